From an optimization exercise on the open Yosys and OpenROAD flow, aimed at small area, a short achievable clock period and few clock cycles; shortcuts taken in it are not production practice.
Function was checked by simulation only, so behaviour that the tests miss may differ from the original.
Runs are listed by start time; runs that overlapped did not see each other's results, and the first one shown may already differ from the original design.
The series may have gaps, and a smaller design here may also do less where the tests do not look.
Power figures rest on the tool's default switching activity, not on a simulated workload. No driver is modelled on the clock port, so clocking that relies on it looks cheaper here than on a real chip.

<file path="flow/config.mk">
export PLATFORM = sky130hd
export DESIGN_NAME = sys_user_stream_top
export DESIGN_NICKNAME = sys_user_stream_top
export VERILOG_FILES = /design/flow/design.v
export SDC_FILE = /design/flow/constraint.sdc
export NUM_CORES = 4
export LEC_CHECK = 0
export CAP_MARGIN = 20
export CORE_MARGIN = 2
export CORE_UTILIZATION = 40
export SLEW_MARGIN = 20
</file>
<file path="flow/constraint.sdc">
create_clock -name core_clock -period 5.5 [get_ports {clk_i}]
set_input_delay 1.1000 -clock core_clock [delete_from_list [all_inputs] [get_ports {clk_i}]]
set_output_delay 1.1000 -clock core_clock [all_outputs]
set_load 0.01 [all_outputs]
</file>
<file path="flow/design.v">
`default_nettype none
package strm_pkg;
  typedef logic [128-1:0] data_t;
  typedef logic [32-1:0] addr_t;
  typedef logic [32-1:0]  len_t;
  typedef logic [8-1:0]  tag_t;
  typedef logic [$clog2(256):0]                  req_len_t;   
  typedef logic [32-$clog2(16)-1:0]     beat_cnt_t;  
  typedef logic [$clog2(16)-1:0]                chunk_cnt_t;  
  typedef enum logic [2:0] {
    IDLE,
    REQ_A,
    WAIT_A_ACK,
    REQ_B,
    WAIT_B_ACK,
    WAIT_DONE,
    DRAIN
  } seq_state_t;
endpackage
`default_nettype wire
`timescale 1ns/100ps
`default_nettype none
module rd_req_sequencer
(
  input  logic     clk_i,
  input  logic     rst_n,
  input  logic     strm_en_i,
  input  strm_pkg::addr_t    dma_src_addr_i,
  input  strm_pkg::len_t     dma_len_i,
  output logic     dma_done_o,
  input  logic     dma_done_ack_i,
  output logic     dma_rd_req_o,
  output strm_pkg::addr_t    dma_rd_req_addr_o,
  output strm_pkg::req_len_t dma_rd_req_len_o,
  output strm_pkg::tag_t     dma_tag_o,
  input  logic     dma_req_ack_i,
  input  logic     a_stored_i,
  input  logic     b_stored_i,
  input  logic     a_empty_i,
  input  logic     b_empty_i,
  output logic     restart_o
);
  localparam int   BEAT_SHIFT = $clog2(16);
  localparam strm_pkg::len_t CHUNK_LEN  = strm_pkg::len_t'(256);
  strm_pkg::seq_state_t state;
  strm_pkg::len_t       rem_len;       
  logic       last_req;      
  strm_pkg::beat_cnt_t  total_beats;
  strm_pkg::beat_cnt_t  rcvd_beats;
  strm_pkg::beat_cnt_t  a_exp;
  strm_pkg::beat_cnt_t  a_rcv;
  strm_pkg::beat_cnt_t  b_exp;
  strm_pkg::beat_cnt_t  b_rcv;
  strm_pkg::req_len_t   next_len;
  logic       next_last;
  logic       issue_a;
  logic       issue_b;
  assign next_last = (rem_len <= CHUNK_LEN);
  assign next_len  = next_last ? strm_pkg::req_len_t'(rem_len) : strm_pkg::req_len_t'(256);
  assign issue_a = (state == strm_pkg::REQ_A) && (a_rcv >= a_exp) && a_empty_i;
  assign issue_b = (state == strm_pkg::REQ_B) && (b_rcv >= b_exp) && b_empty_i;
  always_ff @(posedge clk_i)
  begin
    if (!rst_n)
    begin
      state        <= strm_pkg::IDLE;
      dma_rd_req_o <= 1'b0;
      dma_done_o   <= 1'b0;
      restart_o    <= 1'b0;
      last_req     <= 1'b0;
    end
    else
    begin
      restart_o <= 1'b0;
      case (state)
        strm_pkg::IDLE:
        begin
          last_req          <= 1'b0;
          rem_len           <= dma_len_i;           
          dma_rd_req_addr_o <= dma_src_addr_i;
          total_beats       <= strm_pkg::beat_cnt_t'(dma_len_i >> BEAT_SHIFT);
          if (strm_en_i)
          begin
            restart_o <= 1'b1;
            state     <= (dma_len_i == '0) ? strm_pkg::WAIT_DONE : strm_pkg::REQ_A;   
          end
        end
        strm_pkg::REQ_A, strm_pkg::REQ_B:
        begin
          if (issue_a || issue_b)
          begin
            dma_rd_req_o     <= 1'b1;
            dma_rd_req_len_o <= next_len;
            last_req         <= next_last;
            dma_tag_o        <= issue_a ? strm_pkg::tag_t'(1) : strm_pkg::tag_t'(2);
            state            <= issue_a ? strm_pkg::WAIT_A_ACK : strm_pkg::WAIT_B_ACK;
          end
        end
        strm_pkg::WAIT_A_ACK, strm_pkg::WAIT_B_ACK:
        begin
          if (dma_req_ack_i)
          begin
            dma_rd_req_o <= 1'b0;
            if (last_req)
              state <= strm_pkg::WAIT_DONE;
            else
            begin
              rem_len           <= rem_len - CHUNK_LEN;
              dma_rd_req_addr_o <= dma_rd_req_addr_o + strm_pkg::addr_t'(256);
              state             <= (state == strm_pkg::WAIT_A_ACK) ? strm_pkg::REQ_B : strm_pkg::REQ_A;   
            end
          end
        end
        strm_pkg::WAIT_DONE:
        begin
          if (rcvd_beats >= total_beats)
            dma_done_o <= 1'b1;
          if (dma_done_o && !strm_en_i && dma_done_ack_i)
          begin
            dma_done_o <= 1'b0;
            state      <= strm_pkg::DRAIN;
          end
        end
        strm_pkg::DRAIN:
        begin
          if (a_empty_i && b_empty_i)   
            state <= strm_pkg::IDLE;
        end
        default: state <= strm_pkg::IDLE;
      endcase
    end
  end
  always_ff @(posedge clk_i)
  begin
    if (!rst_n || (state == strm_pkg::IDLE))
    begin
      rcvd_beats <= '0;
      a_exp      <= '0;
      a_rcv      <= '0;
      b_exp      <= '0;
      b_rcv      <= '0;
    end
    else
    begin
      rcvd_beats <= rcvd_beats + strm_pkg::beat_cnt_t'(a_stored_i) + strm_pkg::beat_cnt_t'(b_stored_i);
      if (issue_a)
      begin
        a_exp <= strm_pkg::beat_cnt_t'(next_len >> BEAT_SHIFT);
        a_rcv <= '0;
      end
      else if (a_stored_i)
        a_rcv <= a_rcv + 1'b1;
      if (issue_b)
      begin
        b_exp <= strm_pkg::beat_cnt_t'(next_len >> BEAT_SHIFT);
        b_rcv <= '0;
      end
      else if (b_stored_i)
        b_rcv <= b_rcv + 1'b1;
    end
  end
endmodule
`default_nettype wire
`timescale 1ns/100ps
`default_nettype none
module tag_fifo
#(
  parameter strm_pkg::tag_t TAG = strm_pkg::tag_t'(1)
)
(
  input  logic  clk_i,
  input  logic  rst_n,
  input  logic  dma_data_valid_i,
  input  strm_pkg::tag_t  dma_tag_i,
  input  strm_pkg::data_t dma_data_i,
  output logic  beat_stored_o,
  output logic  empty_o,
  output logic  out_valid_o,
  input  logic  out_ready_i,
  output strm_pkg::data_t out_data_o
);
  localparam int FILL_W = $clog2(16) + 1;
  logic              hit_q;      
  strm_pkg::data_t             data_q;
  strm_pkg::data_t             mem [16];
  strm_pkg::chunk_cnt_t        wr_ptr;
  strm_pkg::chunk_cnt_t        rd_ptr;
  logic [FILL_W-1:0] fill;
  logic              rd_en;
  logic              full;
  always_ff @(posedge clk_i)
  begin
    if (!rst_n)
      hit_q <= 1'b0;
    else
      hit_q <= dma_data_valid_i && (dma_tag_i == TAG);
    data_q <= dma_data_i;
  end
  always_ff @(posedge clk_i)
  begin
    if (hit_q)
      mem[wr_ptr] <= data_q;
  end
  always_ff @(posedge clk_i)
  begin
    if (!rst_n)
    begin
      wr_ptr <= '0;
      rd_ptr <= '0;
      fill   <= '0;
    end
    else
    begin
      if (hit_q)
        wr_ptr <= wr_ptr + 1'b1;
      if (rd_en)
        rd_ptr <= rd_ptr + 1'b1;
      fill <= fill + FILL_W'(hit_q) - FILL_W'(rd_en);
    end
  end
  assign rd_en         = out_valid_o && out_ready_i;
  assign full          = (fill == FILL_W'(16));
  assign empty_o       = (fill == '0);
  assign out_valid_o   = !empty_o;
  assign out_data_o    = mem[rd_ptr];    
  assign beat_stored_o = hit_q;
endmodule
`default_nettype wire
`timescale 1ns/100ps
`default_nettype none
module stream_reorder
(
  input  logic  clk_i,
  input  logic  rst_n,
  input  logic  restart_i,
  input  logic  a_valid_i,
  input  logic  b_valid_i,
  input  strm_pkg::data_t a_data_i,
  input  strm_pkg::data_t b_data_i,
  output logic  a_ready_o,
  output logic  b_ready_o,
  output logic  stream_valid_o,
  input  logic  stream_ready_i,
  output strm_pkg::data_t stream_data_o
);
  localparam strm_pkg::chunk_cnt_t LAST_BEAT = strm_pkg::chunk_cnt_t'(16 - 1);
  logic       sel_b;       
  strm_pkg::chunk_cnt_t beat_cnt;
  logic       xfer;
  assign xfer = stream_valid_o && stream_ready_i;
  always_ff @(posedge clk_i)
  begin
    if (!rst_n || restart_i)
    begin
      sel_b    <= 1'b0;
      beat_cnt <= '0;
    end
    else if (xfer)
    begin
      beat_cnt <= beat_cnt + 1'b1;
      if (beat_cnt == LAST_BEAT)
        sel_b <= !sel_b;
    end
  end
  assign stream_valid_o = sel_b ? b_valid_i : a_valid_i;
  assign stream_data_o  = sel_b ? b_data_i : a_data_i;
  assign a_ready_o      = !sel_b && stream_ready_i;
  assign b_ready_o      = sel_b && stream_ready_i;
endmodule
`default_nettype wire
`timescale 1ns/100ps
`default_nettype none
module sys_user_stream_top
(
  input  logic     clk_i,
  input  logic     rst_n,
  input  logic     strm_en_i,
  input  strm_pkg::addr_t    dma_src_addr_i,
  input  strm_pkg::len_t     dma_len_i,
  output logic     dma_done_o,
  input  logic     dma_done_ack_i,
  output logic     dma_rd_req_o,
  output strm_pkg::addr_t    dma_rd_req_addr_o,
  output strm_pkg::req_len_t dma_rd_req_len_o,
  output strm_pkg::tag_t     dma_tag_o,
  input  logic     dma_req_ack_i,
  input  logic     dma_data_valid_i,
  input  strm_pkg::tag_t     dma_tag_i,
  input  strm_pkg::data_t    dma_data_i,
  output logic     stream_valid_o,
  input  logic     stream_ready_i,
  output strm_pkg::data_t    stream_data_o
);
  logic  a_stored;
  logic  b_stored;
  logic  a_empty;
  logic  b_empty;
  logic  restart;
  logic  a_valid;
  logic  b_valid;
  logic  a_ready;
  logic  b_ready;
  strm_pkg::data_t a_data;
  strm_pkg::data_t b_data;
  rd_req_sequencer u_seq (
    .clk_i             (clk_i),
    .rst_n             (rst_n),
    .strm_en_i         (strm_en_i),
    .dma_src_addr_i    (dma_src_addr_i),
    .dma_len_i         (dma_len_i),
    .dma_done_o        (dma_done_o),
    .dma_done_ack_i    (dma_done_ack_i),
    .dma_rd_req_o      (dma_rd_req_o),
    .dma_rd_req_addr_o (dma_rd_req_addr_o),
    .dma_rd_req_len_o  (dma_rd_req_len_o),
    .dma_tag_o         (dma_tag_o),
    .dma_req_ack_i     (dma_req_ack_i),
    .a_stored_i        (a_stored),
    .b_stored_i        (b_stored),
    .a_empty_i         (a_empty),
    .b_empty_i         (b_empty),
    .restart_o         (restart)
  );
  tag_fifo #(.TAG(strm_pkg::tag_t'(1))) u_buf_a (
    .clk_i            (clk_i),
    .rst_n            (rst_n),
    .dma_data_valid_i (dma_data_valid_i),
    .dma_tag_i        (dma_tag_i),
    .dma_data_i       (dma_data_i),
    .beat_stored_o    (a_stored),
    .empty_o          (a_empty),
    .out_valid_o      (a_valid),
    .out_ready_i      (a_ready),
    .out_data_o       (a_data)
  );
  tag_fifo #(.TAG(strm_pkg::tag_t'(2))) u_buf_b (
    .clk_i            (clk_i),
    .rst_n            (rst_n),
    .dma_data_valid_i (dma_data_valid_i),
    .dma_tag_i        (dma_tag_i),
    .dma_data_i       (dma_data_i),
    .beat_stored_o    (b_stored),
    .empty_o          (b_empty),
    .out_valid_o      (b_valid),
    .out_ready_i      (b_ready),
    .out_data_o       (b_data)
  );
  stream_reorder u_reorder (
    .clk_i          (clk_i),
    .rst_n          (rst_n),
    .restart_i      (restart),
    .a_valid_i      (a_valid),
    .b_valid_i      (b_valid),
    .a_data_i       (a_data),
    .b_data_i       (b_data),
    .a_ready_o      (a_ready),
    .b_ready_o      (b_ready),
    .stream_valid_o (stream_valid_o),
    .stream_ready_i (stream_ready_i),
    .stream_data_o  (stream_data_o)
  );
endmodule
`default_nettype wire
</file>
<file path="flow/run.sh">
#!/bin/bash
# synth_recipe.tcl (not shown) runs the flow's synth.tcl, then flattens the netlist and writes it again
# the make line also repeats each setting of config.mk as NAME=value (left out here)
make -C /OpenROAD-flow-scripts/flow DESIGN_CONFIG=/design/flow/config.mk WORK_HOME=/design/flow/orfs CLKGATE_MAP_FILE= SYNTH_SCRIPT=/design/flow/synth_recipe.tcl finish
</file>
==> out/results.tsv, run 1 <==
metric	value	unit
cp.arrival	4230	ps
vdd_drop_max	0.000383	V
power_density	394	nW/µm²
synth-main-ff-cell	edfxtp_1	
fin_crit_sh	96.9	%
cts_tree	done	
p_leak	0.0595	µW
yosysTopAreaCell	edfxtp_1	
setup_viol	0	
syn_area_per_cell	23.5	µm²
fin_skew	63.9	ps
reg2reg_from	u_buf_b.hit_q	
slew_violations	0	
fmax	188	MHz
overflow	0	
nNetsFinal	8151	
initial_utilization	40.2	%
worstHoldPathType	flop to flop	
cts_resized	0	
cts.sinks	4469	
slew_headroom	25.1	%
postPlaceCellArea	182000	µm²
hold_violations	0	
worstPathMaxFanout	30	
dieHeight	655	µm
period_minus_slack	5330	ps
cp-start-kind	flop	
syn_area	169000	µm²
drive_gt1_share	28.2	%
synth_top_area_share	74.5	%
core_area	421000	µm²
die_x	655	µm
globalplace.congestion	0.766	
path_clk_slew	60	ps
fin_area	197000	µm²
synth_edf_count	4199	
hold_start	u_seq.dma_rd_req_o	
synth_common_cells	edfxtp_1 (4199), mux4_2 (1280), dfxtp_1 (270), clkbuf_1 (181), nor2_1 (167)	
die_area	428000	µm²
insertion_delay	1000	ps
routedWlPerCell	31.2	µm
ys_types	58	
grtUsageMet1	28.0	%
rsz0062_at_grt	false	
syn_inst	7192	
drt_iter0_drc	9543	
setup_tns	0	ps
outcome	timing/DRC/antenna clean	
clockBufferDepth	4	
synth-async-reset-ratio	0	%
grt-busiest-layer	met2	
synth-seq-area-share	77.7	%
first_pass_iters	6	
grt.total_usage	20.0	%
synthTopCellsByArea	edfxtp_1 (74%), mux4_2 (17%), dfxtp_1 (3.2%)	
grt_first_pass_wirelength	610	mm
cts_made_buffers	447	
synth.ff_latch_count	4469	
crit_path_end_kind	primary output	
ctsHtreeMaxLevel	5	
drt-vias-per-instance	5.64	
grt_use_met3	2.89	%
fp-row-count	238	
ys_warn_count	4	
tightest_slew	1120	ps
yosysMostFrequentCell	edfxtp_1	
worstSetupPathType	flop to primary output	
portBuffers	380	
grt_pass1_vias	81200	
top_level_ports	387	
grt_antenna_before_repair	26	
syn_to_final_growth	16.2	%
hold_buffers	0	
ant_nets	0	
max-cap-violations	0	
routed_wl	434	mm
grt_max_degree	110	
drc	0	
num_vias	78600	
cp.required	4400	ps
gr-usage-met2	33.0	%
dp_hpwl	216	mm
cts_root_buf	clkbuf_16	
critical path, stage by stage, from the launching register on:
cell and delay, ps:
dfxtp_4 900, buf_4 450, mux4_2 370, mux4_2 510
mux2_2 310, clkdlybuf4s50_1 700
routing by layer:
| layer | up-vias | share of wire (%) |
|---|---|---|
| li1 | 31900 | - |
| met1 | 43200 | 42 |
| met2 | 2888 | 49 |
| met3 | 566 | 6.3 |
| met4 | 12 | 2.3 |
| met5 | - | 0.018 |
metrics by stage:
step	setup slack (ps)	util [%]	power, µW	hold slack [ps]	cells
finish	169	46.8	77500	469	13900
global route	28.8	46.8	80000	508	13900
CTS	12.0	46.7	78300	466	13900
detailed placement	1090	43.2	47500	473	13100
global placement	1120	43.2	47400	457	13100
floorplan	292	-	44300	452	7197
what timing repair did:
item / CTS / global route
endpoints found under the hold margin: 0 / 0
setup endpoints to repair: 0 / 7
setup buffers: 0 / 7
path summary, 6_finish.rpt:
check                    endpoint  cells after the start  slack (ps)
max             stream_data_o[69]                      5         170
min            u_seq.dma_rd_req_o                      2         470
max reg2reg  u_seq.rcvd_beats[26]                      9        1900
min reg2reg    u_seq.dma_rd_req_o                      2         470
cell usage in the layout (no fill, tap or decap), types with 10 or more instances in the layout:
| cell type | instances |
|---|---|
| clkinvlp_4 | 20 |
| xnor2_1 | 64 |
| nand3_1 | 36 |
| diode_2 | 19 |
| edfxtp_1 | 4199 |
| bufinv_16 | 48 |
| nand2_1 | 119 |
| nor3_1 | 26 |
| o21ai_0 | 58 |
| mux4_2 | 1280 |
| xor2_1 | 81 |
| clkbuf_16 | 452 |
| buf_12 | 122 |
| ha_1 | 67 |
| nand2b_1 | 10 |
| buf_4 | 67 |
| nor2_1 | 167 |
| nand4_1 | 41 |
| mux2_2 | 128 |
| and3_1 | 16 |
| a21oi_1 | 17 |
| and2_4 | 32 |
| clkdlybuf4s50_1 | 380 |
| clkinv_1 | 59 |
| inv_6 | 12 |
| inv_1 | 75 |
| clkinv_2 | 70 |
| mux2i_1 | 20 |
| and2_1 | 26 |
| clkbuf_8 | 42 |
| dfxtp_1 | 252 |
| nor4_1 | 29 |
| clkbuf_1 | 117 |
where the power goes:
| group | switching, µW | internal [µW] |
|---|---|---|
| logic | 3960 | 4410 |
| registers | 668 | 37600 |
| clock network | 12900 | 18000 |
| total | 17600 | 60000 |
registers in the layout, indices dropped and copies added, names as in the netlist, 9 cells and up, named ones only:
| name | cells |
|---|---|
| u_buf_a.mem | 2048 |
| u_buf_b.data_q | 128 |
| u_buf_b.mem | 2048 |
| u_seq.a_rcv | 28 |
| u_seq.b_rcv | 28 |
| u_seq.dma_rd_req_addr_o | 32 |
| u_seq.dma_rd_req_len_o | 9 |
| u_seq.rcvd_beats | 28 |
| u_seq.rem_len | 32 |
| u_seq.total_beats | 28 |
kinds of logic (layout without fill, tap and decap cells):
kind of cell	count (synthesis)	in the layout	share of synthesized area (%)
xor+xnor	145	145	0.750
flops	4469	4469	77.7
other cells	1	25	0.00222
mux	1428	1428	18.0
compound gates	104	104	0.360
buf+inv	416	1483	1.02
fa+ha+maj	70	70	0.531
simple gates	559	559	1.66
final cells by class:
type / instances / area, µm²
clock inverter: 228 / 2570
clock buffer: 611 / 12300
multi-input combinational: 2312 / 36200
sequential: 4469 / 132000
timing repair buffer: 569 / 6750
fill: 34000 / 224000
tap: 5640 / 7060
antenna: 19 / 47.5
inverter: 75 / 282
Testbench counts, summed over its fixed seeds: cycles 21,842.
==> inputs of run 2 (changes only) <==
==> flow/design.v (replaced) <==
`default_nettype none
package strm_pkg;
  typedef logic [128-1:0] data_t;
  typedef logic [32-1:0] addr_t;
  typedef logic [32-1:0]  len_t;
  typedef logic [8-1:0]  tag_t;
  typedef logic [$clog2(256):0]                  req_len_t;   
  typedef logic [32-$clog2(16)-1:0]     beat_cnt_t;  
  typedef logic [$clog2(16)-1:0]                chunk_cnt_t;  
  typedef enum logic [2:0] {
    IDLE,
    REQ_A,
    WAIT_A_ACK,
    REQ_B,
    WAIT_B_ACK,
    WAIT_DONE,
    DRAIN
  } seq_state_t;
endpackage
`default_nettype wire
`timescale 1ns/100ps
`default_nettype none
module sys_user_stream_top
(
  input  logic     clk_i,
  input  logic     rst_n,
  input  logic     strm_en_i,
  input  strm_pkg::addr_t    dma_src_addr_i,
  input  strm_pkg::len_t     dma_len_i,
  output logic     dma_done_o,
  input  logic     dma_done_ack_i,
  output logic     dma_rd_req_o,
  output strm_pkg::addr_t    dma_rd_req_addr_o,
  output strm_pkg::req_len_t dma_rd_req_len_o,
  output strm_pkg::tag_t     dma_tag_o,
  input  logic     dma_req_ack_i,
  input  logic     dma_data_valid_i,
  input  strm_pkg::tag_t     dma_tag_i,
  input  strm_pkg::data_t    dma_data_i,
  output logic     stream_valid_o,
  input  logic     stream_ready_i,
  output strm_pkg::data_t    stream_data_o
);
  localparam int NM = 16 - 1;     
  logic          act;         
  logic [16:0]   rem;         
  logic          tagb;        
  logic [4:0]    len_b;       
  logic [4:0]    out;         
  strm_pkg::data_t mem [NM];
  logic [NM-1:0] wp;          
  logic [NM-1:0] rp;          
  logic [3:0]    cnt;         
  logic          ne;          
  logic          start;
  logic [16:0]   src_rem;
  logic          nxt_tagb;
  logic          is_last;
  logic [4:0]    nxt_len;
  logic          out_free;
  logic [5:0]    occ_nxt;
  logic          present;
  logic          acc;
  logic          hit;
  logic          take;
  logic          oe;          
  logic          move;
  logic          byp;
  logic          wr;
  strm_pkg::data_t rd;
  assign start    = strm_en_i && !act && !dma_done_o;
  assign src_rem  = act ? rem : dma_len_i[20:4];
  assign nxt_tagb = act && !tagb;
  assign is_last  = (src_rem[16:4] == '0) || (src_rem == 17'd16);
  assign nxt_len  = is_last ? src_rem[4:0] : 5'd16;
  assign acc      = dma_rd_req_o && dma_req_ack_i;
  assign hit      = dma_data_valid_i && (dma_tag_i[7:2] == '0) && (dma_tag_i[1] != dma_tag_i[0]);
  assign out_free = (out == '0) || ((out == 5'd1) && hit);
  assign take     = stream_valid_o && stream_ready_i;
  assign oe       = !stream_valid_o || stream_ready_i;
  assign move     = ne && oe;
  assign byp      = hit && !ne && oe;
  assign wr       = hit && !byp;
  assign occ_nxt  = 6'(cnt) + 6'(stream_valid_o && !stream_ready_i) + 6'(hit) + 6'(nxt_len);
  assign present  = (act || start) && (src_rem != '0) && !dma_rd_req_o && out_free
                    && (occ_nxt <= 6'(16));
  assign dma_rd_req_len_o = {len_b, 4'b0};
  assign dma_tag_o        = {6'b0, tagb, !tagb};
  always_ff @(posedge clk_i)
  begin
    if (!rst_n)
    begin
      act          <= 1'b0;
      dma_done_o   <= 1'b0;
      dma_rd_req_o <= 1'b0;
      out          <= '0;
    end
    else
    begin
      if (start)
      begin
        dma_rd_req_addr_o <= dma_src_addr_i;
        act               <= (src_rem != '0);
        dma_done_o        <= (src_rem == '0);       
        tagb              <= 1'b1;                  
        rem               <= src_rem;
      end
      else if (acc)
        dma_rd_req_addr_o[31:8] <= dma_rd_req_addr_o[31:8] + 24'd1;
      if (present)
      begin
        dma_rd_req_o <= 1'b1;
        tagb         <= nxt_tagb;
        len_b        <= nxt_len;
        rem          <= is_last ? '0 : {src_rem[16:4] - 13'd1, src_rem[3:0]};
        out          <= nxt_len;
      end
      else
      begin
        if (acc)
          dma_rd_req_o <= 1'b0;
        if (hit)
          out <= out - 5'd1;
      end
      if (act && !dma_rd_req_o && (rem == '0) && out_free)
      begin
        act        <= 1'b0;
        dma_done_o <= 1'b1;
      end
      if (dma_done_o && !strm_en_i && dma_done_ack_i)
        dma_done_o <= 1'b0;
    end
  end
  always_ff @(posedge clk_i)
  begin
    for (int i = 0; i < NM; i++)
      if (wr && wp[i])
        mem[i] <= dma_data_i;
  end
  always_comb
  begin
    rd = '0;
    for (int i = 0; i < NM; i++)
      rd = rd | (mem[i] & {128{rp[i]}});
  end
  always_ff @(posedge clk_i)
  begin
    if (!rst_n)
    begin
      wp             <= NM'(1);
      rp             <= NM'(1);
      cnt            <= '0;
      ne             <= 1'b0;
      stream_valid_o <= 1'b0;
    end
    else
    begin
      if (wr)
        wp <= {wp[NM-2:0], wp[NM-1]};
      if (move)
        rp <= {rp[NM-2:0], rp[NM-1]};
      cnt <= cnt + 4'(wr) - 4'(move);
      ne  <= (cnt + 4'(wr) - 4'(move)) != '0;
      if (move || byp)
        stream_valid_o <= 1'b1;
      else if (take)
        stream_valid_o <= 1'b0;
    end
  end
  always_ff @(posedge clk_i)
  begin
    if (move || byp)
      stream_data_o <= ne ? rd : dma_data_i;
  end
endmodule
`default_nettype wire
==> run 2 against run 1 <==
Net effect:
- critical path type is now flop to flop
- register-to-register slack got worse by 1200 ps
- design area down 53%
- still clean on timing, DRC and antenna
- non-clock buffer count is 73 lower
- synthesized cell count decreased by 41%
- die area down 54%
==> out/results.tsv, run 2 <==
metric	value	unit
dieHeight	446	µm
grt_first_pass_wirelength	321	mm
drt-vias-per-instance	5.99	
grt.total_usage	22.3	%
crit_path_end_kind	flop	
cp.required	6100	ps
syn_area_per_cell	18.4	µm²
fillers	16200	
worstHoldPathType	flop to flop	
grt-busiest-layer	met2	
first_pass_iters	5	
synth.ff_latch_count	2147	
tightest_slew	1090	ps
worstPathMaxFanout	19	
synth-seq-area-share	81.9	%
cts_resized	0	
ant_nets	0	
grt_antenna_before_repair	34	
drc	0	
dpl_worst_slack	-0.777	ps
cp.arrival	5440	ps
outcome	timing/DRC/antenna clean	
grt_use_met3	3.69	%
drt_iter0_drc	5020	
synth_top_area_share	80.8	%
ys_warn_count	2	
layout_common_cells	edfxtp_1 (2103), a22oi_1 (588), clkdlybuf4s50_1 (361)	
syn_inst	4250	
worstSetupPathType	flop to flop	
cts_made_buffers	210	
ys_types	58	
period_minus_slack	4840	ps
largestRegisters	mem (1920), stream_data_o (128), dma_rd_req_addr_o (32)	
mostFrequentLayoutCell	edfxtp_1	
nNetsFinal	4920	
yosysTopAreaCell	edfxtp_1	
ctsHtreeMaxLevel	4	
place_inst	7022	
synth_edf_count	2103	
drive_gt1_share	9.83	%
grt_max_degree	119	
cts.sinks	2147	
die_area	199000	µm²
hold_violations	0	
setup_viol	0	
syn_to_final_growth	18.6	%
largest_reg_flops	1920	
vdd_drop_max	0.000311	V
r2r_slack	660	ps
grt_pass1_vias	44300	
grtUsageMet1	30.8	%
path_clk_slew	60	ps
synthTopCellsByArea	edfxtp_1 (81%), a22oi_1 (5.6%), nand4_1 (1.8%)	
routed_wl	225	mm
power_density	416	nW/µm²
worst_slack	664	ps
synth-main-ff-cell	edfxtp_1	
top_register	mem	
syn_area	78200	µm²
yosysMostFrequentCell	edfxtp_1	
gr-usage-met2	36.6	%
top_level_ports	387	
cp-start-kind	flop	
setup_tns	0	ps
cts_root_buf	clkbuf_16	
final_util	47.6	%
dp_hpwl	114	mm
overflow	0	
synth_common_cells	edfxtp_1 (2103), a22oi_1 (588), nand4_1 (231), clkbuf_1 (217), nand2_1 (211)	
hold_buffers	0	
num_vias	44500	
post_cts_buffers	0	
fin_crit_sh	87.9	%
fmax	207	MHz
insertion_delay	870	ps
slew_headroom	27.1	%
p_leak	0.0287	µW
max-cap-violations	0	
total_power	38600	µW
fin_skew	49.1	ps
slew_violations	0	
clockBufferDepth	3	
die_x	446	µm
routedWlPerCell	30.3	µm
rsz0062_at_grt	false	
core_area	195000	µm²
cts_tree	done	
initial_utilization	40.2	%
fp-row-count	162	
layoutNonFillerInstCount	7427	
globalplace.congestion	0.795	
synth-async-reset-ratio	0	%
portBuffers	361	
## run 2: cell types whose count changed in the layout (fill, tap and decap cells not counted), sizes merged, moves of 155 or more
| cell | before | now |
|---|---|---|
| mux4 | 1280 | 0 |
| edfxtp | 4199 | 2103 |
| clkbuf | 611 | 266 |
| nand4 | 41 | 231 |
| a22oi | 0 | 588 |
| dfxtp | 270 | 44 |
| a22o | 0 | 155 |
## run 2: cell type report
| type | instances | area, µm² | area share [%] |
|---|---|---|---|
| multi-input combinational | 1819 | 13000 | 14.1 |
| tap | 2542 | 3180 | 3.43 |
| sequential | 2147 | 64100 | 69.1 |
| antenna | 12 | 30.0 | 0.0324 |
| clock inverter | 127 | 1470 | 1.59 |
| clock buffer | 266 | 5540 | 5.97 |
| timing repair buffer | 496 | 5300 | 5.72 |
| inverter | 18 | 67.6 | 0.0729 |
## run 2: power breakdown
group	switching (µW)	total [µW]	internal, µW	leakage (µW)
logic	2650	4680	2040	0.00592
clock network	6280	14500	8260	0.00339
registers	541	19400	18800	0.0194
total	9470	38600	29100	0.0287
## run 2: path summary, 6_finish.rpt
check | start | endpoint | cells after the start
min | wp[0] | wp[0] | 2
max reg2reg | act | rem[2] | 14
max | act | rem[2] | 14
min reg2reg | wp[0] | wp[0] | 2
## run 2: routing by layer
layer / share of wire [%] / up-vias / routed length, µm
met3: 7.5 / 321 / 17000
met5: 0.056 / - / 126
li1: - / 18700 / -
met1: 42 / 23400 / 94100
met2: 49 / 2022 / 109000
met4: 2.1 / 24 / 4760
## run 2: worst max-delay path, cell delays in order, from the launching register on
cell and delay, ps:
dfxtp_1 540, buf_4 300, nor3_1 430, o22ai_1 240, a2111o_1 450, nor2_1 220, ha_1 300, fa_1 420
a21o_1 180, a21oi_1 170, xnor2_1 100, a2111o_1 680, buf_4 250, nor2_1 210, nor2_1 80
## run 2: per-stage QoR
stage,cell area [µm²],hold slack [ps]
global route,92700,509
finish,92700,469
detailed placement,85700,456
floorplan,78200,430
CTS,92700,470
global placement,85700,449
## run 2: kinds of logic after synthesis
group / Yosys count / share of synthesized area [%]
xor gates and xnor gates: 32 / 0.359
AOI/OAI and AO/OA: 1122 / 11.4
DFF: 2147 / 81.9
and+or+nand+nor: 606 / 4.09
buffers and inverters: 293 / 1.51
other: 1 / 0.00480
adders and majority gates: 21 / 0.365
muxes: 28 / 0.363
Testbench counts for the RTL of run 2, summed over its fixed seeds: cycles 31,821.
==> inputs of run 3 (changes only) <==
--- a/flow/design.v
+++ b/flow/design.v
@@ -43,22 +43,28 @@
 );
   localparam int NM = 16 - 1;     
   logic          act;         
-  logic [16:0]   rem;         
+  logic          pend;        
+  logic [12:0]   full_left;   
+  logic          fl_nz;       
+  logic          fl_one;      
+  logic [3:0]    tail;        
+  logic [4:0]    room;        
   logic          tagb;        
   logic [4:0]    len_b;       
   logic [4:0]    out;         
+  logic          out0;        
+  logic          out1;        
   strm_pkg::data_t mem [NM];
   logic [NM-1:0] wp;          
   logic [NM-1:0] rp;          
   logic [3:0]    cnt;         
   logic          ne;          
+  logic [4:0]    occ;         
   logic          start;
-  logic [16:0]   src_rem;
-  logic          nxt_tagb;
-  logic          is_last;
-  logic [4:0]    nxt_len;
+  logic [4:0]    nlen;
+  logic          fl_nz_n;
   logic          out_free;
-  logic [5:0]    occ_nxt;
+  logic          space_ok;
   logic          present;
   logic          acc;
   logic          hit;
@@ -69,21 +75,26 @@
   logic          wr;
   strm_pkg::data_t rd;
   assign start    = strm_en_i && !act && !dma_done_o;
-  assign src_rem  = act ? rem : dma_len_i[20:4];
-  assign nxt_tagb = act && !tagb;
-  assign is_last  = (src_rem[16:4] == '0) || (src_rem == 17'd16);
-  assign nxt_len  = is_last ? src_rem[4:0] : 5'd16;
   assign acc      = dma_rd_req_o && dma_req_ack_i;
   assign hit      = dma_data_valid_i && (dma_tag_i[7:2] == '0) && (dma_tag_i[1] != dma_tag_i[0]);
-  assign out_free = (out == '0) || ((out == 5'd1) && hit);
+  assign out_free = out0 || (out1 && hit);
   assign take     = stream_valid_o && stream_ready_i;
   assign oe       = !stream_valid_o || stream_ready_i;
   assign move     = ne && oe;
   assign byp      = hit && !ne && oe;
   assign wr       = hit && !byp;
-  assign occ_nxt  = 6'(cnt) + 6'(stream_valid_o && !stream_ready_i) + 6'(hit) + 6'(nxt_len);
-  assign present  = (act || start) && (src_rem != '0) && !dma_rd_req_o && out_free
-                    && (occ_nxt <= 6'(16));
+  always_comb
+  begin
+    if (hit && !take)
+      space_ok = (occ < room);
+    else if (take && !hit)
+      space_ok = (occ <= room + 5'd1);
+    else
+      space_ok = (occ <= room);
+  end
+  assign present  = pend && !dma_rd_req_o && out_free && space_ok;
+  assign nlen     = fl_nz ? 5'd16 : {1'b0, tail};
+  assign fl_nz_n  = fl_nz && !fl_one;               
   assign dma_rd_req_len_o = {len_b, 4'b0};
   assign dma_tag_o        = {6'b0, tagb, !tagb};
   always_ff @(posedge clk_i)
@@ -91,38 +102,61 @@
     if (!rst_n)
     begin
       act          <= 1'b0;
+      pend         <= 1'b0;
       dma_done_o   <= 1'b0;
       dma_rd_req_o <= 1'b0;
       out          <= '0;
+      out0         <= 1'b1;
+      out1         <= 1'b0;
     end
     else
     begin
       if (start)
       begin
         dma_rd_req_addr_o <= dma_src_addr_i;
-        act               <= (src_rem != '0);
-        dma_done_o        <= (src_rem == '0);       
-        tagb              <= 1'b1;                  
-        rem               <= src_rem;
+        act               <= (dma_len_i[20:4] != '0);
+        pend              <= (dma_len_i[20:4] != '0);
+        dma_done_o        <= (dma_len_i[20:4] == '0);   
+        tagb              <= 1'b1;                      
+        full_left         <= dma_len_i[20:8];
+        fl_nz             <= (dma_len_i[20:8] != '0);
+        fl_one            <= (dma_len_i[20:8] == 13'd1);
+        tail              <= dma_len_i[7:4];
+        room              <= (dma_len_i[20:8] != '0) ? 5'd0 : 5'd16 - {1'b0, dma_len_i[7:4]};
       end
       else if (acc)
         dma_rd_req_addr_o[31:8] <= dma_rd_req_addr_o[31:8] + 24'd1;
       if (present)
       begin
         dma_rd_req_o <= 1'b1;
-        tagb         <= nxt_tagb;
-        len_b        <= nxt_len;
-        rem          <= is_last ? '0 : {src_rem[16:4] - 13'd1, src_rem[3:0]};
-        out          <= nxt_len;
+        tagb         <= !tagb;
+        len_b        <= nlen;
+        out          <= nlen;
+        out0         <= 1'b0;
+        out1         <= (nlen == 5'd1);
+        if (fl_nz)
+        begin
+          full_left <= full_left - 13'd1;
+          fl_nz     <= fl_nz_n;
+          fl_one    <= (full_left == 13'd2);
+          pend      <= fl_nz_n || (tail != '0);
+          room      <= fl_nz_n ? 5'd0 : 5'd16 - {1'b0, tail};
+        end
+        else
+          pend      <= 1'b0;
       end
       else
       begin
         if (acc)
           dma_rd_req_o <= 1'b0;
         if (hit)
-          out <= out - 5'd1;
-      end
-      if (act && !dma_rd_req_o && (rem == '0) && out_free)
+        begin
+          out  <= out - 5'd1;
+          out0 <= out1;
+          out1 <= (out == 5'd2);
+        end
+      end
+      if (act && !pend && !dma_rd_req_o && out_free)
       begin
         act        <= 1'b0;
         dma_done_o <= 1'b1;
@@ -151,6 +185,7 @@
       rp             <= NM'(1);
       cnt            <= '0;
       ne             <= 1'b0;
+      occ            <= '0;
       stream_valid_o <= 1'b0;
     end
     else
@@ -161,6 +196,7 @@
         rp <= {rp[NM-2:0], rp[NM-1]};
       cnt <= cnt + 4'(wr) - 4'(move);
       ne  <= (cnt + 4'(wr) - 4'(move)) != '0;
+      occ <= occ + 5'(hit) - 5'(take);
       if (move || byp)
         stream_valid_o <= 1'b1;
       else if (take)
--- a/flow/config.mk
+++ b/flow/config.mk
@@ -7,5 +7,6 @@
 export LEC_CHECK = 0
 export CAP_MARGIN = 20
 export CORE_MARGIN = 2
-export CORE_UTILIZATION = 40
+export CORE_UTILIZATION = 50
+export SETUP_SLACK_MARGIN = 2.7
 export SLEW_MARGIN = 20
==> run 3 against run 2 <==
Net effect:
- global-route usage rose by 5.4 points
- highest routed layer unchanged
- sequential cell count rose by 15
- worst setup slack improved by 1900 ps
- synthesized cell count rose by 2.4%
- clock-buffer cell count fell by 4
- clock power fell by 5%
- area after synthesis rose by 0.76%
- combinational power rose by 8.3%
- critical endpoint is now full_left[5]
- still clean
- sequential share of layout area fell by 0.32 points
- register-to-register slack improved by 1900 ps
==> out/results.tsv, run 3 <==
metric	value	unit
synth.ff_latch_count	2162	
grt_max_degree	104	
synth_edf_count	2110	
globalplace.congestion	0.790	
portBuffers	361	
yosysTopAreaCell	edfxtp_1	
drt-vias-per-instance	6.42	
fillers	11600	
hold_violations	0	
worstSetupPathType	flop to flop	
hold_buffers	0	
r2r_slack	2610	ps
largestRegisters	mem (1920), stream_data_o (128), dma_rd_req_addr_o (32)	
drc	0	
max-cap-violations	0	
grt.total_usage	27.7	%
top_level_ports	387	
initial_utilization	50.4	%
ys_warn_count	2	
gr-usage-met2	45.0	%
grt_use_met3	4.92	%
cp.required	6090	ps
fp-row-count	145	
routedWlPerCell	31.7	µm
fin_area	93700	µm²
grt_antenna_before_repair	27	
period_minus_slack	2890	ps
cts_tree	done	
synth-async-reset-ratio	0	%
drt_iter0_drc	5169	
outcome	timing/DRC/antenna clean	
slew_headroom	20.2	%
grt-busiest-layer	met2	
cts_root_buf	clkbuf_16	
grt_pass1_vias	44800	
mostFrequentLayoutCell	edfxtp_1	
synth-main-ff-cell	edfxtp_1	
routed_wl	226	mm
dp_hpwl	106	mm
crit_path_end_kind	flop	
vdd_drop_max	0.000369	V
cts.sinks	2162	
top_register	mem	
dieHeight	401	µm
power_density	410	nW/µm²
final_util	59.9	%
syn_area_per_cell	18.1	µm²
insertion_delay	850	ps
ys_types	56	
cts_made_buffers	212	
cp.arrival	3490	ps
drive_gt1_share	11.9	%
layout_common_cells	edfxtp_1 (2110), a22oi_1 (580), nand4_1 (234)	
synth_top_area_share	80.5	%
syn_area	78700	µm²
path_clk_slew	60	ps
syn_to_final_growth	19.0	%
grt_first_pass_wirelength	323	mm
num_vias	45600	
rsz0062_at_grt	true	
ctsHtreeMaxLevel	4	
tightest_slew	1200	ps
total_power	38400	µW
p_leak	0.0297	µW
synth-seq-area-share	81.8	%
syn_inst	4354	
slowest_delay	370	ps
synth_common_cells	edfxtp_1 (2110), a22oi_1 (580), nand2_1 (239), nand4_1 (234), clkbuf_1 (213)	
fmax	346	MHz
die_area	161000	µm²
holdWs	465	ps
worstHoldPathType	flop to flop	
yosysMostFrequentCell	edfxtp_1	
path_cells	ha_2 > nand3_2 > xnor2_2 > ha_1 > nand4_1 > o221ai_1 > a211oi_2 > and3_4 > mux2_4 > o221a_4	
cp_slowest_cell	edfxtp_1	
slew_violations	0	
die_x	401	µm
first_pass_iters	10	
clockBufferDepth	3	
grtUsageMet1	39.2	%
overflow	0	
worstPathMaxFanout	6	
postPlaceCellArea	85500	µm²
setup_tns	0	ps
synthTopCellsByArea	edfxtp_1 (80%), a22oi_1 (5.5%), nand4_1 (1.9%)	
nNetsFinal	5111	
cp-start-kind	flop	
multiInputGateArea	13400	µm²
seqCellArea	64500	µm²
fin_skew	22.8	ps
core_area	156000	µm²
ant_nets	0	
setup_viol	0	
largest_reg_flops	1920	
fin_crit_sh	52.6	%
-- run 3: logic make-up (layout without fill, tap and decap cells) --
family | after synthesis | count (layout) | synth area share [%]
AO/OA/AOI/OAI | 1148 | 1148 | 11.4
XOR/XNOR | 40 | 40 | 0.445
adder cells (fa/ha/maj) | 31 | 31 | 0.512
buffers and inverters | 329 | 1012 | 1.63
flip-flops | 2162 | 2162 | 81.8
multiplexers | 8 | 8 | 0.106
other | 1 | 15 | 0.00476
AND/OR/NAND/NOR | 635 | 637 | 4.11
-- run 3: cell type report --
type / count / share of cell area (%)
multi-input cells: 1874 / 14.3
clock inverters: 127 / 1.05
repair inverters: 2 / 0.0134
flip-flops and latches: 2162 / 68.8
well taps: 2058 / 2.75
diodes: 5 / 0.0134
clock buffers: 262 / 5.99
repair buffers: 568 / 6.80
inverters: 53 / 0.282
-- run 3: final timing paths --
path | end | depth (start not counted) | from
hold reg to reg | wp[11] | 2 | wp[11]
setup / recovery | full_left[5] | 10 | room[1]
setup reg to reg | full_left[5] | 10 | room[1]
hold / removal | wp[11] | 2 | wp[11]
-- run 3: stage by stage --
step / std cells / setup WS [ps]
2_1_floorplan: 4363 / 1420
3_3_place_gp: 6608 / 822
3_5_place_dp: 6608 / 884
4_1_cts: 7092 / 2240
5_1_grt: 7108 / 2490
6_report: 7111 / 2610
-- run 3: where the power goes --
group	switching, µW	leakage [µW]	internal [µW]
sequential	487	0.0195	19000
combinational	3020	0.00698	2050
clock	6070	0.00322	7770
-- run 3: worst max-delay path: cells and delay by family, from the launching register on --
kind,cells,cell delay [ps]
mux,1,320
xor+xnor,1,160
flops,1,370
simple gates,3,540
fa+ha+maj,2,540
compound gates,3,710
-- run 3: per-layer routing --
| layer | routed length [µm] | share of wire [%] |
|---|---|---|
| met2 | 109000 | 48 |
| met4 | 4420 | 2.0 |
| met5 | 148 | 0.066 |
| met3 | 19200 | 8.5 |
| met1 | 93200 | 41 |
-- run 3: timing repair --
item	4_1_cts	5_1_grt
resized for setup	240	42
gates cloned	16	1
pin swaps	14	17
setup buffers	79	13
endpoints found under the setup margin	2188	1537
Testbench counts for the RTL of run 3, summed over its fixed seeds: cycles 31,690.
==> inputs of run 4 (changes only) <==
--- a/flow/design.v
+++ b/flow/design.v
@@ -41,7 +41,8 @@
   input  logic     stream_ready_i,
   output strm_pkg::data_t    stream_data_o
 );
-  localparam int NM = 16 - 1;     
+  localparam int NS = 16;         
+  localparam logic [NS-1:0] INJ = 16'hC101;     
   logic          act;         
   logic          pend;        
   logic [12:0]   full_left;   
@@ -54,45 +55,41 @@
   logic [4:0]    out;         
   logic          out0;        
   logic          out1;        
-  strm_pkg::data_t mem [NM];
-  logic [NM-1:0] wp;          
-  logic [NM-1:0] rp;          
-  logic [3:0]    cnt;         
-  logic          ne;          
+  strm_pkg::data_t stg [NS];
+  logic [NS-1:0] v;           
   logic [4:0]    occ;         
+  logic          fit0;        
+  logic          fitp;        
+  logic          fitm;        
+  logic [NS-1:0] full_up;     
+  logic [NS-1:0] v_n;
+  logic [NS-1:0] fu_n;
+  logic [NS-1:0] stuck;       
+  logic [NS-1:0] adv;         
+  logic [NS-1:0] low_empty;   
+  logic [NS-1:0] sel;         
+  logic [NS-1:0] inj;         
   logic          start;
   logic [4:0]    nlen;
   logic          fl_nz_n;
   logic          out_free;
-  logic          space_ok;
   logic          present;
   logic          acc;
   logic          hit;
   logic          take;
-  logic          oe;          
-  logic          move;
-  logic          byp;
-  logic          wr;
-  strm_pkg::data_t rd;
+  logic [4:0]    room_n;
+  logic [4:0]    room_st;
+  logic [4:0]    fit_r;
+  logic [4:0]    fit_s;
+  logic [4:0]    fit_k;
+  logic [5:0]    occ_t;
   assign start    = strm_en_i && !act && !dma_done_o;
   assign acc      = dma_rd_req_o && dma_req_ack_i;
   assign hit      = dma_data_valid_i && (dma_tag_i[7:2] == '0) && (dma_tag_i[1] != dma_tag_i[0]);
   assign out_free = out0 || (out1 && hit);
   assign take     = stream_valid_o && stream_ready_i;
-  assign oe       = !stream_valid_o || stream_ready_i;
-  assign move     = ne && oe;
-  assign byp      = hit && !ne && oe;
-  assign wr       = hit && !byp;
-  always_comb
-  begin
-    if (hit && !take)
-      space_ok = (occ < room);
-    else if (take && !hit)
-      space_ok = (occ <= room + 5'd1);
-    else
-      space_ok = (occ <= room);
-  end
-  assign present  = pend && !dma_rd_req_o && out_free && space_ok;
+  assign present  = hit ? (pend && !dma_rd_req_o && (out0 || out1) && (take ? fit0 : fitp))
+                        : (pend && !dma_rd_req_o && out0 && (take ? fitm : fit0));
   assign nlen     = fl_nz ? 5'd16 : {1'b0, tail};
   assign fl_nz_n  = fl_nz && !fl_one;               
   assign dma_rd_req_len_o = {len_b, 4'b0};
@@ -122,7 +119,6 @@
         fl_nz             <= (dma_len_i[20:8] != '0);
         fl_one            <= (dma_len_i[20:8] == 13'd1);
         tail              <= dma_len_i[7:4];
-        room              <= (dma_len_i[20:8] != '0) ? 5'd0 : 5'd16 - {1'b0, dma_len_i[7:4]};
       end
       else if (acc)
         dma_rd_req_addr_o[31:8] <= dma_rd_req_addr_o[31:8] + 24'd1;
@@ -140,7 +136,6 @@
           fl_nz     <= fl_nz_n;
           fl_one    <= (full_left == 13'd2);
           pend      <= fl_nz_n || (tail != '0);
-          room      <= fl_nz_n ? 5'd0 : 5'd16 - {1'b0, tail};
         end
         else
           pend      <= 1'b0;
@@ -165,48 +160,99 @@
         dma_done_o <= 1'b0;
     end
   end
-  always_ff @(posedge clk_i)
-  begin
-    for (int i = 0; i < NM; i++)
-      if (wr && wp[i])
-        mem[i] <= dma_data_i;
-  end
+  assign room_n    = (present && fl_nz) ? (fl_nz_n ? 5'd0 : 5'd16 - {1'b0, tail}) : room;
+  assign room_st   = (dma_len_i[20:8] != '0) ? 5'd0 : 5'd16 - {1'b0, dma_len_i[7:4]};
+  assign occ_t = {1'b0, occ} + {2'b0, dma_len_i[7:4]};
   always_comb
   begin
-    rd = '0;
-    for (int i = 0; i < NM; i++)
-      rd = rd | (mem[i] & {128{rp[i]}});
+    for (int k = 0; k < 5; k++)
+    begin
+      fit_r[k] = ({1'b0, occ} + 6'(k)) <= ({1'b0, room} + 6'd2);
+      if (dma_len_i[20:8] != '0)
+        fit_s[k] = ({1'b0, occ} + 6'(k)) <= 6'd2;
+      else
+        fit_s[k] = occ_t <= 6'(18 - k);
+    end
+    fit_k = start ? fit_s : fit_r;
   end
   always_ff @(posedge clk_i)
   begin
     if (!rst_n)
     begin
-      wp             <= NM'(1);
-      rp             <= NM'(1);
-      cnt            <= '0;
-      ne             <= 1'b0;
-      occ            <= '0;
-      stream_valid_o <= 1'b0;
+      occ  <= '0;
+      room <= '0;
+      fit0 <= 1'b1;
+      fitp <= 1'b0;
+      fitm <= 1'b1;
     end
     else
     begin
-      if (wr)
-        wp <= {wp[NM-2:0], wp[NM-1]};
-      if (move)
-        rp <= {rp[NM-2:0], rp[NM-1]};
-      cnt <= cnt + 4'(wr) - 4'(move);
-      ne  <= (cnt + 4'(wr) - 4'(move)) != '0;
-      occ <= occ + 5'(hit) - 5'(take);
-      if (move || byp)
-        stream_valid_o <= 1'b1;
-      else if (take)
-        stream_valid_o <= 1'b0;
-    end
-  end
-  always_ff @(posedge clk_i)
-  begin
-    if (move || byp)
-      stream_data_o <= ne ? rd : dma_data_i;
+      occ  <= occ + 5'(hit) - 5'(take);
+      room <= start ? room_st : room_n;
+      if (hit && !take)
+      begin
+        fit0 <= fit_k[3];
+        fitp <= fit_k[4];
+        fitm <= fit_k[2];
+      end
+      else if (take && !hit)
+      begin
+        fit0 <= fit_k[1];
+        fitp <= fit_k[2];
+        fitm <= fit_k[0];
+      end
+      else
+      begin
+        fit0 <= fit_k[2];
+        fitp <= fit_k[3];
+        fitm <= fit_k[1];
+      end
+    end
+  end
+  assign stream_valid_o = v[NS-1];
+  assign stream_data_o  = stg[NS-1];
+  always_comb
+  begin
+    for (int i = 0; i < NS; i++)
+      stuck[i] = full_up[i] && !stream_ready_i;
+    for (int i = 0; i < NS-1; i++)
+      adv[i] = v[i] && !stuck[i+1];
+    adv[NS-1] = take;
+    low_empty[0] = 1'b1;
+    for (int i = 1; i < NS; i++)
+      low_empty[i] = low_empty[i-1] && !v[i-1];
+    sel = '0;
+    for (int i = 0; i < NS; i++)
+      if (INJ[i] && low_empty[i] && (!v[i] || adv[i]))
+        sel = NS'(1) << i;
+    inj = sel & {NS{hit}};
+  end
+  always_ff @(posedge clk_i)
+  begin
+    for (int i = 0; i < NS; i++)
+      if (inj[i] || (i > 0 && adv[i > 0 ? i-1 : 0]))
+        stg[i] <= (sel[i] || i == 0) ? dma_data_i : stg[i > 0 ? i-1 : 0];
+  end
+  always_comb
+  begin
+    for (int i = 0; i < NS; i++)
+      v_n[i] = stuck[i] || inj[i] || (i > 0 && adv[i > 0 ? i-1 : 0]);
+    fu_n[NS-1] = v_n[NS-1];
+    for (int i = NS-2; i >= 0; i--)
+      fu_n[i] = v_n[i] && fu_n[i+1];
+  end
+  always_ff @(posedge clk_i)
+  begin
+    if (!rst_n)
+    begin
+      v       <= '0;
+      full_up <= '0;
+    end
+    else
+    begin
+      v       <= v_n;
+      full_up <= fu_n;
+    end
   end
 endmodule
 `default_nettype wire
==> flow/flow/run.sh (new file) <==
#!/bin/bash
# Layout flow: the standard ORFS flow (standard.sh), with
#  - port buffers made of buf_2 cells instead of the slow delay-buffer cell
#    buffer_ports picks by default (every port still gets its buffer);
#  - clock tree synthesis without dummy loads and with larger sink clusters.
# Each step's full log is in orfs/logs/; make's own output goes to flow_make.log.
set -euo pipefail
export BUFFER_PORTS_ARGS="-buffer_cell sky130_fd_sc_hd__buf_2"
export CTS_ARGS="-sink_clustering_enable -repair_clock_nets -dont_use_dummy_load -sink_clustering_size 30 -sink_clustering_max_diameter 100"
bash standard.sh finish > flow_make.log 2>&1
==> flow/standard.sh (new file) <==
#!/bin/bash
# synth_recipe.tcl (not shown) runs the flow's synth.tcl, then flattens the netlist and writes it again
# the make line also repeats each setting of config.mk as NAME=value (left out here)
make -C /OpenROAD-flow-scripts/flow DESIGN_CONFIG=/design/flow/config.mk WORK_HOME=/design/flow/orfs CLKGATE_MAP_FILE= SYNTH_SCRIPT=/design/flow/synth_recipe.tcl "${@:-finish}"
--- a/flow/config.mk
+++ b/flow/config.mk
@@ -7,6 +7,7 @@
 export LEC_CHECK = 0
 export CAP_MARGIN = 20
 export CORE_MARGIN = 2
-export CORE_UTILIZATION = 50
-export SETUP_SLACK_MARGIN = 2.7
+export CORE_UTILIZATION = 55
+export SETUP_SLACK_MARGIN = 3.0
 export SLEW_MARGIN = 20
+export TNS_END_PERCENT = 5
removed: flow/run.sh
==> run 4 against run 3 <==
Net effect:
- still clean
- register-to-register slack improved by 300 ps
- synthesized cell count decreased by 26%
- clock power decreased by 48%
- total power decreased by 32%
- combinational power decreased by 81%
- critical endpoint is now stg[8][99]
==> out/results.tsv, run 4 <==
metric	value	unit
portBuffers	361	
cts.sinks	2160	
first_pass_iters	5	
syn_to_final_growth	10.0	%
ys_types	71	
routedWlPerCell	25.2	µm
cp.arrival	3090	ps
fp-row-count	133	
fmax	371	MHz
grt_first_pass_wirelength	201	mm
ys_warn_count	2	
grt_pass1_vias	31600	
insertion_delay	700	ps
synth.ff_latch_count	2160	
layout_common_cells	edfxtp_1 (2105), mux2_2 (385), buf_2 (361)	
hold_buffers	0	
internal_power	21000	µW
drt_iter0_drc	3067	
nNetsFinal	3964	
worstSetupPathType	primary input to flop	
die_x	368	µm
grt_max_degree	129	
syn_area	72900	µm²
synth-xor-area-share	0.492	%
globalplace.congestion	0.792	
path_clk_slew	110	ps
layoutNonFillerInstCount	5455	
die_area	136000	µm²
drt-vias-per-instance	5.72	
synth_top_area_share	86.7	%
drc	0	
core_area	131000	µm²
power_frac_seq	69.0	%
switching_share	19.6	%
place_inst	5333	
top_level_ports	387	
comb_power_share	3.8	%
worstHoldPathType	flop to flop	
largest_reg_flops	2048	
tightest_slew	1010	ps
cp-start-kind	primary input	
outcome	timing/DRC/antenna clean	
clockBufferDepth	3	
yosysMostFrequentCell	edfxtp_1	
grt_antenna_before_repair	12	
routed_wl	137	mm
grt.total_usage	19.9	%
top_register	stg	
max-cap-violations	0	
syn_area_per_cell	22.5	µm²
rsz0062_at_grt	true	
fin_skew	59.2	ps
ctsHtreeMaxLevel	3	
cts_made_buffers	82	
dpl_worst_slack	1250	ps
cts_tree	done	
synth_compound_area_share	1.67	%
p_sw	5120	µW
worst_slack	2810	ps
initial_utilization	55.5	%
synth_common_cells	edfxtp_1 (2105), mux2_2 (385), nor2_1 (73), o21ai_0 (58), dfxtp_1 (55)	
clkPwrFrac	27.2	%
synth_simple_gate_area_share	1.97	%
vdd_drop_max	0.000225	V
synth_comb_area_leader	multiplexers	
largestRegisters	stg (2048), dma_rd_req_addr_o (32), full_up (16)	
dieHeight	368	µm
yosysTopAreaCell	edfxtp_1	
overflow	0	
crit_path_end_kind	flop	
synth-async-reset-ratio	0	%
synth_fa_ha_area_share	0.982	%
cp.required	5890	ps
final_util	61.0	%
setup_tns	0	ps
ant_nets	0	
power_density	326	nW/µm²
synthTopCellsByArea	edfxtp_1 (87%), mux2_2 (5.9%), dfxtp_1 (1.5%)	
dp_hpwl	75.1	mm
total_power	26100	µW
p_leak	0.0257	µW
period_minus_slack	2690	ps
muxShareOfSynthArea	5.96	%
fillers	9247	
synth-seq-area-share	88.2	%
setup_viol	0	
slew_headroom	32.8	%
hold_violations	0	
worstPathMaxFanout	128	
fin_crit_sh	48.9	%
num_vias	31200	
synth_edf_count	2105	
slew_violations	0	
drive_gt1_share	26.4	%
syn_inst	3234	
cts_root_buf	clkbuf_16	
synth-main-ff-cell	edfxtp_1	
mostFrequentLayoutCell	edfxtp_1	
## run 4: changes by cell type after synthesis, moves of 33 or more
cell and delta:
nor2_1 +33, a221oi_1 -158, a22o_1 -153, o22a_1 -128
nand2_1 -186, a22oi_1 -577, clkbuf_1 -179, buf_1 -43
mux2_2 +382, nand4_1 -225
## run 4: what timing repair did
action,in CTS,in global routing
setup endpoints to repair,1875,1241
gates cloned,4,1
pin swaps,11,9
resized for setup,40,22
setup buffers,28,6
## run 4: final timing paths
| path | start | endpoint | slack (ps) | cells after the start |
|---|---|---|---|---|
| worst max register to register | occ[3] | fit0 | 2910 | 10 |
| worst max-delay path | stream_ready_i | stg[8][99] | 2810 | 6 |
| worst min-delay path | stg[8][86] | stg[9][86] | 370 | 0 |
| worst min register to register | stg[8][86] | stg[9][86] | 370 | 0 |
## run 4: metrics by stage
step	hold WS, ps	instance area (µm²)
finish	373	80200
global route	385	80200
CTS	375	80100
detailed placement	405	77500
global placement	400	77400
floorplan	400	73100
## run 4: final cells by class
| class | instances | area (µm²) | share of cell area [%] |
|---|---|---|---|
| flip-flops and latches | 2160 | 64300 | 80.2 |
| multi-input cells | 964 | 8490 | 10.6 |
| repair buffers | 450 | 2990 | 3.73 |
| well taps | 1755 | 2200 | 2.74 |
| clock buffers | 82 | 2050 | 2.56 |
| inverters | 43 | 170 | 0.212 |
| diodes | 1 | 2.50 | 0.00312 |
## run 4: power by group through the flow
stage,clock [µW],sequential [µW],combinational (µW)
floorplan,0,18400,553
global placement,0,18400,868
detailed placement,0,18400,923
CTS,7380,18000,971
global route,7850,18100,1090
finish,7120,18000,986
## run 4: worst max-delay path: stages
cell and delay (ps):
buf_2 200, nand3b_1 200, and3_1 270, nand2_4 120
buf_16 630, mux2_2 410
## run 4: cells by family (layout without fill, tap and decap cells)
kind of cell,Yosys count,in the layout
flip-flops,2160,2160
multiplexers,386,386
AND/OR/NAND/NOR,279,280
AO/OA/AOI/OAI,191,191
buffers and inverters,120,575
adder cells (fa/ha/maj),56,56
XOR/XNOR,41,41
other,1,11
## run 4: routing by layer
layer	up-vias	share of wire (%)	routed length [µm]	track usage [%]
met5	-	0.0058	8	0
met4	2	1.4	1970	3.78
met3	142	5.6	7650	2.26
met2	984	48	66100	32.8
met1	16500	45	61700	29.5
li1	13600	-	-	-
Testbench counts for the RTL of run 4, summed over its fixed seeds: cycles 32,940.
==> inputs of run 5 (changes only) <==
--- a/flow/design.v
+++ b/flow/design.v
@@ -49,51 +49,127 @@
   logic          fl_nz;       
   logic          fl_one;      
   logic [3:0]    tail;        
-  logic [4:0]    room;        
   logic          tagb;        
   logic [4:0]    len_b;       
   logic [4:0]    out;         
   logic          out0;        
   logic          out1;        
-  strm_pkg::data_t stg [NS];
-  logic [NS-1:0] v;           
   logic [4:0]    occ;         
+  logic signed [5:0] q;       
   logic          fit0;        
   logic          fitp;        
   logic          fitm;        
+  strm_pkg::data_t stg [NS];
+  logic [NS-1:0] v;           
   logic [NS-1:0] full_up;     
-  logic [NS-1:0] v_n;
-  logic [NS-1:0] fu_n;
-  logic [NS-1:0] stuck;       
-  logic [NS-1:0] adv;         
   logic [NS-1:0] low_empty;   
-  logic [NS-1:0] sel;         
-  logic [NS-1:0] inj;         
   logic          start;
+  logic          acc;
+  logic          hit;
   logic [4:0]    nlen;
   logic          fl_nz_n;
+  logic [4:0]    room_nx;     
+  logic          present;
   logic          out_free;
-  logic          present;
-  logic          acc;
-  logic          hit;
-  logic          take;
-  logic [4:0]    room_n;
-  logic [4:0]    room_st;
-  logic [4:0]    fit_r;
-  logic [4:0]    fit_s;
-  logic [4:0]    fit_k;
-  logic [5:0]    occ_t;
   assign start    = strm_en_i && !act && !dma_done_o;
   assign acc      = dma_rd_req_o && dma_req_ack_i;
   assign hit      = dma_data_valid_i && (dma_tag_i[7:2] == '0) && (dma_tag_i[1] != dma_tag_i[0]);
   assign out_free = out0 || (out1 && hit);
-  assign take     = stream_valid_o && stream_ready_i;
-  assign present  = hit ? (pend && !dma_rd_req_o && (out0 || out1) && (take ? fit0 : fitp))
-                        : (pend && !dma_rd_req_o && out0 && (take ? fitm : fit0));
   assign nlen     = fl_nz ? 5'd16 : {1'b0, tail};
   assign fl_nz_n  = fl_nz && !fl_one;               
+  assign room_nx  = fl_nz_n ? 5'd0 : 5'd16 - {1'b0, tail};
   assign dma_rd_req_len_o = {len_b, 4'b0};
   assign dma_tag_o        = {6'b0, tagb, !tagb};
+  assign stream_valid_o   = v[NS-1];
+  assign stream_data_o    = stg[NS-1];
+  function automatic logic [NS-1:0] adv_of(input logic [NS-1:0] vv, input logic [NS-1:0] fu,
+                                           input logic r);
+    logic [NS-1:0] a;
+    for (int i = 0; i < NS-1; i++)
+      a[i] = vv[i] && !(fu[i+1] && !r);
+    a[NS-1] = vv[NS-1] && r;
+    adv_of = a;
+  endfunction
+  function automatic logic [NS-1:0] sel_of(input logic [NS-1:0] vv, input logic [NS-1:0] le,
+                                           input logic [NS-1:0] a);
+    logic [NS-1:0] s;
+    s = '0;
+    for (int i = 0; i < NS; i++)
+      if (INJ[i] && le[i] && (!vv[i] || a[i]))
+        s = NS'(1) << i;
+    sel_of = s;
+  endfunction
+  function automatic logic [2*NS-1:0] pipe_of(input logic [NS-1:0] vv, input logic [NS-1:0] fu,
+                                              input logic [NS-1:0] le, input logic h,
+                                              input logic r);
+    logic [NS-1:0] a;
+    logic [NS-1:0] s;
+    logic [NS-1:0] vn;
+    logic [NS-1:0] fn;
+    a = adv_of(vv, fu, r);
+    s = sel_of(vv, le, a);
+    for (int i = 0; i < NS; i++)
+      vn[i] = (fu[i] && !r) || (h && s[i]) || (i > 0 && a[i > 0 ? i-1 : 0]);
+    fn[NS-1] = vn[NS-1];
+    for (int i = NS-2; i >= 0; i--)
+      fn[i] = vn[i] && fn[i+1];
+    pipe_of = {fn, vn};
+  endfunction
+  logic [NS-1:0] adv0, adv1, sel0, sel1, en;
+  logic [2*NS-1:0] pn00, pn01, pn10, pn11, pn;
+  always_comb
+  begin
+    low_empty[0] = 1'b1;
+    for (int i = 1; i < NS; i++)
+      low_empty[i] = low_empty[i-1] && !v[i-1];
+    adv0 = adv_of(v, full_up, 1'b0);
+    adv1 = adv_of(v, full_up, 1'b1);
+    sel0 = sel_of(v, low_empty, adv0);
+    sel1 = sel_of(v, low_empty, adv1);
+    for (int i = 0; i < NS; i++)
+      if (stream_ready_i)
+        en[i] = (hit && sel1[i]) || (i > 0 && adv1[i > 0 ? i-1 : 0]);
+      else
+        en[i] = (hit && sel0[i]) || (i > 0 && adv0[i > 0 ? i-1 : 0]);
+    pn00 = pipe_of(v, full_up, low_empty, 1'b0, 1'b0);
+    pn01 = pipe_of(v, full_up, low_empty, 1'b0, 1'b1);
+    pn10 = pipe_of(v, full_up, low_empty, 1'b1, 1'b0);
+    pn11 = pipe_of(v, full_up, low_empty, 1'b1, 1'b1);
+    case ({hit, stream_ready_i})
+      2'b00:   pn = pn00;
+      2'b01:   pn = pn01;
+      2'b10:   pn = pn10;
+      default: pn = pn11;
+    endcase
+  end
+  always_ff @(posedge clk_i)
+  begin
+    for (int i = 0; i < NS; i++)
+      if (en[i])
+        stg[i] <= (i == 0 || (INJ[i] && low_empty[i])) ? dma_data_i : stg[i > 0 ? i-1 : 0];
+  end
+  always_ff @(posedge clk_i)
+  begin
+    if (!rst_n)
+    begin
+      v       <= '0;
+      full_up <= '0;
+    end
+    else
+    begin
+      v       <= pn[NS-1:0];
+      full_up <= pn[2*NS-1:NS];
+    end
+  end
+  always_comb
+  begin
+    case ({hit, stream_valid_o && stream_ready_i})
+      2'b00:   present = pend && !dma_rd_req_o && out0 && fit0;
+      2'b01:   present = pend && !dma_rd_req_o && out0 && fitm;
+      2'b10:   present = pend && !dma_rd_req_o && (out0 || out1) && fitp;
+      default: present = pend && !dma_rd_req_o && (out0 || out1) && fit0;
+    endcase
+  end
   always_ff @(posedge clk_i)
   begin
     if (!rst_n)
@@ -160,98 +236,80 @@
         dma_done_o <= 1'b0;
     end
   end
-  assign room_n    = (present && fl_nz) ? (fl_nz_n ? 5'd0 : 5'd16 - {1'b0, tail}) : room;
-  assign room_st   = (dma_len_i[20:8] != '0) ? 5'd0 : 5'd16 - {1'b0, dma_len_i[7:4]};
+  logic        big;           
+  logic [5:0]  occ_t;         
+  logic signed [5:0] qs;      
+  logic signed [5:0] qp;      
+  logic [4:0]  ge;            
+  logic signed [5:0] occ_s;
+  logic signed [5:0] occt_s;
+  logic signed [5:0] room_s;
+  logic signed [5:0] kk;
+  assign big   = (dma_len_i[20:8] != '0);
   assign occ_t = {1'b0, occ} + {2'b0, dma_len_i[7:4]};
+  assign occ_s  = {1'b0, occ};
+  assign occt_s = occ_t;
+  assign room_s = {1'b0, room_nx};
+  assign qs     = big ? -occ_s : 6'sd16 - occt_s;
+  assign qp     = q + room_s;
   always_comb
-  begin
     for (int k = 0; k < 5; k++)
     begin
-      fit_r[k] = ({1'b0, occ} + 6'(k)) <= ({1'b0, room} + 6'd2);
-      if (dma_len_i[20:8] != '0)
-        fit_s[k] = ({1'b0, occ} + 6'(k)) <= 6'd2;
-      else
-        fit_s[k] = occ_t <= 6'(18 - k);
-    end
-    fit_k = start ? fit_s : fit_r;
-  end
+      kk    = 6'(k - 2);
+      ge[k] = (q >= kk);
+    end
   always_ff @(posedge clk_i)
   begin
     if (!rst_n)
     begin
       occ  <= '0;
-      room <= '0;
+      q    <= '0;
       fit0 <= 1'b1;
       fitp <= 1'b0;
       fitm <= 1'b1;
     end
     else
     begin
-      occ  <= occ + 5'(hit) - 5'(take);
-      room <= start ? room_st : room_n;
-      if (hit && !take)
-      begin
-        fit0 <= fit_k[3];
-        fitp <= fit_k[4];
-        fitm <= fit_k[2];
-      end
-      else if (take && !hit)
-      begin
-        fit0 <= fit_k[1];
-        fitp <= fit_k[2];
-        fitm <= fit_k[0];
+      case ({hit, stream_valid_o && stream_ready_i})
+        2'b10:   occ <= occ + 5'd1;
+        2'b01:   occ <= occ - 5'd1;
+        default: occ <= occ;
+      endcase
+      if (start)
+      begin
+        q    <= (stream_valid_o && stream_ready_i) ? qs + 6'sd1 : qs;
+        fit0 <= (qs >= 6'sd0);
+        fitp <= (qs >= 6'sd1);
+        fitm <= (qs >= -6'sd1);
       end
       else
       begin
-        fit0 <= fit_k[2];
-        fitp <= fit_k[3];
-        fitm <= fit_k[1];
-      end
-    end
-  end
-  assign stream_valid_o = v[NS-1];
-  assign stream_data_o  = stg[NS-1];
-  always_comb
-  begin
-    for (int i = 0; i < NS; i++)
-      stuck[i] = full_up[i] && !stream_ready_i;
-    for (int i = 0; i < NS-1; i++)
-      adv[i] = v[i] && !stuck[i+1];
-    adv[NS-1] = take;
-    low_empty[0] = 1'b1;
-    for (int i = 1; i < NS; i++)
-      low_empty[i] = low_empty[i-1] && !v[i-1];
-    sel = '0;
-    for (int i = 0; i < NS; i++)
-      if (INJ[i] && low_empty[i] && (!v[i] || adv[i]))
-        sel = NS'(1) << i;
-    inj = sel & {NS{hit}};
-  end
-  always_ff @(posedge clk_i)
-  begin
-    for (int i = 0; i < NS; i++)
-      if (inj[i] || (i > 0 && adv[i > 0 ? i-1 : 0]))
-        stg[i] <= (sel[i] || i == 0) ? dma_data_i : stg[i > 0 ? i-1 : 0];
-  end
-  always_comb
-  begin
-    for (int i = 0; i < NS; i++)
-      v_n[i] = stuck[i] || inj[i] || (i > 0 && adv[i > 0 ? i-1 : 0]);
-    fu_n[NS-1] = v_n[NS-1];
-    for (int i = NS-2; i >= 0; i--)
-      fu_n[i] = v_n[i] && fu_n[i+1];
-  end
-  always_ff @(posedge clk_i)
-  begin
-    if (!rst_n)
-    begin
-      v       <= '0;
-      full_up <= '0;
-    end
-    else
-    begin
-      v       <= v_n;
-      full_up <= fu_n;
+        case ({hit, stream_valid_o && stream_ready_i})
+          2'b10:   q <= (present && fl_nz) ? qp - 6'sd1 : q - 6'sd1;
+          2'b01:   q <= (present && fl_nz) ? qp + 6'sd1 : q + 6'sd1;
+          default: q <= (present && fl_nz) ? qp : q;
+        endcase
+        case ({hit, stream_valid_o && stream_ready_i})
+          2'b10:
+          begin
+            fit0 <= ge[3];
+            fitp <= ge[4];
+            fitm <= ge[2];
+          end
+          2'b01:
+          begin
+            fit0 <= ge[1];
+            fitp <= ge[2];
+            fitm <= ge[0];
+          end
+          default:
+          begin
+            fit0 <= ge[2];
+            fitp <= ge[3];
+            fitm <= ge[1];
+          end
+        endcase
+      end
     end
   end
 endmodule
--- a/flow/config.mk
+++ b/flow/config.mk
@@ -7,7 +7,7 @@
 export LEC_CHECK = 0
 export CAP_MARGIN = 20
 export CORE_MARGIN = 2
-export CORE_UTILIZATION = 55
-export SETUP_SLACK_MARGIN = 3.0
+export CORE_UTILIZATION = 62
+export SETUP_SLACK_MARGIN = 3.3
 export SLEW_MARGIN = 20
 export TNS_END_PERCENT = 5
==> run 5 against run 4 <==
Net effect:
- still clean
- utilization grew 8.9 points
- synthesized cell count rose by 21%
- die area shrank 10%
- clock power up 0.6%
- area after synthesis increased by 1.1%
- global-route usage grew 4.3 points
- register-to-register slack worse by 470 ps
- sequential share of layout area decreased by 2.3 points
- wire length grew 9.5%
- worst hold slack got worse by 8.2 ps
==> out/results.tsv, run 5 <==
metric	value	unit
hold_buffers	0	
reg2reg_from	tail[1]	
syn_inst	3899	
grt_first_pass_wirelength	215	mm
outcome	timing/DRC/antenna clean	
top_level_ports	387	
drt_iter0_drc	3677	
slew_headroom	24.5	%
hold_violations	0	
r2r_slack	2440	ps
fp-row-count	126	
syn_to_final_growth	12.0	%
final_util	70.0	%
grt.total_usage	24.2	%
die_area	122000	µm²
cts_tree	done	
routed_wl	150	mm
clockBufferDepth	3	
worstHoldPathType	flop to flop	
reg2reg_depth	11	
cts.sinks	2161	
hold_start	stg[8][2]	
min_path_cells	0	
insertion_delay	700	ps
core_area	118000	µm²
yosysMostFrequentCell	edfxtp_1	
ctsHtreeMaxLevel	3	
p_leak	0.0283	µW
rsz0062_at_grt	true	
synth-async-reset-ratio	0	%
vdd_drop_max	0.000243	V
drive_gt1_share	20.4	%
cp.arrival	3690	ps
r2r-end	q[5]	
largestRegisters	stg (2048), dma_rd_req_addr_o (32), full_up (16)	
syn_area	73700	µm²
mostFrequentLayoutCell	edfxtp_1	
routedWlPerCell	25.3	µm
period_minus_slack	3160	ps
overflow	0	
fin_area	82600	µm²
yosysTopAreaCell	edfxtp_1	
dieHeight	349	µm
drt-vias-per-instance	5.80	
multiInputGateArea	9570	µm²
fin_crit_sh	57.4	%
largest_reg_flops	2048	
synth-main-ff-cell	edfxtp_1	
cts_made_buffers	82	
slew_violations	0	
crit_path_end_kind	flop	
setup_viol	0	
grt_pass1_vias	33500	
worstSetupPathType	primary input to flop	
grt_max_degree	129	
cts_root_buf	clkbuf_16	
syn_area_per_cell	18.9	µm²
synth_edf_count	2105	
num_vias	34500	
initial_utilization	62.4	%
nNetsFinal	4662	
fin_skew	69.1	ps
top_register	stg	
portBuffers	361	
drc	0	
synthTopCellsByArea	edfxtp_1 (86%), nand2_1 (4.4%), mux2_2 (2.0%)	
fillers	7435	
seqCellArea	64400	µm²
total_power	26900	µW
globalplace.congestion	0.806	
whs_endpoint	stg[9][2]	
dp_hpwl	79.1	mm
synth_top_area_share	85.7	%
synth_common_cells	edfxtp_1 (2105), nand2_1 (864), mux2_2 (130), nor2_1 (71), clkbuf_1 (70)	
ys_types	81	
ant_nets	0	
max-cap-violations	0	
first_pass_iters	5	
grt_antenna_before_repair	7	
ys_warn_count	2	
cp.required	6040	ps
synth-seq-area-share	87.3	%
power_density	325	nW/µm²
path_clk_slew	110	ps
setup_tns	0	ps
die_x	349	µm
worstPathMaxFanout	3	
tightest_slew	1130	ps
fmax	317	MHz
postPlaceCellArea	77900	µm²
cp-start-kind	primary input	
layout_common_cells	edfxtp_1 (2105), nand2_1 (855), buf_2 (359)	
synth.ff_latch_count	2161	
## run 5: cell count changes after synthesis, moves of 6 or more
cell and change:
nand2_1 +811, mux2_2 -255, clkbuf_1 +36, ha_1 -19, o21a_1 +18, nor2b_1 +16
xor2_1 +12, mux2i_1 +9, xnor2_1 +9, a211oi_1 -7, buf_2 +7, nor3_1 -6
## run 5: stage by stage
step | hold WS [ps] | cells | worst slack, ps
floorplan | 400 | 3908 | 820
global placement | 400 | 5744 | 1150
detailed placement | 405 | 5744 | 1160
CTS | 361 | 5902 | 2380
global route | 380 | 5952 | 2300
finish | 365 | 5953 | 2340
## run 5: cell families (layout without fill, tap and decap cells)
logic type               Yosys count  after routing  synth area share, %
XOR/XNOR                          62             62                0.736
AND/OR/NAND/NOR                 1114           1115                 6.32
AO/OA/AOI/OAI                    214            216                 1.87
buffers and inverters            167            671                0.988
adder cells (fa/ha/maj)           38             38                0.675
multiplexers                     142            142                 2.15
flip-flops                      2161           2161                 87.3
other                              1             12              0.00509
## run 5: layout make-up
cell class / instances / area share (%)
repair buffers: 549 / 5.50
multi-input cells: 1583 / 11.6
diodes: 2 / 0.00606
flip-flops and latches: 2161 / 77.9
clock buffers: 82 / 2.48
inverters: 40 / 0.188
well taps: 1536 / 2.33
## run 5: how the worst max path moves through the flow
stage,startpoint,endpoint,slack (ps)
finish,dma_tag_i[3],q[1],2340
global route,dma_tag_i[3],q[4],2300
CTS,tail[1],q[5],2380
detailed placement,dma_tag_i[3],q[4],1160
global placement,dma_tag_i[3],q[4],1150
floorplan,dma_tag_i[3],stg[8][0],820
## run 5: what timing repair did
item / in CTS / in global routing
gates cloned: 21 / 13
setup buffers: 55 / 35
setup endpoints to repair: 1897 / 1866
pin swaps: 27 / 35
gates resized for setup: 163 / 124
## run 5: critical path, stage by stage
cell and delay, ps:
buf_6 90, nor4b_4 300, nand3_4 150, inv_4 90, ha_4 150, mux2_4 310
and4b_2 240, mux2_4 320, nand2_2 90, nand2_2 70, ha_4 230, a221o_1 310
a41o_1 220
## run 5: metal layers
| layer | global-route usage [%] | up-vias | wire [µm] |
|---|---|---|---|
| li1 | - | 15400 | - |
| met3 | 3.25 | 149 | 10100 |
| met2 | 39.2 | 1235 | 72000 |
| met5 | 0 | - | 13 |
| met1 | 36.2 | 17800 | 65700 |
| met4 | 5.01 | 2 | 2670 |
## run 5: report_power, final
| part | switching [µW] | total, µW | internal (µW) |
|---|---|---|---|
| clock | 4460 | 7160 | 2700 |
| combinational | 852 | 1470 | 620 |
| sequential | 113 | 18200 | 18100 |
Testbench counts for the RTL of run 5, summed over its fixed seeds: cycles 32,884.
==> inputs of run 6 (changes only) <==
--- a/flow/design.v
+++ b/flow/design.v
@@ -63,6 +63,7 @@
   logic [NS-1:0] v;           
   logic [NS-1:0] full_up;     
   logic [NS-1:0] low_empty;   
+  logic [NS-1:0] le_n;
   logic          start;
   logic          acc;
   logic          hit;
@@ -71,6 +72,9 @@
   logic [4:0]    room_nx;     
   logic          present;
   logic          out_free;
+  logic          c00, c01, c10, c11;
+  logic          pend_n, req_n, out0_n, out1_n, arm_n;
+  logic          fit0_n, fitp_n, fitm_n;
   assign start    = strm_en_i && !act && !dma_done_o;
   assign acc      = dma_rd_req_o && dma_req_ack_i;
   assign hit      = dma_data_valid_i && (dma_tag_i[7:2] == '0) && (dma_tag_i[1] != dma_tag_i[0]);
@@ -119,9 +123,6 @@
   logic [2*NS-1:0] pn00, pn01, pn10, pn11, pn;
   always_comb
   begin
-    low_empty[0] = 1'b1;
-    for (int i = 1; i < NS; i++)
-      low_empty[i] = low_empty[i-1] && !v[i-1];
     adv0 = adv_of(v, full_up, 1'b0);
     adv1 = adv_of(v, full_up, 1'b1);
     sel0 = sel_of(v, low_empty, adv0);
@@ -148,28 +149,66 @@
       if (en[i])
         stg[i] <= (i == 0 || (INJ[i] && low_empty[i])) ? dma_data_i : stg[i > 0 ? i-1 : 0];
   end
+  always_comb
+  begin
+    le_n[0] = 1'b1;
+    for (int i = 1; i < NS; i++)
+      le_n[i] = le_n[i-1] && !pn[i-1];
+  end
   always_ff @(posedge clk_i)
   begin
     if (!rst_n)
     begin
-      v       <= '0;
-      full_up <= '0;
+      v         <= '0;
+      full_up   <= '0;
+      low_empty <= '1;
     end
     else
     begin
-      v       <= pn[NS-1:0];
-      full_up <= pn[2*NS-1:NS];
+      v         <= pn[NS-1:0];
+      full_up   <= pn[2*NS-1:NS];
+      low_empty <= le_n;
     end
   end
   always_comb
   begin
     case ({hit, stream_valid_o && stream_ready_i})
-      2'b00:   present = pend && !dma_rd_req_o && out0 && fit0;
-      2'b01:   present = pend && !dma_rd_req_o && out0 && fitm;
-      2'b10:   present = pend && !dma_rd_req_o && (out0 || out1) && fitp;
-      default: present = pend && !dma_rd_req_o && (out0 || out1) && fit0;
+      2'b00:   present = c00;
+      2'b01:   present = c01;
+      2'b10:   present = c10;
+      default: present = c11;
     endcase
   end
+  always_comb
+  begin
+    if (start)
+      pend_n = (dma_len_i[20:4] != '0);
+    else if (present)
+      pend_n = fl_nz && (fl_nz_n || (tail != '0));
+    else
+      pend_n = pend;
+    req_n  = present || (dma_rd_req_o && !acc);
+    out0_n = !present && (hit ? out1 : out0);
+    out1_n = present ? (nlen == 5'd1) : (hit ? (out == 5'd2) : out1);
+    arm_n  = pend_n && !req_n;
+  end
+  always_ff @(posedge clk_i)
+  begin
+    if (!rst_n)
+    begin
+      c00 <= 1'b0;
+      c01 <= 1'b0;
+      c10 <= 1'b0;
+      c11 <= 1'b0;
+    end
+    else
+    begin
+      c00 <= arm_n && out0_n && fit0_n;
+      c01 <= arm_n && out0_n && fitm_n;
+      c10 <= arm_n && (out0_n || out1_n) && fitp_n;
+      c11 <= arm_n && (out0_n || out1_n) && fit0_n;
+    end
+  end
   always_ff @(posedge clk_i)
   begin
     if (!rst_n)
@@ -188,7 +227,6 @@
       begin
         dma_rd_req_addr_o <= dma_src_addr_i;
         act               <= (dma_len_i[20:4] != '0);
-        pend              <= (dma_len_i[20:4] != '0);
         dma_done_o        <= (dma_len_i[20:4] == '0);   
         tagb              <= 1'b1;                      
         full_left         <= dma_len_i[20:8];
@@ -198,35 +236,24 @@
       end
       else if (acc)
         dma_rd_req_addr_o[31:8] <= dma_rd_req_addr_o[31:8] + 24'd1;
+      pend         <= pend_n;
+      dma_rd_req_o <= req_n;
+      out0         <= out0_n;
+      out1         <= out1_n;
       if (present)
       begin
-        dma_rd_req_o <= 1'b1;
         tagb         <= !tagb;
         len_b        <= nlen;
         out          <= nlen;
-        out0         <= 1'b0;
-        out1         <= (nlen == 5'd1);
         if (fl_nz)
         begin
           full_left <= full_left - 13'd1;
           fl_nz     <= fl_nz_n;
           fl_one    <= (full_left == 13'd2);
-          pend      <= fl_nz_n || (tail != '0);
-        end
-        else
-          pend      <= 1'b0;
-      end
-      else
-      begin
-        if (acc)
-          dma_rd_req_o <= 1'b0;
-        if (hit)
-        begin
-          out  <= out - 5'd1;
-          out0 <= out1;
-          out1 <= (out == 5'd2);
         end
       end
+      else if (hit)
+        out <= out - 5'd1;
       if (act && !pend && !dma_rd_req_o && out_free)
       begin
         act        <= 1'b0;
@@ -245,6 +272,10 @@
   logic signed [5:0] occt_s;
   logic signed [5:0] room_s;
   logic signed [5:0] kk;
+  logic        take_c;
+  logic [5:0]  q_dec, q_inc, qp_dec, qp_inc, q_nx;
+  logic        s_p, s_h, s_t, s_n;
+  logic [4:0]  occ_inc, occ_dec, occ_nx;
   assign big   = (dma_len_i[20:8] != '0);
   assign occ_t = {1'b0, occ} + {2'b0, dma_len_i[7:4]};
   assign occ_s  = {1'b0, occ};
@@ -252,6 +283,20 @@
   assign room_s = {1'b0, room_nx};
   assign qs     = big ? -occ_s : 6'sd16 - occt_s;
   assign qp     = q + room_s;
+  assign take_c = stream_valid_o && stream_ready_i;
+  assign q_dec  = q - 6'sd1;
+  assign q_inc  = q + 6'sd1;
+  assign qp_dec = qp - 6'sd1;
+  assign qp_inc = qp + 6'sd1;
+  assign s_p    = present && fl_nz;
+  assign s_h    = hit && !take_c;
+  assign s_t    = take_c && !hit;
+  assign s_n    = !(s_h || s_t);
+  assign q_nx   = ({6{!s_p && s_h}} & q_dec)  | ({6{!s_p && s_n}} & q)  | ({6{!s_p && s_t}} & q_inc)
+                | ({6{ s_p && s_h}} & qp_dec) | ({6{ s_p && s_n}} & qp) | ({6{ s_p && s_t}} & qp_inc);
+  assign occ_inc = occ + 5'd1;
+  assign occ_dec = occ - 5'd1;
+  assign occ_nx  = ({5{s_h}} & occ_inc) | ({5{s_n}} & occ) | ({5{s_t}} & occ_dec);
   always_comb
     for (int k = 0; k < 5; k++)
     begin
@@ -270,47 +315,42 @@
     end
     else
     begin
+      occ <= occ_nx;
+      q    <= start ? ((stream_valid_o && stream_ready_i) ? qs + 6'sd1 : qs) : q_nx;
+      fit0 <= fit0_n;
+      fitp <= fitp_n;
+      fitm <= fitm_n;
+    end
+  end
+  always_comb
+  begin
+    if (start)
+    begin
+      fit0_n = (qs >= 6'sd0);
+      fitp_n = (qs >= 6'sd1);
+      fitm_n = (qs >= -6'sd1);
+    end
+    else
       case ({hit, stream_valid_o && stream_ready_i})
-        2'b10:   occ <= occ + 5'd1;
-        2'b01:   occ <= occ - 5'd1;
-        default: occ <= occ;
+        2'b10:
+        begin
+          fit0_n = ge[3];
+          fitp_n = ge[4];
+          fitm_n = ge[2];
+        end
+        2'b01:
+        begin
+          fit0_n = ge[1];
+          fitp_n = ge[2];
+          fitm_n = ge[0];
+        end
+        default:
+        begin
+          fit0_n = ge[2];
+          fitp_n = ge[3];
+          fitm_n = ge[1];
+        end
       endcase
-      if (start)
-      begin
-        q    <= (stream_valid_o && stream_ready_i) ? qs + 6'sd1 : qs;
-        fit0 <= (qs >= 6'sd0);
-        fitp <= (qs >= 6'sd1);
-        fitm <= (qs >= -6'sd1);
-      end
-      else
-      begin
-        case ({hit, stream_valid_o && stream_ready_i})
-          2'b10:   q <= (present && fl_nz) ? qp - 6'sd1 : q - 6'sd1;
-          2'b01:   q <= (present && fl_nz) ? qp + 6'sd1 : q + 6'sd1;
-          default: q <= (present && fl_nz) ? qp : q;
-        endcase
-        case ({hit, stream_valid_o && stream_ready_i})
-          2'b10:
-          begin
-            fit0 <= ge[3];
-            fitp <= ge[4];
-            fitm <= ge[2];
-          end
-          2'b01:
-          begin
-            fit0 <= ge[1];
-            fitp <= ge[2];
-            fitm <= ge[0];
-          end
-          default:
-          begin
-            fit0 <= ge[2];
-            fitp <= ge[3];
-            fitm <= ge[1];
-          end
-        endcase
-      end
-    end
   end
 endmodule
 `default_nettype wire
==> run 6 against run 5 <==
Net effect:
- wire length fell by 0.34%
- area after synthesis barely moved
- utilization fell by 0.37 points
- sequential power barely moved
- highest routed layer is now met4
==> out/results.tsv, run 6 <==
metric	value	unit
outcome	timing/DRC/antenna clean	
cts_tree	done	
syn_area_per_cell	21.9	µm²
num_vias	32800	
synthTopCellsByArea	edfxtp_1 (86%), mux2_2 (5.9%), dfxtp_1 (1.6%)	
ys_types	82	
syn_to_final_growth	11.4	%
drc	0	
yosysMostFrequentCell	edfxtp_1	
worstHoldPathType	flop to flop	
insertion_delay	710	ps
min_path_cells	0	
seqCellArea	64400	µm²
synth_edf_count	2105	
nNetsFinal	4120	
hold_violations	0	
fmax	367	MHz
p_sw	5100	µW
cp-start-kind	primary input	
period_minus_slack	2720	ps
top_level_ports	387	
fillers	7242	
fp-row-count	126	
p_leak	0.0266	µW
synth-main-ff-cell	edfxtp_1	
die_area	122000	µm²
fin_skew	77.1	ps
ant_nets	0	
synth-async-reset-ratio	0	%
final_util	69.6	%
vdd_drop_max	0.000296	V
dieHeight	349	µm
largestRegisters	stg (2048), dma_rd_req_addr_o (32), v (16)	
clockBufferDepth	3	
drt-vias-per-instance	6.06	
max-cap-violations	0	
hold_start	stg[0][13]	
clkPwrFrac	27.2	%
grt_antenna_before_repair	5	
whs_endpoint	stg[1][13]	
routed_wl	150	mm
switching_share	19.4	%
rsz0062_at_grt	true	
layout_common_cells	edfxtp_1 (2105), mux2_2 (384), buf_2 (356)	
drt_iter0_drc	3672	
ctsHtreeMaxLevel	3	
synth-seq-area-share	87.3	%
globalplace.congestion	0.803	
synth.ff_latch_count	2165	
crit_path_end_kind	flop	
power_frac_seq	68.7	%
cts_root_buf	clkbuf_16	
grt_first_pass_wirelength	215	mm
yosysTopAreaCell	edfxtp_1	
r2r_slack	2850	ps
power_density	320	nW/µm²
slew_headroom	24.4	%
setup_viol	0	
syn_area	73700	µm²
tightest_slew	1130	ps
ys_warn_count	2	
fin_crit_sh	49.5	%
grt_pass1_vias	33100	
internal_power	21200	µW
reg2reg_depth	11	
cp.required	6040	ps
initial_utilization	62.4	%
drive_gt1_share	29.2	%
first_pass_iters	5	
comb_power_share	4.1	%
synth_common_cells	edfxtp_1 (2105), mux2_2 (384), nand2_1 (111), o21ai_0 (69), clkbuf_1 (67)	
slew_violations	0	
portBuffers	361	
worstSetupPathType	primary input to flop	
worstPathMaxFanout	5	
r2r-end	q[2]	
largest_reg_flops	2048	
cp.arrival	3270	ps
total_power	26300	µW
grt.total_usage	24.3	%
overflow	0	
mostFrequentLayoutCell	edfxtp_1	
die_x	349	µm
reg2reg_from	fl_one	
cts.sinks	2165	
syn_inst	3367	
setup_tns	0	ps
top_register	stg	
path_clk_slew	100	ps
dp_hpwl	77.6	mm
routedWlPerCell	27.7	µm
cts_made_buffers	83	
core_area	118000	µm²
synth_top_area_share	85.7	%
grt_max_degree	129	
multiInputGateArea	9660	µm²
-- run 6: layout make-up --
class,count,area share [%]
Tap cell,1536,2.34
Sequential cell,2165,78.4
Clock buffer,83,2.53
Timing Repair Buffer,511,4.75
Antenna cell,4,0.0122
Multi-Input combinational cell,1073,11.8
Inverter,42,0.203
-- run 6: power by group through the flow --
stage	Combinational [µW]	Sequential [µW]	Clock [µW]
floorplan	515	18400	0
global placement	814	18400	0
detailed placement	838	18400	0
CTS	1020	18000	7380
global route	1170	18100	7890
finish	1090	18000	7150
-- run 6: critical path: stages --
cell and delay, ps:
buf_6 90, nor4b_4 240, nand3_1 110, buf_6 160, inv_6 80, ha_4 160
a21oi_4 40, a32oi_1 230, buf_4 200, buf_6 100, and2_4 200, a21oi_2 80
buf_4 140, nor2_4 80, o31ai_2 60, and2_1 180
-- run 6: stage by stage --
stage	instances	setup slack (ps)	area, µm²	hold WS (ps)
2_1_floorplan	3376	1080	73900	400
3_3_place_gp	5224	1240	77900	400
3_5_place_dp	5225	1130	77900	405
4_1_cts	5380	2860	81500	375
5_1_grt	5410	2720	82200	383
6_report	5414	2780	82200	377
-- run 6: cell families after synthesis --
logic type / Yosys count / share of synthesized area (%)
AOI/OAI and AO/OA: 233 / 2.05
xor gates and xnor gates: 62 / 0.736
adders and majority gates: 37 / 0.648
buffers and inverters: 143 / 0.820
DFF: 2165 / 87.3
muxes: 394 / 6.00
other: 1 / 0.00509
and+or+nand+nor: 332 / 2.39
-- run 6: how the worst max path moves through the flow --
| stage | startpoint | depth (start not counted) | to | slack, ps |
|---|---|---|---|---|
| 2_1_floorplan | dma_tag_i[3] | 7 | stg[15][0] | 1080 |
| 3_3_place_gp | stream_ready_i | 11 | full_left[11] | 1240 |
| 3_5_place_dp | stream_ready_i | 11 | full_left[11] | 1130 |
| 4_1_cts | fl_one | 11 | q[2] | 2860 |
| 5_1_grt | fl_one | 11 | q[2] | 2720 |
| 6_report | dma_tag_i[7] | 16 | q[0] | 2780 |
-- run 6: layer usage --
metal | global-route usage [%] | part of all wire [%]
met5 | 0 | 0
met4 | 5.51 | 2.1
met3 | 2.79 | 6.1
met2 | 40.0 | 49
met1 | 35.7 | 43
-- run 6: repair_timing --
action	4_1_cts	5_1_grt
resized for setup	158	60
setup endpoints to repair	2226	1271
pin swaps	53	35
hold buffers	0	0
hold endpoints to repair	0	0
setup buffers	57	24
cloned	15	5
Testbench counts for the RTL of run 6, summed over its fixed seeds: cycles 32,884.
==> inputs of run 7 (changes only) <==
--- a/flow/design.v
+++ b/flow/design.v
@@ -274,7 +274,7 @@
   logic signed [5:0] kk;
   logic        take_c;
   logic [5:0]  q_dec, q_inc, qp_dec, qp_inc, q_nx;
-  logic        s_p, s_h, s_t, s_n;
+  logic [5:0]  q_00, q_01, q_10, q_11;
   logic [4:0]  occ_inc, occ_dec, occ_nx;
   assign big   = (dma_len_i[20:8] != '0);
   assign occ_t = {1'b0, occ} + {2'b0, dma_len_i[7:4]};
@@ -288,15 +288,25 @@
   assign q_inc  = q + 6'sd1;
   assign qp_dec = qp - 6'sd1;
   assign qp_inc = qp + 6'sd1;
-  assign s_p    = present && fl_nz;
-  assign s_h    = hit && !take_c;
-  assign s_t    = take_c && !hit;
-  assign s_n    = !(s_h || s_t);
-  assign q_nx   = ({6{!s_p && s_h}} & q_dec)  | ({6{!s_p && s_n}} & q)  | ({6{!s_p && s_t}} & q_inc)
-                | ({6{ s_p && s_h}} & qp_dec) | ({6{ s_p && s_n}} & qp) | ({6{ s_p && s_t}} & qp_inc);
+  assign q_00   = (c00 && fl_nz) ? qp     : q;
+  assign q_01   = (c01 && fl_nz) ? qp_inc : q_inc;
+  assign q_10   = (c10 && fl_nz) ? qp_dec : q_dec;
+  assign q_11   = (c11 && fl_nz) ? qp     : q;
+  always_comb
+    case ({hit, take_c})
+      2'b00:   q_nx = q_00;
+      2'b01:   q_nx = q_01;
+      2'b10:   q_nx = q_10;
+      default: q_nx = q_11;
+    endcase
   assign occ_inc = occ + 5'd1;
   assign occ_dec = occ - 5'd1;
-  assign occ_nx  = ({5{s_h}} & occ_inc) | ({5{s_n}} & occ) | ({5{s_t}} & occ_dec);
+  always_comb
+    case ({hit, take_c})
+      2'b01:   occ_nx = occ_dec;
+      2'b10:   occ_nx = occ_inc;
+      default: occ_nx = occ;
+    endcase
   always_comb
     for (int k = 0; k < 5; k++)
     begin
--- a/flow/flow/run.sh
+++ b/flow/flow/run.sh
@@ -6,5 +6,5 @@
 # Each step's full log is in orfs/logs/; make's own output goes to flow_make.log.
 set -euo pipefail
 export BUFFER_PORTS_ARGS="-buffer_cell sky130_fd_sc_hd__buf_2"
-export CTS_ARGS="-sink_clustering_enable -repair_clock_nets -dont_use_dummy_load -sink_clustering_size 30 -sink_clustering_max_diameter 100"
+export CTS_ARGS="-sink_clustering_enable -repair_clock_nets -dont_use_dummy_load -sink_clustering_size 25 -sink_clustering_max_diameter 100"
 bash standard.sh finish > flow_make.log 2>&1
--- a/flow/config.mk
+++ b/flow/config.mk
@@ -7,7 +7,7 @@
 export LEC_CHECK = 0
 export CAP_MARGIN = 20
 export CORE_MARGIN = 2
-export CORE_UTILIZATION = 62
-export SETUP_SLACK_MARGIN = 3.3
+export CORE_UTILIZATION = 60
+export SETUP_SLACK_MARGIN = 3.1
 export SLEW_MARGIN = 20
 export TNS_END_PERCENT = 5
==> run 7 against run 6 <==
Net effect:
- largest power group unchanged
- still clean on timing, DRC and antenna
- sequential power is essentially flat
- via count grew 1.3%
- wire length grew 1.8%
- critical path type is now flop to flop
==> out/results.tsv, run 7 <==
metric	value	unit
outcome	timing/DRC/antenna clean	
nNetsFinal	4158	
drive_gt1_share	28.6	%
num_vias	33200	
worst-path-buf-inv	1	
globalplace.congestion	0.834	
largestRegisters	stg (2048), dma_rd_req_addr_o (32), full_up (16)	
path_cells	inv_2 > ha_4 > and2_4 > fa_2 > a21o_1 > a21oi_2 > xnor2_2 > nor3b_2 > xnor2_1 > o211a_1 > a2111o_1	
p_leak	0.0267	µW
power_density	328	nW/µm²
ys_types	77	
synth-seq-area-share	87.5	%
core_area	122000	µm²
cp.arrival	3530	ps
vdd_drop_max	0.000267	V
insertion_delay	700	ps
routedWlPerCell	27.6	µm
slew_headroom	33.2	%
grt_antenna_before_repair	9	
slew_violations	0	
drt-vias-per-instance	6.00	
worstSetupPathType	flop to flop	
syn_area_per_cell	21.8	µm²
fin_crit_sh	54.7	%
cts_made_buffers	97	
synth_top_area_share	85.8	%
fmax	332	MHz
syn_inst	3380	
fin_area	82400	µm²
reg2reg_from	tail[1]	
cp.required	6020	ps
top_register	stg	
grt_first_pass_wirelength	218	mm
setup_viol	0	
synthTopCellsByArea	edfxtp_1 (86%), mux2_2 (5.9%), dfxtp_1 (1.6%)	
hold_start	stg[12][68]	
grt_pass1_vias	33300	
grt.total_usage	23.7	%
top_level_ports	387	
setup_tns	0	ps
mostFrequentLayoutCell	edfxtp_1	
rsz0062_at_grt	true	
worstPathMaxFanout	4	
fin_skew	67.2	ps
die_x	354	µm
synth.ff_latch_count	2165	
cp_slowest_cell	edfxtp_1	
ant_nets	0	
largest_reg_flops	2048	
synth-main-ff-cell	edfxtp_1	
slowest_delay	500	ps
dp_hpwl	83.6	mm
overflow	0	
syn_to_final_growth	11.9	%
path_clk_slew	90	ps
yosysMostFrequentCell	edfxtp_1	
grt_max_degree	110	
cts_root_buf	clkbuf_16	
dieHeight	354	µm
synth-async-reset-ratio	0	%
ctsHtreeMaxLevel	3	
ys_warn_count	2	
cts.sinks	2165	
clockBufferDepth	3	
die_area	126000	µm²
first_pass_iters	8	
yosysTopAreaCell	edfxtp_1	
hold_buffers	0	
crit_path_end_kind	flop	
tightest_slew	1000	ps
portBuffers	361	
fp-row-count	128	
layout_common_cells	edfxtp_1 (2105), mux2_2 (385), buf_2 (360)	
initial_utilization	60.4	%
synth_edf_count	2105	
worstHoldPathType	flop to flop	
synth_common_cells	edfxtp_1 (2105), mux2_2 (384), nor2_1 (97), nand2_1 (94), a21oi_1 (75)	
fillers	7819	
syn_area	73700	µm²
postPlaceCellArea	78200	µm²
drt_iter0_drc	3696	
period_minus_slack	3010	ps
hold_violations	0	
cp_top_family	compound AO/OA/AOI/OAI gates	
critPathLaunch	tail[1]	
routed_wl	153	mm
cts_tree	done	
max-cap-violations	0	
drc	0	
cp-start-kind	flop	
[run 7: metrics by stage]
| step | hold WS [ps] | total power (µW) | setup WS, ps | utilization, % | instances |
|---|---|---|---|---|---|
| after floorplan | 400 | 19000 | 885 | - | 3389 |
| after global placement | 400 | 19400 | 1120 | 64.1 | 5342 |
| after detailed placement | 405 | 19400 | 1070 | 64.2 | 5344 |
| after CTS | 374 | 27200 | 2550 | 67.1 | 5508 |
| after global routing | 364 | 27800 | 2360 | 67.6 | 5535 |
| final | 362 | 27000 | 2490 | 67.6 | 5535 |
[run 7: path summary, 6_finish.rpt]
check	endpoint	slack, ps	depth (start not counted)
hold reg to reg	stg[13][68]	360	0
setup / recovery	q[5]	2490	11
setup reg to reg	q[5]	2490	11
hold / removal	stg[13][68]	360	0
[run 7: power breakdown]
group / total [µW] / internal (µW) / leakage, µW / switching, µW
clock network: 7740 / 3160 / 0.00120 / 4580
logic: 1080 / 460 / 0.00602 / 619
registers: 18200 / 18100 / 0.0195 / 108
[run 7: per-layer routing]
metal  part of all wire, %  vias to the layer above  GRT usage [%]
met3                   5.8                      195           2.76
li1                      -                    14200              -
met5                     0                        -              0
met2                    49                     1314           38.9
met4                   2.1                        0           4.73
met1                    43                    17500           35.1
[run 7: final cells by class]
class	instances	area [µm²]	share of cell area, %
antenna	1	2.50	0.00304
clock buffer	97	2430	2.95
inverter	42	188	0.228
multi-input combinational	1083	9310	11.3
sequential	2165	64400	78.2
tap	1625	2030	2.47
timing repair buffer	521	3990	4.85
timing repair inverter	1	8.76	0.0106
[run 7: logic make-up (layout without fill, tap and decap cells)]
group	count (synthesis)	count (layout)	share of synthesized area [%]
AO/OA/AOI/OAI	249	249	2.09
XOR/XNOR	59	59	0.720
adder cells (fa/ha/maj)	40	40	0.710
buffers and inverters	141	661	0.802
flip-flops	2165	2165	87.5
multiplexers	396	396	6.04
other	1	11	0.00509
AND/OR/NAND/NOR	329	329	2.18
[run 7: repair_timing]
action,CTS,global route
cloned,6,8
pin swaps,50,17
gates resized for setup,118,48
setup buffers,61,16
setup endpoints to repair,1357,1305
Testbench counts for the RTL of run 7, summed over its fixed seeds: cycles 32,884.
==> inputs of run 8 (changes only) <==
--- a/flow/design.v
+++ b/flow/design.v
@@ -54,11 +54,10 @@
   logic [4:0]    out;         
   logic          out0;        
   logic          out1;        
-  logic [4:0]    occ;         
-  logic signed [5:0] q;       
-  logic          fit0;        
-  logic          fitp;        
-  logic          fitm;        
+  logic [NS-1:0] th;
+  logic [NS-1:0] th_n;
+  logic [2:0]    tf;          
+  logic [2:0]    tf_n;
   strm_pkg::data_t stg [NS];
   logic [NS-1:0] v;           
   logic [NS-1:0] full_up;     
@@ -67,21 +66,20 @@
   logic          start;
   logic          acc;
   logic          hit;
+  logic          take;
   logic [4:0]    nlen;
   logic          fl_nz_n;
-  logic [4:0]    room_nx;     
   logic          present;
   logic          out_free;
-  logic          c00, c01, c10, c11;
-  logic          pend_n, req_n, out0_n, out1_n, arm_n;
-  logic          fit0_n, fitp_n, fitm_n;
+  logic          arm;
+  logic [3:0]    tail_n;
   assign start    = strm_en_i && !act && !dma_done_o;
   assign acc      = dma_rd_req_o && dma_req_ack_i;
   assign hit      = dma_data_valid_i && (dma_tag_i[7:2] == '0) && (dma_tag_i[1] != dma_tag_i[0]);
+  assign take     = stream_valid_o && stream_ready_i;
   assign out_free = out0 || (out1 && hit);
   assign nlen     = fl_nz ? 5'd16 : {1'b0, tail};
   assign fl_nz_n  = fl_nz && !fl_one;               
-  assign room_nx  = fl_nz_n ? 5'd0 : 5'd16 - {1'b0, tail};
   assign dma_rd_req_len_o = {len_b, 4'b0};
   assign dma_tag_o        = {6'b0, tagb, !tagb};
   assign stream_valid_o   = v[NS-1];
@@ -170,44 +168,18 @@
       low_empty <= le_n;
     end
   end
+  assign arm = pend && !dma_rd_req_o;
   always_comb
   begin
-    case ({hit, stream_valid_o && stream_ready_i})
-      2'b00:   present = c00;
-      2'b01:   present = c01;
-      2'b10:   present = c10;
-      default: present = c11;
-    endcase
-  end
-  always_comb
-  begin
-    if (start)
-      pend_n = (dma_len_i[20:4] != '0);
-    else if (present)
-      pend_n = fl_nz && (fl_nz_n || (tail != '0));
+    if (fl_nz)
+      present = arm && out0 && !hit && (!th[0] || (take && !th[1]));
     else
-      pend_n = pend;
-    req_n  = present || (dma_rd_req_o && !acc);
-    out0_n = !present && (hit ? out1 : out0);
-    out1_n = present ? (nlen == 5'd1) : (hit ? (out == 5'd2) : out1);
-    arm_n  = pend_n && !req_n;
-  end
-  always_ff @(posedge clk_i)
-  begin
-    if (!rst_n)
-    begin
-      c00 <= 1'b0;
-      c01 <= 1'b0;
-      c10 <= 1'b0;
-      c11 <= 1'b0;
-    end
-    else
-    begin
-      c00 <= arm_n && out0_n && fit0_n;
-      c01 <= arm_n && out0_n && fitm_n;
-      c10 <= arm_n && (out0_n || out1_n) && fitp_n;
-      c11 <= arm_n && (out0_n || out1_n) && fit0_n;
-    end
+      case ({hit, take})
+        2'b10:   present = arm && (out0 || out1) && tf[2];
+        2'b01:   present = arm && out0 && tf[0];
+        2'b11:   present = arm && (out0 || out1) && tf[1];
+        default: present = arm && out0 && tf[1];
+      endcase
   end
   always_ff @(posedge clk_i)
   begin
@@ -227,6 +199,7 @@
       begin
         dma_rd_req_addr_o <= dma_src_addr_i;
         act               <= (dma_len_i[20:4] != '0);
+        pend              <= (dma_len_i[20:4] != '0);
         dma_done_o        <= (dma_len_i[20:4] == '0);   
         tagb              <= 1'b1;                      
         full_left         <= dma_len_i[20:8];
@@ -236,24 +209,35 @@
       end
       else if (acc)
         dma_rd_req_addr_o[31:8] <= dma_rd_req_addr_o[31:8] + 24'd1;
-      pend         <= pend_n;
-      dma_rd_req_o <= req_n;
-      out0         <= out0_n;
-      out1         <= out1_n;
       if (present)
       begin
+        dma_rd_req_o <= 1'b1;
         tagb         <= !tagb;
         len_b        <= nlen;
         out          <= nlen;
+        out0         <= 1'b0;
+        out1         <= (nlen == 5'd1);
         if (fl_nz)
         begin
           full_left <= full_left - 13'd1;
           fl_nz     <= fl_nz_n;
           fl_one    <= (full_left == 13'd2);
+          pend      <= fl_nz_n || (tail != '0);
+        end
+        else
+          pend      <= 1'b0;
+      end
+      else
+      begin
+        if (acc)
+          dma_rd_req_o <= 1'b0;
+        if (hit)
+        begin
+          out  <= out - 5'd1;
+          out0 <= out1;
+          out1 <= (out == 5'd2);
         end
       end
-      else if (hit)
-        out <= out - 5'd1;
       if (act && !pend && !dma_rd_req_o && out_free)
       begin
         act        <= 1'b0;
@@ -263,104 +247,76 @@
         dma_done_o <= 1'b0;
     end
   end
-  logic        big;           
-  logic [5:0]  occ_t;         
-  logic signed [5:0] qs;      
-  logic signed [5:0] qp;      
-  logic [4:0]  ge;            
-  logic signed [5:0] occ_s;
-  logic signed [5:0] occt_s;
-  logic signed [5:0] room_s;
-  logic signed [5:0] kk;
-  logic        take_c;
-  logic [5:0]  q_dec, q_inc, qp_dec, qp_inc, q_nx;
-  logic [5:0]  q_00, q_01, q_10, q_11;
-  logic [4:0]  occ_inc, occ_dec, occ_nx;
-  assign big   = (dma_len_i[20:8] != '0);
-  assign occ_t = {1'b0, occ} + {2'b0, dma_len_i[7:4]};
-  assign occ_s  = {1'b0, occ};
-  assign occt_s = occ_t;
-  assign room_s = {1'b0, room_nx};
-  assign qs     = big ? -occ_s : 6'sd16 - occt_s;
-  assign qp     = q + room_s;
-  assign take_c = stream_valid_o && stream_ready_i;
-  assign q_dec  = q - 6'sd1;
-  assign q_inc  = q + 6'sd1;
-  assign qp_dec = qp - 6'sd1;
-  assign qp_inc = qp + 6'sd1;
-  assign q_00   = (c00 && fl_nz) ? qp     : q;
-  assign q_01   = (c01 && fl_nz) ? qp_inc : q_inc;
-  assign q_10   = (c10 && fl_nz) ? qp_dec : q_dec;
-  assign q_11   = (c11 && fl_nz) ? qp     : q;
-  always_comb
-    case ({hit, take_c})
-      2'b00:   q_nx = q_00;
-      2'b01:   q_nx = q_01;
-      2'b10:   q_nx = q_10;
-      default: q_nx = q_11;
-    endcase
-  assign occ_inc = occ + 5'd1;
-  assign occ_dec = occ - 5'd1;
-  always_comb
-    case ({hit, take_c})
-      2'b01:   occ_nx = occ_dec;
-      2'b10:   occ_nx = occ_inc;
-      default: occ_nx = occ;
-    endcase
+  function automatic logic [NS-1:0] th_move(input logic [NS-1:0] t, input logic up,
+                                            input logic down);
+    logic [NS-1:0] r;
+    if (up && !down)
+      r = {t[NS-2:0], 1'b1};
+    else if (down && !up)
+      r = {1'b0, t[NS-1:1]};
+    else
+      r = t;
+    th_move = r;
+  endfunction
+  function automatic logic fits(input logic [NS-1:0] t, input logic [3:0] tl, input int d);
+    logic f;
+    f = 1'b0;
+    for (int tv = 0; tv < 16; tv++)
+      if (tl == 4'(tv))
+      begin
+        if (16 - tv - d >= NS)
+          f = 1'b1;
+        else if (16 - tv - d < 0)
+          f = 1'b0;
+        else
+          f = !t[16 - tv - d];
+      end
+    fits = f;
+  endfunction
+  logic [NS-1:0] th00, th01, th10;
+  logic [2:0]    tf00, tf01, tf10;
+  assign tail_n = start ? dma_len_i[7:4] : tail;
   always_comb
-    for (int k = 0; k < 5; k++)
+  begin
+    th00 = th;
+    th01 = th_move(th, 1'b0, 1'b1);
+    th10 = th_move(th, 1'b1, 1'b0);
+    for (int k = 0; k < 3; k++)
     begin
-      kk    = 6'(k - 2);
-      ge[k] = (q >= kk);
+      tf00[k] = fits(th00, tail_n, k - 1);
+      tf01[k] = fits(th01, tail_n, k - 1);
+      tf10[k] = fits(th10, tail_n, k - 1);
     end
+    case ({hit, take})
+      2'b01:
+      begin
+        th_n = th01;
+        tf_n = tf01;
+      end
+      2'b10:
+      begin
+        th_n = th10;
+        tf_n = tf10;
+      end
+      default:
+      begin
+        th_n = th00;
+        tf_n = tf00;
+      end
+    endcase
+  end
   always_ff @(posedge clk_i)
   begin
     if (!rst_n)
     begin
-      occ  <= '0;
-      q    <= '0;
-      fit0 <= 1'b1;
-      fitp <= 1'b0;
-      fitm <= 1'b1;
+      th <= '0;
+      tf <= '0;
     end
     else
     begin
-      occ <= occ_nx;
-      q    <= start ? ((stream_valid_o && stream_ready_i) ? qs + 6'sd1 : qs) : q_nx;
-      fit0 <= fit0_n;
-      fitp <= fitp_n;
-      fitm <= fitm_n;
+      th <= th_n;
+      tf <= tf_n;
     end
   end
-  always_comb
-  begin
-    if (start)
-    begin
-      fit0_n = (qs >= 6'sd0);
-      fitp_n = (qs >= 6'sd1);
-      fitm_n = (qs >= -6'sd1);
-    end
-    else
-      case ({hit, stream_valid_o && stream_ready_i})
-        2'b10:
-        begin
-          fit0_n = ge[3];
-          fitp_n = ge[4];
-          fitm_n = ge[2];
-        end
-        2'b01:
-        begin
-          fit0_n = ge[1];
-          fitp_n = ge[2];
-          fitm_n = ge[0];
-        end
-        default:
-        begin
-          fit0_n = ge[2];
-          fitp_n = ge[3];
-          fitm_n = ge[1];
-        end
-      endcase
-  end
 endmodule
 `default_nettype wire
==> run 8 against run 7 <==
Net effect:
- first-iteration DRC count down 0.92%
- synthesized cell count up 0.21%
- utilization down 0.39 points
- sequential share of layout area up 0.55 points
- global-route usage up 0.44 points
- clock power down 0.8%
- worst hold slack better by 20 ps
- via count up 0.27%
- cell count down 0.43%
- clock skew up 8.5 ps
- worst setup slack better by 110 ps
- critical endpoint is now out[0]
- largest cell class unchanged
==> out/results.tsv, run 8 <==
metric	value	unit
gr-usage-met2	39.0	%
cp.required	6090	ps
setup_tns	0	ps
cp.arrival	3490	ps
p_leak	0.0264	µW
cts_root_buf	clkbuf_16	
ant_nets	0	
synth_edf_count	2105	
largest_reg_flops	2048	
hold_violations	0	
overflow	0	
worstPathMaxFanout	6	
syn_to_final_growth	11.2	%
grtUsageMet1	36.2	%
synthTopCellsByArea	edfxtp_1 (86%), mux2_2 (6.0%), dfxtp_1 (1.7%)	
outcome	timing/DRC/antenna clean	
synth-seq-area-share	87.5	%
setup_viol	0	
synth-main-ff-cell	edfxtp_1	
num_vias	33300	
tightest_slew	1010	ps
grt_pass1_vias	33500	
synth_top_area_share	85.8	%
nNetsFinal	4102	
syn_inst	3387	
cts.sinks	2169	
top_register	stg	
mostFrequentLayoutCell	edfxtp_1	
insertion_delay	720	ps
synth-async-reset-ratio	0	%
dp_hpwl	81.4	mm
drive_gt1_share	28.2	%
slew_violations	0	
cts_made_buffers	97	
grt-busiest-layer	met2	
slew_headroom	32.7	%
period_minus_slack	2900	ps
core_area	122000	µm²
layout_common_cells	edfxtp_1 (2105), mux2_2 (388), buf_2 (356)	
rsz0062_at_grt	true	
clockBufferDepth	3	
portBuffers	361	
grt_first_pass_wirelength	222	mm
drt-vias-per-instance	6.05	
worstHoldPathType	flop to flop	
globalplace.congestion	0.890	
syn_area	73700	µm²
total_power	27300	µW
grt_use_met3	3.07	%
largestRegisters	stg (2048), dma_rd_req_addr_o (32)	
synth.ff_latch_count	2169	
hold_buffers	0	
fp-row-count	128	
ys_warn_count	2	
path_clk_slew	100	ps
top_level_ports	387	
ys_types	77	
worstSetupPathType	primary input to flop	
cts_tree	done	
fin_skew	75.7	ps
max-cap-violations	0	
cp-start-kind	primary input	
yosysTopAreaCell	edfxtp_1	
initial_utilization	60.4	%
routedWlPerCell	27.8	µm
die_x	354	µm
yosysMostFrequentCell	edfxtp_1	
first_pass_iters	5	
routed_wl	153	mm
grt_antenna_before_repair	7	
dieHeight	354	µm
grt_max_degree	129	
syn_area_per_cell	21.8	µm²
power_density	334	nW/µm²
synth_common_cells	edfxtp_1 (2105), mux2_2 (391), nor2_1 (112), clkbuf_1 (87), nand2_1 (81)	
fmax	345	MHz
drc	0	
die_area	126000	µm²
ctsHtreeMaxLevel	3	
grt.total_usage	24.1	%
fin_crit_sh	52.8	%
crit_path_end_kind	flop	
vdd_drop_max	0.000305	V
drt_iter0_drc	3662	
-- run 8: cell count changes in the layout (fill, tap and decap cells not counted), moves of 8 or more --
| cell | before | now |
|---|---|---|
| xor2_1 | 29 | 13 |
| o21ai_1 | 14 | 5 |
| xnor2_1 | 24 | 15 |
| mux2i_4 | 0 | 8 |
| buf_6 | 32 | 12 |
| buf_4 | 70 | 87 |
| nor4bb_1 | 0 | 10 |
| ha_1 | 28 | 6 |
| nand4b_1 | 1 | 11 |
| nor2_1 | 87 | 107 |
| nand2_1 | 90 | 77 |
-- run 8: area by class of cell --
| type | instances | area [µm²] |
|---|---|---|
| Antenna cell | 1 | 2.50 |
| Clock buffer | 97 | 2430 |
| Fill cell | 7888 | 40000 |
| Inverter | 32 | 139 |
| Multi-Input combinational cell | 1081 | 9170 |
| Sequential cell | 2169 | 64500 |
| Tap cell | 1625 | 2030 |
| Timing Repair Buffer | 505 | 3620 |
| Timing Repair inverter | 1 | 8.76 |
-- run 8: power breakdown --
part / internal, µW / leakage [µW] / switching, µW
clock network: 3160 / 0.00120 / 4520
logic: 567 / 0.00563 / 753
registers: 18200 / 0.0196 / 145
total: 21900 / 0.0264 / 5420
-- run 8: worst paths after layout --
kind                startpoint           to  slack [ps]  cells past startpoint
setup / recovery  dma_tag_i[5]       out[0]        2600                     12
hold / removal      stg[9][16]  stg[10][16]         380                      0
setup reg to reg   full_up[10]   full_up[0]        2750                      7
hold reg to reg     stg[9][16]  stg[10][16]         380                      0
-- run 8: stage by stage --
| stage | worst slack (ps) | std cells | util, % | area [µm²] | hold slack, ps |
|---|---|---|---|---|---|
| finish | 2600 | 5511 | 67.2 | 81900 | 383 |
| global route | 2570 | 5510 | 67.2 | 81900 | 404 |
| CTS | 2620 | 5488 | 66.9 | 81600 | 381 |
| global placement | 1220 | 5322 | 64.0 | 78000 | 400 |
| floorplan | 907 | 3396 | - | 74000 | 400 |
| detailed placement | 1170 | 5322 | 64.0 | 78000 | 405 |
-- run 8: logic make-up after synthesis --
kind of cell | count (synthesis) | synth area share (%)
AO/OA/AOI/OAI | 260 | 2.25
XOR/XNOR | 29 | 0.345
adder cells (fa/ha/maj) | 8 | 0.136
buffers and inverters | 149 | 0.851
flip-flops | 2169 | 87.5
multiplexers | 417 | 6.40
other | 1 | 0.00509
AND/OR/NAND/NOR | 354 | 2.47
-- run 8: metal layers --
metal,vias up,part of all wire [%]
li1,14200,-
met4,4,1.7
met5,-,0.018
met1,17700,45
met3,160,5.6
met2,1240,48
-- run 8: worst max-delay path, stage by stage --
cell and delay, ps:
buf_6 100, nor4b_4 370, nand3_4 240, ha_4 240, mux2_4 190, nand2_2 40
mux2_4 290, buf_6 120, o41ai_4 320, buf_6 190, nor2_1 50, a211oi_1 230
-- run 8: repair_timing --
action	CTS	global route
pin swaps	19	10
setup buffers	60	20
cloned	9	2
setup endpoints to repair	2356	1616
endpoints found under the hold margin	0	0
gates resized for setup	80	41
Testbench counts for the RTL of run 8, summed over its fixed seeds: cycles 32,940.
==> inputs of run 9 (changes only) <==
--- a/flow/flow/run.sh
+++ b/flow/flow/run.sh
@@ -6,5 +6,5 @@
 # Each step's full log is in orfs/logs/; make's own output goes to flow_make.log.
 set -euo pipefail
 export BUFFER_PORTS_ARGS="-buffer_cell sky130_fd_sc_hd__buf_2"
-export CTS_ARGS="-sink_clustering_enable -repair_clock_nets -dont_use_dummy_load -sink_clustering_size 25 -sink_clustering_max_diameter 100"
+export CTS_ARGS="-sink_clustering_enable -repair_clock_nets -dont_use_dummy_load -sink_clustering_size 30 -sink_clustering_max_diameter 100"
 bash standard.sh finish > flow_make.log 2>&1
--- a/flow/config.mk
+++ b/flow/config.mk
@@ -7,7 +7,7 @@
 export LEC_CHECK = 0
 export CAP_MARGIN = 20
 export CORE_MARGIN = 2
-export CORE_UTILIZATION = 60
+export CORE_UTILIZATION = 56
 export SETUP_SLACK_MARGIN = 3.1
 export SLEW_MARGIN = 20
 export TNS_END_PERCENT = 5
==> run 9 against run 8 <==
Net effect:
- still clean
- non-clock buffer count fell by 33
- maximum frequency rose by 1.8%
- total power fell by 1.8%
- clock skew shrank 17 ps
- clock power shrank 6.0%
- cell count increased by 1.5%
- critical path depth is 3 lower
- worst hold slack improved by 2.5 ps
- sequential share of layout area rose by 0.56 points
- global-route usage down 2.0 points
==> out/results.tsv, run 9 <==
metric	value	unit
outcome	timing/DRC/antenna clean	
reg2reg_depth	9	
comb_power_share	4.8	%
ys_warn_count	2	
grt_pass1_vias	33200	
cts.sinks	2169	
power_density	330	nW/µm²
drt-vias-per-instance	5.89	
critPathLaunch	dma_tag_i[0]	
cp.required	5880	ps
drc	0	
insertion_delay	710	ps
nNetsFinal	4053	
hold_violations	0	
muxShareOfSynthArea	6.40	%
dp_hpwl	79.8	mm
slew_headroom	33.5	%
fin_area	81300	µm²
endpoint	len_b[4]	
synth.ff_latch_count	2169	
cts_made_buffers	83	
max-cap-violations	0	
largest_reg_flops	2048	
vdd_drop_max	0.000245	V
top_register	stg	
cp-start-kind	primary input	
ctsHtreeMaxLevel	3	
syn_area	73700	µm²
synth_edf_count	2105	
synth-xor-area-share	0.345	%
ys_types	77	
slew_violations	0	
synthTopCellsByArea	edfxtp_1 (86%), mux2_2 (6.0%), dfxtp_1 (1.7%)	
drt_iter0_drc	3446	
internal_power	21500	µW
syn_to_final_growth	10.4	%
worstSetupPathType	primary input to flop	
grt_first_pass_wirelength	221	mm
overflow	0	
fmax	351	MHz
r2r_slack	2830	ps
yosysTopAreaCell	edfxtp_1	
globalplace.congestion	0.865	
top_level_ports	387	
synth_compound_area_share	2.25	%
rsz0062_at_grt	true	
grt.total_usage	22.1	%
postPlaceCellArea	78200	µm²
fin_crit_sh	51.8	%
synth-async-reset-ratio	0	%
portBuffers	361	
largestRegisters	stg (2048), dma_rd_req_addr_o (32)	
die_x	367	µm
fp-row-count	133	
cts_tree	done	
synth-main-ff-cell	edfxtp_1	
routedWlPerCell	27.1	µm
clockBufferDepth	3	
period_minus_slack	2850	ps
routed_wl	152	mm
dieHeight	367	µm
fin_skew	59.0	ps
switching_share	20.0	%
cp.arrival	3230	ps
first_pass_iters	7	
path_clk_slew	110	ps
reg2reg_from	dma_done_o	
r2r-end	tf[2]	
clkPwrFrac	26.9	%
synth_comb_area_leader	multiplexers	
power_frac_seq	68.3	%
synth_top_area_share	85.8	%
hold_buffers	0	
synth_simple_gate_area_share	2.47	%
layout_common_cells	edfxtp_1 (2105), mux2_2 (388), buf_2 (355)	
p_sw	5370	µW
syn_area_per_cell	21.8	µm²
initial_utilization	56.3	%
tightest_slew	997	ps
yosysMostFrequentCell	edfxtp_1	
core_area	131000	µm²
mostFrequentLayoutCell	edfxtp_1	
grt_antenna_before_repair	3	
fillers	9217	
synth_fa_ha_area_share	0.136	%
syn_inst	3387	
drive_gt1_share	27.0	%
synth-seq-area-share	87.5	%
worstHoldPathType	flop to flop	
worstPathMaxFanout	5	
setup_tns	0	ps
ant_nets	0	
synth_common_cells	edfxtp_1 (2105), mux2_2 (391), nor2_1 (112), clkbuf_1 (87), nand2_1 (81)	
crit_path_end_kind	flop	
num_vias	33000	
die_area	134000	µm²
cts_root_buf	clkbuf_16	
p_leak	0.0261	µW
setup_viol	0	
grt_max_degree	129	
-- run 9: cell types whose count changed in the layout (fill, tap and decap cells not counted), sizes merged --
cell	before	now
a21boi	13	12
a21oi	78	77
buf	502	464
clkbuf	97	88
clkinvlp	1	0
diode	1	2
inv	30	31
-- run 9: cell families after synthesis --
logic type,after synthesis
compound gates,260
xor+xnor,29
fa+ha+maj,8
buf+inv,149
flops,2169
mux,417
other cells,1
simple gates,354
-- run 9: power groups by stage --
stage / Combinational, µW / Clock (µW) / Sequential, µW
4_1_cts: 1240 / 7470 / 18300
2_1_floorplan: 688 / 0 / 18700
3_5_place_dp: 1120 / 0 / 18700
5_1_grt: 1410 / 7980 / 18300
3_3_place_gp: 1090 / 0 / 18700
6_report: 1300 / 7220 / 18300
-- run 9: repair_timing --
| item | in CTS | in global routing |
|---|---|---|
| cloned | 4 | 3 |
| pin swaps | 21 | 8 |
| setup endpoints to repair | 2002 | 2137 |
| setup buffers | 32 | 21 |
| gates resized for setup | 42 | 42 |
-- run 9: through the flow --
| step | power [µW] | instances | worst slack (ps) | utilization, % | hold WS, ps |
|---|---|---|---|---|---|
| 2_1_floorplan | 19400 | 3396 | 907 | - | 400 |
| 3_3_place_gp | 19800 | 5447 | 1340 | 59.6 | 400 |
| 3_5_place_dp | 19800 | 5448 | 1260 | 59.7 | 405 |
| 4_1_cts | 27000 | 5567 | 2620 | 61.8 | 385 |
| 5_1_grt | 27700 | 5591 | 2610 | 62.1 | 401 |
| 6_report | 26800 | 5593 | 2650 | 62.1 | 385 |
-- run 9: worst min path at each step --
stage                      from           to  depth (start not counted)
floorplan             stg[9][0]   stg[10][0]                          0
finish              stg[11][89]  stg[12][89]                          0
detailed placement    stg[9][0]   stg[10][0]                          0
global route        stg[11][89]  stg[12][89]                          0
global placement     stg[1][37]   stg[2][37]                          0
CTS                 stg[11][89]  stg[12][89]                          0
-- run 9: layout make-up --
class | count | area, µm² | area share, %
timing repair buffer | 472 | 3290 | 4.04
antenna | 2 | 5.00 | 0.00615
multi-input combinational | 1079 | 9120 | 11.2
tap | 1755 | 2200 | 2.70
sequential | 2169 | 64500 | 79.3
inverter | 32 | 135 | 0.166
clock buffer | 83 | 2080 | 2.55
timing repair inverter | 1 | 8.76 | 0.0108
-- run 9: metal layers --
layer,part of all wire [%],global-route usage (%),up-vias
met5,0.0086,0,-
met4,1.6,4.26,2
met3,5.6,2.63,147
met2,47,35.4,1108
met1,46,33.7,17600
li1,-,-,14100
-- run 9: worst max-delay path, stage by stage --
cell	delay [ps]
buf_2	100
xor2_1	340
nand3_4	230
ha_4	230
mux2_4	190
nand2_1	50
mux2_4	290
or4_4	480
a21oi_4	220
==> inputs of run 10 (changes only) <==
--- a/flow/design.v
+++ b/flow/design.v
@@ -195,28 +195,25 @@
     end
     else
     begin
+      if (!dma_rd_req_o)
+        len_b <= nlen;
+      dma_rd_req_o <= present || (dma_rd_req_o && !acc);
       if (start)
       begin
         dma_rd_req_addr_o <= dma_src_addr_i;
         act               <= (dma_len_i[20:4] != '0);
         pend              <= (dma_len_i[20:4] != '0);
         dma_done_o        <= (dma_len_i[20:4] == '0);   
-        tagb              <= 1'b1;                      
+        tagb              <= 1'b0;                      
         full_left         <= dma_len_i[20:8];
         fl_nz             <= (dma_len_i[20:8] != '0);
         fl_one            <= (dma_len_i[20:8] == 13'd1);
         tail              <= dma_len_i[7:4];
       end
       else if (acc)
-        dma_rd_req_addr_o[31:8] <= dma_rd_req_addr_o[31:8] + 24'd1;
-      if (present)
       begin
-        dma_rd_req_o <= 1'b1;
-        tagb         <= !tagb;
-        len_b        <= nlen;
-        out          <= nlen;
-        out0         <= 1'b0;
-        out1         <= (nlen == 5'd1);
+        dma_rd_req_addr_o[31:8] <= dma_rd_req_addr_o[31:8] + 24'd1;
+        tagb <= !tagb;
         if (fl_nz)
         begin
           full_left <= full_left - 13'd1;
@@ -227,16 +224,17 @@
         else
           pend      <= 1'b0;
       end
-      else
+      if (acc)
       begin
-        if (acc)
-          dma_rd_req_o <= 1'b0;
-        if (hit)
-        begin
-          out  <= out - 5'd1;
-          out0 <= out1;
-          out1 <= (out == 5'd2);
-        end
+        out  <= len_b;
+        out0 <= 1'b0;
+        out1 <= (len_b == 5'd1);
+      end
+      else if (hit)
+      begin
+        out  <= out - 5'd1;
+        out0 <= out1;
+        out1 <= (out == 5'd2);
       end
       if (act && !pend && !dma_rd_req_o && out_free)
       begin
--- a/flow/config.mk
+++ b/flow/config.mk
@@ -7,7 +7,7 @@
 export LEC_CHECK = 0
 export CAP_MARGIN = 20
 export CORE_MARGIN = 2
-export CORE_UTILIZATION = 56
-export SETUP_SLACK_MARGIN = 3.1
+export CORE_UTILIZATION = 55
+export SETUP_SLACK_MARGIN = 3.0
 export SLEW_MARGIN = 20
 export TNS_END_PERCENT = 5
==> run 10 against run 9 <==
Net effect:
- still clean on timing, DRC and antenna
- worst hold slack gained 6.7 ps
- total power shrank 1.2%
- first-iteration DRC count decreased by 10%
- critical path depth increased by 5
- synthesized cell count fell by 1.1%
- cell count fell by 0.34%
- design area hardly changed
- clock-buffer cell count did not move
- utilization shrank 0.46 points
- largest power group unchanged
==> out/results.tsv, run 10 <==
metric	value	unit
muxShareOfSynthArea	6.22	%
cts_made_buffers	83	
layoutNonFillerInstCount	5574	
overflow	0	
vdd_drop_max	0.000245	V
min_path_cells	0	
outcome	timing/DRC/antenna clean	
slew_violations	0	
p_leak	0.0260	µW
die_area	136000	µm²
slew_headroom	32.7	%
worstHoldPathType	flop to flop	
total_power	26500	µW
portBuffers	361	
synth.ff_latch_count	2169	
synth-xor-area-share	0.442	%
syn_inst	3350	
cp.required	5920	ps
largestRegisters	stg (2048), dma_rd_req_addr_o (32)	
seqCellArea	64500	µm²
power_density	326	nW/µm²
synth_fa_ha_area_share	0.136	%
grt_first_pass_wirelength	215	mm
core_area	132000	µm²
path_clk_slew	100	ps
synth_compound_area_share	2.16	%
ys_warn_count	2	
switching_share	19.6	%
tightest_slew	1010	ps
route.met2.wl	70.6	mm
multiInputGateArea	8780	µm²
grt_max_degree	124	
p_sw	5180	µW
synth-main-ff-cell	edfxtp_1	
fin_area	81400	µm²
dieHeight	369	µm
cts_root_buf	clkbuf_16	
drt-vias-per-instance	5.79	
whs_endpoint	stg[11][26]	
num_vias	32300	
postPlaceCellArea	77900	µm²
worstPathMaxFanout	6	
critPathLaunch	dma_tag_i[7]	
setup_tns	0	ps
reg2reg_depth	8	
setup_viol	0	
grt_antenna_before_repair	11	
maxUsedRoutingLayer	met5	
cts_tree	done	
reg2reg_from	dma_done_o	
r2r-end	tf[1]	
grt.total_usage	21.4	%
synth_top_area_share	86.2	%
drive_gt1_share	26.8	%
synth_common_cells	edfxtp_1 (2105), mux2_2 (389), nand2_1 (112), nor2_1 (86), clkbuf_1 (78)	
synth_simple_gate_area_share	2.30	%
slowest_delay	310	ps
layout_common_cells	edfxtp_1 (2105), mux2_2 (388), buf_2 (357)	
ant_nets	0	
top_level_ports	387	
fin_crit_sh	48.7	%
synth_edf_count	2105	
fmax	373	MHz
rsz0062_at_grt	true	
routed_wl	149	mm
max-cap-violations	0	
path_common_cell	buf_12	
grt_pass1_vias	32700	
largest_reg_flops	2048	
globalplace.congestion	0.867	
internal_power	21300	µW
synth_comb_area_leader	multiplexers	
r2r_slack	2910	ps
insertion_delay	710	ps
synth-seq-area-share	87.9	%
cp.arrival	3100	ps
holdWs	392	ps
hold_violations	0	
met3_wirelength	8.25	mm
yosysMostFrequentCell	edfxtp_1	
drc	0	
cp-start-kind	primary input	
drt_iter0_drc	3087	
power_frac_seq	68.8	%
crit_path_end_kind	flop	
comb_power_share	4.0	%
ctsHtreeMaxLevel	3	
top_register	stg	
nNetsFinal	4033	
worstSetupPathType	primary input to flop	
first_pass_iters	7	
path_cells	buf_6 > nor4b_4 > nand3_2 > buf_12 > inv_16 > buf_12 > buf_8 > nor2_4 > o21ai_2 > o21a_4 > buf_12 > buf_12 > buf_12 > clkbuf_16	
place_inst	5423	
synth-async-reset-ratio	0	%
clkPwrFrac	27.2	%
syn_to_final_growth	10.9	%
dp_hpwl	79.7	mm
routedWlPerCell	26.7	µm
syn_area_per_cell	21.9	µm²
die_x	369	µm
period_minus_slack	2680	ps
fp-row-count	133	
hold_start	stg[10][26]	
yosysTopAreaCell	edfxtp_1	
clockBufferDepth	3	
fin_skew	52.2	ps
cts.sinks	2169	
wl_met1	67.5	mm
ys_types	73	
synthTopCellsByArea	edfxtp_1 (86%), mux2_2 (6.0%), dfxtp_1 (1.7%)	
cp_slowest_cell	nor4b_4	
mostFrequentLayoutCell	edfxtp_1	
fillers	9156	
syn_area	73300	µm²
initial_utilization	55.6	%
run 10: cell count changes after synthesis, sizes merged, moves of 8 or more:
cell    change
clkbuf      -9
mux2i       -9
nand2      +31
a211oi      +8
a21oi      -17
nor2       -26
run 10: timing repair:
action | CTS | global route
setup endpoints to repair | 1162 | 902
gates resized for setup | 56 | 34
pin swaps | 8 | 10
cloned | 12 | 4
hold buffers | 0 | 0
setup buffers | 36 | 13
run 10: worst max-delay path by stage:
stage	to	slack, ps	depth (start not counted)
after floorplan	stg[14][0]	910	8
after CTS	low_empty[15]	2620	6
after detailed placement	tf[1]	1310	8
final	stg[8][40]	2820	14
after global placement	tf[1]	1390	8
after global routing	stg[14][64]	2750	13
run 10: worst max-delay path: cells and delay by family:
family                 cells  cell delay [ps]
buffers and inverters      9             1080
AND/OR/NAND/NOR            3              500
AO/OA/AOI/OAI              2              400
run 10: cells by family (layout without fill, tap and decap cells):
family                     after synthesis  after routing
buffers and inverters                  138            593
adders and majority gates                8              8
and+or+nand+nor                        342            343
AOI/OAI and AO/OA                      251            252
DFF                                   2169           2169
muxes                                  404            404
other                                    1             13
xor gates and xnor gates                37             37
run 10: cell type report:
class	count	area share, %
sequential	2169	79.3
multi-input combinational	1054	10.8
timing repair buffer	480	4.49
tap	1755	2.70
clock buffer	83	2.55
inverter	30	0.168
antenna	3	0.00923
run 10: metal layers:
| layer | global-route usage [%] | vias to the layer above |
|---|---|---|
| met1 | 32.1 | 17100 |
| met3 | 2.96 | 148 |
| met2 | 34.1 | 1045 |
| li1 | - | 14000 |
| met5 | 0 | - |
| met4 | 4.09 | 4 |
run 10: stage by stage:
stage | utilization, % | setup slack, ps
after floorplan | - | 913
after global placement | 59.0 | 1390
after detailed placement | 59.0 | 1310
after CTS | 61.3 | 2620
after global routing | 61.6 | 2750
final | 61.6 | 2820
run 10: power by group through the flow:
stage                     clock network (µW)  registers (µW)  logic, µW
after floorplan                            0           18600        515
after detailed placement                   0           18600        909
after CTS                               7480           18300       1020
after global routing                    7960           18300       1140
after global placement                     0           18600        893
final                                   7210           18300       1050
Testbench counts for the RTL of run 10, summed over its fixed seeds: cycles 32,940.
==> inputs of run 11 (changes only) <==
==> flow/design.v (replaced) <==
`default_nettype none
package strm_pkg;
  typedef logic [128-1:0] data_t;
  typedef logic [32-1:0] addr_t;
  typedef logic [32-1:0]  len_t;
  typedef logic [8-1:0]  tag_t;
  typedef logic [$clog2(256):0]                  req_len_t;   
  typedef logic [32-$clog2(16)-1:0]     beat_cnt_t;  
  typedef logic [$clog2(16)-1:0]                chunk_cnt_t;  
  typedef enum logic [2:0] {
    IDLE,
    REQ_A,
    WAIT_A_ACK,
    REQ_B,
    WAIT_B_ACK,
    WAIT_DONE,
    DRAIN
  } seq_state_t;
endpackage
`default_nettype wire
`timescale 1ns/100ps
`default_nettype none
module sys_user_stream_top
(
  input  logic     clk_i,
  input  logic     rst_n,
  input  logic     strm_en_i,
  input  strm_pkg::addr_t    dma_src_addr_i,
  input  strm_pkg::len_t     dma_len_i,
  output logic     dma_done_o,
  input  logic     dma_done_ack_i,
  output logic     dma_rd_req_o,
  output strm_pkg::addr_t    dma_rd_req_addr_o,
  output strm_pkg::req_len_t dma_rd_req_len_o,
  output strm_pkg::tag_t     dma_tag_o,
  input  logic     dma_req_ack_i,
  input  logic     dma_data_valid_i,
  input  strm_pkg::tag_t     dma_tag_i,
  input  strm_pkg::data_t    dma_data_i,
  output logic     stream_valid_o,
  input  logic     stream_ready_i,
  output strm_pkg::data_t    stream_data_o
);
  localparam int NS = 16;         
  localparam logic [NS-1:0] INJ = 16'hC101;     
  logic          act;         
  logic          pend;        
  logic [12:0]   full_left;   
  logic          fl_nz;       
  logic          fl_one;      
  logic [3:0]    tail;        
  logic [4:0]    room;        
  logic          tagb;        
  logic [4:0]    len_b;       
  logic [4:0]    out;         
  logic          out0;        
  logic          out1;        
  strm_pkg::data_t stg [NS];
  logic [NS-1:0] v;           
  logic [4:0]    occ;         
  logic          fit0;        
  logic          fitp;        
  logic          fitm;        
  logic [NS-1:0] full_up;     
  logic [NS-1:0] v_n;
  logic [NS-1:0] fu_n;
  logic [NS-1:0] stuck;       
  logic [NS-1:0] adv;         
  logic [NS-1:0] low_empty;   
  logic [NS-1:0] sel;         
  logic [NS-1:0] inj;         
  logic          start;
  logic [4:0]    nlen;
  logic          fl_nz_n;
  logic          out_free;
  logic          present;
  logic          acc;
  logic          hit;
  logic          take;
  logic [4:0]    room_n;
  logic [4:0]    room_st;
  logic [4:0]    fit_r;
  logic [4:0]    fit_s;
  logic [4:0]    fit_k;
  logic [5:0]    occ_t;
  assign start    = strm_en_i && !act && !dma_done_o;
  assign acc      = dma_rd_req_o && dma_req_ack_i;
  assign hit      = dma_data_valid_i && (dma_tag_i[7:2] == '0) && (dma_tag_i[1] != dma_tag_i[0]);
  assign out_free = out0 || (out1 && hit);
  assign take     = stream_valid_o && stream_ready_i;
  assign present  = hit ? (pend && !dma_rd_req_o && (out0 || out1) && (take ? fit0 : fitp))
                        : (pend && !dma_rd_req_o && out0 && (take ? fitm : fit0));
  assign nlen     = fl_nz ? 5'd16 : {1'b0, tail};
  assign fl_nz_n  = fl_nz && !fl_one;               
  assign dma_rd_req_len_o = {len_b, 4'b0};
  assign dma_tag_o        = {6'b0, tagb, !tagb};
  always_ff @(posedge clk_i)
  begin
    if (!rst_n)
    begin
      act          <= 1'b0;
      pend         <= 1'b0;
      dma_done_o   <= 1'b0;
      dma_rd_req_o <= 1'b0;
      out          <= '0;
      out0         <= 1'b1;
      out1         <= 1'b0;
    end
    else
    begin
      if (start)
      begin
        dma_rd_req_addr_o <= dma_src_addr_i;
        act               <= (dma_len_i[20:4] != '0);
        pend              <= (dma_len_i[20:4] != '0);
        dma_done_o        <= (dma_len_i[20:4] == '0);   
        tagb              <= 1'b1;                      
        full_left         <= dma_len_i[20:8];
        fl_nz             <= (dma_len_i[20:8] != '0);
        fl_one            <= (dma_len_i[20:8] == 13'd1);
        tail              <= dma_len_i[7:4];
      end
      else if (acc)
        dma_rd_req_addr_o[31:8] <= dma_rd_req_addr_o[31:8] + 24'd1;
      if (present)
      begin
        dma_rd_req_o <= 1'b1;
        tagb         <= !tagb;
        len_b        <= nlen;
        out          <= nlen;
        out0         <= 1'b0;
        out1         <= (nlen == 5'd1);
        if (fl_nz)
        begin
          full_left <= full_left - 13'd1;
          fl_nz     <= fl_nz_n;
          fl_one    <= (full_left == 13'd2);
          pend      <= fl_nz_n || (tail != '0);
        end
        else
          pend      <= 1'b0;
      end
      else
      begin
        if (acc)
          dma_rd_req_o <= 1'b0;
        if (hit)
        begin
          out  <= out - 5'd1;
          out0 <= out1;
          out1 <= (out == 5'd2);
        end
      end
      if (act && !pend && !dma_rd_req_o && out_free)
      begin
        act        <= 1'b0;
        dma_done_o <= 1'b1;
      end
      if (dma_done_o && !strm_en_i && dma_done_ack_i)
        dma_done_o <= 1'b0;
    end
  end
  assign room_n    = (present && fl_nz) ? (fl_nz_n ? 5'd0 : 5'd16 - {1'b0, tail}) : room;
  assign room_st   = (dma_len_i[20:8] != '0) ? 5'd0 : 5'd16 - {1'b0, dma_len_i[7:4]};
  assign occ_t = {1'b0, occ} + {2'b0, dma_len_i[7:4]};
  always_comb
  begin
    for (int k = 0; k < 5; k++)
    begin
      fit_r[k] = ({1'b0, occ} + 6'(k)) <= ({1'b0, room} + 6'd2);
      if (dma_len_i[20:8] != '0)
        fit_s[k] = ({1'b0, occ} + 6'(k)) <= 6'd2;
      else
        fit_s[k] = occ_t <= 6'(18 - k);
    end
    fit_k = start ? fit_s : fit_r;
  end
  always_ff @(posedge clk_i)
  begin
    if (!rst_n)
    begin
      occ  <= '0;
      room <= '0;
      fit0 <= 1'b1;
      fitp <= 1'b0;
      fitm <= 1'b1;
    end
    else
    begin
      occ  <= occ + 5'(hit) - 5'(take);
      room <= start ? room_st : room_n;
      if (hit && !take)
      begin
        fit0 <= fit_k[3];
        fitp <= fit_k[4];
        fitm <= fit_k[2];
      end
      else if (take && !hit)
      begin
        fit0 <= fit_k[1];
        fitp <= fit_k[2];
        fitm <= fit_k[0];
      end
      else
      begin
        fit0 <= fit_k[2];
        fitp <= fit_k[3];
        fitm <= fit_k[1];
      end
    end
  end
  assign stream_valid_o = v[NS-1];
  assign stream_data_o  = stg[NS-1];
  always_comb
  begin
    for (int i = 0; i < NS; i++)
      stuck[i] = full_up[i] && !stream_ready_i;
    for (int i = 0; i < NS-1; i++)
      adv[i] = v[i] && !stuck[i+1];
    adv[NS-1] = take;
    low_empty[0] = 1'b1;
    for (int i = 1; i < NS; i++)
      low_empty[i] = low_empty[i-1] && !v[i-1];
    sel = '0;
    for (int i = 0; i < NS; i++)
      if (INJ[i] && low_empty[i] && (!v[i] || adv[i]))
        sel = NS'(1) << i;
    inj = sel & {NS{hit}};
  end
  always_ff @(posedge clk_i)
  begin
    for (int i = 0; i < NS; i++)
      if (inj[i] || (i > 0 && adv[i > 0 ? i-1 : 0]))
        stg[i] <= (i == 0 || (INJ[i] && low_empty[i])) ? dma_data_i : stg[i > 0 ? i-1 : 0];
  end
  always_comb
  begin
    for (int i = 0; i < NS; i++)
      v_n[i] = stuck[i] || inj[i] || (i > 0 && adv[i > 0 ? i-1 : 0]);
    fu_n[NS-1] = v_n[NS-1];
    for (int i = NS-2; i >= 0; i--)
      fu_n[i] = v_n[i] && fu_n[i+1];
  end
  always_ff @(posedge clk_i)
  begin
    if (!rst_n)
    begin
      v       <= '0;
      full_up <= '0;
    end
    else
    begin
      v       <= v_n;
      full_up <= fu_n;
    end
  end
endmodule
`default_nettype wire
==> run 11 against run 10 <==
Net effect:
- maximum frequency grew 1.1%
- still clean
- clock-buffer cell count is the same
- via count down 2.0%
- worst hold slack improved by 3.2 ps
- sequential share of layout area is 0.48 points higher
- clock skew rose by 46 ps
- synthesized cell count fell by 2.4%
- design area is 0.87% lower
==> out/results.tsv, run 11 <==
metric	value	unit
cts_made_buffers	83	
slew_headroom	24.2	%
fillers	9125	
initial_utilization	55.5	%
cp-start-kind	primary input	
fin_skew	98.3	ps
hold_violations	0	
rsz0062_at_grt	true	
mostFrequentLayoutCell	edfxtp_1	
synthTopCellsByArea	edfxtp_1 (86%), mux2_2 (5.9%), dfxtp_1 (1.5%)	
slowest_delay	360	ps
yosysTopAreaCell	edfxtp_1	
largest_reg_flops	2048	
hold_buffers	0	
fin_crit_sh	48.2	%
portBuffers	361	
setup_tns	0	ps
cp.arrival	3280	ps
worstHoldPathType	flop to flop	
drt_iter0_drc	3341	
path_cells	buf_2 > ha_4 > fa_2 > xor2_2 > nor4_1 > mux2i_1 > a211o_1 > a31o_2 > nor3_2 > a211o_1	
synth-seq-area-share	88.0	%
syn_inst	3269	
synth_edf_count	2105	
syn_area_per_cell	22.4	µm²
first_pass_iters	5	
fp-row-count	133	
outcome	timing/DRC/antenna clean	
r2r-end	full_up[4]	
vdd_drop_max	0.000218	V
reg2reg_from	v[4]	
syn_to_final_growth	10.3	%
routed_wl	146	mm
postPlaceCellArea	77600	µm²
ctsHtreeMaxLevel	3	
clockBufferDepth	3	
dieHeight	369	µm
nNetsFinal	4007	
synth.ff_latch_count	2160	
ant_nets	0	
drt-vias-per-instance	5.75	
grt.total_usage	21.2	%
cts_root_buf	clkbuf_16	
setup_viol	0	
yosysMostFrequentCell	edfxtp_1	
cts_tree	done	
ys_types	70	
fmax	377	MHz
routedWlPerCell	26.5	µm
slew_violations	0	
min_path_cells	0	
p_leak	0.0258	µW
crit_path_end_kind	flop	
holdWs	395	ps
reg2reg_depth	8	
tightest_slew	1140	ps
r2r_slack	2900	ps
layout_common_cells	edfxtp_1 (2105), mux2_2 (385), buf_2 (359)	
synth_top_area_share	86.5	%
synth-main-ff-cell	edfxtp_1	
cp_slowest_cell	fa_2	
grt_antenna_before_repair	9	
synth-async-reset-ratio	0	%
core_area	132000	µm²
worstSetupPathType	primary input to flop	
top_register	stg	
largestRegisters	stg (2048), dma_rd_req_addr_o (32), v (16)	
insertion_delay	720	ps
grt_pass1_vias	31700	
dpl_worst_slack	1490	ps
die_x	369	µm
path_clk_slew	110	ps
die_area	136000	µm²
grt_first_pass_wirelength	210	mm
overflow	0	
max-cap-violations	0	
cp.required	6130	ps
cp_top_family	compound AO/OA/AOI/OAI gates	
drc	0	
synth_common_cells	edfxtp_1 (2105), mux2_2 (385), nand2_1 (91), clkbuf_1 (62), o21ai_0 (59)	
period_minus_slack	2650	ps
worstPathMaxFanout	6	
grt_max_degree	129	
worst_slack	2850	ps
ys_warn_count	2	
path_common_cell	a211o_1	
top_level_ports	387	
syn_area	73100	µm²
fin_area	80600	µm²
worst-path-buf-inv	1	
whs_endpoint	stg[12][70]	
drive_gt1_share	27.3	%
cts.sinks	2160	
num_vias	31700	
dp_hpwl	77.2	mm
globalplace.congestion	0.825	
power_density	323	nW/µm²
hold_start	stg[11][70]	
[run 11: cell count changes in the layout (fill, tap and decap cells not counted), moves of 15 or more]
cell	change
a21oi_1	-21
a211oi_1	-20
nor2b_1	+15
buf_12	-15
nor2_1	-29
nand2_1	-28
ha_1	+41
[run 11: worst max path at each step]
stage	end	cells past startpoint	slack, ps	startpoint
2_1_floorplan	stg[0][0]	5	1160	dma_tag_i[6]
3_3_place_gp	full_left[7]	8	1460	stream_ready_i
3_5_place_dp	full_left[8]	8	1490	stream_ready_i
4_1_cts	fitp	10	2800	dma_len_i[4]
5_1_grt	occ[4]	14	2800	dma_tag_i[3]
6_report	fitp	10	2850	dma_len_i[4]
[run 11: where the power goes]
group | leakage [µW] | total, µW | internal [µW] | switching (µW)
clock network | 0.00102 | 7190 | 2730 | 4460
registers | 0.0194 | 18000 | 17900 | 84.5
logic | 0.00540 | 858 | 355 | 504
total | 0.0258 | 26100 | 21000 | 5050
[run 11: metrics by stage]
step	total power [µW]	utilization, %	std cells
floorplan	18900	-	3278
global placement	19200	58.9	5366
detailed placement	19200	58.9	5366
CTS	26300	60.9	5475
global route	26900	61.3	5500
finish	26100	61.3	5503
[run 11: cells by family (layout without fill, tap and decap cells)]
logic type	count (synthesis)	in the layout	share of synthesized area, %
fa+ha+maj	56	56	0.979
mux	388	388	5.97
other cells	1	16	0.00513
simple gates	316	321	2.26
xor+xnor	43	43	0.515
compound gates	186	186	1.60
buf+inv	119	578	0.668
flops	2160	2160	88.0
[run 11: final cells by class]
type	instances	area (µm²)	share of cell area (%)
antenna	6	15.0	0.0186
multi-input combinational	1004	8920	11.1
timing repair buffer	453	2930	3.63
clock buffer	83	2080	2.58
tap	1755	2200	2.72
sequential	2160	64300	79.8
inverter	42	178	0.220
[run 11: metal layers]
| metal | wire length [µm] | up-vias | part of all wire [%] | GRT usage (%) |
|---|---|---|---|---|
| li1 | - | 13700 | - | - |
| met1 | 66000 | 16800 | 45 | 31.5 |
| met2 | 68900 | 985 | 47 | 33.6 |
| met3 | 7310 | 173 | 5.0 | 2.94 |
| met4 | 3880 | 2 | 2.7 | 5.86 |
| met5 | 13 | - | 0.0089 | 0 |
[run 11: worst register-to-register path: cells and delay by family, from the launching register on]
family                 cells  cell delay (ps)
buffers and inverters      1              200
AND/OR/NAND/NOR            7             1930
flip-flops                 1              370
[run 11: what timing repair did]
| item | in CTS | in global routing |
|---|---|---|
| resized for setup | 37 | 64 |
| setup buffers | 17 | 22 |
| pin swaps | 7 | 24 |
| endpoints found under the setup margin | 874 | 619 |
| cloned | 9 | 0 |
Testbench counts for the RTL of run 11, summed over its fixed seeds: cycles 32,940.
==> inputs of run 12 (changes only) <==
==> flow/design.v (replaced) <==
`default_nettype none
package strm_pkg;
  typedef logic [128-1:0] data_t;
  typedef logic [32-1:0] addr_t;
  typedef logic [32-1:0]  len_t;
  typedef logic [8-1:0]  tag_t;
  typedef logic [$clog2(256):0]                  req_len_t;   
  typedef logic [32-$clog2(16)-1:0]     beat_cnt_t;  
  typedef logic [$clog2(16)-1:0]                chunk_cnt_t;  
  typedef enum logic [2:0] {
    IDLE,
    REQ_A,
    WAIT_A_ACK,
    REQ_B,
    WAIT_B_ACK,
    WAIT_DONE,
    DRAIN
  } seq_state_t;
endpackage
`default_nettype wire
`timescale 1ns/100ps
`default_nettype none
module sys_user_stream_top
(
  input  logic     clk_i,
  input  logic     rst_n,
  input  logic     strm_en_i,
  input  strm_pkg::addr_t    dma_src_addr_i,
  input  strm_pkg::len_t     dma_len_i,
  output logic     dma_done_o,
  input  logic     dma_done_ack_i,
  output logic     dma_rd_req_o,
  output strm_pkg::addr_t    dma_rd_req_addr_o,
  output strm_pkg::req_len_t dma_rd_req_len_o,
  output strm_pkg::tag_t     dma_tag_o,
  input  logic     dma_req_ack_i,
  input  logic     dma_data_valid_i,
  input  strm_pkg::tag_t     dma_tag_i,
  input  strm_pkg::data_t    dma_data_i,
  output logic     stream_valid_o,
  input  logic     stream_ready_i,
  output strm_pkg::data_t    stream_data_o
);
  localparam int NS = 16;         
  localparam logic [NS-1:0] INJ = 16'hC101;     
  logic          act;         
  logic          pend;        
  logic [12:0]   full_left;   
  logic          fl_nz;       
  logic          fl_one;      
  logic [3:0]    tail;        
  logic          tagb;        
  logic [4:0]    len_b;       
  logic [4:0]    out;         
  logic          out0;        
  logic          out1;        
  logic [NS-1:0] th;
  logic [NS-1:0] th_n;
  logic [2:0]    tf;          
  logic [2:0]    tf_n;
  strm_pkg::data_t stg [NS];
  logic [NS-1:0] v;           
  logic [NS-1:0] full_up;     
  logic [NS-1:0] low_empty;   
  logic [NS-1:0] le_n;
  logic          start;
  logic          acc;
  logic          hit;
  logic          take;
  logic [4:0]    nlen;
  logic          fl_nz_n;
  logic          present;
  logic          out_free;
  logic          arm;
  assign start    = strm_en_i && !act && !dma_done_o;
  assign acc      = dma_rd_req_o && dma_req_ack_i;
  assign hit      = dma_data_valid_i && (dma_tag_i[7:2] == '0) && (dma_tag_i[1] != dma_tag_i[0]);
  assign take     = stream_valid_o && stream_ready_i;
  assign out_free = out0 || (out1 && hit);
  assign nlen     = fl_nz ? 5'd16 : {1'b0, tail};
  assign fl_nz_n  = fl_nz && !fl_one;               
  assign dma_rd_req_len_o = {len_b, 4'b0};
  assign dma_tag_o        = {6'b0, tagb, !tagb};
  assign stream_valid_o   = v[NS-1];
  assign stream_data_o    = stg[NS-1];
  function automatic logic [NS-1:0] adv_of(input logic [NS-1:0] vv, input logic [NS-1:0] fu,
                                           input logic r);
    logic [NS-1:0] a;
    for (int i = 0; i < NS-1; i++)
      a[i] = vv[i] && !(fu[i+1] && !r);
    a[NS-1] = vv[NS-1] && r;
    adv_of = a;
  endfunction
  function automatic logic [NS-1:0] sel_of(input logic [NS-1:0] vv, input logic [NS-1:0] le,
                                           input logic [NS-1:0] a);
    logic [NS-1:0] s;
    s = '0;
    for (int i = 0; i < NS; i++)
      if (INJ[i] && le[i] && (!vv[i] || a[i]))
        s = NS'(1) << i;
    sel_of = s;
  endfunction
  function automatic logic [2*NS-1:0] pipe_of(input logic [NS-1:0] vv, input logic [NS-1:0] fu,
                                              input logic [NS-1:0] le, input logic h,
                                              input logic r);
    logic [NS-1:0] a;
    logic [NS-1:0] s;
    logic [NS-1:0] vn;
    logic [NS-1:0] fn;
    a = adv_of(vv, fu, r);
    s = sel_of(vv, le, a);
    for (int i = 0; i < NS; i++)
      vn[i] = (fu[i] && !r) || (h && s[i]) || (i > 0 && a[i > 0 ? i-1 : 0]);
    fn[NS-1] = vn[NS-1];
    for (int i = NS-2; i >= 0; i--)
      fn[i] = vn[i] && fn[i+1];
    pipe_of = {fn, vn};
  endfunction
  logic [NS-1:0] adv0, adv1, sel0, sel1, en;
  logic [2*NS-1:0] pn00, pn01, pn10, pn11, pn;
  always_comb
  begin
    adv0 = adv_of(v, full_up, 1'b0);
    adv1 = adv_of(v, full_up, 1'b1);
    sel0 = sel_of(v, low_empty, adv0);
    sel1 = sel_of(v, low_empty, adv1);
    for (int i = 0; i < NS; i++)
      if (stream_ready_i)
        en[i] = sel1[i] || (i > 0 && adv1[i > 0 ? i-1 : 0]);
      else
        en[i] = sel0[i] || (i > 0 && adv0[i > 0 ? i-1 : 0]);
    pn00 = pipe_of(v, full_up, low_empty, 1'b0, 1'b0);
    pn01 = pipe_of(v, full_up, low_empty, 1'b0, 1'b1);
    pn10 = pipe_of(v, full_up, low_empty, 1'b1, 1'b0);
    pn11 = pipe_of(v, full_up, low_empty, 1'b1, 1'b1);
    case ({hit, stream_ready_i})
      2'b00:   pn = pn00;
      2'b01:   pn = pn01;
      2'b10:   pn = pn10;
      default: pn = pn11;
    endcase
  end
  always_ff @(posedge clk_i)
  begin
    for (int i = 0; i < NS; i++)
      if (en[i])
        stg[i] <= (i == 0 || (INJ[i] && low_empty[i])) ? dma_data_i : stg[i > 0 ? i-1 : 0];
  end
  always_comb
  begin
    le_n[0] = 1'b1;
    for (int i = 1; i < NS; i++)
      le_n[i] = le_n[i-1] && !pn[i-1];
  end
  always_ff @(posedge clk_i)
  begin
    if (!rst_n)
    begin
      v         <= '0;
      full_up   <= '0;
      low_empty <= '1;
    end
    else
    begin
      v         <= pn[NS-1:0];
      full_up   <= pn[2*NS-1:NS];
      low_empty <= le_n;
    end
  end
  assign arm = pend && !dma_rd_req_o;
  always_comb
  begin
    if (fl_nz)
      present = arm && out0 && !hit && (!th[0] || (take && !th[1]));
    else
      case ({hit, take})
        2'b10:   present = arm && (out0 || out1) && tf[2];
        2'b01:   present = arm && out0 && tf[0];
        2'b11:   present = arm && (out0 || out1) && tf[1];
        default: present = arm && out0 && tf[1];
      endcase
  end
  always_ff @(posedge clk_i)
  begin
    if (!rst_n)
    begin
      act          <= 1'b0;
      pend         <= 1'b0;
      dma_done_o   <= 1'b0;
      dma_rd_req_o <= 1'b0;
      out          <= '0;
      out0         <= 1'b1;
      out1         <= 1'b0;
    end
    else
    begin
      if (!dma_rd_req_o)
        len_b <= nlen;
      dma_rd_req_o <= present || (dma_rd_req_o && !acc);
      if (start)
      begin
        dma_rd_req_addr_o <= dma_src_addr_i;
        act               <= (dma_len_i[20:4] != '0);
        pend              <= (dma_len_i[20:4] != '0);
        dma_done_o        <= (dma_len_i[20:4] == '0);   
        tagb              <= 1'b0;                      
        full_left         <= dma_len_i[20:8];
        fl_nz             <= (dma_len_i[20:8] != '0);
        fl_one            <= (dma_len_i[20:8] == 13'd1);
        tail              <= dma_len_i[7:4];
      end
      else if (acc)
      begin
        dma_rd_req_addr_o[31:8] <= dma_rd_req_addr_o[31:8] + 24'd1;
        tagb <= !tagb;
        if (fl_nz)
        begin
          full_left <= full_left - 13'd1;
          fl_nz     <= fl_nz_n;
          fl_one    <= (full_left == 13'd2);
          pend      <= fl_nz_n || (tail != '0);
        end
        else
          pend      <= 1'b0;
      end
      if (acc)
      begin
        out  <= len_b;
        out0 <= 1'b0;
        out1 <= (len_b == 5'd1);
      end
      else if (hit)
      begin
        out  <= out - 5'd1;
        out0 <= out1;
        out1 <= (out == 5'd2);
      end
      if (act && !pend && !dma_rd_req_o && out_free)
      begin
        act        <= 1'b0;
        dma_done_o <= 1'b1;
      end
      if (dma_done_o && !strm_en_i && dma_done_ack_i)
        dma_done_o <= 1'b0;
    end
  end
  function automatic logic [NS-1:0] th_move(input logic [NS-1:0] t, input logic up,
                                            input logic down);
    logic [NS-1:0] r;
    if (up && !down)
      r = {t[NS-2:0], 1'b1};
    else if (down && !up)
      r = {1'b0, t[NS-1:1]};
    else
      r = t;
    th_move = r;
  endfunction
  function automatic logic fits(input logic [NS-1:0] t, input logic [3:0] tl, input int d);
    logic f;
    f = 1'b0;
    for (int tv = 0; tv < 16; tv++)
      if (tl == 4'(tv))
      begin
        if (16 - tv - d >= NS)
          f = 1'b1;
        else if (16 - tv - d < 0)
          f = 1'b0;
        else
          f = !t[16 - tv - d];
      end
    fits = f;
  endfunction
  logic [NS-1:0] th00, th01, th10;
  logic [3:0]    tail_n;
  logic [2:0]    tf00, tf01, tf10;
  assign tail_n = start ? dma_len_i[7:4] : tail;
  always_comb
  begin
    th00 = th;
    th01 = th_move(th, 1'b0, 1'b1);
    th10 = th_move(th, 1'b1, 1'b0);
    for (int k = 0; k < 3; k++)
    begin
      tf00[k] = fits(th00, tail_n, k - 1);
      tf01[k] = fits(th01, tail_n, k - 1);
      tf10[k] = fits(th10, tail_n, k - 1);
    end
    case ({hit, take})
      2'b01:
      begin
        th_n = th01;
        tf_n = tf01;
      end
      2'b10:
      begin
        th_n = th10;
        tf_n = tf10;
      end
      default:
      begin
        th_n = th00;
        tf_n = tf00;
      end
    endcase
  end
  always_ff @(posedge clk_i)
  begin
    if (!rst_n)
    begin
      th <= '0;
      tf <= '0;
    end
    else
    begin
      th <= th_n;
      tf <= tf_n;
    end
  end
endmodule
`default_nettype wire
==> run 12 against run 11 <==
Net effect:
- synthesized cell count increased by 2.4%
- sequential share of layout area about the same
- cell count increased by 1.1%
- design area increased by 0.26%
- first-iteration DRC count decreased by 2.1%
- total power increased by 0.83%
- combinational power increased by 5.2%
- clock-buffer cell count unchanged
- area after synthesis increased by 0.45%
- wire length increased by 2.2%
- critical path type is now flop to primary output
==> out/results.tsv, run 12 <==
metric	value	unit
synth.ff_latch_count	2169	
ctsHtreeMaxLevel	3	
final_util	60.8	%
synth-seq-area-share	87.9	%
tightest_slew	1010	ps
worst_slack	2970	ps
grt_max_degree	106	
syn_inst	3349	
synth_edf_count	2105	
power_density	325	nW/µm²
hold_violations	0	
worst-path-buf-inv	1	
die_x	369	µm
drt-vias-per-instance	5.85	
first_pass_iters	5	
fp-row-count	134	
outcome	timing/DRC/antenna clean	
cts_tree	done	
clkPwrFrac	27.4	%
cp-start-kind	flop	
hold_buffers	0	
insertion_delay	720	ps
dpl_worst_slack	1370	ps
top_level_ports	387	
dieHeight	369	µm
slew_headroom	33.0	%
fillers	9375	
globalplace.congestion	0.805	
ys_types	75	
synth_fa_ha_area_share	0.136	%
setup_viol	0	
worstHoldPathType	flop to flop	
fin_skew	68.7	ps
syn_area_per_cell	21.9	µm²
crit_path_end_kind	primary output	
yosysTopAreaCell	edfxtp_1	
rsz0062_at_grt	true	
largestRegisters	stg (2048), dma_rd_req_addr_o (32)	
routed_wl	149	mm
syn_area	73400	µm²
drt_iter0_drc	3272	
grt_pass1_vias	32200	
vdd_drop_max	0.000257	V
clockBufferDepth	3	
dp_hpwl	80.3	mm
setup_tns	0	ps
synth_simple_gate_area_share	2.36	%
cts_root_buf	clkbuf_16	
cp.arrival	1430	ps
routedWlPerCell	26.8	µm
top_register	stg	
muxShareOfSynthArea	6.39	%
drc	0	
cp_top_family	flip-flops	
cts_made_buffers	83	
path_cells	buf_2	
path_clk_slew	120	ps
internal_power	21200	µW
p_leak	0.0259	µW
layout_common_cells	edfxtp_1 (2105), mux2_2 (389), buf_2 (360)	
grt_first_pass_wirelength	216	mm
overflow	0	
power_frac_seq	69.1	%
slew_violations	0	
ys_warn_count	2	
switching_share	19.4	%
grt.total_usage	21.6	%
drive_gt1_share	26.9	%
synthTopCellsByArea	edfxtp_1 (86%), mux2_2 (6.0%), dfxtp_1 (1.7%)	
syn_to_final_growth	10.1	%
die_area	136000	µm²
synth_top_area_share	86.1	%
mostFrequentLayoutCell	edfxtp_1	
worstPathMaxFanout	8	
cp.required	4400	ps
num_vias	32500	
worstSetupPathType	flop to primary output	
nNetsFinal	4011	
slowest_delay	560	ps
comb_power_share	3.4	%
core_area	133000	µm²
synth-xor-area-share	0.441	%
initial_utilization	55.2	%
p_sw	5090	µW
synth_compound_area_share	2.00	%
fin_crit_sh	46.0	%
cp_slowest_cell	dfxtp_1	
fmax	395	MHz
holdWs	407	ps
r2r_slack	3030	ps
portBuffers	361	
synth-async-reset-ratio	0	%
max-cap-violations	0	
largest_reg_flops	2048	
synth-main-ff-cell	edfxtp_1	
grt_antenna_before_repair	11	
period_minus_slack	2530	ps
cts.sinks	2169	
ant_nets	0	
synth_common_cells	edfxtp_1 (2105), mux2_2 (392), nand2_1 (96), nor2_1 (92), clkbuf_1 (85)	
yosysMostFrequentCell	edfxtp_1	
synth_comb_area_leader	multiplexers	
==> run 12: metrics by stage <==
stage	cells	cell area [µm²]	power, µW
after detailed placement	5429	77900	19400
final	5566	80900	26300
after floorplan	3358	73700	19000
after global placement	5428	77800	19300
after CTS	5528	80400	26500
after global routing	5564	80900	27100
==> run 12: logic make-up after synthesis <==
kind of cell / count (synthesis)
flip-flops: 2169
AO/OA/AOI/OAI: 231
adder cells (fa/ha/maj): 8
other: 1
XOR/XNOR: 37
multiplexers: 417
AND/OR/NAND/NOR: 344
buffers and inverters: 142
==> run 12: layout make-up <==
| type | instances | area (µm²) | area share [%] |
|---|---|---|---|
| inverter | 29 | 139 | 0.172 |
| tap | 1768 | 2210 | 2.74 |
| clock buffer | 83 | 2080 | 2.57 |
| timing repair buffer | 463 | 3010 | 3.73 |
| antenna | 4 | 10.0 | 0.0124 |
| multi-input combinational | 1050 | 8900 | 11.0 |
| sequential | 2169 | 64500 | 79.8 |
==> run 12: worst reg2reg max path, cell delays in order (launching register included) <==
cell       delay, ps
edfxtp_1         590
mux2_2           400
a2111oi_0        790
nor4_2           140
nand2_1          110
nand3_1          100
a311oi_2         300
==> run 12: metal layers <==
metal  track usage [%]  vias up  part of all wire, %
li1                  -    14000                    -
met1              32.8    17400                   46
met2              34.4     1024                   47
met3              2.61      149                  5.2
met4              4.42        0                  1.5
met5                 0        -                    0
==> run 12: power by group through the flow <==
stage	Combinational, µW	Sequential [µW]	Clock (µW)
after CTS	844	18200	7480
after global placement	789	18500	0
after global routing	980	18200	7980
after detailed placement	807	18600	0
after floorplan	435	18600	0
final	903	18200	7210
==> run 12: final timing paths <==
kind / start / depth (start not counted) / endpoint
worst min-delay path: stg[2][70] / 0 / stg[3][70]
worst max-delay path: dma_done_o / 1 / dma_done_o
worst min register to register: stg[2][70] / 0 / stg[3][70]
worst max register to register: tail[0] / 6 / tf[0]
==> run 12: repair_timing <==
item                       4_1_cts  5_1_grt
setup buffers                   11       34
gates cloned                     5        0
setup endpoints to repair     1130      377
pin swaps                        5       15
resized for setup               35       43
Testbench counts for the RTL of run 12, summed over its fixed seeds: cycles 32,940.
==> inputs of run 13 (changes only) <==
==> flow/design.v: back to that of run 11 <==
--- a/flow/config.mk
+++ b/flow/config.mk
@@ -10,4 +10,4 @@
 export CORE_UTILIZATION = 55
 export SETUP_SLACK_MARGIN = 3.0
 export SLEW_MARGIN = 20
-export TNS_END_PERCENT = 5
+export TNS_END_PERCENT = 20
==> run 13 against run 12 <==
Net effect:
- clock skew grew 3.0 ps
- via count shrank 3.1%
- sequential cell count down 9
- still clean on timing, DRC and antenna
- highest routed layer is now met5
- sequential share of layout area about the same
- register-to-register slack worse by 160 ps
- design area fell by 0.24%
- wire length shrank 3.8%
- utilization is 0.46 points higher
- first-iteration DRC count is 2.8% lower
- worst hold slack worse by 11 ps
- global-route usage shrank 0.87 points
- die area down 0.44%
==> out/results.tsv, run 13 <==
metric	value	unit
worst-path-buf-inv	5	
synth-main-ff-cell	edfxtp_1	
hold_start	stg[1][86]	
cp.required	5860	ps
num_vias	31500	
die_x	369	µm
reg2reg_depth	8	
synth.ff_latch_count	2160	
fin_area	80700	µm²
globalplace.congestion	0.817	
fin_crit_sh	49.5	%
path_clk_slew	110	ps
setup_viol	0	
cp_slowest_cell	buf_6	
slowest_delay	490	ps
portBuffers	361	
cts_root_buf	clkbuf_16	
mostFrequentLayoutCell	edfxtp_1	
nNetsFinal	4008	
synthTopCellsByArea	edfxtp_1 (86%), mux2_2 (5.9%), dfxtp_1 (1.5%)	
grt_pass1_vias	31800	
clockBufferDepth	3	
synth_common_cells	edfxtp_1 (2105), mux2_2 (385), nand2_1 (91), clkbuf_1 (62), o21ai_0 (59)	
ys_types	70	
drc	0	
cts.sinks	2160	
grt_antenna_before_repair	13	
syn_to_final_growth	10.4	%
layout_common_cells	edfxtp_1 (2105), mux2_2 (384), buf_2 (357)	
dieHeight	369	µm
syn_inst	3269	
fmax	367	MHz
worstSetupPathType	primary input to flop	
power_density	324	nW/µm²
p_leak	0.0258	µW
first_pass_iters	7	
cts_tree	done	
top_register	stg	
drt-vias-per-instance	5.73	
fin_skew	71.7	ps
fillers	9173	
ys_warn_count	2	
yosysTopAreaCell	edfxtp_1	
overflow	0	
insertion_delay	720	ps
dp_hpwl	76.2	mm
synth_edf_count	2105	
drive_gt1_share	27.3	%
routedWlPerCell	26.1	µm
largest_reg_flops	2048	
die_area	136000	µm²
r2r_slack	2870	ps
cp-start-kind	primary input	
period_minus_slack	2720	ps
hold_buffers	0	
ctsHtreeMaxLevel	3	
max-cap-violations	0	
postPlaceCellArea	77600	µm²
ant_nets	0	
worstHoldPathType	flop to flop	
min_path_cells	0	
layoutNonFillerInstCount	5503	
synth-async-reset-ratio	0	%
slew_headroom	27.5	%
grt_max_degree	124	
vdd_drop_max	0.000282	V
fp-row-count	133	
worstPathMaxFanout	48	
setup_tns	0	ps
tightest_slew	1090	ps
initial_utilization	55.5	%
yosysMostFrequentCell	edfxtp_1	
routed_wl	144	mm
cp.arrival	3080	ps
cts_made_buffers	83	
reg2reg_from	v[0]	
crit_path_end_kind	flop	
largestRegisters	stg (2048), dma_rd_req_addr_o (32), v (16)	
outcome	timing/DRC/antenna clean	
syn_area_per_cell	22.4	µm²
r2r-end	full_up[1]	
path_cells	buf_6 > nor4b_4 > nand4b_4 > buf_12 > nor2_4 > buf_4 > nor2_1 > nor2_4 > buf_12 > buf_6	
rsz0062_at_grt	true	
top_level_ports	387	
drt_iter0_drc	3180	
synth-seq-area-share	88.0	%
grt_first_pass_wirelength	207	mm
synth_top_area_share	86.5	%
grt.total_usage	20.8	%
place_inst	5361	
whs_endpoint	stg[2][86]	
slew_violations	0	
cp_top_family	buffers and inverters	
hold_violations	0	
syn_area	73100	µm²
core_area	132000	µm²
run 13: routing by layer:
| metal | global-route usage, % | wire (µm) | up-vias |
|---|---|---|---|
| met4 | 5.11 | 3430 | 8 |
| met1 | 31.0 | 65000 | 16600 |
| met2 | 32.7 | 67400 | 993 |
| li1 | - | - | 13700 |
| met5 | 0 | 49 | - |
| met3 | 3.03 | 7750 | 173 |
run 13: cell families (layout without fill, tap and decap cells):
logic type	count (synthesis)	in the layout	share of synthesized area (%)
DFF	2160	2160	88.0
muxes	388	388	5.97
and+or+nand+nor	316	322	2.26
AOI/OAI and AO/OA	186	187	1.60
buffers and inverters	119	577	0.668
adders and majority gates	56	56	0.979
xor gates and xnor gates	43	43	0.515
other	1	15	0.00513
run 13: cell type report:
type | instances | area [µm²] | area share [%]
diodes | 5 | 12.5 | 0.0155
clock buffers | 83 | 2080 | 2.57
flip-flops and latches | 2160 | 64300 | 79.8
well taps | 1755 | 2200 | 2.72
multi-input cells | 1006 | 8980 | 11.1
repair buffers | 452 | 2890 | 3.58
inverters | 42 | 174 | 0.216
run 13: how the worst max path moves through the flow:
stage | start | to | cells past startpoint
floorplan | dma_tag_i[6] | stg[0][0] | 5
global placement | stream_ready_i | full_left[2] | 8
finish | dma_tag_i[6] | stg[15][17] | 10
global route | dma_tag_i[6] | occ[4] | 14
CTS | v[6] | full_up[1] | 7
detailed placement | stream_ready_i | full_left[8] | 8
run 13: where the power goes:
part	switching (µW)	internal (µW)	leakage [µW]
combinational	513	369	0.00539
clock	4460	2730	0.00102
sequential	83.5	17900	0.0194
total	5060	21000	0.0258
run 13: repair_timing:
| action | in CTS | in global routing |
|---|---|---|
| endpoints found under the hold margin | 0 | 0 |
| gates cloned | 6 | 4 |
| setup endpoints to repair | 854 | 553 |
| pin swaps | 18 | 29 |
| setup buffers | 19 | 25 |
| gates resized for setup | 67 | 40 |
run 13: stage by stage:
stage	hold slack (ps)	setup WS (ps)	util [%]	total power, µW
floorplan	400	1160	-	18900
global placement	400	1530	58.9	19200
detailed placement	405	1290	59.0	19200
CTS	392	2840	61.0	26300
global route	404	2710	61.3	27000
finish	396	2780	61.3	26100
Testbench counts for the RTL of run 13, summed over its fixed seeds: cycles 32,940.
==> inputs of run 14 (changes only) <==
==> flow/design.v (replaced) <==
`default_nettype none
package strm_pkg;
  typedef logic [128-1:0] data_t;
  typedef logic [32-1:0] addr_t;
  typedef logic [32-1:0]  len_t;
  typedef logic [8-1:0]  tag_t;
  typedef logic [$clog2(256):0]                  req_len_t;   
  typedef logic [32-$clog2(16)-1:0]     beat_cnt_t;  
  typedef logic [$clog2(16)-1:0]                chunk_cnt_t;  
  typedef enum logic [2:0] {
    IDLE,
    REQ_A,
    WAIT_A_ACK,
    REQ_B,
    WAIT_B_ACK,
    WAIT_DONE,
    DRAIN
  } seq_state_t;
endpackage
`default_nettype wire
`timescale 1ns/100ps
`default_nettype none
module sys_user_stream_top
(
  input  logic     clk_i,
  input  logic     rst_n,
  input  logic     strm_en_i,
  input  strm_pkg::addr_t    dma_src_addr_i,
  input  strm_pkg::len_t     dma_len_i,
  output logic     dma_done_o,
  input  logic     dma_done_ack_i,
  output logic     dma_rd_req_o,
  output strm_pkg::addr_t    dma_rd_req_addr_o,
  output strm_pkg::req_len_t dma_rd_req_len_o,
  output strm_pkg::tag_t     dma_tag_o,
  input  logic     dma_req_ack_i,
  input  logic     dma_data_valid_i,
  input  strm_pkg::tag_t     dma_tag_i,
  input  strm_pkg::data_t    dma_data_i,
  output logic     stream_valid_o,
  input  logic     stream_ready_i,
  output strm_pkg::data_t    stream_data_o
);
  localparam int NS = 16;         
  localparam logic [NS-1:0] INJ = 16'hC101;     
  logic          act;         
  logic          pend;        
  logic [12:0]   full_left;   
  logic          fl_nz;       
  logic          fl_one;      
  logic [3:0]    tail;        
  logic          tagb;        
  logic [4:0]    len_b;       
  logic [4:0]    out;         
  logic          out0;        
  logic          out1;        
  logic [NS-1:0] th;
  logic [NS-1:0] th_n;
  logic [2:0]    tf;          
  logic [2:0]    tf_n;
  strm_pkg::data_t stg [NS];
  logic [NS-1:0] v;           
  logic [NS-1:0] full_up;     
  logic [NS-1:0] low_empty;   
  logic [NS-1:0] le_n;
  logic          start;
  logic          acc;
  logic          hit;
  logic          take;
  logic [4:0]    nlen;
  logic          fl_nz_n;
  logic          present;
  logic          out_free;
  logic          arm;
  assign start    = strm_en_i && !act && !dma_done_o;
  assign acc      = dma_rd_req_o && dma_req_ack_i;
  assign hit      = dma_data_valid_i && (dma_tag_i[7:2] == '0) && (dma_tag_i[1] != dma_tag_i[0]);
  assign take     = stream_valid_o && stream_ready_i;
  assign out_free = out0 || (out1 && hit);
  assign nlen     = fl_nz ? 5'd16 : {1'b0, tail};
  assign fl_nz_n  = fl_nz && !fl_one;               
  assign dma_rd_req_len_o = {len_b, 4'b0};
  assign dma_tag_o        = {6'b0, tagb, !tagb};
  assign stream_valid_o   = v[NS-1];
  assign stream_data_o    = stg[NS-1];
  function automatic logic [NS-1:0] adv_of(input logic [NS-1:0] vv, input logic [NS-1:0] fu,
                                           input logic r);
    logic [NS-1:0] a;
    for (int i = 0; i < NS-1; i++)
      a[i] = vv[i] && !(fu[i+1] && !r);
    a[NS-1] = vv[NS-1] && r;
    adv_of = a;
  endfunction
  function automatic logic [NS-1:0] sel_of(input logic [NS-1:0] vv, input logic [NS-1:0] le,
                                           input logic [NS-1:0] a);
    logic [NS-1:0] s;
    s = '0;
    for (int i = 0; i < NS; i++)
      if (INJ[i] && le[i] && (!vv[i] || a[i]))
        s = NS'(1) << i;
    sel_of = s;
  endfunction
  function automatic logic [2*NS-1:0] pipe_of(input logic [NS-1:0] vv, input logic [NS-1:0] fu,
                                              input logic [NS-1:0] le, input logic h,
                                              input logic r);
    logic [NS-1:0] a;
    logic [NS-1:0] s;
    logic [NS-1:0] vn;
    logic [NS-1:0] fn;
    a = adv_of(vv, fu, r);
    s = sel_of(vv, le, a);
    for (int i = 0; i < NS; i++)
      vn[i] = (fu[i] && !r) || (h && s[i]) || (i > 0 && a[i > 0 ? i-1 : 0]);
    fn[NS-1] = vn[NS-1];
    for (int i = NS-2; i >= 0; i--)
      fn[i] = vn[i] && fn[i+1];
    pipe_of = {fn, vn};
  endfunction
  logic [NS-1:0] adv0, adv1, sel0, sel1, en;
  logic [2*NS-1:0] pn00, pn01, pn10, pn11, pn;
  always_comb
  begin
    adv0 = adv_of(v, full_up, 1'b0);
    adv1 = adv_of(v, full_up, 1'b1);
    sel0 = sel_of(v, low_empty, adv0);
    sel1 = sel_of(v, low_empty, adv1);
    for (int i = 0; i < NS; i++)
      if (stream_ready_i)
        en[i] = sel1[i] || (i > 0 && adv1[i > 0 ? i-1 : 0]);
      else
        en[i] = sel0[i] || (i > 0 && adv0[i > 0 ? i-1 : 0]);
    pn00 = pipe_of(v, full_up, low_empty, 1'b0, 1'b0);
    pn01 = pipe_of(v, full_up, low_empty, 1'b0, 1'b1);
    pn10 = pipe_of(v, full_up, low_empty, 1'b1, 1'b0);
    pn11 = pipe_of(v, full_up, low_empty, 1'b1, 1'b1);
    case ({hit, stream_ready_i})
      2'b00:   pn = pn00;
      2'b01:   pn = pn01;
      2'b10:   pn = pn10;
      default: pn = pn11;
    endcase
  end
  always_ff @(posedge clk_i)
  begin
    for (int i = 0; i < NS; i++)
      if (en[i])
        stg[i] <= (i == 0 || (INJ[i] && low_empty[i])) ? dma_data_i : stg[i > 0 ? i-1 : 0];
  end
  always_comb
  begin
    le_n[0] = 1'b1;
    for (int i = 1; i < NS; i++)
      le_n[i] = le_n[i-1] && !pn[i-1];
  end
  always_ff @(posedge clk_i)
  begin
    if (!rst_n)
    begin
      v         <= '0;
      full_up   <= '0;
      low_empty <= '1;
    end
    else
    begin
      v         <= pn[NS-1:0];
      full_up   <= pn[2*NS-1:NS];
      low_empty <= le_n;
    end
  end
  assign arm = pend && !dma_rd_req_o;
  always_comb
  begin
    if (fl_nz)
      present = arm && out0 && !hit && (!th[0] || (take && !th[1]));
    else
      case ({hit, take})
        2'b10:   present = arm && (out0 || out1) && tf[2];
        2'b01:   present = arm && out0 && tf[0];
        2'b11:   present = arm && (out0 || out1) && tf[1];
        default: present = arm && out0 && tf[1];
      endcase
  end
  always_ff @(posedge clk_i)
  begin
    if (!rst_n)
    begin
      act          <= 1'b0;
      pend         <= 1'b0;
      dma_done_o   <= 1'b0;
      dma_rd_req_o <= 1'b0;
      out          <= '0;
      out0         <= 1'b1;
      out1         <= 1'b0;
    end
    else
    begin
      if (!dma_rd_req_o)
        len_b <= nlen;
      dma_rd_req_o <= present || (dma_rd_req_o && !acc);
      if (start)
      begin
        dma_rd_req_addr_o <= dma_src_addr_i;
        act               <= (dma_len_i[20:4] != '0);
        pend              <= (dma_len_i[20:4] != '0);
        dma_done_o        <= (dma_len_i[20:4] == '0);   
        tagb              <= 1'b0;                      
        full_left         <= dma_len_i[20:8];
        fl_nz             <= (dma_len_i[20:8] != '0);
        fl_one            <= (dma_len_i[20:8] == 13'd1);
        tail              <= dma_len_i[7:4];
      end
      else if (acc)
      begin
        dma_rd_req_addr_o[31:8] <= dma_rd_req_addr_o[31:8] + 24'd1;
        tagb <= !tagb;
        if (fl_nz)
        begin
          full_left <= full_left - 13'd1;
          fl_nz     <= fl_nz_n;
          fl_one    <= (full_left == 13'd2);
          pend      <= fl_nz_n || (tail != '0);
        end
        else
          pend      <= 1'b0;
      end
      if (acc)
      begin
        out  <= len_b;
        out0 <= 1'b0;
        out1 <= (len_b == 5'd1);
      end
      else if (hit)
      begin
        out  <= out - 5'd1;
        out0 <= out1;
        out1 <= (out == 5'd2);
      end
      if (act && !pend && !dma_rd_req_o && out_free)
      begin
        act        <= 1'b0;
        dma_done_o <= 1'b1;
      end
      if (dma_done_o && !strm_en_i && dma_done_ack_i)
        dma_done_o <= 1'b0;
    end
  end
  function automatic logic [NS-1:0] th_move(input logic [NS-1:0] t, input logic up,
                                            input logic down);
    logic [NS-1:0] r;
    if (up && !down)
      r = {t[NS-2:0], 1'b1};
    else if (down && !up)
      r = {1'b0, t[NS-1:1]};
    else
      r = t;
    th_move = r;
  endfunction
  function automatic logic fits(input logic [NS-1:0] t, input logic [3:0] tl, input int d);
    logic f;
    f = 1'b0;
    for (int tv = 0; tv < 16; tv++)
      if (tl == 4'(tv))
      begin
        if (16 - tv - d >= NS)
          f = 1'b1;
        else if (16 - tv - d < 0)
          f = 1'b0;
        else
          f = !t[16 - tv - d];
      end
    fits = f;
  endfunction
  logic [NS-1:0] th00, th01, th10;
  logic [2:0]    tf00, tf01, tf10;
  always_comb
  begin
    th00 = th;
    th01 = th_move(th, 1'b0, 1'b1);
    th10 = th_move(th, 1'b1, 1'b0);
    for (int k = 0; k < 3; k++)
    begin
      tf00[k] = start ? fits(th00, dma_len_i[7:4], k - 1) : fits(th00, tail, k - 1);
      tf01[k] = start ? fits(th01, dma_len_i[7:4], k - 1) : fits(th01, tail, k - 1);
      tf10[k] = start ? fits(th10, dma_len_i[7:4], k - 1) : fits(th10, tail, k - 1);
    end
    case ({hit, take})
      2'b01:
      begin
        th_n = th01;
        tf_n = tf01;
      end
      2'b10:
      begin
        th_n = th10;
        tf_n = tf10;
      end
      default:
      begin
        th_n = th00;
        tf_n = tf00;
      end
    endcase
  end
  always_ff @(posedge clk_i)
  begin
    if (!rst_n)
    begin
      th <= '0;
      tf <= '0;
    end
    else
    begin
      th <= th_n;
      tf <= tf_n;
    end
  end
endmodule
`default_nettype wire
--- a/flow/config.mk
+++ b/flow/config.mk
@@ -10,4 +10,4 @@
 export CORE_UTILIZATION = 55
 export SETUP_SLACK_MARGIN = 3.0
 export SLEW_MARGIN = 20
-export TNS_END_PERCENT = 20
+export TNS_END_PERCENT = 5
==> run 14 against run 13 <==
Net effect:
- still clean
- non-clock buffer count down 5
- combinational power down 16%
- sequential cell count up 9
- clock-buffer cell count up 1
- clock skew up 19 ps
- largest cell class unchanged
- largest power group unchanged
==> out/results.tsv, run 14 <==
metric	value	unit
outcome	timing/DRC/antenna clean	
die_x	370	µm
cp_slowest_cell	or4b_4	
yosysMostFrequentCell	edfxtp_1	
hold_buffers	0	
mostFrequentLayoutCell	edfxtp_1	
largest_reg_flops	2048	
overflow	0	
clockBufferDepth	3	
setup_viol	0	
synth_top_area_share	85.6	%
p_leak	0.0259	µW
max-cap-violations	0	
grt_pass1_vias	33100	
internal_power	21100	µW
largestRegisters	stg (2048), dma_rd_req_addr_o (32)	
path_clk_slew	110	ps
syn_to_final_growth	9.70	%
syn_area	73800	µm²
layout_common_cells	edfxtp_1 (2105), mux2_2 (394), buf_2 (359)	
power_frac_seq	69.4	%
synth.ff_latch_count	2169	
fin_skew	90.3	ps
setup_tns	0	ps
top_register	stg	
top_level_ports	387	
synth-seq-area-share	87.4	%
fin_crit_sh	50.3	%
grt.total_usage	21.1	%
routedWlPerCell	26.0	µm
dp_hpwl	82.1	mm
core_area	133000	µm²
rsz0062_at_grt	true	
routed_wl	146	mm
syn_area_per_cell	21.5	µm²
initial_utilization	55.4	%
drive_gt1_share	25.3	%
drt-vias-per-instance	5.75	
portBuffers	361	
slowest_delay	550	ps
cts_tree	done	
grt-busiest-layer	met2	
die_area	137000	µm²
synth-main-ff-cell	edfxtp_1	
cp.arrival	3360	ps
first_pass_iters	6	
synth_edf_count	2105	
grt_use_met3	2.47	%
worstHoldPathType	flop to flop	
hold_violations	0	
num_vias	32300	
yosysTopAreaCell	edfxtp_1	
cp-start-kind	primary input	
dpl_worst_slack	1100	ps
worstPathMaxFanout	3	
cts.sinks	2169	
ant_nets	0	
switching_share	19.2	%
crit_path_end_kind	flop	
cts_root_buf	clkbuf_16	
fp-row-count	134	
path_cells	buf_6 > or4b_4 > nor4b_4 > inv_1 > ha_4 > buf_12 > nand3b_1 > nor2_1 > o31ai_1 > a31oi_1 > a21oi_1 > o211ai_1	
syn_inst	3431	
power_density	323	nW/µm²
globalplace.congestion	0.807	
insertion_delay	710	ps
fmax	361	MHz
drt_iter0_drc	3025	
dieHeight	370	µm
cp.required	6090	ps
drc	0	
gr-usage-met2	34.4	%
worstSetupPathType	primary input to flop	
grt_max_degree	129	
grtUsageMet1	30.8	%
cts_made_buffers	84	
vdd_drop_max	0.000241	V
ctsHtreeMaxLevel	3	
ys_warn_count	2	
p_sw	5020	µW
grt_antenna_before_repair	5	
comb_power_share	2.8	%
worst_slack	2730	ps
period_minus_slack	2770	ps
synth-async-reset-ratio	0	%
grt_first_pass_wirelength	214	mm
slew_violations	0	
synthTopCellsByArea	edfxtp_1 (86%), mux2_2 (6.0%), dfxtp_1 (1.7%)	
tightest_slew	988	ps
ys_types	78	
clkPwrFrac	27.8	%
holdWs	358	ps
synth_common_cells	edfxtp_1 (2105), mux2_2 (394), nor2_1 (120), clkbuf_1 (99), nand2_1 (93)	
slew_headroom	34.1	%
nNetsFinal	4062	
run 14: cell count changes after synthesis, sizes merged, moves of 10 or more:
cell,delta
a211oi,+13
inv,-19
a21oi,+27
nand2b,+14
nor2b,-26
clkbuf,+37
nand3b,+12
nor2,+62
xor2,-10
mux2i,+23
o21a,-13
buf,+12
ha,-46
run 14: cell families after synthesis:
family | synth area share, %
flip-flops | 87.4
XOR/XNOR | 0.439
other | 0.00508
multiplexers | 6.36
adder cells (fa/ha/maj) | 0.136
buffers and inverters | 0.827
AND/OR/NAND/NOR | 2.60
AO/OA/AOI/OAI | 2.25
run 14: worst paths after layout:
check	start	endpoint	slack [ps]	depth (start not counted)
max	dma_tag_i[6]	tf[2]	2730	12
min	stg[4][124]	stg[5][124]	360	0
max reg2reg	tail[2]	tf[2]	2840	7
min reg2reg	stg[4][124]	stg[5][124]	360	0
run 14: area by class of cell:
| cell class | instances | area [µm²] |
|---|---|---|
| diodes | 4 | 10.0 |
| clock buffers | 84 | 2100 |
| fillers | 9454 | 52300 |
| inverters | 24 | 116 |
| multi-input cells | 1121 | 9020 |
| flip-flops and latches | 2169 | 64500 |
| well taps | 1768 | 2210 |
| repair buffers | 447 | 3000 |
run 14: repair_timing:
| item | in CTS | in global routing |
|---|---|---|
| endpoints found under the setup margin | 1290 | 401 |
| cloned | 2 | 0 |
| pin swaps | 9 | 1 |
| setup buffers | 22 | 2 |
| gates resized for setup | 29 | 4 |
run 14: layer usage:
| metal | wire, µm | part of all wire, % | vias to the layer above |
|---|---|---|---|
| li1 | - | - | 14200 |
| met2 | 70900 | 49 | 843 |
| met5 | 13 | 0.0089 | - |
| met4 | 3020 | 2.1 | 2 |
| met1 | 65700 | 45 | 17100 |
| met3 | 6470 | 4.4 | 159 |
run 14: per-stage QoR:
stage | total power, µW | area [µm²] | instances | util [%]
global placement | 19200 | 78300 | 5500 | 58.8
detailed placement | 19300 | 78400 | 5503 | 58.8
global route | 27000 | 81000 | 5613 | 60.7
floorplan | 18900 | 74100 | 3440 | -
finish | 26100 | 81000 | 5617 | 60.7
CTS | 26400 | 80900 | 5611 | 60.7
run 14: critical path: cells and delay by family:
family / cells / cell delay, ps
buf+inv: 3 / 340
compound gates: 4 / 490
fa+ha+maj: 1 / 240
simple gates: 4 / 1180
run 14: power groups by stage:
| stage | combinational (µW) | clock [µW] | sequential [µW] |
|---|---|---|---|
| after floorplan | 368 | 0 | 18500 |
| after global placement | 720 | 0 | 18500 |
| after detailed placement | 736 | 0 | 18500 |
| after CTS | 751 | 7520 | 18100 |
| after global routing | 812 | 8050 | 18200 |
| final | 744 | 7250 | 18100 |
Testbench counts for the RTL of run 14, summed over its fixed seeds: cycles 32,940.
==> inputs of run 15 (changes only) <==
--- a/flow/design.v
+++ b/flow/design.v
@@ -44,6 +44,7 @@
   localparam int NS = 16;         
   localparam logic [NS-1:0] INJ = 16'hC101;     
   logic          act;         
+  logic          idle;        
   logic          pend;        
   logic [12:0]   full_left;   
   logic          fl_nz;       
@@ -72,7 +73,7 @@
   logic          present;
   logic          out_free;
   logic          arm;
-  assign start    = strm_en_i && !act && !dma_done_o;
+  assign start    = strm_en_i && idle;
   assign acc      = dma_rd_req_o && dma_req_ack_i;
   assign hit      = dma_data_valid_i && (dma_tag_i[7:2] == '0) && (dma_tag_i[1] != dma_tag_i[0]);
   assign take     = stream_valid_o && stream_ready_i;
@@ -185,6 +186,7 @@
     if (!rst_n)
     begin
       act          <= 1'b0;
+      idle         <= 1'b1;
       pend         <= 1'b0;
       dma_done_o   <= 1'b0;
       dma_rd_req_o <= 1'b0;
@@ -201,6 +203,7 @@
       begin
         dma_rd_req_addr_o <= dma_src_addr_i;
         act               <= (dma_len_i[20:4] != '0);
+        idle              <= 1'b0;
         pend              <= (dma_len_i[20:4] != '0);
         dma_done_o        <= (dma_len_i[20:4] == '0);   
         tagb              <= 1'b0;                      
@@ -241,7 +244,10 @@
         dma_done_o <= 1'b1;
       end
       if (dma_done_o && !strm_en_i && dma_done_ack_i)
+      begin
         dma_done_o <= 1'b0;
+        idle       <= 1'b1;
+      end
     end
   end
   function automatic logic [NS-1:0] th_move(input logic [NS-1:0] t, input logic up,
@@ -271,7 +277,9 @@
     fits = f;
   endfunction
   logic [NS-1:0] th00, th01, th10;
+  logic [3:0]    tail_n;
   logic [2:0]    tf00, tf01, tf10;
+  assign tail_n = start ? dma_len_i[7:4] : tail;
   always_comb
   begin
     th00 = th;
@@ -279,9 +287,9 @@
     th10 = th_move(th, 1'b1, 1'b0);
     for (int k = 0; k < 3; k++)
     begin
-      tf00[k] = start ? fits(th00, dma_len_i[7:4], k - 1) : fits(th00, tail, k - 1);
-      tf01[k] = start ? fits(th01, dma_len_i[7:4], k - 1) : fits(th01, tail, k - 1);
-      tf10[k] = start ? fits(th10, dma_len_i[7:4], k - 1) : fits(th10, tail, k - 1);
+      tf00[k] = fits(th00, tail_n, k - 1);
+      tf01[k] = fits(th01, tail_n, k - 1);
+      tf10[k] = fits(th10, tail_n, k - 1);
     end
     case ({hit, take})
       2'b01:
==> run 15 against run 14 <==
Net effect:
- still clean
- die area decreased by 0.64%
- utilization up 0.26 points
- non-clock buffer count is 1 higher
- clock power is essentially flat
- area after synthesis decreased by 0.65%
- sequential share of layout area grew 0.49 points
- clock skew shrank 35 ps
- critical path type unchanged
- largest cell class unchanged
==> out/results.tsv, run 15 <==
metric	value	unit
outcome	timing/DRC/antenna clean	
cts_tree	done	
total_power	26100	µW
rsz0062_at_grt	true	
fin_skew	55.7	ps
cts_root_buf	clkbuf_16	
cts_made_buffers	83	
syn_to_final_growth	9.78	%
syn_area	73300	µm²
slew_violations	0	
worstHoldPathType	flop to flop	
routed_wl	148	mm
path_clk_slew	110	ps
period_minus_slack	2600	ps
ctsHtreeMaxLevel	3	
worstPathMaxFanout	40	
max-cap-violations	0	
core_area	132000	µm²
fin_crit_sh	47.2	%
yosysMostFrequentCell	edfxtp_1	
routedWlPerCell	26.8	µm
drive_gt1_share	26.1	%
syn_area_per_cell	22.0	µm²
synth-seq-area-share	88.0	%
synth-main-ff-cell	edfxtp_1	
clockBufferDepth	3	
hold_violations	0	
synth_comb_area_leader	multiplexers	
first_pass_iters	5	
cts.sinks	2170	
setup_tns	0	ps
internal_power	21100	µW
slew_headroom	35.3	%
synth_top_area_share	86.2	%
grt_pass1_vias	32600	
power_density	324	nW/µm²
fmax	385	MHz
muxShareOfSynthArea	6.09	%
top_level_ports	387	
synth_simple_gate_area_share	2.15	%
synthTopCellsByArea	edfxtp_1 (86%), mux2_2 (5.9%), dfxtp_1 (1.8%)	
yosysTopAreaCell	edfxtp_1	
vdd_drop_max	0.000283	V
insertion_delay	720	ps
drt_iter0_drc	3277	
drt-vias-per-instance	5.85	
cp.required	5810	ps
p_leak	0.0258	µW
die_area	136000	µm²
ys_warn_count	2	
clkPwrFrac	27.7	%
dieHeight	369	µm
tightest_slew	971	ps
initial_utilization	55.6	%
largestRegisters	stg (2048), dma_rd_req_addr_o (32)	
synth_compound_area_share	2.41	%
synth_common_cells	edfxtp_1 (2105), mux2_2 (385), nor2_1 (88), nand2_1 (87), o21ai_0 (80)	
ys_types	82	
cp.arrival	2910	ps
grt_antenna_before_repair	13	
mostFrequentLayoutCell	edfxtp_1	
portBuffers	361	
grt_first_pass_wirelength	216	mm
syn_inst	3336	
top_register	stg	
fillers	9288	
synth.ff_latch_count	2170	
grt.total_usage	21.5	%
grt_max_degree	129	
layout_common_cells	edfxtp_1 (2105), mux2_2 (385), buf_2 (358)	
overflow	0	
die_x	369	µm
crit_path_end_kind	flop	
synth-xor-area-share	0.430	%
nNetsFinal	3988	
comb_power_share	2.8	%
fp-row-count	133	
power_frac_seq	69.5	%
worstSetupPathType	primary input to flop	
synth_fa_ha_area_share	0.137	%
ant_nets	0	
synth_edf_count	2105	
largest_reg_flops	2048	
p_sw	5000	µW
setup_viol	0	
globalplace.congestion	0.796	
switching_share	19.2	%
cp-start-kind	primary input	
num_vias	32300	
drc	0	
synth-async-reset-ratio	0	%
dp_hpwl	77.9	mm
==> run 15: cell types whose count changed after synthesis, sizes merged, moves of 13 or more <==
cell,previous run,this run
buf,27,41
clkbuf,99,66
mux2i,26,13
nor2,120,89
o21ai,63,89
==> run 15: cell type report <==
| class | instances | area (µm²) | area share, % |
|---|---|---|---|
| repair buffers | 448 | 2970 | 3.69 |
| diodes | 5 | 12.5 | 0.0155 |
| clock buffers | 83 | 2080 | 2.58 |
| flip-flops and latches | 2170 | 64500 | 80.2 |
| inverters | 24 | 114 | 0.141 |
| multi-input cells | 1046 | 8600 | 10.7 |
| well taps | 1755 | 2200 | 2.73 |
==> run 15: kinds of logic (layout without fill, tap and decap cells) <==
logic type / count (synthesis) / in the layout
AO/OA/AOI/OAI: 271 / 272
XOR/XNOR: 36 / 36
adder cells (fa/ha/maj): 8 / 8
buffers and inverters: 131 / 555
flip-flops: 2170 / 2170
multiplexers: 398 / 398
other: 1 / 15
AND/OR/NAND/NOR: 321 / 322
==> run 15: layer usage <==
metal	track usage, %	vias up	part of all wire [%]
met5	0	-	0.026
met4	4.20	6	1.5
met3	2.54	161	5.1
met2	34.8	993	48
met1	32.1	17300	46
li1	-	13900	-
==> run 15: worst paths after layout <==
path	start	endpoint	slack, ps	cells past startpoint
max	stream_ready_i	stg[0][102]	2900	5
min	stg[2][1]	stg[3][1]	370	0
max reg2reg	full_up[15]	full_up[0]	3080	7
min reg2reg	stg[2][1]	stg[3][1]	370	0
==> run 15: worst max-delay path, stage by stage <==
cell and delay, ps:
buf_4 330, inv_12 140, or4_1 600, o21ai_4 210, buf_6 490
==> run 15: through the flow <==
step	worst slack, ps	std cells	cell area [µm²]	hold slack (ps)	utilization, %
6_report	2900	5531	80500	373	61.0
5_1_grt	2880	5530	80500	379	61.0
4_1_cts	2910	5508	80200	377	60.8
3_5_place_dp	1660	5402	77700	405	58.9
3_3_place_gp	1660	5401	77700	400	58.9
2_1_floorplan	-23.0	3345	73600	400	-
==> run 15: timing repair <==
item / 4_1_cts / 5_1_grt
cloned: 1 / 3
setup buffers: 22 / 15
hold buffers: 0 / 0
setup endpoints to repair: 992 / 428
pin swaps: 4 / 3
resized for setup: 26 / 24
==> run 15: power groups by stage <==
| stage | logic, µW | clock network (µW) | registers [µW] |
|---|---|---|---|
| 2_1_floorplan | 345 | 0 | 18500 |
| 3_3_place_gp | 683 | 0 | 18500 |
| 3_5_place_dp | 692 | 0 | 18500 |
| 4_1_cts | 719 | 7520 | 18100 |
| 5_1_grt | 793 | 7980 | 18100 |
| 6_report | 733 | 7230 | 18100 |
Testbench counts for the RTL of run 15, summed over its fixed seeds: cycles 32,940.
==> inputs of run 16 (changes only) <==
--- a/flow/design.v
+++ b/flow/design.v
@@ -44,7 +44,6 @@
   localparam int NS = 16;         
   localparam logic [NS-1:0] INJ = 16'hC101;     
   logic          act;         
-  logic          idle;        
   logic          pend;        
   logic [12:0]   full_left;   
   logic          fl_nz;       
@@ -73,7 +72,7 @@
   logic          present;
   logic          out_free;
   logic          arm;
-  assign start    = strm_en_i && idle;
+  assign start    = strm_en_i && !act && !dma_done_o;
   assign acc      = dma_rd_req_o && dma_req_ack_i;
   assign hit      = dma_data_valid_i && (dma_tag_i[7:2] == '0) && (dma_tag_i[1] != dma_tag_i[0]);
   assign take     = stream_valid_o && stream_ready_i;
@@ -186,7 +185,6 @@
     if (!rst_n)
     begin
       act          <= 1'b0;
-      idle         <= 1'b1;
       pend         <= 1'b0;
       dma_done_o   <= 1'b0;
       dma_rd_req_o <= 1'b0;
@@ -203,7 +201,6 @@
       begin
         dma_rd_req_addr_o <= dma_src_addr_i;
         act               <= (dma_len_i[20:4] != '0);
-        idle              <= 1'b0;
         pend              <= (dma_len_i[20:4] != '0);
         dma_done_o        <= (dma_len_i[20:4] == '0);   
         tagb              <= 1'b0;                      
@@ -244,10 +241,7 @@
         dma_done_o <= 1'b1;
       end
       if (dma_done_o && !strm_en_i && dma_done_ack_i)
-      begin
         dma_done_o <= 1'b0;
-        idle       <= 1'b1;
-      end
     end
   end
   function automatic logic [NS-1:0] th_move(input logic [NS-1:0] t, input logic up,
--- a/flow/config.mk
+++ b/flow/config.mk
@@ -7,7 +7,7 @@
 export LEC_CHECK = 0
 export CAP_MARGIN = 20
 export CORE_MARGIN = 2
-export CORE_UTILIZATION = 55
+export CORE_UTILIZATION = 50
 export SETUP_SLACK_MARGIN = 3.0
 export SLEW_MARGIN = 20
 export TNS_END_PERCENT = 5
==> run 16 against run 15 <==
Net effect:
- still clean
- total power is 0.81% higher
- sequential share of layout area is 0.29 points lower
- register-to-register slack worse by 20 ps
- sequential power hardly changed
- critical endpoint is now tf[2]
==> out/results.tsv, run 16 <==
metric	value	unit
first_pass_iters	5	
largestRegisters	stg (2048), dma_rd_req_addr_o (32)	
drt_iter0_drc	2689	
top_register	stg	
worstHoldPathType	flop to flop	
fin_area	80800	µm²
grt.total_usage	18.5	%
core_area	146000	µm²
grt_antenna_before_repair	9	
drt-vias-per-instance	5.52	
grt_first_pass_wirelength	206	mm
die_x	387	µm
r2r-end	tf[2]	
slew_headroom	34.3	%
grt_max_degree	129	
dp_hpwl	77.5	mm
cts_tree	done	
synth-seq-area-share	87.9	%
portBuffers	361	
hold_violations	0	
syn_area	73400	µm²
die_area	150000	µm²
vdd_drop_max	0.000271	V
setup_viol	0	
cp-start-kind	primary input	
ctsHtreeMaxLevel	3	
cts_made_buffers	83	
overflow	0	
num_vias	31400	
layout_common_cells	edfxtp_1 (2105), mux2_2 (390), buf_2 (360)	
reg2reg_from	act	
grt_pass1_vias	31000	
cts.sinks	2169	
cts_root_buf	clkbuf_16	
routedWlPerCell	24.8	µm
fp-row-count	140	
whs_endpoint	stg[11][102]	
final_util	55.4	%
ys_warn_count	2	
globalplace.congestion	0.779	
syn_inst	3349	
fmax	387	MHz
synthTopCellsByArea	edfxtp_1 (86%), mux2_2 (6.0%), dfxtp_1 (1.7%)	
insertion_delay	720	ps
power_density	326	nW/µm²
initial_utilization	50.4	%
fin_skew	85.3	ps
cp.required	6000	ps
synth-main-ff-cell	edfxtp_1	
ys_types	75	
synth_edf_count	2105	
drc	0	
worstSetupPathType	primary input to flop	
fillers	11100	
synth-async-reset-ratio	0	%
largest_reg_flops	2048	
rsz0062_at_grt	true	
yosysTopAreaCell	edfxtp_1	
yosysMostFrequentCell	edfxtp_1	
drive_gt1_share	26.1	%
fin_crit_sh	47.0	%
synth.ff_latch_count	2169	
ant_nets	0	
outcome	timing/DRC/antenna clean	
period_minus_slack	2580	ps
r2r_slack	3060	ps
tightest_slew	986	ps
top_level_ports	387	
syn_area_per_cell	21.9	µm²
reg2reg_depth	8	
crit_path_end_kind	flop	
max-cap-violations	0	
seqCellArea	64500	µm²
clockBufferDepth	3	
postPlaceCellArea	78100	µm²
hold_start	stg[10][102]	
total_power	26300	µW
routed_wl	141	mm
slew_violations	0	
multiInputGateArea	8740	µm²
cp.arrival	3080	ps
nNetsFinal	3988	
p_leak	0.0258	µW
min_path_cells	0	
mostFrequentLayoutCell	edfxtp_1	
setup_tns	0	ps
path_clk_slew	100	ps
synth_top_area_share	86.1	%
dieHeight	387	µm
syn_to_final_growth	10.0	%
synth_common_cells	edfxtp_1 (2105), mux2_2 (392), nand2_1 (96), nor2_1 (92), clkbuf_1 (85)	
worstPathMaxFanout	6	
## run 16: changes by cell type in the layout (fill, tap and decap cells not counted), moves of 7 or more
cell      previous run  this run
o21ai_0             77        68
nor4bb_1             0        10
inv_1               18        26
buf_4               50        43
nand4b_1             2         9
o22ai_1              9        21
nand2_1             87        96
## run 16: final cells by class
class | instances | area share [%]
flip-flops and latches | 2169 | 79.9
repair buffers | 442 | 3.60
clock buffers | 83 | 2.57
inverters | 29 | 0.172
well taps | 1917 | 2.97
diodes | 2 | 0.00620
multi-input cells | 1048 | 10.8
## run 16: worst max path at each step
stage	start	endpoint	slack [ps]	cells past startpoint
6_report	strm_en_i	tf[2]	2920	9
5_1_grt	dma_tag_i[6]	tf[2]	2850	11
3_3_place_gp	strm_en_i	tf[1]	1400	9
2_1_floorplan	stream_ready_i	stg[14][0]	1550	3
4_1_cts	stream_ready_i	stg[0][7]	2850	5
3_5_place_dp	strm_en_i	tf[1]	1460	9
## run 16: critical path: stages
cell	delay, ps
buf_2	130
or3b_4	450
buf_4	160
mux2_4	290
o32a_1	300
nand3_2	120
a21oi_2	80
o41ai_2	280
o311ai_1	160
## run 16: logic make-up after synthesis
kind of cell / synth area share, %
compound gates: 2.00
mux: 6.39
xor+xnor: 0.441
flops: 87.9
buf+inv: 0.805
fa+ha+maj: 0.136
simple gates: 2.36
other cells: 0.00511
## run 16: what timing repair did
item / 4_1_cts / 5_1_grt
setup buffers: 24 / 5
gates resized for setup: 35 / 12
hold buffers: 0 / 0
gates cloned: 4 / 1
endpoints found under the setup margin: 1238 / 461
pin swaps: 8 / 3
## run 16: metal layers
metal / part of all wire [%] / vias up / track usage [%]
met2: 48 / 701 / 30.2
met1: 46 / 16700 / 27.4
met3: 4.2 / 124 / 1.95
li1: - / 13900 / -
met5: 0 / - / 0
met4: 1.4 / 0 / 3.53
## run 16: report_power, final
part	leakage [µW]	switching (µW)	internal, µW
sequential	0.0197	88.9	18100
combinational	0.00506	509	369
clock	0.00102	4520	2730
total	0.0258	5120	21200
## run 16: stage by stage
stage          hold WS, ps  setup slack (ps)  instances
5_1_grt                412              2850       5688
3_3_place_gp           400              1400       5570
2_1_floorplan          400              1550       3358
4_1_cts                403              2850       5682
3_5_place_dp           405              1460       5571
6_report               407              2920       5690
Testbench counts for the RTL of run 16, summed over its fixed seeds: cycles 32,940.
==> inputs of run 17 (changes only) <==
--- a/flow/design.v
+++ b/flow/design.v
@@ -44,6 +44,7 @@
   localparam int NS = 16;         
   localparam logic [NS-1:0] INJ = 16'hC101;     
   logic          act;         
+  logic          idle;        
   logic          pend;        
   logic [12:0]   full_left;   
   logic          fl_nz;       
@@ -58,6 +59,7 @@
   logic [NS-1:0] th_n;
   logic [2:0]    tf;          
   logic [2:0]    tf_n;
+  logic          tf_ok;       
   strm_pkg::data_t stg [NS];
   logic [NS-1:0] v;           
   logic [NS-1:0] full_up;     
@@ -72,7 +74,7 @@
   logic          present;
   logic          out_free;
   logic          arm;
-  assign start    = strm_en_i && !act && !dma_done_o;
+  assign start    = strm_en_i && idle;
   assign acc      = dma_rd_req_o && dma_req_ack_i;
   assign hit      = dma_data_valid_i && (dma_tag_i[7:2] == '0) && (dma_tag_i[1] != dma_tag_i[0]);
   assign take     = stream_valid_o && stream_ready_i;
@@ -170,7 +172,7 @@
   assign arm = pend && !dma_rd_req_o;
   always_comb
   begin
-    if (fl_nz)
+    if (fl_nz || !tf_ok)
       present = arm && out0 && !hit && (!th[0] || (take && !th[1]));
     else
       case ({hit, take})
@@ -185,6 +187,7 @@
     if (!rst_n)
     begin
       act          <= 1'b0;
+      idle         <= 1'b1;
       pend         <= 1'b0;
       dma_done_o   <= 1'b0;
       dma_rd_req_o <= 1'b0;
@@ -201,6 +204,7 @@
       begin
         dma_rd_req_addr_o <= dma_src_addr_i;
         act               <= (dma_len_i[20:4] != '0);
+        idle              <= 1'b0;
         pend              <= (dma_len_i[20:4] != '0);
         dma_done_o        <= (dma_len_i[20:4] == '0);   
         tagb              <= 1'b0;                      
@@ -241,7 +245,10 @@
         dma_done_o <= 1'b1;
       end
       if (dma_done_o && !strm_en_i && dma_done_ack_i)
+      begin
         dma_done_o <= 1'b0;
+        idle       <= 1'b1;
+      end
     end
   end
   function automatic logic [NS-1:0] th_move(input logic [NS-1:0] t, input logic up,
@@ -271,9 +278,7 @@
     fits = f;
   endfunction
   logic [NS-1:0] th00, th01, th10;
-  logic [3:0]    tail_n;
   logic [2:0]    tf00, tf01, tf10;
-  assign tail_n = start ? dma_len_i[7:4] : tail;
   always_comb
   begin
     th00 = th;
@@ -281,9 +286,9 @@
     th10 = th_move(th, 1'b1, 1'b0);
     for (int k = 0; k < 3; k++)
     begin
-      tf00[k] = fits(th00, tail_n, k - 1);
-      tf01[k] = fits(th01, tail_n, k - 1);
-      tf10[k] = fits(th10, tail_n, k - 1);
+      tf00[k] = fits(th00, tail, k - 1);
+      tf01[k] = fits(th01, tail, k - 1);
+      tf10[k] = fits(th10, tail, k - 1);
     end
     case ({hit, take})
       2'b01:
@@ -307,13 +312,15 @@
   begin
     if (!rst_n)
     begin
-      th <= '0;
-      tf <= '0;
+      th    <= '0;
+      tf    <= '0;
+      tf_ok <= 1'b0;
     end
     else
     begin
-      th <= th_n;
-      tf <= tf_n;
+      th    <= th_n;
+      tf    <= tf_n;
+      tf_ok <= !start;
     end
   end
 endmodule
--- a/flow/config.mk
+++ b/flow/config.mk
@@ -7,7 +7,7 @@
 export LEC_CHECK = 0
 export CAP_MARGIN = 20
 export CORE_MARGIN = 2
-export CORE_UTILIZATION = 50
+export CORE_UTILIZATION = 55
 export SETUP_SLACK_MARGIN = 3.0
 export SLEW_MARGIN = 20
 export TNS_END_PERCENT = 5
==> run 17 against run 16 <==
Net effect:
- via count down 1.0%
- design area is 0.81% lower
- sequential cell count rose by 2
- still clean on timing, DRC and antenna
- critical path type unchanged
- largest power group unchanged
- sequential power hardly changed
- largest cell class unchanged
- first-iteration DRC count decreased by 1.5%
- total power shrank 1.3%
- die area fell by 9.3%
- synthesized cell count fell by 1.4%
- combinational power fell by about 30%
- utilization up 5.4 points
- cell count shrank 3.7%
- register-to-register slack got worse by 290 ps
==> out/results.tsv, run 17 <==
metric	value	unit
grt_first_pass_wirelength	202	mm
grt_antenna_before_repair	8	
fillers	9231	
top_level_ports	387	
num_vias	31100	
ys_types	71	
slowest_delay	540	ps
nNetsFinal	3937	
dp_hpwl	76.7	mm
p_sw	4880	µW
insertion_delay	690	ps
period_minus_slack	3080	ps
cp.arrival	3690	ps
initial_utilization	55.5	%
dpl_worst_slack	1000	ps
die_x	369	µm
largestRegisters	stg (2048), dma_rd_req_addr_o (32)	
drt-vias-per-instance	5.68	
worstPathMaxFanout	4	
cts_tree	done	
setup_tns	0	ps
seqCellArea	64500	µm²
portBuffers	361	
syn_inst	3303	
worst_slack	2420	ps
power_density	324	nW/µm²
drive_gt1_share	25.5	%
mostFrequentLayoutCell	edfxtp_1	
syn_area	73100	µm²
synth.ff_latch_count	2171	
clkPwrFrac	27.7	%
hold_violations	0	
path_clk_slew	120	ps
routedWlPerCell	25.2	µm
core_area	132000	µm²
setup_viol	0	
synth_top_area_share	86.4	%
slew_headroom	29.2	%
tightest_slew	1060	ps
synth-main-ff-cell	edfxtp_1	
grt_pass1_vias	31600	
worstHoldPathType	flop to flop	
vdd_drop_max	0.000217	V
fmax	325	MHz
grt_max_degree	129	
ctsHtreeMaxLevel	3	
synthTopCellsByArea	edfxtp_1 (86%), mux2_2 (5.9%), dfxtp_1 (1.8%)	
fin_crit_sh	56.0	%
clockBufferDepth	3	
multiInputGateArea	8380	µm²
grt.total_usage	19.9	%
path_cells	buf_6 > or4b_4 > or3_4 > buf_12 > clkinv_16 > ha_4 > buf_12 > inv_4 > o211a_1 > a2111oi_4 > a31oi_1 > or4b_4 > a21oi_2	
cp-start-kind	primary input	
slew_violations	0	
holdWs	379	ps
max-cap-violations	0	
dieHeight	369	µm
worstSetupPathType	primary input to flop	
outcome	timing/DRC/antenna clean	
drc	0	
internal_power	21100	µW
fp-row-count	133	
overflow	0	
syn_area_per_cell	22.1	µm²
rsz0062_at_grt	true	
synth-async-reset-ratio	0	%
cts_root_buf	clkbuf_16	
routed_wl	138	mm
cts_made_buffers	83	
p_leak	0.0256	µW
synth-seq-area-share	88.2	%
largest_reg_flops	2048	
cp.required	6110	ps
fin_skew	54.7	ps
hold_buffers	0	
globalplace.congestion	0.803	
comb_power_share	2.4	%
drt_iter0_drc	2650	
synth_edf_count	2105	
layoutNonFillerInstCount	5478	
synth_common_cells	edfxtp_1 (2105), mux2_2 (384), nor2_1 (104), nand2_1 (85), clkbuf_1 (73)	
yosysMostFrequentCell	edfxtp_1	
first_pass_iters	5	
crit_path_end_kind	flop	
ant_nets	0	
place_inst	5366	
cts.sinks	2171	
die_area	136000	µm²
ys_warn_count	2	
layout_common_cells	edfxtp_1 (2105), mux2_2 (384), buf_2 (359)	
cp_slowest_cell	or4b_4	
top_register	stg	
yosysTopAreaCell	edfxtp_1	
reg2reg_depth	6	
switching_share	18.8	%
power_frac_seq	69.9	%
min_path_cells	0	
syn_to_final_growth	9.55	%
[run 17: cell types whose count changed in the layout (fill, tap and decap cells not counted), moves of 9 or more]
cell	delta
a21oi_1	+9
buf_4	-12
nand2_1	-12
nor2_1	+12
nor3_1	-11
nor4bb_1	-9
o22ai_1	-11
[run 17: logic make-up after synthesis]
logic type | after synthesis | synth area share (%)
buf+inv | 127 | 0.741
simple gates | 318 | 2.09
fa+ha+maj | 8 | 0.137
xor+xnor | 36 | 0.431
mux | 408 | 6.29
compound gates | 234 | 2.07
flops | 2171 | 88.2
other cells | 1 | 0.00513
[run 17: layout make-up]
type	instances	share of cell area, %
clock buffer	83	2.59
tap	1755	2.74
inverter	24	0.164
multi-input combinational	1014	10.5
antenna	3	0.00937
sequential	2171	80.6
timing repair buffer	428	3.47
[run 17: path summary, 6_finish.rpt]
path / slack, ps / to / startpoint
worst min register to register: 380 / stg[5][111] / stg[4][111]
worst max-delay path: 2420 / dma_rd_req_o / dma_tag_i[6]
worst max register to register: 2770 / tf[2] / tail[2]
worst min-delay path: 380 / stg[5][111] / stg[4][111]
[run 17: power by group through the flow]
stage	clock (µW)	combinational [µW]	sequential, µW
floorplan	0	282	18500
global placement	0	603	18500
detailed placement	0	614	18500
CTS	7470	626	18100
global route	7970	673	18200
finish	7190	618	18100
[run 17: metal layers]
layer / GRT usage (%) / routed length [µm] / part of all wire (%)
met1: 28.9 / 62100 / 45
met2: 32.6 / 66600 / 48
met3: 2.72 / 6850 / 5.0
met4: 4.76 / 2720 / 2.0
met5: 0 / 66 / 0.048
[run 17: metrics by stage]
stage | area (µm²) | utilization, % | total power (µW)
3_5_place_dp | 77500 | 58.8 | 19100
3_3_place_gp | 77500 | 58.8 | 19100
6_report | 80100 | 60.8 | 25900
2_1_floorplan | 73400 | - | 18800
5_1_grt | 80100 | 60.8 | 26800
4_1_cts | 79800 | 60.6 | 26200
[run 17: critical path, delay by kind of cell]
family / cells / cell delay (ps)
AND/OR/NAND/NOR: 3 / 1400
adder cells (fa/ha/maj): 1 / 130
AO/OA/AOI/OAI: 4 / 620
buffers and inverters: 5 / 420
[run 17: what timing repair did]
action	in CTS	in global routing
cloned	1	2
setup buffers	8	13
gates resized for setup	28	22
setup endpoints to repair	844	748
pin swaps	7	3
Testbench counts for the RTL of run 17, summed over its fixed seeds: cycles 33,182.
==> inputs of run 18 (changes only) <==
==> flow/design.v: back to that of run 12 <==
--- a/flow/config.mk
+++ b/flow/config.mk
@@ -8,6 +8,6 @@
 export CAP_MARGIN = 20
 export CORE_MARGIN = 2
 export CORE_UTILIZATION = 55
-export SETUP_SLACK_MARGIN = 3.0
+export SETUP_SLACK_MARGIN = 3.2
 export SLEW_MARGIN = 20
 export TNS_END_PERCENT = 5
==> run 18 against run 17 <==
Net effect:
- design area grew 0.89%
- total power rose by 1.3%
- register-to-register slack improved by 340 ps
- clock skew is 15 ps higher
- critical path type unchanged
- combinational power is 44% higher
- cell count up 1.5%
==> out/results.tsv, run 18 <==
metric	value	unit
die_x	369	µm
fin_skew	69.7	ps
top_register	stg	
ant_nets	0	
syn_area	73400	µm²
setup_tns	0	ps
nNetsFinal	4003	
drt-vias-per-instance	5.84	
fin_crit_sh	45.1	%
largest_reg_flops	2048	
synth_compound_area_share	2.00	%
grt_first_pass_wirelength	216	mm
crit_path_end_kind	flop	
cp.arrival	3000	ps
rsz0062_at_grt	true	
synth-seq-area-share	87.9	%
fp-row-count	134	
grt.total_usage	21.7	%
layoutNonFillerInstCount	5558	
grt_max_degree	106	
insertion_delay	720	ps
syn_inst	3349	
worstSetupPathType	primary input to flop	
path_cells	buf_8 > or3b_4 > buf_4 > mux2i_4 > o22ai_2 > nor4_2 > nand2_1 > a211oi_2 > o311ai_1	
top_level_ports	387	
ys_warn_count	2	
synth-async-reset-ratio	0	%
synthTopCellsByArea	edfxtp_1 (86%), mux2_2 (6.0%), dfxtp_1 (1.7%)	
initial_utilization	55.2	%
cp.required	6020	ps
reg2reg_from	act	
outcome	timing/DRC/antenna clean	
clockBufferDepth	3	
cts.sinks	2169	
slew_violations	0	
cts_tree	done	
core_area	133000	µm²
portBuffers	361	
r2r_slack	3110	ps
largestRegisters	stg (2048), dma_rd_req_addr_o (32)	
synth_top_area_share	86.1	%
synth-main-ff-cell	edfxtp_1	
reg2reg_depth	8	
num_vias	32500	
vdd_drop_max	0.000256	V
routed_wl	149	mm
critPathLaunch	strm_en_i	
synth_comb_area_leader	multiplexers	
synth_fa_ha_area_share	0.136	%
synth_common_cells	edfxtp_1 (2105), mux2_2 (392), nand2_1 (96), nor2_1 (92), clkbuf_1 (85)	
ctsHtreeMaxLevel	3	
cts_made_buffers	83	
holdWs	407	ps
syn_area_per_cell	21.9	µm²
cp_slowest_cell	or3b_4	
die_area	136000	µm²
drive_gt1_share	26.8	%
grt_antenna_before_repair	10	
fmax	404	MHz
overflow	0	
grt_pass1_vias	32300	
hold_buffers	0	
ys_types	75	
layout_common_cells	edfxtp_1 (2105), mux2_2 (391), buf_2 (357)	
place_inst	5429	
yosysMostFrequentCell	edfxtp_1	
drc	0	
setup_viol	0	
tightest_slew	920	ps
slew_headroom	38.7	%
max-cap-violations	0	
synth_edf_count	2105	
slowest_delay	410	ps
cts_root_buf	clkbuf_16	
power_density	325	nW/µm²
worstPathMaxFanout	6	
cp-start-kind	primary input	
hold_violations	0	
synth-xor-area-share	0.441	%
p_leak	0.0259	µW
path_clk_slew	110	ps
globalplace.congestion	0.805	
routedWlPerCell	26.9	µm
first_pass_iters	5	
mostFrequentLayoutCell	edfxtp_1	
synth.ff_latch_count	2169	
dp_hpwl	80.3	mm
drt_iter0_drc	3195	
period_minus_slack	2480	ps
dieHeight	369	µm
muxShareOfSynthArea	6.39	%
r2r-end	tf[2]	
worstHoldPathType	flop to flop	
yosysTopAreaCell	edfxtp_1	
synth_simple_gate_area_share	2.36	%
endpoint	tf[2]	
syn_to_final_growth	10.1	%
-- run 18: changes by cell type after synthesis, sizes merged, moves of 8 or more --
cell,delta
a21oi,-8
clkbuf,+14
mux2,+10
nand2,+10
nand4,+8
nand4b,+8
nor2,-12
nor3,+12
nor4bb,+9
o221ai,-8
o22ai,+11
-- run 18: report_power, final --
part           switching [µW]  internal (µW)
registers                94.2          18100
logic                     514            376
clock network            4480           2730
-- run 18: layout make-up --
class                      count  area, µm²
antenna                        4       10.0
clock buffer                  83       2080
fill                        9371      52100
inverter                      29        139
multi-input combinational   1051       8910
sequential                  2169      64500
tap                         1768       2210
timing repair buffer         454       2970
-- run 18: critical path, delay by kind of cell --
family          cells  cell delay [ps]
simple gates        3              870
compound gates      3              500
buf+inv             2              250
mux                 1              270
-- run 18: logic make-up after synthesis --
| family | count (synthesis) |
|---|---|
| and+or+nand+nor | 344 |
| muxes | 417 |
| adders and majority gates | 8 |
| DFF | 2169 |
| other | 1 |
| xor gates and xnor gates | 37 |
| buffers and inverters | 142 |
| AOI/OAI and AO/OA | 231 |
-- run 18: per-layer routing --
metal,vias up,GRT usage [%],share of wire (%),routed length (µm)
met5,-,0,0,0
met4,0,4.40,1.6,2350
met3,145,2.68,5.3,7950
met2,1027,34.5,47,70300
met1,17300,32.8,46,68700
li1,13900,-,-,-
-- run 18: worst min path at each step --
stage	startpoint	end	slack [ps]	cells past startpoint
2_1_floorplan	stg[9][0]	stg[10][0]	400	0
3_3_place_gp	stg[3][108]	stg[4][108]	400	0
3_5_place_dp	stg[9][40]	stg[10][40]	400	0
4_1_cts	stg[2][109]	stg[3][109]	400	0
5_1_grt	stg[3][110]	stg[4][110]	410	0
6_report	stg[11][80]	stg[12][80]	410	0
-- run 18: repair_timing --
| item | 4_1_cts | 5_1_grt |
|---|---|---|
| gates resized for setup | 45 | 40 |
| gates cloned | 5 | 2 |
| setup buffers | 18 | 17 |
| pin swaps | 9 | 18 |
| setup endpoints to repair | 2397 | 1342 |
| endpoints found under the hold margin | 0 | 0 |
-- run 18: per-stage QoR --
| step | cell area (µm²) | worst slack, ps | utilization [%] | total power (µW) |
|---|---|---|---|---|
| 3_5_place_dp | 77900 | 1370 | 58.6 | 19400 |
| 2_1_floorplan | 73700 | 1550 | - | 19000 |
| 6_report | 80800 | 3020 | 60.8 | 26300 |
| 4_1_cts | 80500 | 2960 | 60.5 | 26500 |
| 5_1_grt | 80800 | 2920 | 60.8 | 27100 |
| 3_3_place_gp | 77800 | 1420 | 58.5 | 19300 |
Testbench counts for the RTL of run 18, summed over its fixed seeds: cycles 32,940.
==> inputs of run 19 (changes only) <==
--- a/flow/config.mk
+++ b/flow/config.mk
@@ -8,6 +8,6 @@
 export CAP_MARGIN = 20
 export CORE_MARGIN = 2
 export CORE_UTILIZATION = 55
-export SETUP_SLACK_MARGIN = 3.2
+export SETUP_SLACK_MARGIN = 3.4
 export SLEW_MARGIN = 20
 export TNS_END_PERCENT = 5
==> run 19 against run 18 <==
Net effect:
- still clean
- combinational power increased by 5.3%
- sequential cell count stayed put
- critical path depth fell by 1
- synthesized cell count did not move
- register-to-register slack hardly changed
- sequential share of layout area is 0.51 points lower
- first-iteration DRC count is 1.4% higher
- total power rose by 0.15%
- utilization is 0.40 points higher
- via count increased by 0.40%
- die area unchanged
- critical path type unchanged
- largest cell class unchanged
- highest routed layer unchanged
==> out/results.tsv, run 19 <==
metric	value	unit
fmax	404	MHz
dp_hpwl	80.3	mm
largestRegisters	stg (2048), dma_rd_req_addr_o (32)	
path_clk_slew	110	ps
layout_common_cells	edfxtp_1 (2105), mux2_2 (390), buf_2 (353)	
outcome	timing/DRC/antenna clean	
slew_headroom	33.1	%
first_pass_iters	8	
initial_utilization	55.2	%
syn_area_per_cell	21.9	µm²
internal_power	21200	µW
top_register	stg	
max-cap-violations	0	
clockBufferDepth	3	
globalplace.congestion	0.805	
largest_reg_flops	2048	
drive_gt1_share	28.1	%
nNetsFinal	4058	
postPlaceCellArea	77900	µm²
core_area	133000	µm²
synth_edf_count	2105	
synth_top_area_share	86.1	%
layoutNonFillerInstCount	5613	
worstHoldPathType	flop to flop	
worstSetupPathType	primary input to flop	
synth-main-ff-cell	edfxtp_1	
worstPathMaxFanout	9	
clkPwrFrac	27.4	%
setup_viol	0	
yosysMostFrequentCell	edfxtp_1	
syn_inst	3349	
synth_common_cells	edfxtp_1 (2105), mux2_2 (392), nand2_1 (96), nor2_1 (92), clkbuf_1 (85)	
tightest_slew	1000	ps
cts.sinks	2169	
cp.required	6020	ps
drt_iter0_drc	3241	
syn_area	73400	µm²
routed_wl	150	mm
ys_types	75	
synth.ff_latch_count	2169	
die_area	136000	µm²
ctsHtreeMaxLevel	3	
cp_slowest_cell	or3b_4	
slew_violations	0	
fillers	9323	
drt-vias-per-instance	5.81	
synth-seq-area-share	87.9	%
syn_to_final_growth	10.8	%
p_sw	5100	µW
synth-async-reset-ratio	0	%
ant_nets	0	
cp.arrival	2990	ps
power_density	323	nW/µm²
yosysTopAreaCell	edfxtp_1	
comb_power_share	3.6	%
num_vias	32600	
top_level_ports	387	
grt_antenna_before_repair	10	
hold_violations	0	
drc	0	
routedWlPerCell	26.7	µm
holdWs	409	ps
slowest_delay	500	ps
grt.total_usage	21.7	%
fin_skew	66.0	ps
fp-row-count	134	
overflow	0	
fin_area	81400	µm²
mostFrequentLayoutCell	edfxtp_1	
cts_root_buf	clkbuf_16	
hold_buffers	0	
cp-start-kind	primary input	
fin_crit_sh	45.0	%
switching_share	19.4	%
place_inst	5429	
ys_warn_count	2	
portBuffers	361	
cts_made_buffers	83	
rsz0062_at_grt	true	
cts_tree	done	
grt_pass1_vias	32400	
vdd_drop_max	0.000256	V
path_cells	buf_8 > or3b_4 > mux2_2 > nand2_1 > nor3_1 > o211ai_2 > a211oi_1 > a311oi_2	
r2r_slack	3110	ps
final_util	61.2	%
grt_max_degree	106	
period_minus_slack	2470	ps
setup_tns	0	ps
die_x	369	µm
synthTopCellsByArea	edfxtp_1 (86%), mux2_2 (6.0%), dfxtp_1 (1.7%)	
insertion_delay	720	ps
grt_first_pass_wirelength	217	mm
dieHeight	369	µm
power_frac_seq	69.0	%
crit_path_end_kind	flop	
p_leak	0.0262	µW
-- run 19: per-layer routing --
metal	part of all wire, %	global-route usage, %
met1	46	32.9
met2	47	34.6
met3	5.2	2.70
met4	1.6	4.43
met5	0	0
-- run 19: cells by family after synthesis --
logic type      after synthesis  share of synthesized area, %
compound gates              231                          2.00
xor+xnor                     37                         0.441
fa+ha+maj                     8                         0.136
buf+inv                     142                         0.805
flops                      2169                          87.9
mux                         417                          6.39
other cells                   1                       0.00511
simple gates                344                          2.36
-- run 19: path summary, 6_finish.rpt --
path | end | cells after the start | startpoint
worst max-delay path | tf[0] | 8 | strm_en_i
worst min-delay path | stg[12][80] | 0 | stg[11][80]
worst max register to register | tf[0] | 7 | act
worst min register to register | stg[12][80] | 0 | stg[11][80]
-- run 19: layout make-up --
cell class                      instances  area [µm²]  area share, %
Sequential cell                      2169       64500           79.3
Multi-Input combinational cell       1051        8960           11.0
Timing Repair Buffer                  509        3440           4.23
Antenna cell                            4        10.0         0.0123
Tap cell                             1768        2210           2.72
Clock buffer                           83        2080           2.55
Inverter                               29         139          0.171
-- run 19: repair_timing --
action / 4_1_cts / 5_1_grt
gates resized for setup: 71 / 45
setup endpoints to repair: 2584 / 900
setup buffers: 38 / 53
pin swaps: 19 / 16
gates cloned: 6 / 0
-- run 19: through the flow --
step	power [µW]	setup slack [ps]
after detailed placement	19400	1370
after global placement	19300	1420
after floorplan	19000	1550
final	26300	3030
after CTS	26500	2960
after global routing	27200	2960
-- run 19: worst max-delay path: cells and delay by family --
family / cells / cell delay, ps
and+or+nand+nor: 3 / 840
buffers and inverters: 1 / 90
muxes: 1 / 360
AOI/OAI and AO/OA: 3 / 590
-- run 19: power by group through the flow --
stage / Combinational, µW / Clock, µW / Sequential [µW]
3_5_place_dp: 807 / 0 / 18600
6_report: 937 / 7220 / 18200
4_1_cts: 857 / 7480 / 18200
3_3_place_gp: 789 / 0 / 18500
5_1_grt: 1020 / 7980 / 18200
2_1_floorplan: 435 / 0 / 18600
==> inputs of run 20 (changes only) <==
--- a/flow/config.mk
+++ b/flow/config.mk
@@ -7,7 +7,7 @@
 export LEC_CHECK = 0
 export CAP_MARGIN = 20
 export CORE_MARGIN = 2
-export CORE_UTILIZATION = 55
-export SETUP_SLACK_MARGIN = 3.4
+export CORE_UTILIZATION = 58
+export SETUP_SLACK_MARGIN = 3.2
 export SLEW_MARGIN = 20
 export TNS_END_PERCENT = 5
==> run 20 against run 19 <==
Net effect:
- still clean on timing, DRC and antenna
- worst hold slack lost 17 ps
- global-route usage rose by 0.79 points
- die area shrank 5.1%
- area after synthesis unchanged
- sequential cell count is the same
- utilization up 3.1 points
- non-clock buffer count is 47 lower
- critical path type unchanged
- highest routed layer is now met5
==> out/results.tsv, run 20 <==
metric	value	unit
period_minus_slack	2560	ps
overflow	0	
vdd_drop_max	0.000250	V
cp.required	6020	ps
grt.total_usage	22.5	%
power_frac_seq	69.2	%
drc	0	
tightest_slew	1030	ps
top_register	stg	
num_vias	32600	
die_area	129000	µm²
hold_start	stg[3][33]	
portBuffers	361	
core_area	126000	µm²
yosysMostFrequentCell	edfxtp_1	
worstSetupPathType	primary input to flop	
drt-vias-per-instance	5.99	
ant_nets	0	
grt_max_degree	111	
grt_antenna_before_repair	9	
reg2reg_depth	8	
fin_crit_sh	46.5	%
power_density	325	nW/µm²
ys_types	75	
nNetsFinal	4008	
clkPwrFrac	27.3	%
rsz0062_at_grt	true	
cts_made_buffers	82	
mostFrequentLayoutCell	edfxtp_1	
initial_utilization	58.5	%
fmax	391	MHz
largest_reg_flops	2048	
synth-seq-area-share	87.9	%
cp_slowest_cell	or3b_4	
cts_tree	done	
cts_root_buf	clkbuf_16	
slowest_delay	450	ps
dp_hpwl	77.7	mm
total_power	26300	µW
switching_share	19.4	%
die_x	360	µm
outcome	timing/DRC/antenna clean	
synth_edf_count	2105	
layout_common_cells	edfxtp_1 (2105), mux2_2 (391), buf_2 (351)	
syn_area	73400	µm²
grt_pass1_vias	32700	
routedWlPerCell	27.1	µm
path_cells	buf_8 > or3b_4 > buf_6 > mux2_4 > o32a_1 > nand3_1 > a21oi_1 > o41ai_2 > o311ai_1	
cts.sinks	2169	
fp-row-count	130	
synth-main-ff-cell	edfxtp_1	
syn_inst	3349	
worstPathMaxFanout	5	
r2r_slack	3000	ps
crit_path_end_kind	flop	
min_path_cells	0	
cp-start-kind	primary input	
synth-async-reset-ratio	0	%
hold_violations	0	
hold_buffers	0	
top_level_ports	387	
clockBufferDepth	3	
whs_endpoint	stg[4][33]	
worstHoldPathType	flop to flop	
fin_skew	42.2	ps
p_leak	0.0259	µW
grt_first_pass_wirelength	216	mm
postPlaceCellArea	77700	µm²
place_inst	5307	
dieHeight	360	µm
routed_wl	148	mm
insertion_delay	700	ps
synth_top_area_share	86.1	%
slew_violations	0	
first_pass_iters	5	
yosysTopAreaCell	edfxtp_1	
cp.arrival	3080	ps
max-cap-violations	0	
syn_area_per_cell	21.9	µm²
drt_iter0_drc	3449	
ys_warn_count	2	
setup_viol	0	
synthTopCellsByArea	edfxtp_1 (86%), mux2_2 (6.0%), dfxtp_1 (1.7%)	
r2r-end	tf[2]	
synth_common_cells	edfxtp_1 (2105), mux2_2 (392), nand2_1 (96), nor2_1 (92), clkbuf_1 (85)	
drive_gt1_share	26.9	%
fin_area	80800	µm²
slew_headroom	31.4	%
path_clk_slew	110	ps
reg2reg_from	act	
synth.ff_latch_count	2169	
largestRegisters	stg (2048), dma_rd_req_addr_o (32)	
comb_power_share	3.5	%
setup_tns	0	ps
p_sw	5090	µW
internal_power	21200	µW
ctsHtreeMaxLevel	3	
globalplace.congestion	0.832	
layoutNonFillerInstCount	5445	
syn_to_final_growth	10.0	%
[run 20: stage by stage]
step	setup WS (ps)	utilization, %	hold slack [ps]
2_1_floorplan	1550	-	400
3_3_place_gp	1510	61.8	400
3_5_place_dp	1370	61.9	405
4_1_cts	2890	64.1	403
5_1_grt	2930	64.3	413
6_report	2940	64.3	392
[run 20: power by group through the flow]
stage	Sequential (µW)	Combinational, µW	Clock [µW]
5_1_grt	18200	981	7930
3_3_place_gp	18500	781	0
6_report	18200	912	7180
2_1_floorplan	18600	435	0
3_5_place_dp	18600	801	0
4_1_cts	18200	873	7430
[run 20: worst max-delay path by stage]
stage / depth (start not counted) / slack, ps / from / to
after global routing: 8 / 2930 / strm_en_i / tf[1]
final: 9 / 2940 / strm_en_i / tf[2]
after floorplan: 3 / 1550 / stream_ready_i / stg[14][0]
after global placement: 8 / 1510 / dma_tag_i[3] / tf[0]
after detailed placement: 10 / 1370 / dma_tag_i[3] / tf[2]
after CTS: 1 / 2890 / v[15] / stream_valid_o
[run 20: metal layers]
metal | up-vias | part of all wire, % | track usage (%)
met5 | - | 0.025 | 0
met4 | 6 | 1.5 | 4.07
met3 | 152 | 5.7 | 2.86
met2 | 1033 | 47 | 35.9
met1 | 17400 | 45 | 34.4
li1 | 14000 | - | -
[run 20: kinds of logic (layout without fill, tap and decap cells)]
group,Yosys count,count (layout),synth area share (%)
mux,417,417,6.39
compound gates,231,231,2.00
flops,2169,2169,87.9
simple gates,344,346,2.36
fa+ha+maj,8,8,0.136
xor+xnor,37,37,0.441
buf+inv,142,573,0.805
other cells,1,14,0.00511
[run 20: final cells by class]
| class | instances | area [µm²] |
|---|---|---|
| multi-input combinational | 1049 | 8870 |
| timing repair buffer | 462 | 3110 |
| inverter | 29 | 139 |
| clock buffer | 82 | 2050 |
| antenna | 4 | 10.0 |
| sequential | 2169 | 64500 |
| tap | 1650 | 2060 |
| fill | 8477 | 44800 |
[run 20: timing repair]
item	4_1_cts	5_1_grt
setup endpoints to repair	2295	520
setup buffers	33	16
pin swaps	13	9
gates resized for setup	55	42
cloned	3	0
[run 20: worst max-delay path: cells and delay by family]
family	cells	cell delay, ps
AO/OA/AOI/OAI	4	860
buffers and inverters	2	240
multiplexers	1	320
AND/OR/NAND/NOR	2	550
==> inputs of run 21 (changes only) <==
--- a/flow/design.v
+++ b/flow/design.v
@@ -44,6 +44,7 @@
   localparam int NS = 16;         
   localparam logic [NS-1:0] INJ = 16'hC101;     
   logic          act;         
+  logic          idle;        
   logic          pend;        
   logic [12:0]   full_left;   
   logic          fl_nz;       
@@ -72,7 +73,7 @@
   logic          present;
   logic          out_free;
   logic          arm;
-  assign start    = strm_en_i && !act && !dma_done_o;
+  assign start    = strm_en_i && idle;
   assign acc      = dma_rd_req_o && dma_req_ack_i;
   assign hit      = dma_data_valid_i && (dma_tag_i[7:2] == '0) && (dma_tag_i[1] != dma_tag_i[0]);
   assign take     = stream_valid_o && stream_ready_i;
@@ -185,6 +186,7 @@
     if (!rst_n)
     begin
       act          <= 1'b0;
+      idle         <= 1'b1;
       pend         <= 1'b0;
       dma_done_o   <= 1'b0;
       dma_rd_req_o <= 1'b0;
@@ -201,6 +203,7 @@
       begin
         dma_rd_req_addr_o <= dma_src_addr_i;
         act               <= (dma_len_i[20:4] != '0);
+        idle              <= 1'b0;
         pend              <= (dma_len_i[20:4] != '0);
         dma_done_o        <= (dma_len_i[20:4] == '0);   
         tagb              <= 1'b0;                      
@@ -241,7 +244,10 @@
         dma_done_o <= 1'b1;
       end
       if (dma_done_o && !strm_en_i && dma_done_ack_i)
+      begin
         dma_done_o <= 1'b0;
+        idle       <= 1'b1;
+      end
     end
   end
   function automatic logic [NS-1:0] th_move(input logic [NS-1:0] t, input logic up,
@@ -273,7 +279,7 @@
   logic [NS-1:0] th00, th01, th10;
   logic [3:0]    tail_n;
   logic [2:0]    tf00, tf01, tf10;
-  assign tail_n = start ? dma_len_i[7:4] : tail;
+  assign tail_n = idle ? dma_len_i[7:4] : tail;    
   always_comb
   begin
     th00 = th;
--- a/flow/config.mk
+++ b/flow/config.mk
@@ -7,7 +7,7 @@
 export LEC_CHECK = 0
 export CAP_MARGIN = 20
 export CORE_MARGIN = 2
-export CORE_UTILIZATION = 58
+export CORE_UTILIZATION = 55
 export SETUP_SLACK_MARGIN = 3.2
 export SLEW_MARGIN = 20
 export TNS_END_PERCENT = 5
==> run 21 against run 20 <==
Net effect:
- critical path depth decreased by 8
- still clean
- wire length decreased by 4.7%
- critical endpoint is now stream_data_o[0]
- utilization decreased by 3.8 points
- global-route usage decreased by 2.1 points
- clock skew increased by 25 ps
- via count decreased by 2.6%
- worst setup slack improved by 18 ps
- die area increased by 5.3%
- area after synthesis about the same
- largest power group unchanged
- non-clock buffer count decreased by 7
- clock-buffer cell count increased by 2
- total power decreased by 1.0%
- largest cell class unchanged
==> out/results.tsv, run 21 <==
metric	value	unit
outcome	timing/DRC/antenna clean	
synth_simple_gate_area_share	2.32	%
maxUsedRoutingLayer	met5	
routed_wl	141	mm
worstPathMaxFanout	1	
largest_reg_flops	2048	
die_area	136000	µm²
synth_common_cells	edfxtp_1 (2105), mux2_2 (386), nand2_1 (108), nor2_1 (100), a21oi_1 (71)	
crit_cells	1	
fp-row-count	134	
fillers	9418	
syn_inst	3347	
final_util	60.6	%
grt.total_usage	20.5	%
dp_hpwl	78.9	mm
grt_max_degree	129	
met3_wirelength	7.08	mm
synth-xor-area-share	0.454	%
grt_first_pass_wirelength	206	mm
ant_nets	0	
cts.sinks	2170	
layoutNonFillerInstCount	5562	
slew_violations	0	
cp.arrival	1440	ps
insertion_delay	680	ps
drive_gt1_share	26.1	%
cts_root_buf	clkbuf_16	
slowest_delay	550	ps
top_level_ports	387	
synth-main-ff-cell	edfxtp_1	
crit_path_end_kind	primary output	
grt_antenna_before_repair	7	
multiInputGateArea	8620	µm²
min_path_cells	0	
synth_fa_ha_area_share	0.136	%
largestRegisters	stg (2048), dma_rd_req_addr_o (32)	
ctsHtreeMaxLevel	3	
period_minus_slack	2540	ps
worst_slack	2960	ps
synth_comb_area_leader	multiplexers	
path_clk_slew	110	ps
cp_slowest_cell	edfxtp_1	
worst-path-buf-inv	1	
syn_area_per_cell	21.9	µm²
hold_violations	0	
worstSetupPathType	flop to primary output	
fin_skew	67.0	ps
total_power	26000	µW
synth_edf_count	2105	
first_pass_iters	6	
dpl_worst_slack	1640	ps
top_register	stg	
ys_warn_count	2	
cp-start-kind	flop	
overflow	0	
synthTopCellsByArea	edfxtp_1 (86%), mux2_2 (5.9%), dfxtp_1 (1.8%)	
synth-async-reset-ratio	0	%
syn_area	73400	µm²
syn_to_final_growth	9.76	%
power_density	323	nW/µm²
dieHeight	369	µm
synth_compound_area_share	2.08	%
clockBufferDepth	3	
muxShareOfSynthArea	6.26	%
yosysTopAreaCell	edfxtp_1	
slew_headroom	26.7	%
synth-seq-area-share	87.9	%
ys_types	84	
vdd_drop_max	0.000237	V
wl_met1	64.4	mm
mostFrequentLayoutCell	edfxtp_1	
cp_top_family	flip-flops	
max-cap-violations	0	
cts_made_buffers	84	
drc	0	
path_cells	buf_2	
layout_common_cells	edfxtp_1 (2105), mux2_2 (385), buf_2 (357)	
drt-vias-per-instance	5.71	
setup_tns	0	ps
nNetsFinal	4004	
worstHoldPathType	flop to flop	
reg2reg_depth	5	
route.met2.wl	66.3	mm
tightest_slew	1100	ps
fin_crit_sh	46.2	%
yosysMostFrequentCell	edfxtp_1	
setup_viol	0	
cts_tree	done	
grt_pass1_vias	32000	
core_area	133000	µm²
routedWlPerCell	25.3	µm
portBuffers	361	
place_inst	5428	
initial_utilization	55.2	%
die_x	369	µm
drt_iter0_drc	3204	
p_leak	0.0257	µW
rsz0062_at_grt	true	
synth_top_area_share	86.2	%
fmax	394	MHz
seqCellArea	64500	µm²
num_vias	31800	
globalplace.congestion	0.815	
synth.ff_latch_count	2170	
cp.required	4400	ps
## run 21: power breakdown
group	leakage [µW]	total (µW)	internal, µW	switching, µW
registers	0.0197	18100	18000	58.4
clock network	0.00104	7210	2760	4450
logic	0.00497	688	293	395
## run 21: stage by stage
step | instance area (µm²) | hold slack [ps]
4_1_cts | 80400 | 398
5_1_grt | 80500 | 414
6_report | 80500 | 399
3_5_place_dp | 77700 | 405
3_3_place_gp | 77700 | 400
2_1_floorplan | 73600 | 400
## run 21: cell type report
class                           instances  share of cell area, %
Inverter                               21                  0.107
Antenna cell                            7                 0.0218
Clock buffer                           84                   2.61
Tap cell                             1768                   2.75
Sequential cell                      2170                   80.1
Timing Repair Buffer                  455                   3.66
Multi-Input combinational cell       1057                   10.7
## run 21: path summary, 6_finish.rpt
kind	from	endpoint	slack, ps
setup / recovery	stg[15][0]	stream_data_o[0]	2960
hold / removal	stg[11][24]	stg[12][24]	400
setup reg to reg	full_up[15]	stg[8][76]	3070
hold reg to reg	stg[11][24]	stg[12][24]	400
## run 21: cell families after synthesis
| family | count (synthesis) |
|---|---|
| XOR/XNOR | 38 |
| adder cells (fa/ha/maj) | 8 |
| flip-flops | 2170 |
| buffers and inverters | 130 |
| multiplexers | 407 |
| other | 1 |
| AO/OA/AOI/OAI | 240 |
| AND/OR/NAND/NOR | 353 |
## run 21: layer usage
metal	vias to the layer above	GRT usage (%)
met5	-	0
met4	4	4.76
met3	165	3.15
met2	910	32.8
met1	16800	30.1
li1	13900	-
## run 21: timing repair
action / CTS / global route
pin swaps: 12 / 0
hold buffers: 0 / 0
setup buffers: 35 / 6
endpoints found under the setup margin: 2529 / 945
cloned: 2 / 0
gates resized for setup: 65 / 6
Testbench counts for the RTL of run 21, summed over its fixed seeds: cycles 32,940.
==> inputs of run 22 (changes only) <==
--- a/flow/config.mk
+++ b/flow/config.mk
@@ -7,7 +7,7 @@
 export LEC_CHECK = 0
 export CAP_MARGIN = 20
 export CORE_MARGIN = 2
-export CORE_UTILIZATION = 55
-export SETUP_SLACK_MARGIN = 3.2
+export CORE_UTILIZATION = 53
+export SETUP_SLACK_MARGIN = 3.3
 export SLEW_MARGIN = 20
 export TNS_END_PERCENT = 5
==> run 22 against run 21 <==
Net effect:
- maximum frequency rose by 2.2%
- global-route usage fell by 1.0 points
- clock skew rose by 14 ps
- worst hold slack got worse by 40 ps
- utilization fell by 1.3 points
- design area rose by 1.1%
- wire length fell by 0.61%
- clock power barely moved
- critical path depth did not move
- critical path type unchanged
- highest routed layer unchanged
==> out/results.tsv, run 22 <==
metric	value	unit
synth_common_cells	edfxtp_1 (2105), mux2_2 (386), nand2_1 (108), nor2_1 (100), a21oi_1 (71)	
synth_fa_ha_area_share	0.136	%
crit_path_end_kind	primary output	
reg2reg_from	dma_rd_req_addr_o[13]	
cts.sinks	2170	
ant_nets	0	
reg2reg_depth	7	
cp_top_family	flip-flops	
fp-row-count	136	
path_clk_slew	120	ps
ys_types	84	
slew_headroom	29.2	%
grt.total_usage	19.4	%
largest_reg_flops	2048	
cp.arrival	1390	ps
rsz0062_at_grt	true	
drive_gt1_share	27.9	%
layout_common_cells	edfxtp_1 (2105), mux2_2 (386), buf_2 (357)	
synth-xor-area-share	0.454	%
hold_start	stg[6][22]	
drt_iter0_drc	2786	
core_area	137000	µm²
cts_root_buf	clkbuf_16	
ys_warn_count	2	
cts_made_buffers	83	
syn_area	73400	µm²
grt_max_degree	129	
worstHoldPathType	flop to flop	
first_pass_iters	5	
ctsHtreeMaxLevel	3	
cp_slowest_cell	edfxtp_1	
max-cap-violations	0	
synth_comb_area_leader	multiplexers	
cp.required	4400	ps
grt_antenna_before_repair	10	
synth-async-reset-ratio	0	%
tightest_slew	1060	ps
power_density	320	nW/µm²
path_cells	buf_2	
syn_to_final_growth	11.0	%
slew_violations	0	
synth_compound_area_share	2.08	%
grt_first_pass_wirelength	202	mm
syn_area_per_cell	21.9	µm²
synth_top_area_share	86.2	%
yosysMostFrequentCell	edfxtp_1	
outcome	timing/DRC/antenna clean	
worstSetupPathType	flop to primary output	
synth-main-ff-cell	edfxtp_1	
routedWlPerCell	24.8	µm
worst-path-buf-inv	1	
syn_inst	3347	
hold_buffers	0	
yosysTopAreaCell	edfxtp_1	
die_area	141000	µm²
portBuffers	361	
r2r-end	dma_rd_req_addr_o[29]	
cp-start-kind	flop	
synthTopCellsByArea	edfxtp_1 (86%), mux2_2 (5.9%), dfxtp_1 (1.8%)	
nNetsFinal	4060	
muxShareOfSynthArea	6.26	%
fin_crit_sh	45.2	%
die_x	376	µm
dp_hpwl	79.3	mm
globalplace.congestion	0.788	
num_vias	31600	
fin_skew	81.0	ps
drt-vias-per-instance	5.60	
clockBufferDepth	3	
fmax	402	MHz
top_level_ports	387	
cts_tree	done	
r2r_slack	3180	ps
total_power	26100	µW
synth_simple_gate_area_share	2.32	%
overflow	0	
synth.ff_latch_count	2170	
whs_endpoint	stg[7][22]	
min_path_cells	0	
initial_utilization	53.4	%
worstPathMaxFanout	5	
p_leak	0.0261	µW
drc	0	
hold_violations	0	
vdd_drop_max	0.000224	V
mostFrequentLayoutCell	edfxtp_1	
insertion_delay	730	ps
synth-seq-area-share	87.9	%
setup_tns	0	ps
setup_viol	0	
dieHeight	376	µm
period_minus_slack	2490	ps
grt_pass1_vias	30600	
largestRegisters	stg (2048), dma_rd_req_addr_o (32)	
synth_edf_count	2105	
top_register	stg	
slowest_delay	490	ps
routed_wl	140	mm
## run 22: cell types whose count changed in the layout (fill, tap and decap cells not counted), moves of 3 or more
cell / before / now
buf_12: 26 / 39
diode_2: 7 / 3
nor3_1: 30 / 27
nand2b_4: 0 / 4
a21oi_2: 1 / 4
buf_4: 58 / 92
buf_6: 7 / 12
nand2b_1: 10 / 7
a21oi_1: 68 / 65
## run 22: report_power, final
part | switching [µW] | total (µW) | internal (µW)
sequential | 58.6 | 18100 | 18000
combinational | 419 | 747 | 329
clock | 4480 | 7220 | 2730
total | 4960 | 26100 | 21100
## run 22: metal layers
layer  wire [µm]  global-route usage [%]
met2       64300                    30.1
met3        7510                    2.81
met5          27                       0
met1       65500                    29.6
met4        2570                    4.35
## run 22: logic make-up (layout without fill, tap and decap cells)
group / after synthesis / in the layout
other: 1 / 13
multiplexers: 407 / 410
AO/OA/AOI/OAI: 240 / 240
adder cells (fa/ha/maj): 8 / 8
buffers and inverters: 130 / 614
AND/OR/NAND/NOR: 353 / 353
flip-flops: 2170 / 2170
XOR/XNOR: 38 / 38
## run 22: worst max-delay path by stage
stage                                from               endpoint  slack [ps]  cells past startpoint
finish              dma_rd_req_addr_o[25]  dma_rd_req_addr_o[25]        3010                      1
global route        dma_rd_req_addr_o[25]  dma_rd_req_addr_o[25]        2960                      1
CTS                                  idle                  tf[0]        2880                      9
detailed placement         stream_ready_i             stg[0][72]        1480                      5
global placement           stream_ready_i             stg[0][73]        1500                      5
floorplan                  stream_ready_i             stg[14][0]        1440                      5
## run 22: worst register-to-register path, delay by kind of cell (launching register included)
family	cells	cell delay, ps
xor gates and xnor gates	1	170
DFF	1	510
and+or+nand+nor	5	1320
AOI/OAI and AO/OA	1	70
## run 22: repair_timing
action | 4_1_cts | 5_1_grt
endpoints found under the setup margin | 2346 | 523
pin swaps | 5 | 29
gates cloned | 4 | 6
resized for setup | 22 | 83
setup buffers | 29 | 58
## run 22: stage by stage
| step | utilization, % | hold slack (ps) | setup WS, ps | area [µm²] | cells |
|---|---|---|---|---|---|
| after detailed placement | 56.6 | 405 | 1480 | 77900 | 5457 |
| after global placement | 56.6 | 400 | 1500 | 77800 | 5456 |
| after floorplan | - | 400 | 1440 | 73600 | 3356 |
| after global routing | 59.2 | 384 | 2960 | 81400 | 5638 |
| final | 59.2 | 359 | 3010 | 81400 | 5640 |
| after CTS | 58.5 | 361 | 2880 | 80500 | 5573 |
## run 22: cell type report
| class | count | area, µm² |
|---|---|---|
| clock buffer | 83 | 2080 |
| timing repair buffer | 510 | 3630 |
| antenna | 3 | 7.51 |
| fill | 9993 | 56100 |
| inverter | 21 | 98.8 |
| multi-input combinational | 1059 | 8830 |
| sequential | 2170 | 64500 |
| tap | 1794 | 2240 |
==> inputs of run 23 (changes only) <==
--- a/flow/config.mk
+++ b/flow/config.mk
@@ -7,7 +7,7 @@
 export LEC_CHECK = 0
 export CAP_MARGIN = 20
 export CORE_MARGIN = 2
-export CORE_UTILIZATION = 53
-export SETUP_SLACK_MARGIN = 3.3
+export CORE_UTILIZATION = 55
+export SETUP_SLACK_MARGIN = 3.0
 export SLEW_MARGIN = 20
 export TNS_END_PERCENT = 5
==> run 23 against run 22 <==
Net effect:
- still clean
- worst setup slack lost 110 ps
- area after synthesis did not move
- wire length grew 0.36%
- via count grew 0.34%
- design area decreased by 1.3%
- maximum frequency fell by 4.1%
- global-route usage rose by 0.75 points
- highest routed layer unchanged
==> out/results.tsv, run 23 <==
metric	value	unit
dp_hpwl	78.9	mm
place_inst	5428	
routedWlPerCell	25.3	µm
ant_nets	0	
fin_crit_sh	47.1	%
initial_utilization	55.2	%
period_minus_slack	2590	ps
cts_made_buffers	84	
grt_antenna_before_repair	8	
overflow	0	
syn_area_per_cell	21.9	µm²
path_cells	buf_2 > nand2b_1 > o32a_1 > o22ai_1 > a222oi_1 > o221ai_1 > and2_0 > o311a_1	
grt.total_usage	20.2	%
ys_warn_count	2	
drt-vias-per-instance	5.70	
clockBufferDepth	3	
top_register	stg	
path_clk_slew	120	ps
largestRegisters	stg (2048), dma_rd_req_addr_o (32)	
cp_top_family	compound AO/OA/AOI/OAI gates	
cp.arrival	3170	ps
fin_skew	68.9	ps
routed_wl	140	mm
syn_inst	3347	
top_level_ports	387	
first_pass_iters	5	
slew_headroom	26.9	%
worstHoldPathType	flop to flop	
globalplace.congestion	0.815	
yosysMostFrequentCell	edfxtp_1	
outcome	timing/DRC/antenna clean	
yosysTopAreaCell	edfxtp_1	
grt_pass1_vias	31900	
p_sw	4890	µW
synth-seq-area-share	87.9	%
ctsHtreeMaxLevel	3	
cp.required	6080	ps
total_power	26000	µW
max-cap-violations	0	
cts_tree	done	
cts_root_buf	clkbuf_16	
drc	0	
power_frac_seq	69.7	%
r2r_slack	2990	ps
synthTopCellsByArea	edfxtp_1 (86%), mux2_2 (5.9%), dfxtp_1 (1.8%)	
cp-start-kind	primary input	
synth_top_area_share	86.2	%
fin_area	80300	µm²
postPlaceCellArea	77700	µm²
worstPathMaxFanout	8	
layout_common_cells	edfxtp_1 (2105), mux2_2 (386), buf_2 (360)	
grt_max_degree	129	
syn_area	73400	µm²
p_leak	0.0257	µW
internal_power	21100	µW
synth_common_cells	edfxtp_1 (2105), mux2_2 (386), nand2_1 (108), nor2_1 (100), a21oi_1 (71)	
grt_first_pass_wirelength	204	mm
synth.ff_latch_count	2170	
synth-main-ff-cell	edfxtp_1	
hold_buffers	0	
core_area	133000	µm²
layoutNonFillerInstCount	5555	
tightest_slew	1100	ps
nNetsFinal	3996	
slowest_delay	400	ps
die_area	136000	µm²
dieHeight	369	µm
ys_types	84	
drt_iter0_drc	3087	
portBuffers	361	
syn_to_final_growth	9.52	%
cts.sinks	2170	
synth_edf_count	2105	
final_util	60.4	%
fp-row-count	134	
largest_reg_flops	2048	
setup_tns	0	ps
die_x	369	µm
crit_path_end_kind	flop	
clkPwrFrac	27.8	%
mostFrequentLayoutCell	edfxtp_1	
cp_slowest_cell	a222oi_1	
comb_power_share	2.6	%
power_density	323	nW/µm²
insertion_delay	680	ps
worstSetupPathType	primary input to flop	
hold_violations	0	
switching_share	18.8	%
worst-path-buf-inv	1	
setup_viol	0	
rsz0062_at_grt	true	
slew_violations	0	
synth-async-reset-ratio	0	%
fmax	386	MHz
vdd_drop_max	0.000238	V
drive_gt1_share	25.9	%
num_vias	31700	
## run 23: cell counts after synthesis
No cell type changed its count.
## run 23: cells by family (layout without fill, tap and decap cells)
family	Yosys count	count (layout)	share of synthesized area (%)
AO/OA/AOI/OAI	240	240	2.08
XOR/XNOR	38	38	0.454
adder cells (fa/ha/maj)	8	8	0.136
buffers and inverters	130	552	0.800
flip-flops	2170	2170	87.9
multiplexers	407	408	6.26
other	1	18	0.00511
AND/OR/NAND/NOR	353	353	2.32
## run 23: power by group through the flow
| stage | Clock [µW] | Sequential, µW | Combinational (µW) |
|---|---|---|---|
| 2_1_floorplan | 0 | 18500 | 323 |
| 3_3_place_gp | 0 | 18500 | 640 |
| 3_5_place_dp | 0 | 18500 | 653 |
| 4_1_cts | 7490 | 18100 | 668 |
| 5_1_grt | 8000 | 18100 | 724 |
| 6_report | 7210 | 18100 | 665 |
## run 23: layer usage
metal / routed length [µm] / global-route usage (%)
met2: 66100 / 32.4
met4: 2920 / 4.53
met5: 27 / 0
met3: 6910 / 2.96
met1: 64500 / 29.7
## run 23: path summary, 6_finish.rpt
path / start / to / cells past startpoint
worst max-delay path: dma_len_i[6] / tf[0] / 8
worst min-delay path: stg[11][24] / stg[12][24] / 0
worst max register to register: tail[2] / tf[0] / 7
worst min register to register: stg[11][24] / stg[12][24] / 0
## run 23: timing repair
action / CTS / global route
endpoints found under the setup margin: 1735 / 869
pin swaps: 1 / 8
cloned: 1 / 0
hold endpoints to repair: 0 / 0
setup buffers: 9 / 25
resized for setup: 19 / 34
## run 23: cell type report
type / instances / area [µm²]
antenna: 8 / 20.0
clock buffer: 84 / 2100
fill: 9452 / 52600
inverter: 21 / 86.3
multi-input combinational: 1057 / 8580
sequential: 2170 / 64500
tap: 1768 / 2210
timing repair buffer: 447 / 2810
## run 23: stage by stage
stage,setup slack (ps),hold WS [ps]
detailed placement,1640,405
global route,2800,414
finish,2910,398
global placement,1660,400
floorplan,1440,400
CTS,2630,398
==> inputs of run 24 (changes only) <==
--- a/flow/config.mk
+++ b/flow/config.mk
@@ -7,7 +7,7 @@
 export LEC_CHECK = 0
 export CAP_MARGIN = 20
 export CORE_MARGIN = 2
-export CORE_UTILIZATION = 55
-export SETUP_SLACK_MARGIN = 3.0
+export CORE_UTILIZATION = 53
+export SETUP_SLACK_MARGIN = 3.5
 export SLEW_MARGIN = 20
 export TNS_END_PERCENT = 5
==> run 24 against run 23 <==
Net effect:
- largest power group unchanged
- register-to-register slack improved by 190 ps
- critical endpoint is now low_empty[15]
- worst hold slack got worse by 40 ps
- largest cell class unchanged
- die area increased by 3.7%
==> out/results.tsv, run 24 <==
metric	value	unit
grt_max_degree	129	
worstPathMaxFanout	7	
worstHoldPathType	flop to flop	
drt_iter0_drc	3029	
grt_first_pass_wirelength	202	mm
synth-main-ff-cell	edfxtp_1	
clkPwrFrac	27.7	%
hold_buffers	0	
initial_utilization	53.4	%
cts.sinks	2170	
drt-vias-per-instance	5.60	
yosysMostFrequentCell	edfxtp_1	
synth-async-reset-ratio	0	%
dp_hpwl	79.3	mm
cts_root_buf	clkbuf_16	
syn_area	73400	µm²
cp.arrival	3110	ps
power_density	319	nW/µm²
synth.ff_latch_count	2170	
p_sw	4970	µW
routed_wl	141	mm
setup_viol	0	
fin_skew	79.6	ps
cp-start-kind	primary input	
layout_common_cells	edfxtp_1 (2105), mux2_2 (385), buf_2 (355)	
power_frac_seq	69.4	%
drc	0	
routedWlPerCell	25.0	µm
nNetsFinal	4074	
grt_antenna_before_repair	11	
path_clk_slew	110	ps
largestRegisters	stg (2048), dma_rd_req_addr_o (32)	
switching_share	19.1	%
ys_warn_count	2	
fmax	403	MHz
synth-seq-area-share	87.9	%
setup_tns	0	ps
period_minus_slack	2480	ps
fin_crit_sh	45.1	%
portBuffers	361	
largest_reg_flops	2048	
yosysTopAreaCell	edfxtp_1	
cp_slowest_cell	or4_4	
ys_types	84	
grt.total_usage	19.5	%
cts_made_buffers	83	
synth_top_area_share	86.2	%
holdWs	358	ps
synthTopCellsByArea	edfxtp_1 (86%), mux2_2 (5.9%), dfxtp_1 (1.8%)	
syn_to_final_growth	11.4	%
max-cap-violations	0	
synth_common_cells	edfxtp_1 (2105), mux2_2 (386), nand2_1 (108), nor2_1 (100), a21oi_1 (71)	
cp.required	6130	ps
internal_power	21100	µW
cts_tree	done	
slew_headroom	29.3	%
overflow	0	
top_level_ports	387	
hold_violations	0	
syn_area_per_cell	21.9	µm²
vdd_drop_max	0.000222	V
die_area	141000	µm²
core_area	137000	µm²
fp-row-count	136	
syn_inst	3347	
grt_pass1_vias	30500	
first_pass_iters	5	
p_leak	0.0263	µW
slowest_delay	470	ps
crit_path_end_kind	flop	
drive_gt1_share	28.3	%
ant_nets	0	
worstSetupPathType	primary input to flop	
mostFrequentLayoutCell	edfxtp_1	
rsz0062_at_grt	true	
clockBufferDepth	3	
outcome	timing/DRC/antenna clean	
ctsHtreeMaxLevel	3	
dieHeight	376	µm
die_x	376	µm
synth_edf_count	2105	
tightest_slew	1060	ps
path_cells	buf_2 > xor2_1 > nand3_2 > buf_12 > clkinvlp_4 > buf_4 > a31oi_1 > o21ai_1 > or4_4 > o41ai_4 > nor2b_2	
slew_violations	0	
comb_power_share	2.9	%
insertion_delay	730	ps
globalplace.congestion	0.788	
num_vias	31700	
top_register	stg	
-- run 24: cell count changes in the layout (fill, tap and decap cells not counted), sizes merged --
cell,before,now
mux2i,20,21
buf,447,519
inv,21,19
o21a,3,4
mux2,387,388
diode,8,4
clkbuf,84,87
clkinvlp,0,2
-- run 24: cell type report --
type | count | area, µm²
flip-flops and latches | 2170 | 64500
fillers | 9961 | 55800
multi-input cells | 1060 | 8910
repair buffers | 523 | 3860
well taps | 1794 | 2240
clock buffers | 83 | 2080
inverters | 21 | 103
diodes | 4 | 10.0
-- run 24: cells by family (layout without fill, tap and decap cells) --
kind of cell | Yosys count | after routing | synth area share [%]
other cells | 1 | 14 | 0.00511
xor+xnor | 38 | 38 | 0.454
buf+inv | 130 | 627 | 0.800
compound gates | 240 | 241 | 2.08
mux | 407 | 410 | 6.26
fa+ha+maj | 8 | 8 | 0.136
simple gates | 353 | 353 | 2.32
flops | 2170 | 2170 | 87.9
-- run 24: power groups by stage --
stage | combinational (µW) | sequential, µW | clock [µW]
2_1_floorplan | 323 | 18500 | 0
5_1_grt | 822 | 18100 | 8000
6_report | 761 | 18100 | 7220
3_3_place_gp | 660 | 18500 | 0
3_5_place_dp | 667 | 18500 | 0
4_1_cts | 687 | 18100 | 7520
-- run 24: worst max-delay path: cells and delay by family --
family,cells,cell delay (ps)
XOR/XNOR,1,170
buffers and inverters,4,650
AND/OR/NAND/NOR,3,740
AO/OA/AOI/OAI,3,440
-- run 24: stage by stage --
stage	setup WS [ps]	cells	util [%]	area [µm²]	power, µW
after floorplan	1440	3356	-	73600	18800
after global placement	1500	5456	56.6	77800	19100
after detailed placement	1480	5457	56.6	77900	19100
after CTS	2880	5578	58.6	80600	26300
after global routing	2940	5652	59.4	81700	26900
final	3020	5655	59.4	81700	26100
-- run 24: final timing paths --
path / from / end / slack [ps] / depth (start not counted)
max reg2reg: full_up[15] / full_up[4] / 3180 / 7
min: stg[6][22] / stg[7][22] / 360 / 0
min reg2reg: stg[6][22] / stg[7][22] / 360 / 0
max: dma_tag_i[0] / low_empty[15] / 3020 / 11
-- run 24: timing repair --
item                                    4_1_cts  5_1_grt
pin swaps                                     5       32
setup buffers                                32       65
endpoints found under the setup margin     2472      799
gates cloned                                  6        8
resized for setup                            35      108
-- run 24: routing by layer --
layer / GRT usage, % / wire length [µm] / share of wire (%) / vias to the layer above
met4: 4.62 / 2750 / 2.0 / 4
met5: 0 / 27 / 0.019 / -
met3: 2.71 / 7160 / 5.1 / 155
li1: - / - / - / 14100
met2: 30.1 / 64500 / 46 / 895
met1: 29.8 / 66700 / 47 / 16600
==> inputs of run 25 (changes only) <==
--- a/flow/config.mk
+++ b/flow/config.mk
@@ -7,7 +7,7 @@
 export LEC_CHECK = 0
 export CAP_MARGIN = 20
 export CORE_MARGIN = 2
-export CORE_UTILIZATION = 53
-export SETUP_SLACK_MARGIN = 3.5
+export CORE_UTILIZATION = 51
+export SETUP_SLACK_MARGIN = 3.3
 export SLEW_MARGIN = 20
 export TNS_END_PERCENT = 5
==> run 25 against run 24 <==
Net effect:
- still clean
- combinational power grew 3.2%
- utilization fell by 1.9 points
- non-clock buffer count is 32 higher
- sequential cell count stayed put
- critical path depth fell by 10
- clock-buffer cell count unchanged
- sequential share of layout area decreased by 0.57 points
- wire length increased by 4.5%
- area after synthesis unchanged
- maximum frequency shrank 0.56%
- critical endpoint is now dma_rd_req_addr_o[24]
- highest routed layer unchanged
==> out/results.tsv, run 25 <==
metric	value	unit
synth_common_cells	edfxtp_1 (2105), mux2_2 (386), nand2_1 (108), nor2_1 (100), a21oi_1 (71)	
fmax	401	MHz
routed_wl	148	mm
r2r_slack	3070	ps
first_pass_iters	6	
fin_crit_sh	45.4	%
largest_reg_flops	2048	
slew_headroom	39.9	%
drc	0	
overflow	0	
grt_max_degree	83	
grt_pass1_vias	30800	
cp_top_family	flip-flops	
dp_hpwl	78.2	mm
rsz0062_at_grt	true	
worstHoldPathType	flop to flop	
hold_buffers	0	
top_register	stg	
setup_viol	0	
grt_first_pass_wirelength	210	mm
cts_tree	done	
synth-main-ff-cell	edfxtp_1	
synth.ff_latch_count	2170	
synth-async-reset-ratio	0	%
nNetsFinal	4106	
grt_antenna_before_repair	15	
worst_slack	3000	ps
mostFrequentLayoutCell	edfxtp_1	
hold_start	stg[6][14]	
crit_path_end_kind	primary output	
drt-vias-per-instance	5.52	
portBuffers	361	
yosysTopAreaCell	edfxtp_1	
path_cells	buf_2	
syn_inst	3347	
worst-path-buf-inv	1	
path_clk_slew	120	ps
multiInputGateArea	8890	µm²
seqCellArea	64500	µm²
fin_skew	82.5	ps
core_area	143000	µm²
power_density	317	nW/µm²
hold_violations	0	
top_level_ports	387	
ant_nets	0	
initial_utilization	51.2	%
largestRegisters	stg (2048), dma_rd_req_addr_o (32)	
whs_endpoint	stg[7][14]	
synthTopCellsByArea	edfxtp_1 (86%), mux2_2 (5.9%), dfxtp_1 (1.8%)	
slew_violations	0	
die_area	147000	µm²
syn_to_final_growth	12.2	%
fp-row-count	139	
r2r-end	tf[0]	
period_minus_slack	2500	ps
ctsHtreeMaxLevel	3	
layout_common_cells	edfxtp_1 (2105), mux2_2 (386), buf_2 (355)	
reg2reg_depth	8	
syn_area	73400	µm²
cts_root_buf	clkbuf_16	
die_x	383	µm
max-cap-violations	0	
drt_iter0_drc	2943	
min_path_cells	0	
p_leak	0.0266	µW
slowest_delay	510	ps
reg2reg_from	tail[1]	
outcome	timing/DRC/antenna clean	
ys_types	84	
synth_top_area_share	86.2	%
cp-start-kind	flop	
cts.sinks	2170	
ys_warn_count	2	
drive_gt1_share	28.8	%
synth-seq-area-share	87.9	%
num_vias	32000	
worstPathMaxFanout	5	
grt.total_usage	19.6	%
yosysMostFrequentCell	edfxtp_1	
cts_made_buffers	83	
dieHeight	383	µm
setup_tns	0	ps
cp_slowest_cell	edfxtp_1	
syn_area_per_cell	21.9	µm²
cp.arrival	1400	ps
routedWlPerCell	25.5	µm
cp.required	4400	ps
tightest_slew	899	ps
vdd_drop_max	0.000240	V
clockBufferDepth	3	
fillers	10500	
synth_edf_count	2105	
dpl_worst_slack	1640	ps
worstSetupPathType	flop to primary output	
globalplace.congestion	0.819	
insertion_delay	690	ps
[run 25: metrics by stage]
step	instances	area (µm²)	utilization, %	hold slack [ps]	power, µW
3_3_place_gp	5564	78000	54.5	400	19100
5_1_grt	5792	82300	57.5	318	27000
6_report	5793	82300	57.5	322	26100
2_1_floorplan	3356	73600	-	400	18800
3_5_place_dp	5564	78000	54.5	405	19100
4_1_cts	5716	81300	56.8	316	26300
[run 25: worst max path at each step]
stage	from	end	cells past startpoint	slack [ps]
after global routing	dma_rd_req_addr_o[25]	dma_rd_req_addr_o[25]	1	2940
after detailed placement	stream_ready_i	stg[0][111]	6	1640
after CTS	dma_rd_req_addr_o[24]	dma_rd_req_addr_o[24]	1	2920
after global placement	stream_ready_i	stg[0][124]	6	1660
final	dma_rd_req_addr_o[24]	dma_rd_req_addr_o[24]	1	3000
after floorplan	stream_ready_i	stg[14][0]	5	1440
[run 25: worst register-to-register path, stage by stage (launching register included)]
cell and delay, ps:
edfxtp_1 580, buf_6 200, nand2b_4 70, o22a_1 180, o22ai_2 100, a222oi_1 550, o221ai_4 190, and2_4 170
o311a_1 280
[run 25: power by group]
part	leakage (µW)	internal (µW)	switching, µW	total, µW
clock	0.00102	2730	4500	7240
sequential	0.0197	18000	58.6	18100
combinational	0.00582	349	436	785
[run 25: cell families (layout without fill, tap and decap cells)]
family	after synthesis	after routing	synth area share [%]
buf+inv	130	659	0.800
flops	2170	2170	87.9
simple gates	353	353	2.32
xor+xnor	38	38	0.454
other cells	1	11	0.00511
mux	407	410	6.26
fa+ha+maj	8	8	0.136
compound gates	240	241	2.08
[run 25: area by class of cell]
class / instances / share of cell area (%)
clock buffers: 83 / 2.52
inverters: 21 / 0.103
multi-input cells: 1060 / 10.8
flip-flops and latches: 2170 / 78.4
well taps: 1903 / 2.89
diodes: 1 / 0.00304
repair buffers: 555 / 5.30
[run 25: what timing repair did]
action / 4_1_cts / 5_1_grt
endpoints found under the setup margin: 2398 / 648
pin swaps: 13 / 33
resized for setup: 58 / 83
setup buffers: 53 / 71
gates cloned: 16 / 5
[run 25: per-layer routing]
layer  vias up  track usage [%]  share of wire [%]
li1      14100                -                  -
met1     16900             29.5                 47
met2       814             30.8                 46
met3       147             2.96                5.3
met4        14             4.00                1.6
met5         -                0              0.062

[port drivers added, routing unchanged]
No port has a modelled driver above. Below, the same layouts with a new extraction and two added sets of constraints.
Step 1 sets driving cells, clkbuf_16 on the clock port and buf_2 on the other inputs (assumed; they add their load-dependent delay and slew).
Step 2 moves the port delays by t, midway between the first and last clock arrival at a register: inputs arrive t later, outputs are due t later. That takes back most of the time a late clock gives input paths.
Slacks: ideal ports / drivers / drivers and shift; pairs: ideal ports / drivers.
run	t (ns)	setup slack, ns	slew at the worst register clock pin (ns)	cell pins on the clock port's net
run 1	1.080	0.169 / 0.059 / 1.139	0.07 / 0.07	1
run 2	0.930	0.664 / 0.664 / -0.064	0.07 / 0.07	1
run 3	0.923	2.606 / 2.606 / 1.754	0.06 / 0.06	1
run 4	0.746	2.808 / 2.839 / 2.093	0.11 / 0.11	1
run 5	0.743	2.343 / 2.385 / 1.642	0.12 / 0.12	1
run 6	0.736	2.776 / 2.813 / 2.076	0.11 / 0.11	1
run 7	0.756	2.491 / 2.491 / 1.796	0.11 / 0.11	1
run 8	0.767	2.598 / 2.646 / 1.879	0.10 / 0.10	1
run 9	0.762	2.648 / 2.711 / 1.950	0.11 / 0.11	1
run 10	0.742	2.820 / 2.866 / 2.123	0.11 / 0.11	1
run 11	0.750	2.849 / 2.892 / 2.149	0.11 / 0.11	1
run 12	0.744	2.969 / 2.890 / 2.302	0.12 / 0.12	1
run 13	0.757	2.778 / 2.816 / 2.059	0.12 / 0.12	1
run 14	0.750	2.732 / 2.776 / 2.026	0.12 / 0.12	1
run 15	0.758	2.902 / 2.881 / 2.144	0.12 / 0.12	1
run 16	0.761	2.915 / 2.895 / 2.209	0.12 / 0.12	1
run 17	0.738	2.423 / 2.465 / 1.726	0.12 / 0.12	1
run 18	0.746	3.022 / 2.973 / 2.307	0.12 / 0.12	1
run 19	0.746	3.026 / 2.977 / 2.310	0.12 / 0.12	1
run 20	0.758	2.943 / 2.924 / 2.200	0.12 / 0.12	1
run 21	0.740	2.960 / 2.889 / 2.261	0.11 / 0.11	1
run 22	0.760	3.015 / 2.942 / 2.392	0.12 / 0.12	1
run 23	0.737	2.907 / 2.889 / 2.210	0.12 / 0.12	1
run 24	0.758	3.019 / 2.947 / 2.314	0.12 / 0.12	1
run 25	0.736	3.005 / 2.928 / 2.338	0.12 / 0.12	1
Met with ideal ports but missed after step 2: setup timing in run 2. The setup slack of run 3, which loses most, moves by 0.000 ns with the drivers and by -0.852 ns with both steps.
